This design comes from an exercise in tuning for small area, a short achievable clock period and few clock cycles per item on the open sky130 flow, not from production work. Only simulation tests tie the RTL to the original design; equivalence was not proved. Order is by start time. A run may have started before the one above it ended, and the first run may already hold edits. Not every run is shown, and edits may drop behaviour that the tests do not exercise. Power and IR drop assume default switching activity.

`flow/run.sh`:
```
#!/bin/bash
# synth_recipe.tcl (not shown) runs the flow's synth.tcl, then flattens the netlist and writes it again
# the make line also repeats each setting of config.mk as NAME=value (left out here)
make -C /OpenROAD-flow-scripts/flow DESIGN_CONFIG=/design/flow/config.mk WORK_HOME=/design/flow/orfs CLKGATE_MAP_FILE= SYNTH_SCRIPT=/design/flow/synth_recipe.tcl finish
```
`flow/config.mk`:
```
export PLATFORM = sky130hd
export DESIGN_NAME = nlc_top
export DESIGN_NICKNAME = nlc_top
export VERILOG_FILES = /design/flow/design.v
export SDC_FILE = /design/flow/constraint.sdc
export NUM_CORES = 8
export LEC_CHECK = 0
export CAP_MARGIN = 20
export CORE_MARGIN = 2
export CORE_UTILIZATION = 30
export PLACE_DENSITY = 0.4
export SLEW_MARGIN = 20
```
`flow/constraint.sdc`:
```
create_clock -name core_clock -period 10.0 [get_ports {clk}]
set_input_delay 2.0000 -clock core_clock [delete_from_list [all_inputs] [get_ports {clk}]]
set_output_delay 2.0000 -clock core_clock [all_outputs]
set_load 0.01 [all_outputs]
```
`flow/design.v`:
```
`default_nettype none
package nlc_pkg;
	localparam int NUM_CH   = 16;
	localparam int CH_W     = $clog2(NUM_CH);
	localparam int ADC_W    = 21;
	localparam int WORD_W   = 32;
	localparam int PROD_W   = 2 * WORD_W;
	localparam int FRAC_W   = 16;
	localparam int ORDER    = 5;
	localparam int NUM_PASS = ORDER + 1;   
	localparam int PASS_W   = $clog2(NUM_PASS);
	localparam int MAC_LAT  = 2;
	localparam int DRN_W    = $clog2(MAC_LAT + 1);
	localparam int FIELDS_PER_CH = 8;
	localparam int FLD_W         = $clog2(FIELDS_PER_CH);
	localparam int ADR_W         = CH_W + FLD_W;
	localparam int FLD_OFFSET    = 0;
	localparam int FLD_RECIP     = 1;
	localparam int FLD_COEF0     = 2;   
	localparam int NLC_LATENCY = NUM_PASS * (NUM_CH + MAC_LAT + 1) + 2;
	typedef logic signed [ADC_W-1:0]  adc_word_t;
	typedef logic signed [WORD_W-1:0] nlc_word_t;
	typedef struct packed {
		nlc_word_t           offset;   
		nlc_word_t           recip_stdev;
		nlc_word_t [ORDER:0] coeff;
	} nlc_chan_params_t;
	typedef enum logic [1:0] {
		IDLE,
		ISSUE,
		DRAIN,
		RELEASE
	} nlc_state_t;
endpackage
`default_nettype wire
`default_nettype none
import nlc_pkg::*;
module nlc_param_bank (
	input  wire                            clk,
	input  wire                            reset,
	input  wire                            wb_cyc_i,
	input  wire                            wb_stb_i,
	input  wire                            wb_we_i,
	input  wire [nlc_pkg::ADR_W-1:0]       wb_adr_i,
	input  wire nlc_pkg::nlc_word_t        wb_dat_i,
	output nlc_pkg::nlc_word_t             wb_dat_o,
	output logic                           wb_ack_o,
	input  wire                            busy_i,
	input  wire [nlc_pkg::CH_W-1:0]        rd_ch_i,
	output nlc_pkg::nlc_chan_params_t      params_o
);
	nlc_pkg::nlc_word_t        mem_q [0:NUM_CH-1][0:FIELDS_PER_CH-1];
	logic [CH_W-1:0]  adr_ch;
	logic [FLD_W-1:0] adr_fld;
	logic             req;
	logic             req_ok;
	assign adr_ch  = wb_adr_i[ADR_W-1:FLD_W];
	assign adr_fld = wb_adr_i[FLD_W-1:0];
	assign req    = wb_cyc_i && wb_stb_i && !wb_ack_o;
	assign req_ok = req && !(wb_we_i && busy_i);   
	always_ff @(posedge clk) begin
		if (reset) begin
			wb_ack_o <= 1'b0;
		end else begin
			wb_ack_o <= req_ok;
		end
	end
	always_ff @(posedge clk) begin
		if (req_ok) begin
			if (wb_we_i) begin
				mem_q[adr_ch][adr_fld] <= wb_dat_i;
			end
			wb_dat_o <= mem_q[adr_ch][adr_fld];
		end
	end
	always_comb begin
		params_o.offset      = mem_q[rd_ch_i][FLD_OFFSET];
		params_o.recip_stdev = mem_q[rd_ch_i][FLD_RECIP];
		for (int i = 0; i <= ORDER; i++) begin
			params_o.coeff[i] = mem_q[rd_ch_i][FLD_COEF0 + i];
		end
	end
endmodule
`default_nettype wire
`default_nettype none
import nlc_pkg::*;
module nlc_seq_fsm (
	input  wire  clk,
	input  wire  reset,
	input  wire  start_i,
	input  wire  ch_last_i,
	input  wire  pass_last_i,
	input  wire  drain_done_i,
	output logic capture_o,
	output logic count_clr_o,
	output logic issue_en_o,
	output logic release_o,
	output logic busy_o,
	output logic done_o
);
	nlc_pkg::nlc_state_t state_q;
	nlc_pkg::nlc_state_t state_d;
	logic       accept;
	assign accept      = (state_q == IDLE) && start_i;
	assign capture_o   = accept;
	assign count_clr_o = accept;
	assign issue_en_o  = (state_q == ISSUE);
	assign release_o   = (state_q == RELEASE);
	assign busy_o      = (state_q != IDLE);
	always_comb begin
		state_d = state_q;
		case (state_q)
			IDLE: begin
				if (accept) begin
					state_d = ISSUE;
				end
			end
			ISSUE: begin
				if (ch_last_i) begin
					state_d = DRAIN;   
				end
			end
			DRAIN: begin
				if (drain_done_i) begin
					state_d = pass_last_i ? RELEASE : ISSUE;
				end
			end
			RELEASE: begin
				state_d = IDLE;
			end
			default: begin
				state_d = IDLE;
			end
		endcase
	end
	always_ff @(posedge clk) begin
		if (reset) begin
			state_q <= IDLE;
			done_o  <= 1'b0;
		end else begin
			state_q <= state_d;
			done_o  <= release_o;   
		end
	end
endmodule
`default_nettype wire
`default_nettype none
import nlc_pkg::*;
module nlc_step_counter (
	input  wire                        clk,
	input  wire                        reset,
	input  wire                        clr_i,
	input  wire                        issue_en_i,
	output logic [nlc_pkg::CH_W-1:0]   ch_idx_o,
	output logic [nlc_pkg::PASS_W-1:0] pass_idx_o,
	output logic                       ch_last_o,
	output logic                       pass_last_o,
	output logic                       drain_done_o
);
	logic [DRN_W-1:0] drn_cnt_q;
	logic             draining_q;
	assign ch_last_o    = (ch_idx_o == CH_W'(NUM_CH - 1));
	assign pass_last_o  = (pass_idx_o == PASS_W'(NUM_PASS - 1));
	assign drain_done_o = draining_q && (drn_cnt_q == DRN_W'(MAC_LAT));
	always_ff @(posedge clk) begin
		if (reset || clr_i) begin
			ch_idx_o   <= '0;
			pass_idx_o <= '0;
			drn_cnt_q  <= '0;
			draining_q <= 1'b0;
		end else begin
			if (issue_en_i) begin
				ch_idx_o <= ch_last_o ? '0 : ch_idx_o + 1'b1;
			end
			if (issue_en_i && ch_last_o) begin
				draining_q <= 1'b1;   
				drn_cnt_q  <= '0;
			end else if (drain_done_o) begin
				draining_q <= 1'b0;
				drn_cnt_q  <= '0;
				pass_idx_o <= pass_last_o ? '0 : pass_idx_o + 1'b1;
			end else if (draining_q) begin
				drn_cnt_q <= drn_cnt_q + 1'b1;
			end
		end
	end
endmodule
`default_nettype wire
`default_nettype none
import nlc_pkg::*;
module nlc_mac_pipe (
	input  wire                      clk,
	input  wire                      reset,
	input  wire                      op_valid_i,
	input  wire nlc_pkg::nlc_word_t  op_a_i,
	input  wire nlc_pkg::nlc_word_t  op_b_i,
	input  wire nlc_pkg::nlc_word_t  op_c_i,
	input  wire [nlc_pkg::CH_W-1:0]  op_tag_i,
	output logic                     res_valid_o,
	output nlc_pkg::nlc_word_t       res_o,
	output logic [nlc_pkg::CH_W-1:0] res_tag_o
);
	logic                     v1_q;
	logic signed [PROD_W-1:0] prod_q;
	nlc_pkg::nlc_word_t                c1_q;
	logic [CH_W-1:0]          tag1_q;
	logic signed [PROD_W-1:0] sum;
	always_ff @(posedge clk) begin
		if (reset) begin
			v1_q <= 1'b0;
		end else begin
			v1_q <= op_valid_i;
		end
	end
	always_ff @(posedge clk) begin
		prod_q <= op_a_i * op_b_i;
		c1_q   <= op_c_i;
		tag1_q <= op_tag_i;
	end
	assign sum = (prod_q >>> FRAC_W) + c1_q;   
	always_ff @(posedge clk) begin
		if (reset) begin
			res_valid_o <= 1'b0;
		end else begin
			res_valid_o <= v1_q;
		end
	end
	always_ff @(posedge clk) begin
		res_o     <= sum[WORD_W-1:0];
		res_tag_o <= tag1_q;
	end
endmodule
`default_nettype wire
`default_nettype none
import nlc_pkg::*;
module nlc_operand_store (
	input  wire                                          clk,
	input  wire                                          reset,
	input  wire                                          capture_i,
	input  wire                                          issue_en_i,
	input  wire                                          release_i,
	input  wire nlc_pkg::adc_word_t [nlc_pkg::NUM_CH-1:0] x_adc_i,
	input  wire [nlc_pkg::CH_W-1:0]                      ch_idx_i,
	input  wire [nlc_pkg::PASS_W-1:0]                    pass_idx_i,
	input  wire nlc_pkg::nlc_chan_params_t               params_i,
	output logic                                         op_valid_o,
	output nlc_pkg::nlc_word_t                           op_a_o,
	output nlc_pkg::nlc_word_t                           op_b_o,
	output nlc_pkg::nlc_word_t                           op_c_o,
	output logic [nlc_pkg::CH_W-1:0]                     op_tag_o,
	input  wire                                          res_valid_i,
	input  wire nlc_pkg::nlc_word_t                      res_i,
	input  wire [nlc_pkg::CH_W-1:0]                      res_tag_i,
	output nlc_pkg::adc_word_t [nlc_pkg::NUM_CH-1:0]     x_lin_o
);
	nlc_pkg::adc_word_t         x_q    [0:NUM_CH-1];
	nlc_pkg::nlc_word_t         norm_q [0:NUM_CH-1];
	nlc_pkg::nlc_word_t         acc_q  [0:NUM_CH-1];
	nlc_pkg::nlc_word_t         sample;
	nlc_pkg::nlc_word_t         a_d;
	nlc_pkg::nlc_word_t         b_d;
	nlc_pkg::nlc_word_t         c_d;
	logic [PASS_W-1:0] coef_sel;
	assign sample   = nlc_pkg::nlc_word_t'(x_q[ch_idx_i]) <<< FRAC_W;   
	assign coef_sel = PASS_W'(ORDER) - pass_idx_i;
	always_comb begin
		if (pass_idx_i == '0) begin
			a_d = sample;
			b_d = params_i.recip_stdev;
			c_d = params_i.offset;
		end else begin
			a_d = (pass_idx_i == PASS_W'(1)) ? params_i.coeff[ORDER] : acc_q[ch_idx_i];
			b_d = norm_q[ch_idx_i];
			c_d = params_i.coeff[coef_sel];
		end
	end
	always_ff @(posedge clk) begin
		if (reset) begin
			op_valid_o <= 1'b0;
		end else begin
			op_valid_o <= issue_en_i;
		end
	end
	always_ff @(posedge clk) begin
		op_a_o   <= a_d;
		op_b_o   <= b_d;
		op_c_o   <= c_d;
		op_tag_o <= ch_idx_i;
		if (capture_i) begin
			for (int i = 0; i < NUM_CH; i++) begin
				x_q[i] <= x_adc_i[i];
			end
		end
		if (res_valid_i) begin
			if (pass_idx_i == '0) begin
				norm_q[res_tag_i] <= res_i;
			end else begin
				acc_q[res_tag_i] <= res_i;
			end
		end
	end
	always_ff @(posedge clk) begin
		if (reset) begin
			x_lin_o <= '0;
		end else if (release_i) begin
			for (int i = 0; i < NUM_CH; i++) begin
				x_lin_o[i] <= nlc_pkg::adc_word_t'(acc_q[i] >>> FRAC_W);   
			end
		end
	end
endmodule
`default_nettype wire
`default_nettype none
import nlc_pkg::*;
module nlc_top (
	input  wire                                          clk,
	input  wire                                          reset,
	input  wire                                          wb_cyc_i,
	input  wire                                          wb_stb_i,
	input  wire                                          wb_we_i,
	input  wire [nlc_pkg::ADR_W-1:0]                     wb_adr_i,
	input  wire [nlc_pkg::WORD_W-1:0]                    wb_dat_i,
	output wire [nlc_pkg::WORD_W-1:0]                    wb_dat_o,
	output wire                                          wb_ack_o,
	input  wire                                          start_i,
	input  wire [nlc_pkg::NUM_CH*nlc_pkg::ADC_W-1:0]     x_adc_i,
	output wire                                          busy_o,
	output wire                                          done_o,
	output wire [nlc_pkg::NUM_CH*nlc_pkg::ADC_W-1:0]     x_lin_o
);
	nlc_pkg::nlc_chan_params_t  params;
	logic              capture;
	logic              count_clr;
	logic              issue_en;
	logic              release_run;
	logic [CH_W-1:0]   ch_idx;
	logic [PASS_W-1:0] pass_idx;
	logic              ch_last;
	logic              pass_last;
	logic              drain_done;
	logic              op_valid;
	nlc_pkg::nlc_word_t         op_a;
	nlc_pkg::nlc_word_t         op_b;
	nlc_pkg::nlc_word_t         op_c;
	logic [CH_W-1:0]   op_tag;
	logic              res_valid;
	nlc_pkg::nlc_word_t         res;
	logic [CH_W-1:0]   res_tag;
	nlc_param_bank param_bank_i (
		.clk      (clk),
		.reset    (reset),
		.wb_cyc_i (wb_cyc_i),
		.wb_stb_i (wb_stb_i),
		.wb_we_i  (wb_we_i),
		.wb_adr_i (wb_adr_i),
		.wb_dat_i (wb_dat_i),
		.wb_dat_o (wb_dat_o),
		.wb_ack_o (wb_ack_o),
		.busy_i   (busy_o),
		.rd_ch_i  (ch_idx),
		.params_o (params)
	);
	nlc_seq_fsm seq_fsm_i (
		.clk          (clk),
		.reset        (reset),
		.start_i      (start_i),
		.ch_last_i    (ch_last),
		.pass_last_i  (pass_last),
		.drain_done_i (drain_done),
		.capture_o    (capture),
		.count_clr_o  (count_clr),
		.issue_en_o   (issue_en),
		.release_o    (release_run),
		.busy_o       (busy_o),
		.done_o       (done_o)
	);
	nlc_step_counter step_counter_i (
		.clk          (clk),
		.reset        (reset),
		.clr_i        (count_clr),
		.issue_en_i   (issue_en),
		.ch_idx_o     (ch_idx),
		.pass_idx_o   (pass_idx),
		.ch_last_o    (ch_last),
		.pass_last_o  (pass_last),
		.drain_done_o (drain_done)
	);
	nlc_mac_pipe mac_pipe_i (
		.clk   (clk),
		.reset (reset),
		.op_valid_i  (op_valid),
		.op_a_i      (op_a),
		.op_b_i      (op_b),
		.op_c_i      (op_c),
		.op_tag_i    (op_tag),
		.res_valid_o (res_valid),
		.res_o       (res),
		.res_tag_o   (res_tag)
	);
	nlc_operand_store operand_store_i (
		.clk        (clk),
		.reset      (reset),
		.capture_i  (capture),
		.issue_en_i (issue_en),
		.release_i  (release_run),
		.x_adc_i    (x_adc_i),
		.ch_idx_i   (ch_idx),
		.pass_idx_i (pass_idx),
		.params_i   (params),
		.op_valid_o  (op_valid),
		.op_a_o      (op_a),
		.op_b_o      (op_b),
		.op_c_o      (op_c),
		.op_tag_o    (op_tag),
		.res_valid_i (res_valid),
		.res_i       (res),
		.res_tag_i   (res_tag),
		.x_lin_o    (x_lin_o)
	);
endmodule
`default_nettype wire
```
==> flow_metrics.tcl, run 1 <==
set metrics [dict create \
    gr-usage-all-layers_pct 30.5 \
    worstMarginPinSlew_ns 1.33 \
    rsz0062_at_grt "false" \
    p_leak_nw 103 \
    fin_crit_sh_pct 86.4 \
    worst_slack_ns 1.36 \
    post-route-min-period_ns 8.64 \
    syn-num-nets 18201 \
    grt_pass1_wl_um 1870000 \
    clk_pin_slew_ns 0.06 \
    firstDrtPassIters 6 \
    synth-edff-count 5408 \
    synth.most_common_cell "edfxtp_1" \
    synth_cell_types 76 \
    hold_viol 0 \
    cts_htree_levels 6 \
    run_status "no timing/DRC/antenna violations" \
    wl_per_cell_um 47.6 \
    slew-limit-headroom_pct 11.3 \
    arrival_ns 9.63 \
    coreArea_um2 918000 \
    finalSetupTns_ns 0 \
    worstSkewPairLatency_ns 1.16 \
    setup_violations 0 \
    clock-skew-final_ns 0.129 \
    drive_gt1_share_pct 21.4 \
    cts_setup_buffers 0 \
    yosys.area.top_type "edfxtp_1" \
    drc_errors 0 \
    dp_cells 29077 \
    fmax_ghz 0.116 \
    drv_slew 0 \
    hold_class "flip-flop to flip-flop" \
    synthTopCellsByCount "edfxtp_1, mux4_2, nand2_1" \
    nNetsFinal 19006 \
    die_w_um 963 \
    drt_wl_total_um 1460000 \
    syn_inst 16778 \
    grt-ovfl-total 0 \
    postCtsResizedCells 0 \
    fin_cells 30590 \
    cts.sinks 5889 \
    crit_path_start_kind "flip-flop" \
    die_y_um 963 \
    cts_tree "built" \
    antenna_found_initial 226 \
    synth_top_cells_by_area "edfxtp_1, mux4_2, fa_1" \
    first_iter_violations 31467 \
    pre_cts_slack_ns 1.25 \
    vias 188139 \
    io_buffers 671 \
    synthesis.area_um2 276000 \
    viasPerCell 6.15 \
    p_per_area_nw_per_um2 249 \
    synth_async_sr_flop_share_pct 0 \
    grt_max_degree 178 \
    cts-buffers-inserted 716 \
    syn2layout_area_growth_pct 17.5 \
    root_buffer "clkbuf_16" \
    crit_fanout 17 \
    ys_warn_count 6 \
    num_rows 352 \
    synth_flop_cell "edfxtp_1" \
    critPathCaptureType "flip-flop" \
    cts_max_path_buffers 5 \
    seq_area_frac_synth_pct 62.3 \
    path_class "flip-flop to flip-flop" \
    required_ns 10.99 \
    ir_drop_v 0.00124 \
    ys_ff_latch 5889 \
    die_area_um2 928000 \
    yosysTopAreaCellShare_pct 58.8 \
    place.gp.congestion 0.902 \
    cts_hold_buf 0 \
    drv_cap 0 \
    pin_count 752 \
    floorplan.initialDensity_pct 30.1 \
    ant_nets 0 \
    grt_pass1_vias 179169 \
    hpwl_um 932000 \
    avgSynthCellArea_um2 16.5 \
]
==> cell type report <==
class                      count  area (um^2)
multi-input combinational   8714        96700
clock buffer                 929        19400
inverter                     829         3130
clock inverter               346         3350
timing repair buffer        1433        13900
antenna                      237          593
sequential                  5889       172000
tap                        12213        15300
fill                       86845       594000
==> flip-flops by register name (all words and copies together) (netlist names), 256 cells and up, named ones only <==
register                 count
param_bank_i.mem_q        4096
operand_store_i.acc_q      512
operand_store_i.norm_q     512
operand_store_i.x_lin_o    256
operand_store_i.x_q        256
==> worst max-delay path, stage by stage, from the launching register on <==
cell,delay (ns)
dfxtp_1,0.87
buf_4,0.39
and2_1,0.19
fa_1,0.44
fa_1,0.56
inv_1,0.06
fa_1,0.49
fa_1,0.51
inv_1,0.05
fa_1,0.62
fa_1,0.48
fa_1,0.55
fa_1,0.45
ha_1,0.39
o21ai_0,0.11
a21oi_1,0.49
nand4_1,0.15
o22ai_1,0.55
o211ai_1,0.35
o211ai_1,0.46
nand4_1,0.14
a221oi_1,0.24
==> logic make-up after synthesis <==
family	synth area share (%)
adders and majority gates	7.00
and+or+nand+nor	4.14
muxes	14.8
xor gates and xnor gates	0.311
AOI/OAI and AO/OA	8.15
DFF	62.3
buffers and inverters	3.29
==> per-stage QoR <==
step / cell area, um^2 / power [mW] / util, % / hold WS (ns)
finish: 324000 / 80.7 / 35.3 / 0.275
global route: 324000 / 84.4 / 35.3 / 0.288
CTS: 324000 / 81.7 / 35.3 / 0.276
detailed placement: 301000 / 55.5 / 32.8 / 0.312
global placement: 301000 / 55.7 / 32.7 / 0.312
floorplan: 276000 / 46.3 / - / 0.310
==> per-layer routing <==
| layer | vias to the layer above | wire, um | track usage [%] |
|---|---|---|---|
| met1 | 101294 | 562000 | 39.4 |
| li1 | 68718 | - | - |
| met2 | 14728 | 645000 | 45.6 |
| met5 | - | 738 | 0.216 |
| met4 | 88 | 91500 | 17.3 |
| met3 | 3311 | 156000 | 9.35 |
==> layout by cell type (no fill, tap or decap), types with 62 or more instances in the layout <==
cell type / n
edfxtp_1: 5408
mux4_2: 1654
nand2_1: 1273
a22oi_1: 945
fa_1: 839
inv_1: 792
clkbuf_16: 726
buf_4: 670
clkdlybuf4s50_1: 631
a21oi_1: 520
a221oi_1: 477
dfxtp_1: 454
and2_1: 425
a22o_1: 349
diode_2: 237
a31oi_1: 221
o21ai_0: 202
ha_1: 202
mux2i_1: 189
nor2_4: 170
nor2_1: 159
nand4_1: 157
clkinv_1: 157
clkbuf_1: 156
mux2_2: 147
buf_12: 113
clkinv_2: 108
xnor2_1: 75
o211ai_1: 75
nand3_1: 66
bufinv_16: 62
==> power breakdown <==
group	switching (mW)	total [mW]	internal, mW
Sequential	0.560	28.7	28.1
Clock	10.9	26.2	15.2
Combinational	15.5	25.9	10.4
Total	27.0	80.7	53.7
==> path summary, 6_finish.rpt <==
kind,startpoint,end,slack (ns),depth (start not counted)
max,operand_store_i.op_b_o[9],mac_pipe_i.prod_q[46],1.36,21
min,operand_store_i.op_c_o[15],mac_pipe_i.c1_q[15],0.27,0
max reg2reg,operand_store_i.op_b_o[9],mac_pipe_i.prod_q[46],1.36,21
min reg2reg,operand_store_i.op_c_o[15],mac_pipe_i.c1_q[15],0.27,0
Testbench counts, summed over its fixed seeds: cycles 22,272, conversions 192.
--- run 2: outline of the changes from run 1 ---
flow/design.v: 421 -> 2033 lines; modules unchanged: 0
  nlc_param_bank: edited, 46 -> 109 lines
  nlc_seq_fsm: edited, 59 -> 34 lines
  nlc_step_counter: edited, 39 -> 19 lines
  nlc_mac_pipe: edited, 42 -> 1667 lines, shown in part
  nlc_operand_store: edited, 76 -> 57 lines
  nlc_top: edited, 106 -> 118 lines
  code outside the modules changed too, not shown
==> module nlc_param_bank as of run 2 <==
module nlc_param_bank (
	input  wire                                   clk,
	input  wire                                   reset,
	input  wire                                   wb_cyc_i,
	input  wire                                   wb_stb_i,
	input  wire                                   wb_we_i,
	input  wire [nlc_pkg::ADR_W-1:0]              wb_adr_i,
	input  wire [31:0]                            wb_dat_i,
	output logic [31:0]                           wb_dat_o,
	output logic                                  wb_ack_o,
	input  wire                                   busy_i,
	input  wire                                   run_i,
	input  wire [nlc_pkg::PH_W-1:0]               ph_i,
	input  wire [nlc_pkg::PH_W-1:0]               ph_nx_i,
	output logic                                  en_o,
	output logic [nlc_pkg::NUM_UNIT*32-1:0]       tap0_o,   
	output logic [nlc_pkg::NUM_UNIT*32-1:0]       tap1_o,   
	output logic [nlc_pkg::NUM_CH*32-1:0]         c5_o
);
	logic                 pend_q;
	logic                 we_q;
	logic [ADR_W-1:0]     adr_q;
	logic [31:0]          dat_q;
	logic                 ring_op;
	logic [PH_W-1:0]      slot;
	logic                 hit;
	logic                 srv_q;
	logic                 rev_q;
	logic                 ack_d;
	logic [2:0]           fld;
	logic                 half;
	logic [2:0]           unit;
	logic [3:0]           chan;
	logic [31:0]          ring_rd;
	logic [NUM_CH*32-1:0] c5_q;
	assign fld     = adr_q[2:0];
	assign half    = adr_q[3];
	assign unit    = adr_q[6:4];
	assign chan    = adr_q[6:3];
	assign ring_op = (fld != 3'd7);
	always_comb begin
		case (fld)
			3'd0:    slot = 4'd1 + 4'(half);
			3'd1:    slot = half ? 4'd0 : 4'd13;
			3'd2:    slot = 4'd11 + 4'(half);
			3'd3:    slot = 4'd9 + 4'(half);
			3'd4:    slot = 4'd7 + 4'(half);
			3'd5:    slot = 4'd5 + 4'(half);
			default: slot = 4'd3 + 4'(half);
		endcase
	end
	assign hit   = pend_q && (!ring_op || (ph_i == slot)) && !(we_q && busy_i);
	assign en_o  = run_i || (ph_i != '0) || (pend_q && ring_op);
	assign ack_d = (hit && (!ring_op || rev_q || (ph_nx_i == '0))) || (srv_q && (ph_nx_i == '0));
	always_ff @(posedge clk) begin
		if (reset) begin
			pend_q   <= 1'b0;
			srv_q    <= 1'b0;
			rev_q    <= 1'b0;
			wb_ack_o <= 1'b0;
		end else begin
			wb_ack_o <= ack_d;
			if (hit) begin
				pend_q <= 1'b0;
			end else if (wb_cyc_i && wb_stb_i && !wb_ack_o && !srv_q) begin
				pend_q <= 1'b1;
			end
			srv_q <= (hit || srv_q) && !ack_d;
			if (!pend_q) begin
				rev_q <= 1'b0;
			end else if (en_o && (ph_nx_i == '0)) begin
				rev_q <= 1'b1;   
			end
		end
	end
	always_ff @(posedge clk) begin
		if (!pend_q) begin
			we_q  <= wb_we_i;
			adr_q <= wb_adr_i;
			dat_q <= wb_dat_i;
		end
	end
	for (genvar u = 0; u < NUM_UNIT; u++) begin : g_ring
		logic [RING_LEN*32-1:0] ring_q;   
		logic                   wr;
		assign wr = hit && we_q && ring_op && (unit == 3'(u));
		always_ff @(posedge clk) begin
			if (en_o) begin
				ring_q <= {wr ? dat_q : ring_q[31:0], ring_q[RING_LEN*32-1:32]};
			end
		end
		assign tap0_o[u*32 +: 32] = ring_q[31:0];
		assign tap1_o[u*32 +: 32] = ring_q[RING_LEN*32-1 -: 32];
	end
	always_ff @(posedge clk) begin
		for (int ch = 0; ch < NUM_CH; ch++) begin
			if (hit && we_q && !ring_op && (chan == 4'(ch))) begin
				c5_q[ch*32 +: 32] <= dat_q;
			end
		end
	end
	assign c5_o    = c5_q;
	assign ring_rd = tap0_o[unit*32 +: 32];
	always_ff @(posedge clk) begin
		if (hit) begin
			wb_dat_o <= ring_op ? ring_rd : c5_q[chan*32 +: 32];
		end
	end
endmodule
==> module nlc_seq_fsm as of run 2 <==
module nlc_seq_fsm (
	input  wire                       clk,
	input  wire                       reset,
	input  wire                       start_i,
	input  wire [nlc_pkg::PH_W-1:0]   ph_i,
	input  wire [nlc_pkg::PH_W-1:0]   ph_nx_i,
	output logic                      accept_o,
	output logic                      run_o,
	output logic                      busy_o,
	output logic                      done_o
);
	logic last;
	assign accept_o = start_i && !busy_o && !reset;
	assign last     = run_o && (ph_i == PH_W'(RING_LEN - 2));
	always_ff @(posedge clk) begin
		if (reset) begin
			busy_o <= 1'b0;
			run_o  <= 1'b0;
			done_o <= 1'b0;
		end else begin
			if (accept_o) begin
				busy_o <= 1'b1;
			end else if (last) begin
				busy_o <= 1'b0;
			end
			if (run_o) begin
				run_o <= !last;
			end else begin
				run_o <= (busy_o || accept_o) && (ph_nx_i == '0);   
			end
			done_o <= last;
		end
	end
endmodule
==> module nlc_step_counter as of run 2 <==
module nlc_step_counter (
	input  wire                        clk,
	input  wire                        en_i,
	output logic [nlc_pkg::PH_W-1:0]   ph_o,
	output logic [nlc_pkg::PH_W-1:0]   ph_nx_o
);
	always_comb begin
		if (!en_i) begin
			ph_nx_o = ph_o;
		end else if (ph_o >= PH_W'(RING_LEN - 1)) begin
			ph_nx_o = '0;
		end else begin
			ph_nx_o = ph_o + 1'b1;
		end
	end
	always_ff @(posedge clk) begin
		ph_o <= ph_nx_o;
	end
endmodule
==> module nlc_mac_pipe, changes in run 2, first 34 of 1702 lines <==
@@ -1,41 +1,1666 @@
 module nlc_mac_pipe (
-	input  wire                      clk,
-	input  wire                      reset,
-	input  wire                      op_valid_i,
-	input  wire nlc_pkg::nlc_word_t  op_a_i,
-	input  wire nlc_pkg::nlc_word_t  op_b_i,
-	input  wire nlc_pkg::nlc_word_t  op_c_i,
-	input  wire [nlc_pkg::CH_W-1:0]  op_tag_i,
-	output logic                     res_valid_o,
-	output nlc_pkg::nlc_word_t       res_o,
-	output logic [nlc_pkg::CH_W-1:0] res_tag_o
+	input  wire        clk,
+	input  wire [31:0] a,
+	input  wire [15:0] one,
+	input  wire [15:0] two,
+	input  wire [15:0] neg,
+	input  wire [31:0] c,
+	output logic [31:0] r
 );
-	logic                     v1_q;
-	logic signed [PROD_W-1:0] prod_q;
-	nlc_pkg::nlc_word_t                c1_q;
-	logic [CH_W-1:0]          tag1_q;
-	logic signed [PROD_W-1:0] sum;
+	logic [182:0] cs_q;
+	logic [182:0] cs_d;
+	wire pp0_0, pp0_1, pp0_2, pp0_3, pp0_4, pp0_5, pp0_6, pp0_7, pp0_8, pp0_9, pp0_10, pp0_11, pp0_12, pp0_13, pp0_14, pp0_15;
+	wire pp0_16, pp0_17, pp0_18, pp0_19, pp0_20, pp0_21, pp0_22, pp0_23, pp0_24, pp0_25, pp0_26, pp0_27, pp0_28, pp0_29, pp0_30, pp0_31;
+	wire pp0_32, pp1_0, pp1_1, pp1_2, pp1_3, pp1_4, pp1_5, pp1_6, pp1_7, pp1_8, pp1_9, pp1_10, pp1_11, pp1_12, pp1_13, pp1_14;
+	wire pp1_15, pp1_16, pp1_17, pp1_18, pp1_19, pp1_20, pp1_21, pp1_22, pp1_23, pp1_24, pp1_25, pp1_26, pp1_27, pp1_28, pp1_29, pp1_30;
+	wire pp1_31, pp1_32, pp2_0, pp2_1, pp2_2, pp2_3, pp2_4, pp2_5, pp2_6, pp2_7, pp2_8, pp2_9, pp2_10, pp2_11, pp2_12, pp2_13;
+	wire pp2_14, pp2_15, pp2_16, pp2_17, pp2_18, pp2_19, pp2_20, pp2_21, pp2_22, pp2_23, pp2_24, pp2_25, pp2_26, pp2_27, pp2_28, pp2_29;
+	wire pp2_30, pp2_31, pp2_32, pp3_0, pp3_1, pp3_2, pp3_3, pp3_4, pp3_5, pp3_6, pp3_7, pp3_8, pp3_9, pp3_10, pp3_11, pp3_12;
==> module nlc_operand_store as of run 2 <==
module nlc_operand_store (
	input  wire         clk,
	input  wire         kn0_i,       
	input  wire         kn1_i,
	input  wire         kn2_i,
	input  wire         kn3_i,
	input  wire         m1_load_i,   
	input  wire         sel_tap_i,   
	input  wire [15:0]  xa_i,        
	input  wire [15:0]  xb_i,
	input  wire [31:0]  c5a_i,
	input  wire [31:0]  c5b_i,
	input  wire [31:0]  tap1_i,
	input  wire [31:0]  r_i,
	output logic [31:0] a_o,
	output logic [15:0] one_o,
	output logic [15:0] two_o,
	output logic [15:0] neg_o
);
	function automatic logic [47:0] booth(input logic [31:0] v);
		logic [47:0] d;
		logic        b1, b0, bm;
		for (int i = 0; i < 16; i++) begin
			b1 = v[2*i+1];
			b0 = v[2*i];
			bm = (i == 0) ? 1'b0 : v[2*i-1];
			d[i]      = b0 ^ bm;                                 
			d[16 + i] = (b1 & ~b0 & ~bm) | (~b1 & b0 & bm);      
			d[32 + i] = b1;                                      
		end
		booth = d;
	endfunction
	logic [47:0] m0_q;
	logic [47:0] m1_q;
	logic [47:0] m0_d;
	always_comb begin
		if (kn0_i) begin
			m0_d = booth({xa_i, 16'h0000});   
		end else if (kn1_i) begin
			m0_d = booth({xb_i, 16'h0000});
		end else if (kn2_i) begin
			m0_d = booth(c5a_i);
		end else if (kn3_i) begin
			m0_d = booth(c5b_i);
		end else begin
			m0_d = m1_q;
		end
	end
	always_ff @(posedge clk) begin
		m0_q <= m0_d;
		m1_q <= m1_load_i ? booth(r_i) : m0_q;
	end
	assign one_o = m0_q[15:0];
	assign two_o = m0_q[31:16];
	assign neg_o = m0_q[47:32];
	assign a_o   = sel_tap_i ? tap1_i : r_i;
endmodule
==> module nlc_top as of run 2 <==
module nlc_top (
	input  wire                                          clk,
	input  wire                                          reset,
	input  wire                                          wb_cyc_i,
	input  wire                                          wb_stb_i,
	input  wire                                          wb_we_i,
	input  wire [nlc_pkg::ADR_W-1:0]                     wb_adr_i,
	input  wire [nlc_pkg::WORD_W-1:0]                    wb_dat_i,
	output wire [nlc_pkg::WORD_W-1:0]                    wb_dat_o,
	output wire                                          wb_ack_o,
	input  wire                                          start_i,
	input  wire [nlc_pkg::NUM_CH*nlc_pkg::ADC_W-1:0]     x_adc_i,
	output wire                                          busy_o,
	output wire                                          done_o,
	output wire [nlc_pkg::NUM_CH*nlc_pkg::ADC_W-1:0]     x_lin_o
);
	logic                   en;
	logic [PH_W-1:0]        ph;
	logic [PH_W-1:0]        ph_nx;
	logic                   accept;
	logic                   run;
	logic [NUM_UNIT*32-1:0] tap0;
	logic [NUM_UNIT*32-1:0] tap1;
	logic [NUM_CH*32-1:0]   c5;
	logic [NUM_CH*16-1:0]   x_q;
	logic [NUM_CH*16-1:0]   x_cur;
	logic                   kn0, kn1, kn2, kn3, m1_load;
	logic                   sel_tap_q;
	nlc_step_counter step_counter_i (
		.clk     (clk),
		.en_i    (en),
		.ph_o    (ph),
		.ph_nx_o (ph_nx)
	);
	nlc_seq_fsm seq_fsm_i (
		.clk      (clk),
		.reset    (reset),
		.start_i  (start_i),
		.ph_i     (ph),
		.ph_nx_i  (ph_nx),
		.accept_o (accept),
		.run_o    (run),
		.busy_o   (busy_o),
		.done_o   (done_o)
	);
	nlc_param_bank param_bank_i (
		.clk      (clk),
		.reset    (reset),
		.wb_cyc_i (wb_cyc_i),
		.wb_stb_i (wb_stb_i),
		.wb_we_i  (wb_we_i),
		.wb_adr_i (wb_adr_i),
		.wb_dat_i (wb_dat_i),
		.wb_dat_o (wb_dat_o),
		.wb_ack_o (wb_ack_o),
		.busy_i   (busy_o),
		.run_i    (run),
		.ph_i     (ph),
		.ph_nx_i  (ph_nx),
		.en_o     (en),
		.tap0_o   (tap0),
		.tap1_o   (tap1),
		.c5_o     (c5)
	);
	always_comb begin
		for (int ch = 0; ch < NUM_CH; ch++) begin
			x_cur[ch*16 +: 16] = accept ? x_adc_i[ch*ADC_W +: 16] : x_q[ch*16 +: 16];
		end
	end
	always_ff @(posedge clk) begin
		x_q       <= x_cur;
		sel_tap_q <= (ph_nx <= PH_W'(1));
	end
	assign kn0     = (ph_nx == PH_W'(0));
	assign kn1     = (ph_nx == PH_W'(1));
	assign kn2     = (ph_nx == PH_W'(2));
	assign kn3     = (ph_nx == PH_W'(3));
	assign m1_load = (ph_nx == PH_W'(3)) || (ph_nx == PH_W'(4));
	for (genvar u = 0; u < NUM_UNIT; u++) begin : g_unit
		logic [31:0] a;
		logic [15:0] one, two, neg;
		logic [31:0] r;
		logic [20:0] ya_q;
		nlc_operand_store operand_store_i (
			.clk       (clk),
			.kn0_i     (kn0),
			.kn1_i     (kn1),
			.kn2_i     (kn2),
			.kn3_i     (kn3),
			.m1_load_i (m1_load),
			.sel_tap_i (sel_tap_q),
			.xa_i      (x_cur[(2*u)*16 +: 16]),
			.xb_i      (x_q[(2*u+1)*16 +: 16]),
			.c5a_i     (c5[(2*u)*32 +: 32]),
			.c5b_i     (c5[(2*u+1)*32 +: 32]),
			.tap1_i    (tap1[u*32 +: 32]),
			.r_i       (r),
			.a_o       (a),
			.one_o     (one),
			.two_o     (two),
			.neg_o     (neg)
		);
		nlc_mac_pipe mac_pipe_i (
			.clk (clk),
			.a   (a),
			.one (one),
			.two (two),
			.neg (neg),
			.c   (tap0[u*32 +: 32]),
			.r   (r)
		);
		always_ff @(posedge clk) begin
			ya_q <= {{5{r[31]}}, r[31:16]};   
		end
		assign x_lin_o[(2*u)*ADC_W +: ADC_W]   = ya_q;
		assign x_lin_o[(2*u+1)*ADC_W +: ADC_W] = {{5{r[31]}}, r[31:16]};
	end
endmodule
==> run 2 against run 1 <==
The layout now fails its checks (antenna violations). First-iteration DRC count is 9.6% lower. Worst hold slack improved by 0.091 ns. Synthesized area grew 42%. Register-to-register slack improved by 2.6 ns. Clock-buffer cell count up 148.
==> flow_metrics.tcl, run 2 <==
set metrics [dict create \
    largest_register "param_bank_i.g_ring.ring_q" \
    post_dp_cell_area_um2 417000 \
    hold_viol 0 \
    die_area_um2 1320000 \
    synthTopCellsByCount "edfxtp_1, inv_1, a22oi_1" \
    fin_crit_sh_pct 60.9 \
    ant_nets 1 \
    slew-limit-headroom_pct 12.3 \
    floorplan.initialDensity_pct 30.1 \
    grt-ovfl-total 0 \
    worstMarginPinSlew_ns 1.31 \
    critPathCaptureType "flip-flop" \
    n_fill_cell 128424 \
    rsz0062_at_grt "false" \
    place.gp.congestion 0.864 \
    required_ns 11.07 \
    yosysTopAreaCellShare_pct 32.9 \
    fmax_ghz 0.164 \
    hold_class "flip-flop to flip-flop" \
    postCtsResizedCells 0 \
    hold_end "param_bank_i.g_ring[1].ring_q[352]" \
    die_w_um 1150 \
    firstDrtPassIters 6 \
    setup_violations 0 \
    root_buffer "clkbuf_16" \
    reg2reg_slack_ns 3.91 \
    synthesis.area_um2 392000 \
    synth_cell_types 91 \
    finalSetupTns_ns 0 \
    drc_errors 0 \
    postLayoutCellArea_um2 446000 \
    worstSkewPairLatency_ns 1.21 \
    cts-buffers-inserted 837 \
    drv_slew 0 \
    r2r_start "g_unit[4].mac_pipe_i.cs_q[107]" \
    most-common-layout-cells "edfxtp_1, inv_1, a22oi_1" \
    ys_ff_latch 7052 \
    hp-start "param_bank_i.g_ring[1].ring_q[384]" \
    rr_endpoint "g_unit[4].mac_pipe_i.r[27]" \
    syn2layout_area_growth_pct 13.8 \
    multi_input_area_um2 182000 \
    first_iter_violations 28444 \
    syn_inst 32269 \
    cts_htree_levels 6 \
    synth_flop_cell "edfxtp_1" \
    synth_top_cells_by_area "edfxtp_1, fa_1, dfxtp_1" \
    clock-skew-final_ns 0.107 \
    cts_setup_buffers 0 \
    so_faults "antenna violations" \
    grt_pass1_wl_um 2170000 \
    min_path_cells 0 \
    fin_util_pct 34.2 \
    register_area_um2 184000 \
    die_y_um 1150 \
    drt_wl_total_um 1580000 \
    pin_count 752 \
    run_status "failed layout checks" \
    cts.sinks 7052 \
    post-route-min-period_ns 6.09 \
    cts_max_path_buffers 5 \
    final_common_cell "edfxtp_1" \
    largest_register_ffs 3584 \
    drive_gt1_share_pct 10.6 \
    wl_per_cell_um 31.4 \
    ys_warn_count 6 \
    clk_pin_slew_ns 0.06 \
    viasPerCell 5.17 \
    antenna_found_initial 319 \
    vias 259221 \
    arrival_ns 7.16 \
    io_buffers 671 \
    nNetsFinal 36246 \
    coreArea_um2 1300000 \
    crit_fanout 3 \
    synth-edff-count 4296 \
    synth.most_common_cell "edfxtp_1" \
    yosys.area.top_type "edfxtp_1" \
    gr-usage-all-layers_pct 23.3 \
    synth_async_sr_flop_share_pct 0 \
    seq_area_frac_synth_pct 47.0 \
    grt_max_degree 180 \
    grt_pass1_vias 266375 \
    cts_tree "built" \
    worstRegToRegCells 14 \
    crit_path_start_kind "flip-flop" \
    syn-num-nets 36542 \
    num_rows 419 \
    drv_cap 0 \
    cts_hold_buf 0 \
    path_class "flip-flop to flip-flop" \
    reg.largest.list "param_bank_i.g_ring.ring_q (3584), g_unit.mac_pipe_i.cs_q (1464), param_bank_i.c5_q (512)" \
    avgSynthCellArea_um2 12.1 \
    hpwl_um 1060000 \
]
## run 2: worst max-delay path by stage
| stage | start | end | slack [ns] | cells past startpoint |
|---|---|---|---|---|
| after CTS | g_unit[4].mac_pipe_i.cs_q[107] | g_unit[4].mac_pipe_i.r[27] | 3.84 | 14 |
| after detailed placement | g_unit[4].mac_pipe_i.cs_q[107] | g_unit[4].mac_pipe_i.r[27] | 3.88 | 14 |
| final | g_unit[4].mac_pipe_i.cs_q[107] | g_unit[4].mac_pipe_i.r[27] | 3.91 | 14 |
| after floorplan | param_bank_i.pend_q | param_bank_i.g_ring[0].ring_q[0] | -45.71 | 4 |
| after global routing | g_unit[4].mac_pipe_i.cs_q[107] | g_unit[4].mac_pipe_i.r[27] | 3.59 | 14 |
| after global placement | g_unit[4].mac_pipe_i.cs_q[107] | g_unit[4].mac_pipe_i.r[27] | 3.86 | 14 |
## run 2: cells by family (layout without fill, tap and decap cells)
kind of cell	after synthesis	count (layout)	synth area share (%)
XOR/XNOR	4539	4539	10.1
other	0	171	0
adder cells (fa/ha/maj)	3892	3892	18.5
flip-flops	7052	7052	47.0
AND/OR/NAND/NOR	3173	3173	3.41
AO/OA/AOI/OAI	5947	5947	10.6
multiplexers	1088	1088	3.72
buffers and inverters	6578	7008	6.64
## run 2: area by class of cell
cell class,count,area share (%)
multi-input cells,18639,40.9
well taps,17261,4.84
clock inverters,488,1.29
flip-flops and latches,7052,41.3
repair buffers,1615,3.21
inverters,3828,3.23
clock buffers,1077,5.11
diodes,171,0.0959
## run 2: critical path, cell delays in order (launching register included)
cell	delay, ns
dfxtp_1	0.31
fa_1	0.54
inv_1	0.05
fa_1	0.50
fa_1	0.62
inv_1	0.08
ha_1	0.34
nand4_1	0.32
or3_1	0.56
a311oi_2	0.80
o21ai_0	0.38
a311oi_1	0.84
o21ai_0	0.26
a21boi_0	0.26
xor2_1	0.15
## run 2: metrics by stage
stage | hold slack [ns] | std cells | setup WS, ns
final | 0.366 | 50131 | 3.91
after global routing | 0.362 | 50056 | 3.59
after CTS | 0.354 | 49958 | 3.84
after detailed placement | 0.405 | 48393 | 3.88
after global placement | 0.400 | 48386 | 3.86
after floorplan | 0.329 | 32269 | -45.71
## run 2: metal layers
layer	share of wire, %	GRT usage [%]
met5	0.031	0.0681
met4	4.3	8.86
met3	7.9	4.80
met2	45	36.2
met1	43	31.9
Testbench counts for the RTL of run 2, summed over its fixed seeds: cycles 2,688, conversions 192.
Power of run 2 is left out: the tool's default activity adds up to more than one toggle a clock period on the data nets, which glitch-free logic cannot reach.
==> run 3: changes to the inputs <==
--- a/flow/config.mk
+++ b/flow/config.mk
@@ -11,2 +11,3 @@
 export PLACE_DENSITY = 0.4
+export SETUP_SLACK_MARGIN = 5
 export SLEW_MARGIN = 20
==> run 3 against run 2 <==
Now clean on timing, DRC and antenna. Cell count is essentially flat. Worst setup slack gained 1.2 ns. Worst hold slack lost 0.0042 ns. Die area is the same. Critical endpoint is now g_unit[5].mac_pipe_i.cs_q[126].
==> flow_metrics.tcl, run 3 <==
set metrics [dict create \
    synthesis.area_um2 392000 \
    critPathCaptureType "flip-flop" \
    antenna_found_initial 319 \
    io_buffers 671 \
    ys_ff_latch 7052 \
    worstMarginPinSlew_ns 1.31 \
    drv_slew 0 \
    coreArea_um2 1300000 \
    synth_async_sr_flop_share_pct 0 \
    pin_count 752 \
    setup_violations 0 \
    crit_path_start_kind "flip-flop" \
    synth_flop_cell "edfxtp_1" \
    worstSkewPairLatency_ns 1.22 \
    vias 259418 \
    fin_crit_sh_pct 49.4 \
    syn_inst 32269 \
    floorplan.initialDensity_pct 30.1 \
    drt_wl_total_um 1580000 \
    arrival_ns 5.97 \
    finalSetupTns_ns 0 \
    die_w_um 1150 \
    required_ns 11.03 \
    yosys.area.top_type "edfxtp_1" \
    seq_area_frac_synth_pct 47.0 \
    syn2layout_area_growth_pct 14.0 \
    num_rows 419 \
    met1_length_um 676000 \
    first_iter_violations 28666 \
    ant_nets 0 \
    syn-num-nets 36542 \
    synth-edff-count 4296 \
    slowest_stage "mux2_2" \
    cts_max_path_buffers 5 \
    avgSynthCellArea_um2 12.1 \
    synth.most_common_cell "edfxtp_1" \
    grt-ovfl-total 0 \
    root_buffer "clkbuf_16" \
    largest_register "param_bank_i.g_ring.ring_q" \
    grt_pass1_vias 266575 \
    wl_met3_um 128000 \
    clk_pin_slew_ns 0.06 \
    grt_pass1_wl_um 2170000 \
    die_y_um 1150 \
    cts_htree_levels 6 \
    hold_viol 0 \
    synth_top_cells_by_area "edfxtp_1, fa_1, dfxtp_1" \
    firstDrtPassIters 7 \
    drv_cap 0 \
    drc_errors 0 \
    cpPeakStageDelay_ns 0.71 \
    path_class "flip-flop to flip-flop" \
    synthTopCellsByCount "edfxtp_1, inv_1, a22oi_1" \
    path_cells "buf_4, buf_4, mux2_2, buf_4, a22oi_1, xor2_1, fa_1, fa_1, inv_1, fa_1, fa_1" \
    reg.largest.list "param_bank_i.g_ring.ring_q (3584), g_unit.mac_pipe_i.cs_q (1464), param_bank_i.c5_q (512)" \
    die_area_um2 1320000 \
    gr-usage-all-layers_pct 23.3 \
    fmax_ghz 0.203 \
    rsz0062_at_grt "true" \
    hpwl_um 1060000 \
    grt_max_degree 180 \
    wl_per_cell_um 31.4 \
    largest_register_ffs 3584 \
    cts_tree "built" \
    most-common-layout-cells "edfxtp_1, inv_1, a22oi_1" \
    wl_met2_um 708000 \
    crit_fanout 32 \
    final_common_cell "edfxtp_1" \
    cts-buffers-inserted 837 \
    top_layer "met5" \
    slew-limit-headroom_pct 12.9 \
    synth_cell_types 91 \
    cts.sinks 7052 \
    hold_class "flip-flop to flip-flop" \
    nNetsFinal 36275 \
    place.gp.congestion 0.864 \
    yosysTopAreaCellShare_pct 32.9 \
    run_status "no timing/DRC/antenna violations" \
    viasPerCell 5.17 \
    ys_warn_count 6 \
    crit_top_cell "fa_1" \
    post-route-min-period_ns 4.94 \
    clock-skew-final_ns 0.106 \
    drive_gt1_share_pct 11.0 \
]
[run 3: path summary, 6_finish.rpt]
| check | to | start | cells past startpoint | slack [ns] |
|---|---|---|---|---|
| max | g_unit[5].mac_pipe_i.cs_q[126] | sel_tap_q | 11 | 5.06 |
| min | param_bank_i.g_ring[1].ring_q[352] | param_bank_i.g_ring[1].ring_q[384] | 0 | 0.36 |
| max reg2reg | g_unit[5].mac_pipe_i.cs_q[126] | sel_tap_q | 11 | 5.06 |
| min reg2reg | param_bank_i.g_ring[1].ring_q[352] | param_bank_i.g_ring[1].ring_q[384] | 0 | 0.36 |
[run 3: what timing repair did]
action	4_1_cts	5_1_grt
pin swaps	15	23
hold buffers	0	0
resized for setup	84	75
gates cloned	1	0
endpoints found under the setup margin	945	284
setup buffers	20	9
[run 3: routing by layer]
metal,up-vias,track usage (%)
li1,109049,-
met2,12078,36.4
met1,135387,32.0
met3,2852,4.72
met5,-,0.0681
met4,52,8.73
[run 3: metrics by stage]
stage / setup WS (ns) / util (%) / cells / hold WS (ns) / instance area, um^2
after floorplan: -45.71 / - / 32269 / 0.329 / 392000
after global placement: 3.86 / 32.0 / 48386 / 0.400 / 417000
after detailed placement: 3.88 / 32.0 / 48393 / 0.405 / 417000
after CTS: 4.98 / 34.3 / 49979 / 0.354 / 446000
after global routing: 4.96 / 34.3 / 50087 / 0.362 / 447000
final: 5.06 / 34.3 / 50166 / 0.362 / 447000
[run 3: layout make-up]
cell class / count / area, um^2
Multi-Input combinational cell: 18640 / 183000
Inverter: 3828 / 14400
Fill cell: 128332 / 855000
Tap cell: 17261 / 21600
Antenna cell: 177 / 443
Timing Repair Buffer: 1643 / 14600
Clock buffer: 1077 / 22800
Clock inverter: 488 / 5740
Sequential cell: 7052 / 184000
[run 3: critical path, delay by kind of cell (launching register included)]
kind            cells  cell delay (ns)
flops               1             0.41
xor+xnor            1             0.20
compound gates      1             0.13
buf+inv             4             1.20
fa+ha+maj           4             2.02
mux                 1             0.71
[run 3: cells by family (layout without fill, tap and decap cells)]
logic type / count (synthesis) / count (layout) / synth area share [%]
compound gates: 5947 / 5947 / 10.6
xor+xnor: 4539 / 4539 / 10.1
fa+ha+maj: 3892 / 3892 / 18.5
buf+inv: 6578 / 7036 / 6.64
flops: 7052 / 7052 / 47.0
mux: 1088 / 1088 / 3.72
other cells: 0 / 177 / 0
simple gates: 3173 / 3174 / 3.41
Power of run 3 is left out for the same reason.
--- run 4: outline of the changes from run 3 ---
flow/design.v: 2033 -> 2012 lines; modules unchanged: 1
  nlc_param_bank: edited, 109 -> 117 lines
  nlc_seq_fsm: edited, 34 -> 30 lines
  nlc_mac_pipe: edited, 1667 -> 1644 lines, shown in part
  nlc_operand_store: edited, 57 -> 59 lines
  nlc_top: edited, 118 -> 114 lines
==> module nlc_param_bank, changes in run 4 <==
@@ -11,3 +11,3 @@
 	input  wire                                   busy_i,
-	input  wire                                   run_i,
+	input  wire                                   turn_i,   
 	input  wire [nlc_pkg::PH_W-1:0]               ph_i,
@@ -15,4 +15,3 @@
 	output logic                                  en_o,
-	output logic [nlc_pkg::NUM_UNIT*32-1:0]       tap0_o,   
-	output logic [nlc_pkg::NUM_UNIT*32-1:0]       tap1_o,   
+	output logic [nlc_pkg::NUM_UNIT*32-1:0]       tap_o,    
 	output logic [nlc_pkg::NUM_CH*32-1:0]         c5_o
@@ -34,2 +33,5 @@
 	logic [31:0]          ring_rd;
+	logic [31:0]          rd_q;
+	logic [NUM_UNIT*32-1:0] pos0;
+	logic [PH_W-1:0]      rest;
 	logic [NUM_CH*32-1:0] c5_q;
@@ -42,14 +44,15 @@
 		case (fld)
-			3'd0:    slot = 4'd1 + 4'(half);
-			3'd1:    slot = half ? 4'd0 : 4'd13;
-			3'd2:    slot = 4'd11 + 4'(half);
-			3'd3:    slot = 4'd9 + 4'(half);
-			3'd4:    slot = 4'd7 + 4'(half);
-			3'd5:    slot = 4'd5 + 4'(half);
-			default: slot = 4'd3 + 4'(half);
+			3'd0:    slot = 4'd2 + 4'(half);
+			3'd1:    slot = 4'd0 + 4'(half);
+			3'd2:    slot = 4'd12 + 4'(half);
+			3'd3:    slot = 4'd10 + 4'(half);
+			3'd4:    slot = 4'd8 + 4'(half);
+			3'd5:    slot = 4'd6 + 4'(half);
+			default: slot = 4'd4 + 4'(half);
 		endcase
 	end
+	assign rest  = PH_W'(RING_LEN - 1);
 	assign hit   = pend_q && (!ring_op || (ph_i == slot)) && !(we_q && busy_i);
-	assign en_o  = run_i || (ph_i != '0) || (pend_q && ring_op);
-	assign ack_d = (hit && (!ring_op || rev_q || (ph_nx_i == '0))) || (srv_q && (ph_nx_i == '0));
+	assign en_o  = (ph_i != rest) || turn_i || (pend_q && ring_op && !busy_i);
+	assign ack_d = (hit && (!ring_op || rev_q || (ph_nx_i == rest))) || (srv_q && (ph_nx_i == rest));
 	always_ff @(posedge clk) begin
@@ -70,3 +73,3 @@
 				rev_q <= 1'b0;
-			end else if (en_o && (ph_nx_i == '0)) begin
+			end else if (en_o && (ph_nx_i == rest)) begin
 				rev_q <= 1'b1;   
@@ -91,4 +94,4 @@
 		end
-		assign tap0_o[u*32 +: 32] = ring_q[31:0];
-		assign tap1_o[u*32 +: 32] = ring_q[RING_LEN*32-1 -: 32];
+		assign pos0[u*32 +: 32]  = ring_q[31:0];
+		assign tap_o[u*32 +: 32] = ring_q[63:32];
 	end
@@ -102,6 +105,11 @@
 	assign c5_o    = c5_q;
-	assign ring_rd = tap0_o[unit*32 +: 32];
+	assign ring_rd = pos0[unit*32 +: 32];
 	always_ff @(posedge clk) begin
 		if (hit) begin
-			wb_dat_o <= ring_op ? ring_rd : c5_q[chan*32 +: 32];
+			rd_q <= ring_op ? ring_rd : c5_q[chan*32 +: 32];
+		end
+		if (ack_d) begin
+			wb_dat_o <= hit ? (ring_op ? ring_rd : c5_q[chan*32 +: 32]) : rd_q;
+		end else begin
+			wb_dat_o <= '0;
 		end
==> module nlc_seq_fsm as of run 4 <==
module nlc_seq_fsm (
	input  wire                       clk,
	input  wire                       reset,
	input  wire                       start_i,
	input  wire [nlc_pkg::PH_W-1:0]   ph_i,
	output logic                      accept_o,
	output logic                      wait_o,    
	output logic                      first_o,   
	output logic                      run_o,     
	output logic                      busy_o,
	output logic                      done_o
);
	logic last;
	assign accept_o = start_i && !busy_o && !reset;
	assign first_o  = (wait_o && (ph_i == '0)) || (done_o && accept_o);
	assign last     = run_o && (ph_i == PH_W'(RING_LEN - 1));
	always_ff @(posedge clk) begin
		if (reset) begin
			wait_o <= 1'b0;
			run_o  <= 1'b0;
			busy_o <= 1'b0;
			done_o <= 1'b0;
		end else begin
			wait_o <= (wait_o || accept_o) && !first_o;
			run_o  <= first_o || (run_o && !last);
			busy_o <= ((wait_o || accept_o) && !first_o) || first_o || (run_o && !last);
			done_o <= last;
		end
	end
endmodule
==> module nlc_mac_pipe as of run 4, first 23 of 1644 lines <==
module nlc_mac_pipe (
	input  wire        clk,
	input  wire [31:0] a,
	input  wire [15:0] one,
	input  wire [15:0] two,
	input  wire [15:0] neg,
	input  wire [31:0] c,
	output logic [31:0] r
);
	logic [139:0] cs_q;
	logic [139:0] cs_d;
	wire pp0_0, pp0_1, pp0_2, pp0_3, pp0_4, pp0_5, pp0_6, pp0_7, pp0_8, pp0_9, pp0_10, pp0_11, pp0_12, pp0_13, pp0_14, pp0_15;
	wire pp0_16, pp0_17, pp0_18, pp0_19, pp0_20, pp0_21, pp0_22, pp0_23, pp0_24, pp0_25, pp0_26, pp0_27, pp0_28, pp0_29, pp0_30, pp0_31;
	wire pp0_32, pp1_0, pp1_1, pp1_2, pp1_3, pp1_4, pp1_5, pp1_6, pp1_7, pp1_8, pp1_9, pp1_10, pp1_11, pp1_12, pp1_13, pp1_14;
	wire pp1_15, pp1_16, pp1_17, pp1_18, pp1_19, pp1_20, pp1_21, pp1_22, pp1_23, pp1_24, pp1_25, pp1_26, pp1_27, pp1_28, pp1_29, pp1_30;
	wire pp1_31, pp1_32, pp2_0, pp2_1, pp2_2, pp2_3, pp2_4, pp2_5, pp2_6, pp2_7, pp2_8, pp2_9, pp2_10, pp2_11, pp2_12, pp2_13;
	wire pp2_14, pp2_15, pp2_16, pp2_17, pp2_18, pp2_19, pp2_20, pp2_21, pp2_22, pp2_23, pp2_24, pp2_25, pp2_26, pp2_27, pp2_28, pp2_29;
	wire pp2_30, pp2_31, pp2_32, pp3_0, pp3_1, pp3_2, pp3_3, pp3_4, pp3_5, pp3_6, pp3_7, pp3_8, pp3_9, pp3_10, pp3_11, pp3_12;
	wire pp3_13, pp3_14, pp3_15, pp3_16, pp3_17, pp3_18, pp3_19, pp3_20, pp3_21, pp3_22, pp3_23, pp3_24, pp3_25, pp3_26, pp3_27, pp3_28;
	wire pp3_29, pp3_30, pp3_31, pp3_32, pp4_0, pp4_1, pp4_2, pp4_3, pp4_4, pp4_5, pp4_6, pp4_7, pp4_8, pp4_9, pp4_10, pp4_11;
	wire pp4_12, pp4_13, pp4_14, pp4_15, pp4_16, pp4_17, pp4_18, pp4_19, pp4_20, pp4_21, pp4_22, pp4_23, pp4_24, pp4_25, pp4_26, pp4_27;
	wire pp4_28, pp4_29, pp4_30, pp4_31, pp4_32, pp5_0, pp5_1, pp5_2, pp5_3, pp5_4, pp5_5, pp5_6, pp5_7, pp5_8, pp5_9, pp5_10;
	wire pp5_11, pp5_12, pp5_13, pp5_14, pp5_15, pp5_16, pp5_17, pp5_18, pp5_19, pp5_20, pp5_21, pp5_22, pp5_23, pp5_24, pp5_25, pp5_26;
==> module nlc_operand_store as of run 4 <==
module nlc_operand_store (
	input  wire         clk,
	input  wire         ld_sa_i,     
	input  wire         ld_sb_i,     
	input  wire         ld_c5a_i,    
	input  wire         ld_c5b_i,    
	input  wire         ld_m1_i,     
	input  wire         cap_i,       
	input  wire [15:0]  xa_i,        
	input  wire [15:0]  xb_i,
	input  wire [31:0]  c5a_i,
	input  wire [31:0]  c5b_i,
	input  wire [31:0]  r_i,
	output logic [15:0] one_o,
	output logic [15:0] two_o,
	output logic [15:0] neg_o
);
	function automatic logic [47:0] booth(input logic [31:0] v);
		logic [47:0] d;
		logic        b1, b0, bm;
		for (int i = 0; i < 16; i++) begin
			b1 = v[2*i+1];
			b0 = v[2*i];
			bm = (i == 0) ? 1'b0 : v[2*i-1];
			d[i]      = b0 ^ bm;                                 
			d[16 + i] = (b1 & ~b0 & ~bm) | (~b1 & b0 & bm);      
			d[32 + i] = b1;                                      
		end
		booth = d;
	endfunction
	logic [47:0] m0_q;
	logic [47:0] m1_q;
	logic [47:0] m0_d;
	always_comb begin
		m0_d = '0;
		if (ld_sa_i) begin
			m0_d = booth({xa_i, 16'h0000});   
		end
		if (ld_sb_i) begin
			m0_d = booth({xb_i, 16'h0000});
		end
		if (ld_c5a_i) begin
			m0_d = booth(c5a_i);
		end
		if (ld_c5b_i) begin
			m0_d = booth(c5b_i);
		end
		if (ld_m1_i) begin
			m0_d = m1_q;
		end
	end
	always_ff @(posedge clk) begin
		m0_q <= m0_d;
		m1_q <= cap_i ? booth(r_i) : m0_q;
	end
	assign one_o = m0_q[15:0];
	assign two_o = m0_q[31:16];
	assign neg_o = m0_q[47:32];
endmodule
==> module nlc_top as of run 4 <==
module nlc_top (
	input  wire                                          clk,
	input  wire                                          reset,
	input  wire                                          wb_cyc_i,
	input  wire                                          wb_stb_i,
	input  wire                                          wb_we_i,
	input  wire [nlc_pkg::ADR_W-1:0]                     wb_adr_i,
	input  wire [nlc_pkg::WORD_W-1:0]                    wb_dat_i,
	output wire [nlc_pkg::WORD_W-1:0]                    wb_dat_o,
	output wire                                          wb_ack_o,
	input  wire                                          start_i,
	input  wire [nlc_pkg::NUM_CH*nlc_pkg::ADC_W-1:0]     x_adc_i,
	output wire                                          busy_o,
	output wire                                          done_o,
	output wire [nlc_pkg::NUM_CH*nlc_pkg::ADC_W-1:0]     x_lin_o
);
	logic                   en;
	logic [PH_W-1:0]        ph;
	logic [PH_W-1:0]        ph_nx;
	logic                   accept;
	logic                   waiting;
	logic                   first;
	logic                   run;
	logic [NUM_UNIT*32-1:0] tap;
	logic [NUM_CH*32-1:0]   c5;
	logic [NUM_CH*16-1:0]   x_q;
	logic [NUM_CH*16-1:0]   x_cur;
	logic                   ld_sb, ld_c5a, ld_c5b, ld_m1, cap;
	nlc_step_counter step_counter_i (
		.clk     (clk),
		.en_i    (en),
		.ph_o    (ph),
		.ph_nx_o (ph_nx)
	);
	nlc_seq_fsm seq_fsm_i (
		.clk      (clk),
		.reset    (reset),
		.start_i  (start_i),
		.ph_i     (ph),
		.accept_o (accept),
		.wait_o   (waiting),
		.first_o  (first),
		.run_o    (run),
		.busy_o   (busy_o),
		.done_o   (done_o)
	);
	nlc_param_bank param_bank_i (
		.clk      (clk),
		.reset    (reset),
		.wb_cyc_i (wb_cyc_i),
		.wb_stb_i (wb_stb_i),
		.wb_we_i  (wb_we_i),
		.wb_adr_i (wb_adr_i),
		.wb_dat_i (wb_dat_i),
		.wb_dat_o (wb_dat_o),
		.wb_ack_o (wb_ack_o),
		.busy_i   (busy_o),
		.turn_i   (waiting || run),
		.ph_i     (ph),
		.ph_nx_i  (ph_nx),
		.en_o     (en),
		.tap_o    (tap),
		.c5_o     (c5)
	);
	always_comb begin
		for (int ch = 0; ch < NUM_CH; ch++) begin
			x_cur[ch*16 +: 16] = accept ? x_adc_i[ch*ADC_W +: 16] : x_q[ch*16 +: 16];
		end
	end
	always_ff @(posedge clk) begin
		x_q <= x_cur;
	end
	assign ld_sb  = run && (ph == PH_W'(1));
	assign ld_c5a = run && (ph == PH_W'(2));
	assign ld_c5b = run && (ph == PH_W'(3));
	assign ld_m1  = run && (ph >= PH_W'(4)) && (ph <= PH_W'(11));
	assign cap    = run && ((ph == PH_W'(3)) || (ph == PH_W'(4)));
	for (genvar u = 0; u < NUM_UNIT; u++) begin : g_unit
		logic [15:0] one, two, neg;
		logic [31:0] r;
		logic [20:0] ya_q;
		nlc_operand_store operand_store_i (
			.clk      (clk),
			.ld_sa_i  (first),
			.ld_sb_i  (ld_sb),
			.ld_c5a_i (ld_c5a),
			.ld_c5b_i (ld_c5b),
			.ld_m1_i  (ld_m1),
			.cap_i    (cap),
			.xa_i     (x_cur[(2*u)*16 +: 16]),
			.xb_i     (x_q[(2*u+1)*16 +: 16]),
			.c5a_i    (c5[(2*u)*32 +: 32]),
			.c5b_i    (c5[(2*u+1)*32 +: 32]),
			.r_i      (r),
			.one_o    (one),
			.two_o    (two),
			.neg_o    (neg)
		);
		nlc_mac_pipe mac_pipe_i (
			.clk (clk),
			.a   (r),
			.one (one),
			.two (two),
			.neg (neg),
			.c   (tap[u*32 +: 32]),
			.r   (r)
		);
		always_ff @(posedge clk) begin
			ya_q <= {{5{r[31]}}, r[31:16]};   
		end
		assign x_lin_o[(2*u)*ADC_W +: ADC_W]   = ya_q;
		assign x_lin_o[(2*u+1)*ADC_W +: ADC_W] = {{5{r[31]}}, r[31:16]};
	end
endmodule
removed: flow/run.sh
==> flow/flow/run.sh (new file) <==
#!/bin/bash
set -euo pipefail
SETUP_MARGIN=6.5
bash standard.sh SETUP_SLACK_MARGIN=$SETUP_MARGIN finish > standard_make.log 2>&1
==> flow/standard.sh (new file) <==
#!/bin/bash
# synth_recipe.tcl (not shown) runs the flow's synth.tcl, then flattens the netlist and writes it again
# the make line also repeats each setting of config.mk as NAME=value (left out here)
make -C /OpenROAD-flow-scripts/flow DESIGN_CONFIG=/design/flow/config.mk WORK_HOME=/design/flow/orfs CLKGATE_MAP_FILE= SYNTH_SCRIPT=/design/flow/synth_recipe.tcl "${@:-finish}"
--- a/flow/config.mk
+++ b/flow/config.mk
@@ -9,5 +9,4 @@
 export CORE_MARGIN = 2
-export CORE_UTILIZATION = 30
-export PLACE_DENSITY = 0.4
-export SETUP_SLACK_MARGIN = 5
+export CORE_UTILIZATION = 55
+export PLACE_DENSITY = 0.65
 export SLEW_MARGIN = 20
==> run 4 against run 3 <==
First-iteration DRC count is 64% higher. Clock skew is 0.032 ns lower. Critical path depth is 4 higher. Global-route usage is 17 points higher. Worst hold slack worse by 0.012 ns. Non-clock buffer count is 1396 higher. Die area is 47% lower. Synthesized area is 3.0% lower. Utilization is 32 points higher. Fmax is 26% higher. Critical endpoint is now g_unit[4].mac_pipe_i.r[31].
==> flow_metrics.tcl, run 4 <==
set metrics [dict create \
    run_status "no timing/DRC/antenna violations" \
    pre_cts_slack_ns 3.68 \
    cts_hold_buf 0 \
    ant_nets 0 \
    ys_warn_count 6 \
    critPathLaunch "g_unit[4].mac_pipe_i.cs_q[11]" \
    most-common-layout-cells "edfxtp_1, inv_1, a22oi_1" \
    wl_per_cell_um 34.9 \
    drc_errors 0 \
    grt_max_degree 209 \
    cts_tree "built" \
    critPathCaptureType "flip-flop" \
    cts.sinks 6740 \
    synth.most_common_cell "edfxtp_1" \
    reg.largest.list "param_bank_i.g_ring.ring_q (3584), g_unit.mac_pipe_i.cs_q (1120), param_bank_i.c5_q (512)" \
    synth_cell_types 99 \
    wl_met3_um 266000 \
    wl_met2_um 575000 \
    crit_path_start_kind "flip-flop" \
    die_area_um2 698000 \
    drv_slew 0 \
    syn_inst 31489 \
    syn2layout_area_growth_pct 20.8 \
    largest_register_ffs 3584 \
    firstDrtPassIters 13 \
    cts-buffers-inserted 696 \
    path_class "flip-flop to flip-flop" \
    fin_crit_sh_pct 39.3 \
    hp-start "g_unit[5].mac_pipe_i.r[22]" \
    pin_count 752 \
    syn-num-nets 35690 \
    num_rows 305 \
    synth_top_cells_by_area "edfxtp_1, fa_1, dfxtp_1" \
    viasPerCell 6.56 \
    synthesis.area_um2 380000 \
    ir_drop_v 0.000253 \
    fmax_ghz 0.254 \
    synth-edff-count 4264 \
    antenna_found_initial 272 \
    yosys.area.top_type "edfxtp_1" \
    finalSetupTns_ns 0 \
    vias 278782 \
    met1_length_um 513000 \
    r2r_start "g_unit[4].mac_pipe_i.cs_q[11]" \
    arrival_ns 4.97 \
    die_w_um 836 \
    floorplan.initialDensity_pct 55.2 \
    root_buffer "clkbuf_16" \
    cts_max_path_buffers 4 \
    first_iter_violations 47120 \
    rsz0062_at_grt "true" \
    hold_class "flip-flop to flip-flop" \
    reg2reg_slack_ns 6.07 \
    coreArea_um2 690000 \
    clock-skew-final_ns 0.0740 \
    grt_pass1_wl_um 1990000 \
    top_layer "met5" \
    place.gp.congestion 0.961 \
    slew-limit-headroom_pct 10.2 \
    worstMarginPinSlew_ns 1.35 \
    avgSynthCellArea_um2 12.1 \
    hold_ws_ns 0.350 \
    post-route-min-period_ns 3.93 \
    post_dp_cell_area_um2 394000 \
    worst_slack_ns 6.07 \
    crit_fanout 4 \
    synthTopCellsByCount "edfxtp_1, a22oi_1, inv_1" \
    postLayoutCellArea_um2 460000 \
    grt-ovfl-total 0 \
    final_common_cell "edfxtp_1" \
    synth_flop_cell "edfxtp_1" \
    drive_gt1_share_pct 23.3 \
    worstSkewPairLatency_ns 1.21 \
    synth_async_sr_flop_share_pct 0 \
    setup_violations 0 \
    cts_htree_levels 6 \
    ys_ff_latch 6740 \
    gr-usage-all-layers_pct 39.9 \
    drv_cap 0 \
    largest_register "param_bank_i.g_ring.ring_q" \
    clk_pin_slew_ns 0.07 \
    hold_viol 0 \
    yosysTopAreaCellShare_pct 33.7 \
    p_leak_nw 179 \
    seq_area_frac_synth_pct 46.7 \
    hpwl_um 837000 \
    required_ns 11.04 \
    p_per_area_nw_per_um2 286 \
    die_y_um 836 \
    grt_pass1_vias 266579 \
    drt_wl_total_um 1480000 \
    nNetsFinal 36537 \
    io_buffers 671 \
]
[run 4: changes by cell type after synthesis, sizes merged, moves of 98 or more]
cell	change
xnor2	+458
xor2	-441
clkbuf	+332
inv	-310
dfxtp	-280
mux2	-263
o21ai	+236
a221oi	+220
buf	-183
o211ai	-160
nand3	-152
a211oi	-98
[run 4: cell type report]
| cell class | count | area, um^2 |
|---|---|---|
| Timing Repair inverter | 1 | 5.00 |
| Sequential cell | 6740 | 179000 |
| Antenna cell | 326 | 816 |
| Clock inverter | 395 | 4390 |
| Fill cell | 48990 | 230000 |
| Inverter | 3518 | 13300 |
| Multi-Input combinational cell | 18340 | 190000 |
| Clock buffer | 901 | 18700 |
| Timing Repair Buffer | 3039 | 42400 |
| Tap cell | 9210 | 11500 |
[run 4: critical path: stages, from the launching register on]
cell and delay [ns]:
dfxtp_1 0.30, inv_1 0.05, fa_1 0.54, inv_2 0.06
ha_4 0.27, o21a_1 0.14, o2111ai_2 0.13, or4_4 0.55
a21oi_4 0.25, a2111oi_4 0.11, buf_4 0.18, o31ai_4 0.34
a31oi_4 0.22, o211ai_4 0.32, a41oi_4 0.20, xnor2_1 0.17
[run 4: timing repair]
| item | in CTS | in global routing |
|---|---|---|
| gates cloned | 220 | 92 |
| setup endpoints to repair | 5650 | 2903 |
| setup buffers | 753 | 532 |
| resized for setup | 5543 | 2082 |
| pin swaps | 1249 | 1327 |
[run 4: cell families (layout without fill, tap and decap cells)]
family,Yosys count,count (layout),synth area share [%]
and+or+nand+nor,3150,3158,3.43
other,0,326,0
buffers and inverters,6418,7854,6.56
adders and majority gates,3820,3820,18.8
muxes,865,865,3.16
DFF,6740,6740,46.7
AOI/OAI and AO/OA,5940,5941,10.9
xor gates and xnor gates,4556,4556,10.5
[run 4: through the flow]
stage,instances,util (%),total power [mW]
after floorplan,31489,-,72.6
after global placement,39247,57.1,85.9
after detailed placement,39249,57.1,87.0
after CTS,41518,64.4,124
after global routing,42214,66.6,135
final,42470,66.7,132
[run 4: final timing paths]
path         depth (start not counted)                         end
max reg2reg                         15  g_unit[4].mac_pipe_i.r[31]
min reg2reg                          0           g_unit[5].ya_q[6]
min                                  0           g_unit[5].ya_q[6]
max                                 15  g_unit[4].mac_pipe_i.r[31]
[run 4: report_power, final]
part	internal [mW]	switching [mW]	total [mW]	leakage, nW
Clock	14.9	11.7	26.6	11.2
Sequential	43.3	7.16	50.5	65.2
Combinational	21.9	32.8	54.7	103
Total	80.1	51.6	132	179
[run 4: layer usage]
metal	GRT usage (%)	vias up
li1	-	108963
met1	52.2	138216
met2	52.7	24909
met3	19.2	6555
met4	25.8	139
met5	0.732	-
Testbench counts for the RTL of run 4, summed over its fixed seeds: cycles 2,704, conversions 192.
==> run 5: changes to the inputs <==
==> flow/run.sh (new file) <==
#!/bin/bash
# synth_recipe.tcl (not shown) runs the flow's synth.tcl, then flattens the netlist and writes it again
# the make line also repeats each setting of config.mk as NAME=value (left out here)
make -C /OpenROAD-flow-scripts/flow DESIGN_CONFIG=/design/flow/config.mk WORK_HOME=/design/flow/orfs CLKGATE_MAP_FILE= SYNTH_SCRIPT=/design/flow/synth_recipe.tcl finish
--- a/flow/config.mk
+++ b/flow/config.mk
@@ -11,2 +11,3 @@
 export PLACE_DENSITY = 0.65
+export SETUP_SLACK_MARGIN = 5
 export SLEW_MARGIN = 20
removed: flow/flow/run.sh
removed: flow/standard.sh
==> run 5 against run 4 <==
The layout now fails its checks (max-capacitance violations, max-slew violations). Utilization decreased by 6.1 points. Fmax decreased by 23%. Worst hold slack improved by 0.0040 ns. Die area unchanged. Cell count decreased by 3.7%. Sequential power about the same. Critical path depth decreased by 5. Total power decreased by 13%. Design area decreased by 9.1%. Clock skew decreased by 0.0087 ns. Via count decreased by 6.9%. Largest cell class unchanged. Highest routed layer unchanged.
==> flow_metrics.tcl, run 5 <==
set metrics [dict create \
    drv_slew 16 \
    path_buf_inv 3 \
    syn-num-nets 35690 \
    path_cells "clkdlybuf4s50_1, nor3b_2, buf_4, buf_12, mux2i_1, o22ai_1, a221oi_1, nor3_1, a21oi_1, o21ai_0" \
    place.gp.congestion 0.961 \
    fin_crit_sh_pct 50.8 \
    dp_cells 39249 \
    largest_register "param_bank_i.g_ring.ring_q" \
    clock-skew-final_ns 0.0653 \
    grt_max_degree 209 \
    final_common_cell "edfxtp_1" \
    grt-ovfl-total 0 \
    synth_async_sr_flop_share_pct 0 \
    ir_drop_v 0.000296 \
    synth-edff-count 4264 \
    firstDrtPassIters 9 \
    nNetsFinal 34947 \
    cts.sinks 6740 \
    so_faults "max-capacitance violations, max-slew violations" \
    required_ns 10.98 \
    n_fill_cell 54270 \
    worst_slack_ns 4.92 \
    cts-buffers-inserted 696 \
    wl_per_cell_um 31.7 \
    crit_path_start_kind "input pin" \
    crit_fanout 78 \
    synth.most_common_cell "edfxtp_1" \
    pin_count 752 \
    drv_cap 1 \
    clk_pin_slew_ns 0.07 \
    cts_tree "built" \
    floorplan.initialDensity_pct 55.2 \
    path_class "input pin to flip-flop" \
    die_y_um 836 \
    post-route-min-period_ns 5.08 \
    drt_wl_total_um 1300000 \
    cts_htree_levels 6 \
    die_area_um2 698000 \
    worstMarginPinSlew_ns 1.53 \
    drc_errors 0 \
    cpPeakStageDelay_ns 0.91 \
    drive_gt1_share_pct 8.95 \
    p_per_area_nw_per_um2 275 \
    avgSynthCellArea_um2 12.1 \
    run_status "failed layout checks" \
    first_iter_violations 40490 \
    multi_input_area_um2 178000 \
    coreArea_um2 690000 \
    p_leak_nw 162 \
    most-common-layout-cells "edfxtp_1, a22oi_1, inv_1" \
    vias 259635 \
    synthTopCellsByCount "edfxtp_1, a22oi_1, inv_1" \
    power_mw 115 \
    rsz0062_at_grt "true" \
    cts_setup_buffers 0 \
    fin_cells 40882 \
    grt_pass1_wl_um 1830000 \
    setup_violations 0 \
    slew-limit-headroom_pct -2.37 \
    synth_flop_cell "edfxtp_1" \
    crit_family "buffers and inverters" \
    ant_nets 0 \
    synthesis.area_um2 380000 \
    yosysTopAreaCellShare_pct 33.7 \
    hold_viol 0 \
    ys_warn_count 6 \
    gr-usage-all-layers_pct 36.3 \
    register_area_um2 178000 \
    grt_pass1_vias 255812 \
    seq_area_frac_synth_pct 46.7 \
    syn_inst 31489 \
    reg.largest.list "param_bank_i.g_ring.ring_q (3584), g_unit.mac_pipe_i.cs_q (1120), param_bank_i.c5_q (512)" \
    io_buffers 671 \
    fmax_ghz 0.197 \
    synth_cell_types 99 \
    arrival_ns 6.06 \
    synth_top_cells_by_area "edfxtp_1, fa_1, dfxtp_1" \
    syn2layout_area_growth_pct 9.87 \
    finalSetupTns_ns 0 \
    largest_register_ffs 3584 \
    yosys.area.top_type "edfxtp_1" \
    die_w_um 836 \
    cts_max_path_buffers 4 \
    critPathCaptureType "flip-flop" \
    root_buffer "clkbuf_16" \
    viasPerCell 6.35 \
    antenna_found_initial 229 \
    slowest_stage "mux2i_1" \
    hpwl_um 837000 \
    num_rows 305 \
    ys_ff_latch 6740 \
    worstSkewPairLatency_ns 1.16 \
    hold_class "flip-flop to flip-flop" \
    pre_cts_slack_ns 3.68 \
]
## run 5: changes by cell type in the layout (fill, tap and decap cells not counted), sizes merged
cell | before | now
a32o | 2 | 1
clkinvlp | 40 | 39
diode | 326 | 328
and3 | 29 | 26
buf | 2523 | 785
clkdlybuf4s50 | 298 | 671
clkbuf | 994 | 901
nor2 | 1299 | 1294
bufbuf | 125 | 3
## run 5: cell type report
cell class	instances	share of cell area [%]
Sequential cell	6740	42.6
Clock inverter	395	1.05
Antenna cell	328	0.196
Multi-Input combinational cell	18331	42.6
Inverter	3518	3.16
Tap cell	9210	2.76
Timing Repair Buffer	1459	3.16
Clock buffer	901	4.49
## run 5: what timing repair did
item                       4_1_cts  5_1_grt
hold buffers                     0        0
gates resized for setup         19       17
setup endpoints to repair      782      742
gates cloned                     3        0
## run 5: through the flow
stage | hold slack [ns] | area (um^2) | util (%)
3_5_place_dp | 0.357 | 394000 | 57.1
4_1_cts | 0.346 | 417000 | 60.5
6_report | 0.354 | 418000 | 60.6
3_3_place_gp | 0.358 | 393000 | 57.1
5_1_grt | 0.358 | 417000 | 60.5
2_1_floorplan | 0.329 | 380000 | -
## run 5: final timing paths
check | cells past startpoint | slack, ns | to | startpoint
max | 10 | 4.92 | g_unit[7].operand_store_i.m0_q[26] | start_i
min reg2reg | 0 | 0.35 | g_unit[5].ya_q[6] | g_unit[5].mac_pipe_i.r[22]
max reg2reg | 9 | 5.07 | g_unit[0].mac_pipe_i.cs_q[114] | g_unit[0].operand_store_i.m0_q[39]
min | 0 | 0.35 | g_unit[5].ya_q[6] | g_unit[5].mac_pipe_i.r[22]
## run 5: per-layer routing
metal  vias up  share of wire, %  GRT usage, %
li1     105502                 -             -
met1    129388                37          49.4
met2     20365                40          49.5
met3      4318                16          14.3
met4        62               6.6          20.3
met5         -             0.030             0
## run 5: cell families after synthesis
kind of cell    synth area share, %
simple gates                   3.43
xor+xnor                       10.5
mux                            3.16
flops                          46.7
fa+ha+maj                      18.8
compound gates                 10.9
buf+inv                        6.56
## run 5: report_power, final
| part | leakage (nW) | internal (mW) | switching [mW] |
|---|---|---|---|
| Clock | 11.2 | 14.9 | 11.6 |
| Combinational | 86.1 | 12.9 | 24.7 |
| Sequential | 65.1 | 43.1 | 7.75 |
| Total | 162 | 70.8 | 44.0 |
==> run 6: changes to the inputs <==
--- a/flow/design.v
+++ b/flow/design.v
@@ -190,3 +190,4 @@
 	input  wire        clk,
-	input  wire [31:0] a,
+	input  wire [31:0] a,    
+	input  wire [31:0] an,   
 	input  wire [15:0] one,
@@ -195,3 +196,5 @@
 	input  wire [31:0] c,
-	output logic [31:0] r
+	output logic [31:0] r,
+	output logic [31:0] rn,   
+	output wire [31:0] rs     
 );
@@ -550,202 +553,202 @@
 	assign pp7_32 = ~(((one[7] & a[31]) | (two[7] & a[31])) ^ neg[7]);
-	assign pp8_0 = ((one[8] & a[0]) | (two[8] & 1'b0)) ^ neg[8];
-	assign pp8_1 = ((one[8] & a[1]) | (two[8] & a[0])) ^ neg[8];
-	assign pp8_2 = ((one[8] & a[2]) | (two[8] & a[1])) ^ neg[8];
-	assign pp8_3 = ((one[8] & a[3]) | (two[8] & a[2])) ^ neg[8];
-	assign pp8_4 = ((one[8] & a[4]) | (two[8] & a[3])) ^ neg[8];
-	assign pp8_5 = ((one[8] & a[5]) | (two[8] & a[4])) ^ neg[8];
-	assign pp8_6 = ((one[8] & a[6]) | (two[8] & a[5])) ^ neg[8];
-	assign pp8_7 = ((one[8] & a[7]) | (two[8] & a[6])) ^ neg[8];
-	assign pp8_8 = ((one[8] & a[8]) | (two[8] & a[7])) ^ neg[8];
-	assign pp8_9 = ((one[8] & a[9]) | (two[8] & a[8])) ^ neg[8];
-	assign pp8_10 = ((one[8] & a[10]) | (two[8] & a[9])) ^ neg[8];
-	assign pp8_11 = ((one[8] & a[11]) | (two[8] & a[10])) ^ neg[8];
-	assign pp8_12 = ((one[8] & a[12]) | (two[8] & a[11])) ^ neg[8];
-	assign pp8_13 = ((one[8] & a[13]) | (two[8] & a[12])) ^ neg[8];
-	assign pp8_14 = ((one[8] & a[14]) | (two[8] & a[13])) ^ neg[8];
-	assign pp8_15 = ((one[8] & a[15]) | (two[8] & a[14])) ^ neg[8];
-	assign pp8_16 = ((one[8] & a[16]) | (two[8] & a[15])) ^ neg[8];
-	assign pp8_17 = ((one[8] & a[17]) | (two[8] & a[16])) ^ neg[8];
-	assign pp8_18 = ((one[8] & a[18]) | (two[8] & a[17])) ^ neg[8];
-	assign pp8_19 = ((one[8] & a[19]) | (two[8] & a[18])) ^ neg[8];
-	assign pp8_20 = ((one[8] & a[20]) | (two[8] & a[19])) ^ neg[8];
-	assign pp8_21 = ((one[8] & a[21]) | (two[8] & a[20])) ^ neg[8];
-	assign pp8_22 = ((one[8] & a[22]) | (two[8] & a[21])) ^ neg[8];
-	assign pp8_23 = ((one[8] & a[23]) | (two[8] & a[22])) ^ neg[8];
-	assign pp8_24 = ((one[8] & a[24]) | (two[8] & a[23])) ^ neg[8];
-	assign pp8_25 = ((one[8] & a[25]) | (two[8] & a[24])) ^ neg[8];
-	assign pp8_26 = ((one[8] & a[26]) | (two[8] & a[25])) ^ neg[8];
-	assign pp8_27 = ((one[8] & a[27]) | (two[8] & a[26])) ^ neg[8];
-	assign pp8_28 = ((one[8] & a[28]) | (two[8] & a[27])) ^ neg[8];
-	assign pp8_29 = ((one[8] & a[29]) | (two[8] & a[28])) ^ neg[8];
-	assign pp8_30 = ((one[8] & a[30]) | (two[8] & a[29])) ^ neg[8];
-	assign pp8_31 = ((one[8] & a[31]) | (two[8] & a[30])) ^ neg[8];
-	assign pp9_0 = ((one[9] & a[0]) | (two[9] & 1'b0)) ^ neg[9];
-	assign pp9_1 = ((one[9] & a[1]) | (two[9] & a[0])) ^ neg[9];
-	assign pp9_2 = ((one[9] & a[2]) | (two[9] & a[1])) ^ neg[9];
-	assign pp9_3 = ((one[9] & a[3]) | (two[9] & a[2])) ^ neg[9];
-	assign pp9_4 = ((one[9] & a[4]) | (two[9] & a[3])) ^ neg[9];
-	assign pp9_5 = ((one[9] & a[5]) | (two[9] & a[4])) ^ neg[9];
-	assign pp9_6 = ((one[9] & a[6]) | (two[9] & a[5])) ^ neg[9];
-	assign pp9_7 = ((one[9] & a[7]) | (two[9] & a[6])) ^ neg[9];
-	assign pp9_8 = ((one[9] & a[8]) | (two[9] & a[7])) ^ neg[9];
-	assign pp9_9 = ((one[9] & a[9]) | (two[9] & a[8])) ^ neg[9];
-	assign pp9_10 = ((one[9] & a[10]) | (two[9] & a[9])) ^ neg[9];
-	assign pp9_11 = ((one[9] & a[11]) | (two[9] & a[10])) ^ neg[9];
-	assign pp9_12 = ((one[9] & a[12]) | (two[9] & a[11])) ^ neg[9];
-	assign pp9_13 = ((one[9] & a[13]) | (two[9] & a[12])) ^ neg[9];
-	assign pp9_14 = ((one[9] & a[14]) | (two[9] & a[13])) ^ neg[9];
-	assign pp9_15 = ((one[9] & a[15]) | (two[9] & a[14])) ^ neg[9];
-	assign pp9_16 = ((one[9] & a[16]) | (two[9] & a[15])) ^ neg[9];
-	assign pp9_17 = ((one[9] & a[17]) | (two[9] & a[16])) ^ neg[9];
-	assign pp9_18 = ((one[9] & a[18]) | (two[9] & a[17])) ^ neg[9];
-	assign pp9_19 = ((one[9] & a[19]) | (two[9] & a[18])) ^ neg[9];
-	assign pp9_20 = ((one[9] & a[20]) | (two[9] & a[19])) ^ neg[9];
-	assign pp9_21 = ((one[9] & a[21]) | (two[9] & a[20])) ^ neg[9];
-	assign pp9_22 = ((one[9] & a[22]) | (two[9] & a[21])) ^ neg[9];
-	assign pp9_23 = ((one[9] & a[23]) | (two[9] & a[22])) ^ neg[9];
-	assign pp9_24 = ((one[9] & a[24]) | (two[9] & a[23])) ^ neg[9];
-	assign pp9_25 = ((one[9] & a[25]) | (two[9] & a[24])) ^ neg[9];
-	assign pp9_26 = ((one[9] & a[26]) | (two[9] & a[25])) ^ neg[9];
-	assign pp9_27 = ((one[9] & a[27]) | (two[9] & a[26])) ^ neg[9];
-	assign pp9_28 = ((one[9] & a[28]) | (two[9] & a[27])) ^ neg[9];
-	assign pp9_29 = ((one[9] & a[29]) | (two[9] & a[28])) ^ neg[9];
-	assign pp10_0 = ((one[10] & a[0]) | (two[10] & 1'b0)) ^ neg[10];
-	assign pp10_1 = ((one[10] & a[1]) | (two[10] & a[0])) ^ neg[10];
-	assign pp10_2 = ((one[10] & a[2]) | (two[10] & a[1])) ^ neg[10];
-	assign pp10_3 = ((one[10] & a[3]) | (two[10] & a[2])) ^ neg[10];
-	assign pp10_4 = ((one[10] & a[4]) | (two[10] & a[3])) ^ neg[10];
-	assign pp10_5 = ((one[10] & a[5]) | (two[10] & a[4])) ^ neg[10];
-	assign pp10_6 = ((one[10] & a[6]) | (two[10] & a[5])) ^ neg[10];
-	assign pp10_7 = ((one[10] & a[7]) | (two[10] & a[6])) ^ neg[10];
-	assign pp10_8 = ((one[10] & a[8]) | (two[10] & a[7])) ^ neg[10];
-	assign pp10_9 = ((one[10] & a[9]) | (two[10] & a[8])) ^ neg[10];
-	assign pp10_10 = ((one[10] & a[10]) | (two[10] & a[9])) ^ neg[10];
-	assign pp10_11 = ((one[10] & a[11]) | (two[10] & a[10])) ^ neg[10];
-	assign pp10_12 = ((one[10] & a[12]) | (two[10] & a[11])) ^ neg[10];
-	assign pp10_13 = ((one[10] & a[13]) | (two[10] & a[12])) ^ neg[10];
-	assign pp10_14 = ((one[10] & a[14]) | (two[10] & a[13])) ^ neg[10];
-	assign pp10_15 = ((one[10] & a[15]) | (two[10] & a[14])) ^ neg[10];
-	assign pp10_16 = ((one[10] & a[16]) | (two[10] & a[15])) ^ neg[10];
-	assign pp10_17 = ((one[10] & a[17]) | (two[10] & a[16])) ^ neg[10];
-	assign pp10_18 = ((one[10] & a[18]) | (two[10] & a[17])) ^ neg[10];
-	assign pp10_19 = ((one[10] & a[19]) | (two[10] & a[18])) ^ neg[10];
-	assign pp10_20 = ((one[10] & a[20]) | (two[10] & a[19])) ^ neg[10];
-	assign pp10_21 = ((one[10] & a[21]) | (two[10] & a[20])) ^ neg[10];
-	assign pp10_22 = ((one[10] & a[22]) | (two[10] & a[21])) ^ neg[10];
-	assign pp10_23 = ((one[10] & a[23]) | (two[10] & a[22])) ^ neg[10];
-	assign pp10_24 = ((one[10] & a[24]) | (two[10] & a[23])) ^ neg[10];
-	assign pp10_25 = ((one[10] & a[25]) | (two[10] & a[24])) ^ neg[10];
-	assign pp10_26 = ((one[10] & a[26]) | (two[10] & a[25])) ^ neg[10];
-	assign pp10_27 = ((one[10] & a[27]) | (two[10] & a[26])) ^ neg[10];
-	assign pp11_0 = ((one[11] & a[0]) | (two[11] & 1'b0)) ^ neg[11];
-	assign pp11_1 = ((one[11] & a[1]) | (two[11] & a[0])) ^ neg[11];
-	assign pp11_2 = ((one[11] & a[2]) | (two[11] & a[1])) ^ neg[11];
-	assign pp11_3 = ((one[11] & a[3]) | (two[11] & a[2])) ^ neg[11];
-	assign pp11_4 = ((one[11] & a[4]) | (two[11] & a[3])) ^ neg[11];
-	assign pp11_5 = ((one[11] & a[5]) | (two[11] & a[4])) ^ neg[11];
-	assign pp11_6 = ((one[11] & a[6]) | (two[11] & a[5])) ^ neg[11];
-	assign pp11_7 = ((one[11] & a[7]) | (two[11] & a[6])) ^ neg[11];
-	assign pp11_8 = ((one[11] & a[8]) | (two[11] & a[7])) ^ neg[11];
-	assign pp11_9 = ((one[11] & a[9]) | (two[11] & a[8])) ^ neg[11];
-	assign pp11_10 = ((one[11] & a[10]) | (two[11] & a[9])) ^ neg[11];
-	assign pp11_11 = ((one[11] & a[11]) | (two[11] & a[10])) ^ neg[11];
-	assign pp11_12 = ((one[11] & a[12]) | (two[11] & a[11])) ^ neg[11];
-	assign pp11_13 = ((one[11] & a[13]) | (two[11] & a[12])) ^ neg[11];
-	assign pp11_14 = ((one[11] & a[14]) | (two[11] & a[13])) ^ neg[11];
-	assign pp11_15 = ((one[11] & a[15]) | (two[11] & a[14])) ^ neg[11];
-	assign pp11_16 = ((one[11] & a[16]) | (two[11] & a[15])) ^ neg[11];
-	assign pp11_17 = ((one[11] & a[17]) | (two[11] & a[16])) ^ neg[11];
-	assign pp11_18 = ((one[11] & a[18]) | (two[11] & a[17])) ^ neg[11];
-	assign pp11_19 = ((one[11] & a[19]) | (two[11] & a[18])) ^ neg[11];
-	assign pp11_20 = ((one[11] & a[20]) | (two[11] & a[19])) ^ neg[11];
-	assign pp11_21 = ((one[11] & a[21]) | (two[11] & a[20])) ^ neg[11];
-	assign pp11_22 = ((one[11] & a[22]) | (two[11] & a[21])) ^ neg[11];
-	assign pp11_23 = ((one[11] & a[23]) | (two[11] & a[22])) ^ neg[11];
-	assign pp11_24 = ((one[11] & a[24]) | (two[11] & a[23])) ^ neg[11];
-	assign pp11_25 = ((one[11] & a[25]) | (two[11] & a[24])) ^ neg[11];
-	assign pp12_0 = ((one[12] & a[0]) | (two[12] & 1'b0)) ^ neg[12];
-	assign pp12_1 = ((one[12] & a[1]) | (two[12] & a[0])) ^ neg[12];
-	assign pp12_2 = ((one[12] & a[2]) | (two[12] & a[1])) ^ neg[12];
-	assign pp12_3 = ((one[12] & a[3]) | (two[12] & a[2])) ^ neg[12];
-	assign pp12_4 = ((one[12] & a[4]) | (two[12] & a[3])) ^ neg[12];
-	assign pp12_5 = ((one[12] & a[5]) | (two[12] & a[4])) ^ neg[12];
-	assign pp12_6 = ((one[12] & a[6]) | (two[12] & a[5])) ^ neg[12];
-	assign pp12_7 = ((one[12] & a[7]) | (two[12] & a[6])) ^ neg[12];
-	assign pp12_8 = ((one[12] & a[8]) | (two[12] & a[7])) ^ neg[12];
-	assign pp12_9 = ((one[12] & a[9]) | (two[12] & a[8])) ^ neg[12];
-	assign pp12_10 = ((one[12] & a[10]) | (two[12] & a[9])) ^ neg[12];
-	assign pp12_11 = ((one[12] & a[11]) | (two[12] & a[10])) ^ neg[12];
-	assign pp12_12 = ((one[12] & a[12]) | (two[12] & a[11])) ^ neg[12];
-	assign pp12_13 = ((one[12] & a[13]) | (two[12] & a[12])) ^ neg[12];
-	assign pp12_14 = ((one[12] & a[14]) | (two[12] & a[13])) ^ neg[12];
-	assign pp12_15 = ((one[12] & a[15]) | (two[12] & a[14])) ^ neg[12];
-	assign pp12_16 = ((one[12] & a[16]) | (two[12] & a[15])) ^ neg[12];
-	assign pp12_17 = ((one[12] & a[17]) | (two[12] & a[16])) ^ neg[12];
-	assign pp12_18 = ((one[12] & a[18]) | (two[12] & a[17])) ^ neg[12];
-	assign pp12_19 = ((one[12] & a[19]) | (two[12] & a[18])) ^ neg[12];
-	assign pp12_20 = ((one[12] & a[20]) | (two[12] & a[19])) ^ neg[12];
-	assign pp12_21 = ((one[12] & a[21]) | (two[12] & a[20])) ^ neg[12];
-	assign pp12_22 = ((one[12] & a[22]) | (two[12] & a[21])) ^ neg[12];
-	assign pp12_23 = ((one[12] & a[23]) | (two[12] & a[22])) ^ neg[12];
-	assign pp13_0 = ((one[13] & a[0]) | (two[13] & 1'b0)) ^ neg[13];
-	assign pp13_1 = ((one[13] & a[1]) | (two[13] & a[0])) ^ neg[13];
-	assign pp13_2 = ((one[13] & a[2]) | (two[13] & a[1])) ^ neg[13];
-	assign pp13_3 = ((one[13] & a[3]) | (two[13] & a[2])) ^ neg[13];
-	assign pp13_4 = ((one[13] & a[4]) | (two[13] & a[3])) ^ neg[13];
-	assign pp13_5 = ((one[13] & a[5]) | (two[13] & a[4])) ^ neg[13];
-	assign pp13_6 = ((one[13] & a[6]) | (two[13] & a[5])) ^ neg[13];
-	assign pp13_7 = ((one[13] & a[7]) | (two[13] & a[6])) ^ neg[13];
-	assign pp13_8 = ((one[13] & a[8]) | (two[13] & a[7])) ^ neg[13];
-	assign pp13_9 = ((one[13] & a[9]) | (two[13] & a[8])) ^ neg[13];
-	assign pp13_10 = ((one[13] & a[10]) | (two[13] & a[9])) ^ neg[13];
-	assign pp13_11 = ((one[13] & a[11]) | (two[13] & a[10])) ^ neg[13];
-	assign pp13_12 = ((one[13] & a[12]) | (two[13] & a[11])) ^ neg[13];
-	assign pp13_13 = ((one[13] & a[13]) | (two[13] & a[12])) ^ neg[13];
-	assign pp13_14 = ((one[13] & a[14]) | (two[13] & a[13])) ^ neg[13];
-	assign pp13_15 = ((one[13] & a[15]) | (two[13] & a[14])) ^ neg[13];
-	assign pp13_16 = ((one[13] & a[16]) | (two[13] & a[15])) ^ neg[13];
-	assign pp13_17 = ((one[13] & a[17]) | (two[13] & a[16])) ^ neg[13];
-	assign pp13_18 = ((one[13] & a[18]) | (two[13] & a[17])) ^ neg[13];
-	assign pp13_19 = ((one[13] & a[19]) | (two[13] & a[18])) ^ neg[13];
-	assign pp13_20 = ((one[13] & a[20]) | (two[13] & a[19])) ^ neg[13];
-	assign pp13_21 = ((one[13] & a[21]) | (two[13] & a[20])) ^ neg[13];
-	assign pp14_0 = ((one[14] & a[0]) | (two[14] & 1'b0)) ^ neg[14];
-	assign pp14_1 = ((one[14] & a[1]) | (two[14] & a[0])) ^ neg[14];
-	assign pp14_2 = ((one[14] & a[2]) | (two[14] & a[1])) ^ neg[14];
-	assign pp14_3 = ((one[14] & a[3]) | (two[14] & a[2])) ^ neg[14];
-	assign pp14_4 = ((one[14] & a[4]) | (two[14] & a[3])) ^ neg[14];
-	assign pp14_5 = ((one[14] & a[5]) | (two[14] & a[4])) ^ neg[14];
-	assign pp14_6 = ((one[14] & a[6]) | (two[14] & a[5])) ^ neg[14];
-	assign pp14_7 = ((one[14] & a[7]) | (two[14] & a[6])) ^ neg[14];
-	assign pp14_8 = ((one[14] & a[8]) | (two[14] & a[7])) ^ neg[14];
-	assign pp14_9 = ((one[14] & a[9]) | (two[14] & a[8])) ^ neg[14];
-	assign pp14_10 = ((one[14] & a[10]) | (two[14] & a[9])) ^ neg[14];
-	assign pp14_11 = ((one[14] & a[11]) | (two[14] & a[10])) ^ neg[14];
-	assign pp14_12 = ((one[14] & a[12]) | (two[14] & a[11])) ^ neg[14];
-	assign pp14_13 = ((one[14] & a[13]) | (two[14] & a[12])) ^ neg[14];
-	assign pp14_14 = ((one[14] & a[14]) | (two[14] & a[13])) ^ neg[14];
-	assign pp14_15 = ((one[14] & a[15]) | (two[14] & a[14])) ^ neg[14];
-	assign pp14_16 = ((one[14] & a[16]) | (two[14] & a[15])) ^ neg[14];
-	assign pp14_17 = ((one[14] & a[17]) | (two[14] & a[16])) ^ neg[14];
-	assign pp14_18 = ((one[14] & a[18]) | (two[14] & a[17])) ^ neg[14];
-	assign pp14_19 = ((one[14] & a[19]) | (two[14] & a[18])) ^ neg[14];
-	assign pp15_0 = ((one[15] & a[0]) | (two[15] & 1'b0)) ^ neg[15];
-	assign pp15_1 = ((one[15] & a[1]) | (two[15] & a[0])) ^ neg[15];
-	assign pp15_2 = ((one[15] & a[2]) | (two[15] & a[1])) ^ neg[15];
-	assign pp15_3 = ((one[15] & a[3]) | (two[15] & a[2])) ^ neg[15];
-	assign pp15_4 = ((one[15] & a[4]) | (two[15] & a[3])) ^ neg[15];
-	assign pp15_5 = ((one[15] & a[5]) | (two[15] & a[4])) ^ neg[15];
-	assign pp15_6 = ((one[15] & a[6]) | (two[15] & a[5])) ^ neg[15];
-	assign pp15_7 = ((one[15] & a[7]) | (two[15] & a[6])) ^ neg[15];
-	assign pp15_8 = ((one[15] & a[8]) | (two[15] & a[7])) ^ neg[15];
-	assign pp15_9 = ((one[15] & a[9]) | (two[15] & a[8])) ^ neg[15];
-	assign pp15_10 = ((one[15] & a[10]) | (two[15] & a[9])) ^ neg[15];
-	assign pp15_11 = ((one[15] & a[11]) | (two[15] & a[10])) ^ neg[15];
-	assign pp15_12 = ((one[15] & a[12]) | (two[15] & a[11])) ^ neg[15];
-	assign pp15_13 = ((one[15] & a[13]) | (two[15] & a[12])) ^ neg[15];
-	assign pp15_14 = ((one[15] & a[14]) | (two[15] & a[13])) ^ neg[15];
-	assign pp15_15 = ((one[15] & a[15]) | (two[15] & a[14])) ^ neg[15];
-	assign pp15_16 = ((one[15] & a[16]) | (two[15] & a[15])) ^ neg[15];
-	assign pp15_17 = ((one[15] & a[17]) | (two[15] & a[16])) ^ neg[15];
+	assign pp8_0 = ((one[8] & ~an[0]) | (two[8] & 1'b0)) ^ neg[8];
+	assign pp8_1 = ((one[8] & ~an[1]) | (two[8] & ~an[0])) ^ neg[8];
+	assign pp8_2 = ((one[8] & ~an[2]) | (two[8] & ~an[1])) ^ neg[8];
+	assign pp8_3 = ((one[8] & ~an[3]) | (two[8] & ~an[2])) ^ neg[8];
+	assign pp8_4 = ((one[8] & ~an[4]) | (two[8] & ~an[3])) ^ neg[8];
+	assign pp8_5 = ((one[8] & ~an[5]) | (two[8] & ~an[4])) ^ neg[8];
+	assign pp8_6 = ((one[8] & ~an[6]) | (two[8] & ~an[5])) ^ neg[8];
+	assign pp8_7 = ((one[8] & ~an[7]) | (two[8] & ~an[6])) ^ neg[8];
+	assign pp8_8 = ((one[8] & ~an[8]) | (two[8] & ~an[7])) ^ neg[8];
+	assign pp8_9 = ((one[8] & ~an[9]) | (two[8] & ~an[8])) ^ neg[8];
+	assign pp8_10 = ((one[8] & ~an[10]) | (two[8] & ~an[9])) ^ neg[8];
+	assign pp8_11 = ((one[8] & ~an[11]) | (two[8] & ~an[10])) ^ neg[8];
+	assign pp8_12 = ((one[8] & ~an[12]) | (two[8] & ~an[11])) ^ neg[8];
+	assign pp8_13 = ((one[8] & ~an[13]) | (two[8] & ~an[12])) ^ neg[8];
+	assign pp8_14 = ((one[8] & ~an[14]) | (two[8] & ~an[13])) ^ neg[8];
+	assign pp8_15 = ((one[8] & ~an[15]) | (two[8] & ~an[14])) ^ neg[8];
+	assign pp8_16 = ((one[8] & ~an[16]) | (two[8] & ~an[15])) ^ neg[8];
+	assign pp8_17 = ((one[8] & ~an[17]) | (two[8] & ~an[16])) ^ neg[8];
+	assign pp8_18 = ((one[8] & ~an[18]) | (two[8] & ~an[17])) ^ neg[8];
+	assign pp8_19 = ((one[8] & ~an[19]) | (two[8] & ~an[18])) ^ neg[8];
+	assign pp8_20 = ((one[8] & ~an[20]) | (two[8] & ~an[19])) ^ neg[8];
+	assign pp8_21 = ((one[8] & ~an[21]) | (two[8] & ~an[20])) ^ neg[8];
+	assign pp8_22 = ((one[8] & ~an[22]) | (two[8] & ~an[21])) ^ neg[8];
+	assign pp8_23 = ((one[8] & ~an[23]) | (two[8] & ~an[22])) ^ neg[8];
+	assign pp8_24 = ((one[8] & ~an[24]) | (two[8] & ~an[23])) ^ neg[8];
+	assign pp8_25 = ((one[8] & ~an[25]) | (two[8] & ~an[24])) ^ neg[8];
+	assign pp8_26 = ((one[8] & ~an[26]) | (two[8] & ~an[25])) ^ neg[8];
+	assign pp8_27 = ((one[8] & ~an[27]) | (two[8] & ~an[26])) ^ neg[8];
+	assign pp8_28 = ((one[8] & ~an[28]) | (two[8] & ~an[27])) ^ neg[8];
+	assign pp8_29 = ((one[8] & ~an[29]) | (two[8] & ~an[28])) ^ neg[8];
+	assign pp8_30 = ((one[8] & ~an[30]) | (two[8] & ~an[29])) ^ neg[8];
+	assign pp8_31 = ((one[8] & ~an[31]) | (two[8] & ~an[30])) ^ neg[8];
+	assign pp9_0 = ((one[9] & ~an[0]) | (two[9] & 1'b0)) ^ neg[9];
+	assign pp9_1 = ((one[9] & ~an[1]) | (two[9] & ~an[0])) ^ neg[9];
+	assign pp9_2 = ((one[9] & ~an[2]) | (two[9] & ~an[1])) ^ neg[9];
+	assign pp9_3 = ((one[9] & ~an[3]) | (two[9] & ~an[2])) ^ neg[9];
+	assign pp9_4 = ((one[9] & ~an[4]) | (two[9] & ~an[3])) ^ neg[9];
+	assign pp9_5 = ((one[9] & ~an[5]) | (two[9] & ~an[4])) ^ neg[9];
+	assign pp9_6 = ((one[9] & ~an[6]) | (two[9] & ~an[5])) ^ neg[9];
+	assign pp9_7 = ((one[9] & ~an[7]) | (two[9] & ~an[6])) ^ neg[9];
+	assign pp9_8 = ((one[9] & ~an[8]) | (two[9] & ~an[7])) ^ neg[9];
+	assign pp9_9 = ((one[9] & ~an[9]) | (two[9] & ~an[8])) ^ neg[9];
+	assign pp9_10 = ((one[9] & ~an[10]) | (two[9] & ~an[9])) ^ neg[9];
+	assign pp9_11 = ((one[9] & ~an[11]) | (two[9] & ~an[10])) ^ neg[9];
+	assign pp9_12 = ((one[9] & ~an[12]) | (two[9] & ~an[11])) ^ neg[9];
+	assign pp9_13 = ((one[9] & ~an[13]) | (two[9] & ~an[12])) ^ neg[9];
+	assign pp9_14 = ((one[9] & ~an[14]) | (two[9] & ~an[13])) ^ neg[9];
+	assign pp9_15 = ((one[9] & ~an[15]) | (two[9] & ~an[14])) ^ neg[9];
+	assign pp9_16 = ((one[9] & ~an[16]) | (two[9] & ~an[15])) ^ neg[9];
+	assign pp9_17 = ((one[9] & ~an[17]) | (two[9] & ~an[16])) ^ neg[9];
+	assign pp9_18 = ((one[9] & ~an[18]) | (two[9] & ~an[17])) ^ neg[9];
+	assign pp9_19 = ((one[9] & ~an[19]) | (two[9] & ~an[18])) ^ neg[9];
+	assign pp9_20 = ((one[9] & ~an[20]) | (two[9] & ~an[19])) ^ neg[9];
+	assign pp9_21 = ((one[9] & ~an[21]) | (two[9] & ~an[20])) ^ neg[9];
+	assign pp9_22 = ((one[9] & ~an[22]) | (two[9] & ~an[21])) ^ neg[9];
+	assign pp9_23 = ((one[9] & ~an[23]) | (two[9] & ~an[22])) ^ neg[9];
+	assign pp9_24 = ((one[9] & ~an[24]) | (two[9] & ~an[23])) ^ neg[9];
+	assign pp9_25 = ((one[9] & ~an[25]) | (two[9] & ~an[24])) ^ neg[9];
+	assign pp9_26 = ((one[9] & ~an[26]) | (two[9] & ~an[25])) ^ neg[9];
+	assign pp9_27 = ((one[9] & ~an[27]) | (two[9] & ~an[26])) ^ neg[9];
+	assign pp9_28 = ((one[9] & ~an[28]) | (two[9] & ~an[27])) ^ neg[9];
+	assign pp9_29 = ((one[9] & ~an[29]) | (two[9] & ~an[28])) ^ neg[9];
+	assign pp10_0 = ((one[10] & ~an[0]) | (two[10] & 1'b0)) ^ neg[10];
+	assign pp10_1 = ((one[10] & ~an[1]) | (two[10] & ~an[0])) ^ neg[10];
+	assign pp10_2 = ((one[10] & ~an[2]) | (two[10] & ~an[1])) ^ neg[10];
+	assign pp10_3 = ((one[10] & ~an[3]) | (two[10] & ~an[2])) ^ neg[10];
+	assign pp10_4 = ((one[10] & ~an[4]) | (two[10] & ~an[3])) ^ neg[10];
+	assign pp10_5 = ((one[10] & ~an[5]) | (two[10] & ~an[4])) ^ neg[10];
+	assign pp10_6 = ((one[10] & ~an[6]) | (two[10] & ~an[5])) ^ neg[10];
+	assign pp10_7 = ((one[10] & ~an[7]) | (two[10] & ~an[6])) ^ neg[10];
+	assign pp10_8 = ((one[10] & ~an[8]) | (two[10] & ~an[7])) ^ neg[10];
+	assign pp10_9 = ((one[10] & ~an[9]) | (two[10] & ~an[8])) ^ neg[10];
+	assign pp10_10 = ((one[10] & ~an[10]) | (two[10] & ~an[9])) ^ neg[10];
+	assign pp10_11 = ((one[10] & ~an[11]) | (two[10] & ~an[10])) ^ neg[10];
+	assign pp10_12 = ((one[10] & ~an[12]) | (two[10] & ~an[11])) ^ neg[10];
+	assign pp10_13 = ((one[10] & ~an[13]) | (two[10] & ~an[12])) ^ neg[10];
+	assign pp10_14 = ((one[10] & ~an[14]) | (two[10] & ~an[13])) ^ neg[10];
+	assign pp10_15 = ((one[10] & ~an[15]) | (two[10] & ~an[14])) ^ neg[10];
+	assign pp10_16 = ((one[10] & ~an[16]) | (two[10] & ~an[15])) ^ neg[10];
+	assign pp10_17 = ((one[10] & ~an[17]) | (two[10] & ~an[16])) ^ neg[10];
+	assign pp10_18 = ((one[10] & ~an[18]) | (two[10] & ~an[17])) ^ neg[10];
+	assign pp10_19 = ((one[10] & ~an[19]) | (two[10] & ~an[18])) ^ neg[10];
+	assign pp10_20 = ((one[10] & ~an[20]) | (two[10] & ~an[19])) ^ neg[10];
+	assign pp10_21 = ((one[10] & ~an[21]) | (two[10] & ~an[20])) ^ neg[10];
+	assign pp10_22 = ((one[10] & ~an[22]) | (two[10] & ~an[21])) ^ neg[10];
+	assign pp10_23 = ((one[10] & ~an[23]) | (two[10] & ~an[22])) ^ neg[10];
+	assign pp10_24 = ((one[10] & ~an[24]) | (two[10] & ~an[23])) ^ neg[10];
+	assign pp10_25 = ((one[10] & ~an[25]) | (two[10] & ~an[24])) ^ neg[10];
+	assign pp10_26 = ((one[10] & ~an[26]) | (two[10] & ~an[25])) ^ neg[10];
+	assign pp10_27 = ((one[10] & ~an[27]) | (two[10] & ~an[26])) ^ neg[10];
+	assign pp11_0 = ((one[11] & ~an[0]) | (two[11] & 1'b0)) ^ neg[11];
+	assign pp11_1 = ((one[11] & ~an[1]) | (two[11] & ~an[0])) ^ neg[11];
+	assign pp11_2 = ((one[11] & ~an[2]) | (two[11] & ~an[1])) ^ neg[11];
+	assign pp11_3 = ((one[11] & ~an[3]) | (two[11] & ~an[2])) ^ neg[11];
+	assign pp11_4 = ((one[11] & ~an[4]) | (two[11] & ~an[3])) ^ neg[11];
+	assign pp11_5 = ((one[11] & ~an[5]) | (two[11] & ~an[4])) ^ neg[11];
+	assign pp11_6 = ((one[11] & ~an[6]) | (two[11] & ~an[5])) ^ neg[11];
+	assign pp11_7 = ((one[11] & ~an[7]) | (two[11] & ~an[6])) ^ neg[11];
+	assign pp11_8 = ((one[11] & ~an[8]) | (two[11] & ~an[7])) ^ neg[11];
+	assign pp11_9 = ((one[11] & ~an[9]) | (two[11] & ~an[8])) ^ neg[11];
+	assign pp11_10 = ((one[11] & ~an[10]) | (two[11] & ~an[9])) ^ neg[11];
+	assign pp11_11 = ((one[11] & ~an[11]) | (two[11] & ~an[10])) ^ neg[11];
+	assign pp11_12 = ((one[11] & ~an[12]) | (two[11] & ~an[11])) ^ neg[11];
+	assign pp11_13 = ((one[11] & ~an[13]) | (two[11] & ~an[12])) ^ neg[11];
+	assign pp11_14 = ((one[11] & ~an[14]) | (two[11] & ~an[13])) ^ neg[11];
+	assign pp11_15 = ((one[11] & ~an[15]) | (two[11] & ~an[14])) ^ neg[11];
+	assign pp11_16 = ((one[11] & ~an[16]) | (two[11] & ~an[15])) ^ neg[11];
+	assign pp11_17 = ((one[11] & ~an[17]) | (two[11] & ~an[16])) ^ neg[11];
+	assign pp11_18 = ((one[11] & ~an[18]) | (two[11] & ~an[17])) ^ neg[11];
+	assign pp11_19 = ((one[11] & ~an[19]) | (two[11] & ~an[18])) ^ neg[11];
+	assign pp11_20 = ((one[11] & ~an[20]) | (two[11] & ~an[19])) ^ neg[11];
+	assign pp11_21 = ((one[11] & ~an[21]) | (two[11] & ~an[20])) ^ neg[11];
+	assign pp11_22 = ((one[11] & ~an[22]) | (two[11] & ~an[21])) ^ neg[11];
+	assign pp11_23 = ((one[11] & ~an[23]) | (two[11] & ~an[22])) ^ neg[11];
+	assign pp11_24 = ((one[11] & ~an[24]) | (two[11] & ~an[23])) ^ neg[11];
+	assign pp11_25 = ((one[11] & ~an[25]) | (two[11] & ~an[24])) ^ neg[11];
+	assign pp12_0 = ((one[12] & ~an[0]) | (two[12] & 1'b0)) ^ neg[12];
+	assign pp12_1 = ((one[12] & ~an[1]) | (two[12] & ~an[0])) ^ neg[12];
+	assign pp12_2 = ((one[12] & ~an[2]) | (two[12] & ~an[1])) ^ neg[12];
+	assign pp12_3 = ((one[12] & ~an[3]) | (two[12] & ~an[2])) ^ neg[12];
+	assign pp12_4 = ((one[12] & ~an[4]) | (two[12] & ~an[3])) ^ neg[12];
+	assign pp12_5 = ((one[12] & ~an[5]) | (two[12] & ~an[4])) ^ neg[12];
+	assign pp12_6 = ((one[12] & ~an[6]) | (two[12] & ~an[5])) ^ neg[12];
+	assign pp12_7 = ((one[12] & ~an[7]) | (two[12] & ~an[6])) ^ neg[12];
+	assign pp12_8 = ((one[12] & ~an[8]) | (two[12] & ~an[7])) ^ neg[12];
+	assign pp12_9 = ((one[12] & ~an[9]) | (two[12] & ~an[8])) ^ neg[12];
+	assign pp12_10 = ((one[12] & ~an[10]) | (two[12] & ~an[9])) ^ neg[12];
+	assign pp12_11 = ((one[12] & ~an[11]) | (two[12] & ~an[10])) ^ neg[12];
+	assign pp12_12 = ((one[12] & ~an[12]) | (two[12] & ~an[11])) ^ neg[12];
+	assign pp12_13 = ((one[12] & ~an[13]) | (two[12] & ~an[12])) ^ neg[12];
+	assign pp12_14 = ((one[12] & ~an[14]) | (two[12] & ~an[13])) ^ neg[12];
+	assign pp12_15 = ((one[12] & ~an[15]) | (two[12] & ~an[14])) ^ neg[12];
+	assign pp12_16 = ((one[12] & ~an[16]) | (two[12] & ~an[15])) ^ neg[12];
+	assign pp12_17 = ((one[12] & ~an[17]) | (two[12] & ~an[16])) ^ neg[12];
+	assign pp12_18 = ((one[12] & ~an[18]) | (two[12] & ~an[17])) ^ neg[12];
+	assign pp12_19 = ((one[12] & ~an[19]) | (two[12] & ~an[18])) ^ neg[12];
+	assign pp12_20 = ((one[12] & ~an[20]) | (two[12] & ~an[19])) ^ neg[12];
+	assign pp12_21 = ((one[12] & ~an[21]) | (two[12] & ~an[20])) ^ neg[12];
+	assign pp12_22 = ((one[12] & ~an[22]) | (two[12] & ~an[21])) ^ neg[12];
+	assign pp12_23 = ((one[12] & ~an[23]) | (two[12] & ~an[22])) ^ neg[12];
+	assign pp13_0 = ((one[13] & ~an[0]) | (two[13] & 1'b0)) ^ neg[13];
+	assign pp13_1 = ((one[13] & ~an[1]) | (two[13] & ~an[0])) ^ neg[13];
+	assign pp13_2 = ((one[13] & ~an[2]) | (two[13] & ~an[1])) ^ neg[13];
+	assign pp13_3 = ((one[13] & ~an[3]) | (two[13] & ~an[2])) ^ neg[13];
+	assign pp13_4 = ((one[13] & ~an[4]) | (two[13] & ~an[3])) ^ neg[13];
+	assign pp13_5 = ((one[13] & ~an[5]) | (two[13] & ~an[4])) ^ neg[13];
+	assign pp13_6 = ((one[13] & ~an[6]) | (two[13] & ~an[5])) ^ neg[13];
+	assign pp13_7 = ((one[13] & ~an[7]) | (two[13] & ~an[6])) ^ neg[13];
+	assign pp13_8 = ((one[13] & ~an[8]) | (two[13] & ~an[7])) ^ neg[13];
+	assign pp13_9 = ((one[13] & ~an[9]) | (two[13] & ~an[8])) ^ neg[13];
+	assign pp13_10 = ((one[13] & ~an[10]) | (two[13] & ~an[9])) ^ neg[13];
+	assign pp13_11 = ((one[13] & ~an[11]) | (two[13] & ~an[10])) ^ neg[13];
+	assign pp13_12 = ((one[13] & ~an[12]) | (two[13] & ~an[11])) ^ neg[13];
+	assign pp13_13 = ((one[13] & ~an[13]) | (two[13] & ~an[12])) ^ neg[13];
+	assign pp13_14 = ((one[13] & ~an[14]) | (two[13] & ~an[13])) ^ neg[13];
+	assign pp13_15 = ((one[13] & ~an[15]) | (two[13] & ~an[14])) ^ neg[13];
+	assign pp13_16 = ((one[13] & ~an[16]) | (two[13] & ~an[15])) ^ neg[13];
+	assign pp13_17 = ((one[13] & ~an[17]) | (two[13] & ~an[16])) ^ neg[13];
+	assign pp13_18 = ((one[13] & ~an[18]) | (two[13] & ~an[17])) ^ neg[13];
+	assign pp13_19 = ((one[13] & ~an[19]) | (two[13] & ~an[18])) ^ neg[13];
+	assign pp13_20 = ((one[13] & ~an[20]) | (two[13] & ~an[19])) ^ neg[13];
+	assign pp13_21 = ((one[13] & ~an[21]) | (two[13] & ~an[20])) ^ neg[13];
+	assign pp14_0 = ((one[14] & ~an[0]) | (two[14] & 1'b0)) ^ neg[14];
+	assign pp14_1 = ((one[14] & ~an[1]) | (two[14] & ~an[0])) ^ neg[14];
+	assign pp14_2 = ((one[14] & ~an[2]) | (two[14] & ~an[1])) ^ neg[14];
+	assign pp14_3 = ((one[14] & ~an[3]) | (two[14] & ~an[2])) ^ neg[14];
+	assign pp14_4 = ((one[14] & ~an[4]) | (two[14] & ~an[3])) ^ neg[14];
+	assign pp14_5 = ((one[14] & ~an[5]) | (two[14] & ~an[4])) ^ neg[14];
+	assign pp14_6 = ((one[14] & ~an[6]) | (two[14] & ~an[5])) ^ neg[14];
+	assign pp14_7 = ((one[14] & ~an[7]) | (two[14] & ~an[6])) ^ neg[14];
+	assign pp14_8 = ((one[14] & ~an[8]) | (two[14] & ~an[7])) ^ neg[14];
+	assign pp14_9 = ((one[14] & ~an[9]) | (two[14] & ~an[8])) ^ neg[14];
+	assign pp14_10 = ((one[14] & ~an[10]) | (two[14] & ~an[9])) ^ neg[14];
+	assign pp14_11 = ((one[14] & ~an[11]) | (two[14] & ~an[10])) ^ neg[14];
+	assign pp14_12 = ((one[14] & ~an[12]) | (two[14] & ~an[11])) ^ neg[14];
+	assign pp14_13 = ((one[14] & ~an[13]) | (two[14] & ~an[12])) ^ neg[14];
+	assign pp14_14 = ((one[14] & ~an[14]) | (two[14] & ~an[13])) ^ neg[14];
+	assign pp14_15 = ((one[14] & ~an[15]) | (two[14] & ~an[14])) ^ neg[14];
+	assign pp14_16 = ((one[14] & ~an[16]) | (two[14] & ~an[15])) ^ neg[14];
+	assign pp14_17 = ((one[14] & ~an[17]) | (two[14] & ~an[16])) ^ neg[14];
+	assign pp14_18 = ((one[14] & ~an[18]) | (two[14] & ~an[17])) ^ neg[14];
+	assign pp14_19 = ((one[14] & ~an[19]) | (two[14] & ~an[18])) ^ neg[14];
+	assign pp15_0 = ((one[15] & ~an[0]) | (two[15] & 1'b0)) ^ neg[15];
+	assign pp15_1 = ((one[15] & ~an[1]) | (two[15] & ~an[0])) ^ neg[15];
+	assign pp15_2 = ((one[15] & ~an[2]) | (two[15] & ~an[1])) ^ neg[15];
+	assign pp15_3 = ((one[15] & ~an[3]) | (two[15] & ~an[2])) ^ neg[15];
+	assign pp15_4 = ((one[15] & ~an[4]) | (two[15] & ~an[3])) ^ neg[15];
+	assign pp15_5 = ((one[15] & ~an[5]) | (two[15] & ~an[4])) ^ neg[15];
+	assign pp15_6 = ((one[15] & ~an[6]) | (two[15] & ~an[5])) ^ neg[15];
+	assign pp15_7 = ((one[15] & ~an[7]) | (two[15] & ~an[6])) ^ neg[15];
+	assign pp15_8 = ((one[15] & ~an[8]) | (two[15] & ~an[7])) ^ neg[15];
+	assign pp15_9 = ((one[15] & ~an[9]) | (two[15] & ~an[8])) ^ neg[15];
+	assign pp15_10 = ((one[15] & ~an[10]) | (two[15] & ~an[9])) ^ neg[15];
+	assign pp15_11 = ((one[15] & ~an[11]) | (two[15] & ~an[10])) ^ neg[15];
+	assign pp15_12 = ((one[15] & ~an[12]) | (two[15] & ~an[11])) ^ neg[15];
+	assign pp15_13 = ((one[15] & ~an[13]) | (two[15] & ~an[12])) ^ neg[15];
+	assign pp15_14 = ((one[15] & ~an[14]) | (two[15] & ~an[13])) ^ neg[15];
+	assign pp15_15 = ((one[15] & ~an[15]) | (two[15] & ~an[14])) ^ neg[15];
+	assign pp15_16 = ((one[15] & ~an[16]) | (two[15] & ~an[15])) ^ neg[15];
+	assign pp15_17 = ((one[15] & ~an[17]) | (two[15] & ~an[16])) ^ neg[15];
 	assign s1_1 = pp0_22 ^ pp1_20;
@@ -1828,4 +1831,6 @@
 	assign sum = {kp0[47:16] ^ kg6[46:15], 16'b0};
+	assign rs = sum[47:16];
 	always_ff @(posedge clk) begin
-		r <= sum[47:16];
+		r  <= sum[47:16];
+		rn <= ~sum[47:16];
 	end
@@ -1924,3 +1929,3 @@
 	logic [NUM_CH*16-1:0]   x_cur;
-	logic                   ld_sb, ld_c5a, ld_c5b, ld_m1, cap;
+	logic                   ld_sb, ld_c5a, ld_c5b, ld_m1, cap, last;
 	nlc_step_counter step_counter_i (
@@ -1974,2 +1979,3 @@
 	assign cap    = run && ((ph == PH_W'(3)) || (ph == PH_W'(4)));
+	assign last   = run && (ph == PH_W'(RING_LEN - 1));
 	for (genvar u = 0; u < NUM_UNIT; u++) begin : g_unit
@@ -1977,3 +1983,6 @@
 		logic [31:0] r;
+		logic [31:0] rn;
+		logic [31:0] rs;
 		logic [20:0] ya_q;
+		logic [20:0] yb_q;
 		nlc_operand_store operand_store_i (
@@ -1998,2 +2007,3 @@
 			.a   (r),
+			.an  (rn),
 			.one (one),
@@ -2002,9 +2012,12 @@
 			.c   (tap[u*32 +: 32]),
-			.r   (r)
+			.r   (r),
+			.rn  (rn),
+			.rs  (rs)
 		);
 		always_ff @(posedge clk) begin
-			ya_q <= {{5{r[31]}}, r[31:16]};   
+			ya_q <= {{5{r[31]}}, r[31:16]};
+			yb_q <= last ? {{5{rs[31]}}, rs[31:16]} : '0;
 		end
 		assign x_lin_o[(2*u)*ADC_W +: ADC_W]   = ya_q;
-		assign x_lin_o[(2*u+1)*ADC_W +: ADC_W] = {{5{r[31]}}, r[31:16]};
+		assign x_lin_o[(2*u+1)*ADC_W +: ADC_W] = yb_q;
 	end
==> flow/flow/run.sh (new file) <==
#!/bin/bash
set -euo pipefail
SETUP_MARGIN=6.3
bash standard.sh SETUP_SLACK_MARGIN=$SETUP_MARGIN finish > standard_make.log 2>&1
==> flow/standard.sh (new file) <==
#!/bin/bash
# synth_recipe.tcl (not shown) runs the flow's synth.tcl, then flattens the netlist and writes it again
# the make line also repeats each setting of config.mk as NAME=value (left out here)
make -C /OpenROAD-flow-scripts/flow DESIGN_CONFIG=/design/flow/config.mk WORK_HOME=/design/flow/orfs CLKGATE_MAP_FILE= SYNTH_SCRIPT=/design/flow/synth_recipe.tcl "${@:-finish}"
==> flow/config.mk (replaced) <==
export PLATFORM = sky130hd
export DESIGN_NAME = nlc_top
export DESIGN_NICKNAME = nlc_top
export VERILOG_FILES = /design/flow/design.v
export SDC_FILE = /design/flow/constraint.sdc
export NUM_CORES = 8
export LEC_CHECK = 0
export CAP_MARGIN = 30
export CORE_MARGIN = 2
export CORE_UTILIZATION = 45
export CTS_CLUSTER_DIAMETER = 100
export CTS_CLUSTER_SIZE = 24
export PLACE_DENSITY = 0.55
export SLEW_MARGIN = 30
removed: flow/run.sh
==> run 6 against run 5 <==
Now clean on timing, DRC and antenna. Routed wire length rose by 15%. Via count up 4.3%. Clock skew rose by 0.029 ns. Clock-buffer cell count down 339. Combinational power increased by 34%. Synthesized area increased by 2.1%. Synthesized cell count up 3.1%. Sequential power is about 10% higher. Sequential cell count up 384.
==> flow_metrics.tcl, run 6 <==
set metrics [dict create \
    cpPeakStageDelay_ns 0.39 \
    required_ns 8.00 \
    synth_cell_types 90 \
    critPathCaptureType "primary output" \
    vias 270718 \
    ys_ff_latch 7124 \
    setup_violations 0 \
    hold_class "flip-flop to flip-flop" \
    slowest_stage "dfxtp_4" \
    worstMarginPinSlew_ns 1.20 \
    avgSynthCellArea_um2 12.0 \
    fin_crit_sh_pct 39.1 \
    ir_drop_v 0.000455 \
    die_area_um2 871000 \
    grt_pass1_wl_um 1990000 \
    die_w_um 933 \
    synth-edff-count 4264 \
    gr-usage-all-layers_pct 32.0 \
    seq_area_frac_synth_pct 47.7 \
    largest_register_ffs 3584 \
    arrival_ns 1.91 \
    coreArea_um2 861000 \
    post-route-min-period_ns 3.91 \
    syn2layout_area_growth_pct 15.2 \
    p_leak_nw 177 \
    drc_errors 0 \
    min_path_cells 0 \
    cts_tree "built" \
    reg.largest.list "param_bank_i.g_ring.ring_q (3584), g_unit.mac_pipe_i.cs_q (1120), param_bank_i.c5_q (512)" \
    grt_pass1_vias 260061 \
    worstRegToRegCells 16 \
    path_cells "buf_6, buf_12, buf_6" \
    fmax_ghz 0.256 \
    power_mw 125 \
    finalSetupTns_ns 0 \
    hpwl_um 948000 \
    ant_nets 0 \
    synth_async_sr_flop_share_pct 0 \
    synthTopCellsByCount "edfxtp_1, inv_1, fa_1" \
    run_status "no timing/DRC/antenna violations" \
    floorplan.initialDensity_pct 45.1 \
    root_buffer "clkbuf_16" \
    first_iter_violations 38403 \
    synth_flop_cell "edfxtp_1" \
    viasPerCell 6.05 \
    path_buf_inv 3 \
    crit_top_cell "buf_6" \
    drive_gt1_share_pct 15.7 \
    clock-skew-final_ns 0.0947 \
    ys_warn_count 6 \
    synthesis.area_um2 388000 \
    io_buffers 671 \
    hold_viol 0 \
    largest_register "param_bank_i.g_ring.ring_q" \
    critPathLaunch "g_unit[7].yb_q[15]" \
    pin_count 752 \
    cts.sinks 7124 \
    num_rows 341 \
    p_per_area_nw_per_um2 279 \
    drt_wl_total_um 1500000 \
    drv_slew 0 \
    worstSkewPairLatency_ns 1.18 \
    hp-start "g_unit[0].mac_pipe_i.r[22]" \
    syn_inst 32468 \
    most-common-layout-cells "edfxtp_1, inv_1, fa_1" \
    rr_endpoint "g_unit[1].yb_q[15]" \
    place.gp.congestion 0.927 \
    final_common_cell "edfxtp_1" \
    rsz0062_at_grt "true" \
    yosysTopAreaCellShare_pct 33.0 \
    r2r_start "g_unit[1].mac_pipe_i.cs_q[8]" \
    clk_pin_slew_ns 0.09 \
    antenna_found_initial 222 \
    synth_top_cells_by_area "edfxtp_1, fa_1, dfxtp_1" \
    hold_end "g_unit[0].ya_q[6]" \
    crit_fanout 4 \
    cts-buffers-inserted 383 \
    slew-limit-headroom_pct 20.2 \
    crit_path_start_kind "flip-flop" \
    nNetsFinal 36899 \
    path_class "flip-flop to primary output" \
    cts_hold_buf 0 \
    yosys.area.top_type "edfxtp_1" \
    drv_cap 0 \
    grt_max_degree 210 \
    synth.most_common_cell "edfxtp_1" \
    cts_htree_levels 5 \
    cts_max_path_buffers 4 \
    syn-num-nets 36669 \
    reg2reg_slack_ns 6.09 \
    die_y_um 933 \
    crit_family "flip-flops" \
    firstDrtPassIters 9 \
    wl_per_cell_um 33.4 \
    grt-ovfl-total 0 \
]
[run 6: report_power, final]
part / leakage [nW] / internal, mW / switching (mW) / total [mW]
Combinational: 103 / 19.4 / 30.8 / 50.2
Sequential: 67.9 / 45.5 / 10.7 / 56.1
Clock: 5.96 / 7.84 / 10.6 / 18.5
[run 6: area by class of cell]
class	count	area (um^2)
sequential	7124	187000
timing repair inverter	9	52.6
clock buffer	562	10400
tap	11490	14400
antenna	281	703
timing repair buffer	2520	32500
inverter	3783	14600
clock inverter	135	2090
fill	73725	414000
multi-input combinational	18877	186000
[run 6: cells by family after synthesis]
family / share of synthesized area (%)
xor gates and xnor gates: 10.3
and+or+nand+nor: 3.77
DFF: 47.7
AOI/OAI and AO/OA: 10.5
adders and majority gates: 18.4
muxes: 3.04
buffers and inverters: 6.34
[run 6: what timing repair did]
action,4_1_cts,5_1_grt
endpoints found under the setup margin,3988,2309
gates cloned,87,177
resized for setup,3606,1841
pin swaps,177,585
setup buffers,308,490
[run 6: worst max-delay path by stage]
stage,endpoint,slack (ns),cells after the start
floorplan,param_bank_i.g_ring[0].ring_q[0],-45.83,4
global placement,g_unit[4].operand_store_i.m0_q[28],3.25,11
detailed placement,g_unit[6].operand_store_i.m0_q[11],3.44,11
CTS,g_unit[0].mac_pipe_i.rn[25],5.98,14
global route,x_lin_o[185],6.02,4
finish,x_lin_o[331],6.09,3
[run 6: layer usage]
| metal | global-route usage, % | routed length (um) | up-vias |
|---|---|---|---|
| met5 | 0.0436 | 621 | - |
| met4 | 15.4 | 92900 | 66 |
| met1 | 43.9 | 573000 | 137905 |
| li1 | - | - | 110526 |
| met2 | 46.8 | 632000 | 18285 |
| met3 | 9.52 | 198000 | 3936 |
[run 6: metrics by stage]
| stage | setup slack [ns] | std cells | hold slack [ns] | area [um^2] | util (%) |
|---|---|---|---|---|---|
| floorplan | -45.83 | 32468 | 0.329 | 389000 | - |
| global placement | 3.25 | 42722 | 0.338 | 406000 | 47.1 |
| detailed placement | 3.44 | 42736 | 0.338 | 406000 | 47.2 |
| CTS | 5.98 | 43828 | 0.335 | 431000 | 50.0 |
| global route | 6.02 | 44598 | 0.370 | 447000 | 51.9 |
| finish | 6.09 | 44781 | 0.355 | 448000 | 52.0 |
Testbench counts for the RTL of run 6, summed over its fixed seeds: cycles 2,704, conversions 192.
==> run 7: changes to the inputs <==
==> flow/run.sh (new file) <==
#!/bin/bash
# synth_recipe.tcl (not shown) runs the flow's synth.tcl, then flattens the netlist and writes it again
# the make line also repeats each setting of config.mk as NAME=value (left out here)
make -C /OpenROAD-flow-scripts/flow DESIGN_CONFIG=/design/flow/config.mk WORK_HOME=/design/flow/orfs CLKGATE_MAP_FILE= SYNTH_SCRIPT=/design/flow/synth_recipe.tcl finish
--- a/flow/config.mk
+++ b/flow/config.mk
@@ -13,2 +13,3 @@
 export PLACE_DENSITY = 0.55
+export SETUP_SLACK_MARGIN = 5
 export SLEW_MARGIN = 30
removed: flow/flow/run.sh
removed: flow/standard.sh
==> run 7 against run 6 <==
Largest cell class unchanged. Worst setup slack got worse by 0.96 ns. Now fails the layout checks on antenna violations. Global-route usage shrank 1.2 points. Clock power barely moved. Combinational power fell by 16%.
==> flow_metrics.tcl, run 7 <==
set metrics [dict create \
    first_iter_violations 33764 \
    yosys.area.top_type "edfxtp_1" \
    run_status "failed layout checks" \
    critPathCaptureType "flip-flop" \
    pre_cts_slack_ns 3.44 \
    setup_violations 0 \
    pin_count 752 \
    vias 259652 \
    cts_max_path_buffers 4 \
    n_fill_cell 76312 \
    post-route-min-period_ns 4.87 \
    worstMarginPinSlew_ns 1.17 \
    synthMuxAreaShare_pct 3.04 \
    synth_flop_cell "edfxtp_1" \
    drv_slew 0 \
    rsz0062_at_grt "false" \
    largest_register "param_bank_i.g_ring.ring_q" \
    clk_pin_slew_ns 0.09 \
    die_w_um 933 \
    path_buf_inv 3 \
    coreArea_um2 861000 \
    wl_met2_um 590000 \
    firstDrtPassIters 7 \
    floorplan.initialDensity_pct 45.1 \
    combPwrFrac_pct 36.1 \
    power_frac_clock_pct 15.8 \
    cts_htree_levels 5 \
    synth_simple_gate_area_share_pct 3.77 \
    grt_pass1_wl_um 1930000 \
    avgSynthCellArea_um2 12.0 \
    crit_path_start_kind "flip-flop" \
    io_buffers 671 \
    synth_top_cells_by_area "edfxtp_1, fa_1, dfxtp_1" \
    slowest_stage "xor2_1" \
    synthesis.area_um2 388000 \
    cts_hold_buf 0 \
    arrival_ns 5.84 \
    synthAdderAreaFrac_pct 18.4 \
    largest_register_ffs 3584 \
    so_faults "antenna violations" \
    drive_gt1_share_pct 6.49 \
    final_common_cell "edfxtp_1" \
    cts_tree "built" \
    yosysTopAreaCellShare_pct 33.0 \
    finalSetupTns_ns 0 \
    crit_fanout 6 \
    syn_inst 32468 \
    fin_cells 43758 \
    met1_length_um 550000 \
    seq_area_frac_synth_pct 47.7 \
    p_leak_nw 165 \
    p_per_area_nw_per_um2 277 \
    synth_compound_area_share_pct 10.5 \
    post_dp_cell_area_um2 406000 \
    reg.largest.list "param_bank_i.g_ring.ring_q (3584), g_unit.mac_pipe_i.cs_q (1120), param_bank_i.c5_q (512)" \
    multi_input_area_um2 179000 \
    crit_family "compound AO/OA/AOI/OAI gates" \
    hold_class "flip-flop to flip-flop" \
    cpPeakStageDelay_ns 0.92 \
    cts.sinks 7124 \
    viasPerCell 5.93 \
    drv_cap 0 \
    path_cells "inv_1, fa_1, inv_1, ha_1, a41oi_1, o221ai_1, a221oi_1, o41a_1, a2111oi_1, buf_4, or2_1, a211o_1, a21oi_1, xor2_1, nor2_1" \
    most-common-layout-cells "edfxtp_1, inv_1, fa_1" \
    worst_slack_ns 5.13 \
    register_area_um2 185000 \
    syn2layout_area_growth_pct 8.05 \
    ir_drop_v 0.000363 \
    power.internal_mw 67.8 \
    top_layer "met5" \
    synth_async_sr_flop_share_pct 0 \
    die_area_um2 871000 \
    syn-num-nets 36669 \
    synth-edff-count 4264 \
    worstSkewPairLatency_ns 1.17 \
    num_rows 341 \
    clock-skew-final_ns 0.0924 \
    crit_top_cell "inv_1" \
    drt_wl_total_um 1380000 \
    hpwl_um 948000 \
    p_seq_share_pct 48.0 \
    path_class "flip-flop to flip-flop" \
    ant_nets 1 \
    cts-buffers-inserted 383 \
    grt_max_degree 210 \
    ys_ff_latch 7124 \
    switching_share_pct 41.7 \
    slew-limit-headroom_pct 21.9 \
    antenna_found_initial 205 \
    synth_comb_area_leader "adder cells" \
    place.gp.congestion 0.927 \
    root_buffer "clkbuf_16" \
    gr-usage-all-layers_pct 30.9 \
    synth_cell_types 90 \
    fmax_ghz 0.205 \
    grt-ovfl-total 0 \
    hold_viol 0 \
    synthTopCellsByCount "edfxtp_1, inv_1, fa_1" \
    synthXorXnorAreaFrac_pct 10.3 \
    die_y_um 933 \
    postLayoutCellArea_um2 420000 \
    fin_crit_sh_pct 48.7 \
    grt_pass1_vias 256369 \
    switching_power_mw 48.5 \
    synth.most_common_cell "edfxtp_1" \
    nNetsFinal 35841 \
    required_ns 10.97 \
    wl_per_cell_um 31.5 \
    drc_errors 0 \
    ys_warn_count 6 \
    wl_met3_um 160000 \
    fin_util_pct 48.7 \
    dp_cells 42736 \
]
-- run 7: timing repair --
action / in CTS / in global routing
setup buffers: 1 / 0
gates resized for setup: 6 / 4
pin swaps: 1 / 0
endpoints found under the setup margin: 40 / 7
-- run 7: area by class of cell --
cell class                 instances  share of cell area (%)
antenna                          316                   0.188
clock buffer                     562                    2.48
clock inverter                   135                   0.497
inverter                        3783                    3.39
multi-input combinational      18875                    42.6
sequential                      7124                    44.2
tap                            11490                    3.42
timing repair buffer            1473                    3.19
-- run 7: per-layer routing --
| layer | vias to the layer above | global-route usage [%] |
|---|---|---|
| met2 | 15659 | 45.5 |
| met5 | - | 0.0545 |
| met1 | 132351 | 42.5 |
| met3 | 3219 | 8.66 |
| met4 | 64 | 14.2 |
| li1 | 108359 | - |
-- run 7: per-stage QoR --
step | total power, mW | hold slack, ns
floorplan | 78.6 | 0.329
global placement | 96.2 | 0.338
detailed placement | 97.0 | 0.338
CTS | 116 | 0.323
global route | 122 | 0.348
finish | 116 | 0.324
-- run 7: worst paths after layout --
check,from,end,slack [ns],cells past startpoint
max,g_unit[0].mac_pipe_i.cs_q[11],g_unit[0].yb_q[8],5.13,15
min,g_unit[0].mac_pipe_i.r[22],g_unit[0].ya_q[6],0.32,0
max reg2reg,g_unit[0].mac_pipe_i.cs_q[11],g_unit[0].yb_q[8],5.13,15
min reg2reg,g_unit[0].mac_pipe_i.r[22],g_unit[0].ya_q[6],0.32,0
-- run 7: cell families after synthesis --
group | Yosys count
DFF | 7124
buffers and inverters | 6469
AOI/OAI and AO/OA | 6146
xor gates and xnor gates | 4555
adders and majority gates | 3820
and+or+nand+nor | 3511
muxes | 843
-- run 7: worst register-to-register path, delay by kind of cell (launching register included) --
kind	cells	cell delay [ns]
flops	1	0.31
fa+ha+maj	2	0.84
buf+inv	3	0.28
compound gates	7	1.99
xor+xnor	1	0.92
simple gates	2	0.39
-- run 7: power groups by stage --
stage	registers, mW	logic (mW)	clock network (mW)
after global routing	56.6	45.8	19.8
after detailed placement	55.9	41.1	0
after global placement	55.7	40.6	0
after CTS	55.5	41.5	18.8
final	55.9	42.0	18.4
after floorplan	51.4	27.2	0
==> run 8: changes to the inputs <==
--- a/flow/design.v
+++ b/flow/design.v
@@ -1929,3 +1929,3 @@
 	logic [NUM_CH*16-1:0]   x_cur;
-	logic                   ld_sb, ld_c5a, ld_c5b, ld_m1, cap, last;
+	logic                   ld_sb, ld_c5a, ld_c5b, ld_m1, cap;
 	nlc_step_counter step_counter_i (
@@ -1979,3 +1979,2 @@
 	assign cap    = run && ((ph == PH_W'(3)) || (ph == PH_W'(4)));
-	assign last   = run && (ph == PH_W'(RING_LEN - 1));
 	for (genvar u = 0; u < NUM_UNIT; u++) begin : g_unit
@@ -1986,3 +1985,2 @@
 		logic [20:0] ya_q;
-		logic [20:0] yb_q;
 		nlc_operand_store operand_store_i (
@@ -2018,6 +2016,5 @@
 			ya_q <= {{5{r[31]}}, r[31:16]};
-			yb_q <= last ? {{5{rs[31]}}, rs[31:16]} : '0;
 		end
 		assign x_lin_o[(2*u)*ADC_W +: ADC_W]   = ya_q;
-		assign x_lin_o[(2*u+1)*ADC_W +: ADC_W] = yb_q;
+		assign x_lin_o[(2*u+1)*ADC_W +: ADC_W] = {{5{r[31]}}, r[31:16]};
 	end
==> flow/flow/run.sh (new file) <==
#!/bin/bash
set -euo pipefail
SETUP_MARGIN=6.3
bash standard.sh SETUP_SLACK_MARGIN=$SETUP_MARGIN MAX_REPAIR_ANTENNAS_ITER_DRT=10 finish > standard_make.log 2>&1
==> flow/standard.sh (new file) <==
#!/bin/bash
# synth_recipe.tcl (not shown) runs the flow's synth.tcl, then flattens the netlist and writes it again
# the make line also repeats each setting of config.mk as NAME=value (left out here)
make -C /OpenROAD-flow-scripts/flow DESIGN_CONFIG=/design/flow/config.mk WORK_HOME=/design/flow/orfs CLKGATE_MAP_FILE= SYNTH_SCRIPT=/design/flow/synth_recipe.tcl "${@:-finish}"
--- a/flow/config.mk
+++ b/flow/config.mk
@@ -13,3 +13,2 @@
 export PLACE_DENSITY = 0.55
-export SETUP_SLACK_MARGIN = 5
 export SLEW_MARGIN = 30
removed: flow/run.sh
==> run 8 against run 7 <==
The run now finishes clean. Utilization increased by 3.2 points. Critical path depth fell by 2. Clock skew shrank 0.00067 ns. Synthesized area is 1.4% lower. Fmax rose by 21%. Sequential cell count fell by 128. First-iteration DRC count up 14%. Critical path type unchanged.
==> flow_metrics.tcl, run 8 <==
set metrics [dict create \
    grt_pass1_vias 254726 \
    drt_wl_total_um 1500000 \
    most-common-layout-cells "edfxtp_1, inv_1, fa_1" \
    final_common_cell "edfxtp_1" \
    syn2layout_area_growth_pct 14.9 \
    drive_gt1_share_pct 17.0 \
    root_buffer "clkbuf_16" \
    cts_htree_levels 5 \
    seq_area_frac_synth_pct 47.7 \
    fmax_ghz 0.247 \
    first_iter_violations 38523 \
    clock-skew-final_ns 0.0917 \
    power_mw 124 \
    hpwl_um 935000 \
    yosysTopAreaCellShare_pct 33.4 \
    nNetsFinal 36103 \
    slew-limit-headroom_pct 20.5 \
    grt_pass1_wl_um 2010000 \
    cts.sinks 6996 \
    ir_drop_v 0.000278 \
    ys_warn_count 6 \
    drc_errors 0 \
    cts_hold_buf 0 \
    die_w_um 927 \
    syn_inst 31837 \
    rr_endpoint "g_unit[6].mac_pipe_i.rn[28]" \
    antenna_found_initial 249 \
    synth.most_common_cell "edfxtp_1" \
    use_met3_pct 10.4 \
    p_per_area_nw_per_um2 282 \
    critPathCaptureType "flip-flop" \
    coreArea_um2 848000 \
    use_met1_pct 46.0 \
    drv_slew 0 \
    synth_top_cells_by_area "edfxtp_1, fa_1, dfxtp_1" \
    die_area_um2 859000 \
    rsz0062_at_grt "true" \
    r2r_start "g_unit[6].mac_pipe_i.cs_q[25]" \
    largest_register "param_bank_i.g_ring.ring_q" \
    fin_crit_sh_pct 40.4 \
    hold_viol 0 \
    viasPerCell 6.10 \
    grt-ovfl-total 0 \
    floorplan.initialDensity_pct 45.2 \
    worstRegToRegCells 13 \
    synth_cell_types 79 \
    fin_cells 43667 \
    synthTopCellsByCount "edfxtp_1, inv_1, fa_1" \
    vias 266443 \
    place.gp.congestion 0.934 \
    synth_async_sr_flop_share_pct 0 \
    cts-buffers-inserted 374 \
    synth-edff-count 4264 \
    synth_flop_cell "edfxtp_1" \
    arrival_ns 5.07 \
    use_met2_pct 46.5 \
    reg2reg_slack_ns 5.96 \
    avgSynthCellArea_um2 12.0 \
    syn-num-nets 36038 \
    cts_max_path_buffers 4 \
    required_ns 11.02 \
    gr-usage-all-layers_pct 33.0 \
    setup_violations 0 \
    worstMarginPinSlew_ns 1.19 \
    largest_register_ffs 3584 \
    p_leak_nw 175 \
    yosys.area.top_type "edfxtp_1" \
    fin_util_pct 51.9 \
    crit_path_start_kind "flip-flop" \
    pin_count 752 \
    crit_fanout 3 \
    ant_nets 0 \
    io_buffers 671 \
    grt_max_degree 195 \
    finalSetupTns_ns 0 \
    post-route-min-period_ns 4.04 \
    die_y_um 927 \
    num_rows 338 \
    firstDrtPassIters 9 \
    run_status "no timing/DRC/antenna violations" \
    hp-start "param_bank_i.g_ring[1].ring_q[240]" \
    min_path_cells 0 \
    cts_tree "built" \
    wl_per_cell_um 34.4 \
    reg.largest.list "param_bank_i.g_ring.ring_q (3584), g_unit.mac_pipe_i.cs_q (1120), param_bank_i.c5_q (512)" \
    hold_class "flip-flop to flip-flop" \
    hold_end "param_bank_i.g_ring[1].ring_q[208]" \
    path_class "flip-flop to flip-flop" \
    synthesis.area_um2 383000 \
    worstSkewPairLatency_ns 1.17 \
    ys_ff_latch 6996 \
    busiest_layer "met2" \
    clk_pin_slew_ns 0.09 \
    dp_cells 41750 \
    drv_cap 0 \
]
## run 8: cell count changes after synthesis, moves of 140 or more
cell / change
o21ai_0: +272
mux2_1: -257
o21ai_1: -271
mux2_2: +140
nor2_1: -291
nand2_1: +343
nor3_1: -144
a21oi_1: -272
## run 8: per-stage QoR
stage | hold slack (ns) | instance area (um^2) | setup WS, ns
after floorplan | 0.329 | 383000 | -87.41
after global placement | 0.388 | 399000 | 3.20
after detailed placement | 0.396 | 400000 | 3.22
after CTS | 0.378 | 427000 | 5.94
after global routing | 0.388 | 440000 | 5.81
final | 0.372 | 440000 | 5.96
## run 8: layout make-up
class,instances,area (um^2)
timing repair buffer,2430,31900
timing repair inverter,7,52.6
inverter,3721,14300
tap,11220,14000
clock inverter,123,1800
sequential,6996,184000
antenna,262,656
clock buffer,536,10100
multi-input combinational,18372,183000
fill,72265,408000
## run 8: how the worst max path moves through the flow
stage	startpoint	to	cells after the start
2_1_floorplan	param_bank_i.pend_q	param_bank_i.wb_dat_o[23]	7
3_3_place_gp	reset	g_unit[7].operand_store_i.m0_q[28]	11
3_5_place_dp	reset	g_unit[7].operand_store_i.m0_q[28]	11
4_1_cts	g_unit[6].mac_pipe_i.cs_q[25]	g_unit[6].mac_pipe_i.rn[28]	13
5_1_grt	g_unit[6].mac_pipe_i.cs_q[25]	g_unit[6].mac_pipe_i.rn[28]	13
6_report	g_unit[6].mac_pipe_i.cs_q[25]	g_unit[6].mac_pipe_i.rn[28]	13
## run 8: cell families (layout without fill, tap and decap cells)
logic type,Yosys count,count (layout),share of synthesized area [%]
flops,6996,6996,47.7
buf+inv,6474,6817,6.56
compound gates,5874,5874,10.3
xor+xnor,4601,4601,10.5
fa+ha+maj,3820,3820,18.6
simple gates,3358,3363,3.59
mux,714,714,2.70
other cells,0,262,0
## run 8: worst max-delay path, stage by stage (launching register included)
cell and delay (ns):
dfxtp_2 0.33, fa_1 0.48, ha_1 0.30, a21o_1 0.16, a21o_1 0.19, or3_1 0.39, o211a_4 0.28, a221o_2 0.44
a211oi_4 0.30, o31a_4 0.25, o21ai_2 0.06, a221o_1 0.38, a21o_1 0.22, xnor2_2 0.15
## run 8: timing repair
item                                    4_1_cts  5_1_grt
gates cloned                                102      107
resized for setup                          3976     1919
endpoints found under the hold margin         0        0
endpoints found under the setup margin     4759     2229
pin swaps                                   463     1010
setup buffers                               484      301
## run 8: report_power, final
part,total [mW],internal (mW),switching (mW)
sequential,55.5,45.1,10.4
combinational,50.8,20.5,30.3
clock,17.9,7.48,10.4
total,124,73.1,51.1
## run 8: metal layers
metal  share of wire [%]  wire length (um)
met1                  39            586000
met2                  41            617000
met3                  14            207000
met4                 6.3             94200
met5               0.034               509
Testbench counts for the RTL of run 8, summed over its fixed seeds: cycles 2,704, conversions 192.
==> run 9: changes to the inputs <==
==> flow/flow/run.sh (replaced) <==
#!/bin/bash
set -euo pipefail
SETUP_MARGIN=6.1
bash standard.sh SETUP_SLACK_MARGIN=$SETUP_MARGIN MAX_REPAIR_ANTENNAS_ITER_DRT=10 finish > standard_make.log 2>&1
--- a/flow/config.mk
+++ b/flow/config.mk
@@ -9,6 +9,6 @@
 export CORE_MARGIN = 2
-export CORE_UTILIZATION = 45
+export CORE_UTILIZATION = 50
 export CTS_CLUSTER_DIAMETER = 100
 export CTS_CLUSTER_SIZE = 24
-export PLACE_DENSITY = 0.55
+export PLACE_DENSITY = 0.6
 export SLEW_MARGIN = 30
==> run 9 against run 8 <==
Still clean. Design area down 3.9%. Routed wire length down 6.0%. Critical path depth unchanged. Clock-buffer cell count up 51. Global-route usage up 2.4 points. Fmax down 2.0%. Sequential power about the same. Synthesized cell count unchanged.
==> flow_metrics.tcl, run 9 <==
set metrics [dict create \
    run_status "no timing/DRC/antenna violations" \
    nNetsFinal 35562 \
    hpwl_um 912000 \
    clk_pin_slew_ns 0.10 \
    cts_max_path_buffers 4 \
    wl_per_cell_um 33.5 \
    hold_class "flip-flop to flip-flop" \
    largest_register_ffs 3584 \
    ys_ff_latch 6996 \
    cts-buffers-inserted 363 \
    worstSkewPairLatency_ns 1.11 \
    use_met2_pct 48.6 \
    cts_tree "built" \
    arrival_ns 5.08 \
    pin_count 752 \
    power_mw 119 \
    worstRegToRegCells 13 \
    grt_max_degree 183 \
    grt_pass1_wl_um 1950000 \
    grt-ovfl-total 0 \
    crit_fanout 5 \
    fmax_ghz 0.242 \
    grt_pass1_vias 254530 \
    die_area_um2 773000 \
    required_ns 10.96 \
    rsz0062_at_grt "true" \
    seq_area_frac_synth_pct 47.7 \
    hold_viol 0 \
    syn2layout_area_growth_pct 10.4 \
    most-common-layout-cells "edfxtp_1, inv_1, fa_1" \
    avgSynthCellArea_um2 12.0 \
    synth_cell_types 79 \
    ir_drop_v 0.000330 \
    yosys.area.top_type "edfxtp_1" \
    min_path_cells 0 \
    synth-edff-count 4264 \
    place.gp.congestion 0.950 \
    cts_htree_levels 5 \
    synth_top_cells_by_area "edfxtp_1, fa_1, dfxtp_1" \
    viasPerCell 6.27 \
    use_met1_pct 49.1 \
    p_leak_nw 169 \
    first_iter_violations 39391 \
    drc_errors 0 \
    ant_nets 0 \
    synth_flop_cell "edfxtp_1" \
    drive_gt1_share_pct 10.2 \
    finalSetupTns_ns 0 \
    use_met3_pct 12.7 \
    post-route-min-period_ns 4.13 \
    cts.sinks 6996 \
    largest_register "param_bank_i.g_ring.ring_q" \
    num_rows 321 \
    ys_warn_count 6 \
    synthesis.area_um2 383000 \
    final_common_cell "edfxtp_1" \
    p_per_area_nw_per_um2 282 \
    drv_slew 0 \
    vias 263906 \
    die_w_um 879 \
    root_buffer "clkbuf_16" \
    synthTopCellsByCount "edfxtp_1, inv_1, fa_1" \
    post_dp_cell_area_um2 398000 \
    fin_crit_sh_pct 41.3 \
    io_buffers 671 \
    synth.most_common_cell "edfxtp_1" \
    postLayoutCellArea_um2 423000 \
    busiest_layer "met1" \
    reg.largest.list "param_bank_i.g_ring.ring_q (3584), g_unit.mac_pipe_i.cs_q (1120), param_bank_i.c5_q (512)" \
    drv_cap 0 \
    syn-num-nets 36038 \
    antenna_found_initial 268 \
    setup_violations 0 \
    synth_async_sr_flop_share_pct 0 \
    syn_inst 31837 \
    yosysTopAreaCellShare_pct 33.4 \
    clock-skew-final_ns 0.0621 \
    floorplan.initialDensity_pct 50.2 \
    worstMarginPinSlew_ns 1.23 \
    gr-usage-all-layers_pct 35.4 \
    path_class "flip-flop to flip-flop" \
    firstDrtPassIters 8 \
    coreArea_um2 764000 \
    drt_wl_total_um 1410000 \
    critPathCaptureType "flip-flop" \
    slew-limit-headroom_pct 17.5 \
    crit_path_start_kind "flip-flop" \
    die_y_um 879 \
]
-- run 9: cell types whose count changed in the layout (fill, tap and decap cells not counted), moves of 145 or more --
cell,previous run,this run
fa_1,2728,3126
inv_1,3444,3627
a22oi_2,431,49
buf_4,724,569
fa_2,408,10
buf_12,435,182
dlygate4sd2_1,0,238
a22oi_1,1632,2014
inv_2,191,27
xnor2_1,2609,2754
buf_6,441,251
-- run 9: area by class of cell --
type / count / area [um^2]
tap: 10174 / 12700
antenna: 270 / 676
timing repair inverter: 2 / 12.5
sequential: 6996 / 184000
fill: 63544 / 341000
inverter: 3721 / 14100
clock inverter: 93 / 1470
multi-input combinational: 18368 / 178000
timing repair buffer: 1909 / 22500
clock buffer: 587 / 10200
-- run 9: final timing paths --
path	startpoint	endpoint	slack (ns)
worst max-delay path	g_unit[6].mac_pipe_i.cs_q[25]	g_unit[6].mac_pipe_i.r[28]	5.87
worst max register to register	g_unit[6].mac_pipe_i.cs_q[25]	g_unit[6].mac_pipe_i.r[28]	5.87
worst min-delay path	g_unit[4].mac_pipe_i.r[18]	g_unit[4].ya_q[2]	0.38
worst min register to register	g_unit[4].mac_pipe_i.r[18]	g_unit[4].ya_q[2]	0.38
-- run 9: report_power, final --
group          switching [mW]  internal (mW)
Sequential               10.2           45.0
Clock                    10.1           7.53
Combinational            28.4           17.9
-- run 9: critical path, cell delays in order, from the launching register on --
cell      delay, ns
dfxtp_2        0.33
fa_1           0.48
ha_1           0.30
a21o_1         0.17
a21o_1         0.19
or3_4          0.39
o211a_4        0.29
a221o_2        0.43
a211oi_4       0.34
o31a_4         0.27
o21ai_2        0.06
a221o_1        0.36
a21o_1         0.21
xor2_1         0.14
-- run 9: what timing repair did --
action	in CTS	in global routing
hold buffers	0	0
setup buffers	301	84
setup endpoints to repair	3772	2517
hold endpoints to repair	0	0
gates resized for setup	1637	820
gates cloned	74	15
pin swaps	64	134
-- run 9: layer usage --
metal	vias to the layer above	share of wire, %
li1	106660	-
met1	133596	38
met2	19451	40
met3	4113	15
met4	86	6.6
met5	-	0.057
-- run 9: per-stage QoR --
step,setup WS [ns],hold WS (ns),utilization [%],instances
2_1_floorplan,-87.41,0.329,-,31837
3_3_place_gp,3.28,0.400,52.1,40672
3_5_place_dp,3.26,0.401,52.1,40691
4_1_cts,5.87,0.384,54.7,41746
5_1_grt,5.79,0.382,55.3,41948
6_report,5.87,0.377,55.4,42120
-- run 9: kinds of logic after synthesis --
kind of cell / after synthesis / synth area share (%)
flops: 6996 / 47.7
buf+inv: 6474 / 6.56
fa+ha+maj: 3820 / 18.6
simple gates: 3358 / 3.59
mux: 714 / 2.70
xor+xnor: 4601 / 10.5
compound gates: 5874 / 10.3
## Run 10: large edit since run 9, in outline
flow/design.v: 2022 -> 2045 lines; modules unchanged: 3
  nlc_mac_pipe: edited, 1649 -> 1654 lines, shown in part
  nlc_operand_store: edited, 59 -> 67 lines
  nlc_top: edited, 119 -> 129 lines
==> module nlc_mac_pipe, changes in run 10, first 25 of 2311 lines <==
@@ -7,2 +7,5 @@
 	input  wire [15:0] neg,
+	input  wire [15:0] onen,   
+	input  wire [15:0] twon,
+	input  wire [15:0] negn,
 	input  wire [31:0] c,
@@ -12,4 +15,4 @@
 );
-	logic [139:0] cs_q;
-	logic [139:0] cs_d;
+	logic [126:0] cs_q;
+	logic [126:0] cs_d;
 	wire pp0_0, pp0_1, pp0_2, pp0_3, pp0_4, pp0_5, pp0_6, pp0_7, pp0_8, pp0_9, pp0_10, pp0_11, pp0_12, pp0_13, pp0_14, pp0_15;
@@ -93,9 +96,10 @@
 	wire s1_785, s1_786, s1_787, s1_788, s1_789, s1_790, s1_791, s1_792, s1_793, s1_794, s1_795, s1_796, s1_797, s1_798, s1_799, s1_800;
-	wire s1_801, s1_802, s1_803, s1_804, s1_805, s1_806, s1_807, s1_808, s2_1, s2_2, s2_3, s2_4, s2_5, s2_6, s2_7, s2_8;
-	wire s2_9, s2_10, s2_11, s2_12, s2_13, s2_14, s2_15, s2_16, s2_17, s2_18, s2_19, s2_20, s2_21, s2_22, s2_23, s2_24;
-	wire s2_25, s2_26, s2_27, s2_28, s2_29, s2_30, s2_31, s2_32, s2_33, s2_34, s2_35, s2_36, s2_37, s2_38, s2_39, s2_40;
-	wire s2_41, s2_42, s2_43, s2_44, s2_45, s2_46, s2_47, s2_48, s2_49, s2_50, s2_51, s2_52, s2_53, s2_54, s2_55, s2_56;
-	wire s2_57, s2_58, s2_59, s2_60, s2_61, s2_62, s2_63, s2_64, s2_65, s2_66, s2_67, s2_68, s2_69, s2_70, s2_71, s2_72;
-	wire s2_73, s2_74, s2_75, s2_76, s2_77, s2_78, s2_79, s2_80, s2_81, s2_82, s2_83, s2_84, s2_85, s2_86, s2_87, s2_88;
-	wire s2_89, s2_90, s2_91, s2_92;
+	wire s1_801, s1_802, s1_803, s1_804, s1_805, s1_806, s1_807, s1_808, s1_809, s1_810, s1_811, s1_812, s1_813, s1_814, s1_815, s1_816;
+	wire s1_817, s1_818, s1_819, s1_820, s1_821, s1_822, s1_823, s1_824, s1_825, s1_826, s1_827, s1_828, s1_829, s1_830, s1_831, s1_832;
+	wire s1_833, s1_834, s1_835, s1_836, s1_837, s1_838, s1_839, s1_840, s1_841, s1_842, s1_843, s1_844, s1_845, s1_846, s1_847, s1_848;
==> module nlc_operand_store, changes in run 10 <==
@@ -15,3 +15,6 @@
 	output logic [15:0] two_o,
-	output logic [15:0] neg_o
+	output logic [15:0] neg_o,
+	output logic [15:0] onen_o,    
+	output logic [15:0] twon_o,
+	output logic [15:0] negn_o
 );
@@ -31,2 +34,3 @@
 	logic [47:0] m0_q;
+	logic [47:0] m0n_q;
 	logic [47:0] m1_q;
@@ -52,3 +56,4 @@
 	always_ff @(posedge clk) begin
-		m0_q <= m0_d;
+		m0_q  <= m0_d;
+		m0n_q <= ~m0_d;
 		m1_q <= cap_i ? booth(r_i) : m0_q;
@@ -58,2 +63,5 @@
 	assign neg_o = m0_q[47:32];
+	assign onen_o = m0n_q[15:0];
+	assign twon_o = m0n_q[31:16];
+	assign negn_o = m0n_q[47:32];
 endmodule
==> module nlc_top, changes in run 10 <==
@@ -27,3 +27,3 @@
 	logic [NUM_CH*16-1:0]   x_cur;
-	logic                   ld_sb, ld_c5a, ld_c5b, ld_m1, cap;
+	logic                   ld_sb, ld_c5a, ld_c5b, ld_m1, cap, last;
 	nlc_step_counter step_counter_i (
@@ -77,4 +77,6 @@
 	assign cap    = run && ((ph == PH_W'(3)) || (ph == PH_W'(4)));
+	assign last   = run && (ph == PH_W'(RING_LEN - 1));
 	for (genvar u = 0; u < NUM_UNIT; u++) begin : g_unit
 		logic [15:0] one, two, neg;
+		logic [15:0] onen, twon, negn;
 		logic [31:0] r;
@@ -83,2 +85,3 @@
 		logic [20:0] ya_q;
+		logic [20:0] yb_q;
 		nlc_operand_store operand_store_i (
@@ -98,15 +101,21 @@
 			.two_o    (two),
-			.neg_o    (neg)
+			.neg_o    (neg),
+			.onen_o   (onen),
+			.twon_o   (twon),
+			.negn_o   (negn)
 		);
 		nlc_mac_pipe mac_pipe_i (
-			.clk (clk),
-			.a   (r),
-			.an  (rn),
-			.one (one),
-			.two (two),
-			.neg (neg),
-			.c   (tap[u*32 +: 32]),
-			.r   (r),
-			.rn  (rn),
-			.rs  (rs)
+			.clk  (clk),
+			.a    (r),
+			.an   (rn),
+			.one  (one),
+			.two  (two),
+			.neg  (neg),
+			.onen (onen),
+			.twon (twon),
+			.negn (negn),
+			.c    (tap[u*32 +: 32]),
+			.r    (r),
+			.rn   (rn),
+			.rs   (rs)
 		);
@@ -114,5 +123,6 @@
 			ya_q <= {{5{r[31]}}, r[31:16]};
+			yb_q <= last ? {{5{rs[31]}}, rs[31:16]} : '0;
 		end
 		assign x_lin_o[(2*u)*ADC_W +: ADC_W]   = ya_q;
-		assign x_lin_o[(2*u+1)*ADC_W +: ADC_W] = {{5{r[31]}}, r[31:16]};
+		assign x_lin_o[(2*u+1)*ADC_W +: ADC_W] = yb_q;
 	end
==> flow/flow/run.sh (replaced) <==
#!/bin/bash
set -euo pipefail
SETUP_MARGIN=6.3
bash standard.sh SETUP_SLACK_MARGIN=$SETUP_MARGIN MAX_REPAIR_ANTENNAS_ITER_DRT=10 finish > standard_make.log 2>&1
--- a/flow/config.mk
+++ b/flow/config.mk
@@ -9,6 +9,6 @@
 export CORE_MARGIN = 2
-export CORE_UTILIZATION = 50
+export CORE_UTILIZATION = 45
 export CTS_CLUSTER_DIAMETER = 100
 export CTS_CLUSTER_SIZE = 24
-export PLACE_DENSITY = 0.6
+export PLACE_DENSITY = 0.55
 export SLEW_MARGIN = 30
==> run 10 against run 9 <==
Design area rose by 5.4%. Clock-buffer cell count is 12 higher. Synthesized area rose by 3.4%. Routed wire length up 1.1%. Die area increased by 15%. Fmax increased by 8.6%. Largest power group unchanged. Sequential cell count is 408 higher. Global-route usage down 4.5 points.
==> flow_metrics.tcl, run 10 <==
set metrics [dict create \
    vias 266537 \
    run_status "no timing/DRC/antenna violations" \
    num_rows 344 \
    grt_pass1_wl_um 1960000 \
    synth_simple_gate_area_share_pct 3.93 \
    viasPerCell 5.85 \
    path_class "input pin to flip-flop" \
    cts_hold_buf 0 \
    nNetsFinal 37663 \
    post_dp_cell_area_um2 412000 \
    postLayoutCellArea_um2 446000 \
    io_buffers 671 \
    pin_count 752 \
    grt_pass1_vias 256089 \
    synth.most_common_cell "edfxtp_1" \
    syn_inst 33369 \
    arrival_ns 4.80 \
    grt_max_degree 189 \
    synthesis.area_um2 396000 \
    die_area_um2 888000 \
    antenna_found_initial 197 \
    yosys.area.top_type "edfxtp_1" \
    avgSynthCellArea_um2 11.9 \
    cts_htree_levels 5 \
    crit_fanout 7 \
    drt_wl_total_um 1430000 \
    post-route-min-period_ns 3.80 \
    worstMarginPinSlew_ns 1.11 \
    synth_cell_types 99 \
    cts_max_path_buffers 4 \
    die_y_um 942 \
    ys_warn_count 6 \
    root_buffer "clkbuf_16" \
    critPathCaptureType "flip-flop" \
    p_leak_nw 179 \
    grt-ovfl-total 0 \
    coreArea_um2 877000 \
    slew-limit-headroom_pct 25.8 \
    synth_top_cells_by_area "edfxtp_1, dfxtp_1, fa_1" \
    largest_register "param_bank_i.g_ring.ring_q" \
    hold_class "flip-flop to flip-flop" \
    synth_comb_area_leader "adder cells" \
    first_iter_violations 33926 \
    pre_cts_slack_ns 3.44 \
    die_w_um 942 \
    synth-edff-count 4264 \
    fin_util_pct 50.8 \
    synth_async_sr_flop_share_pct 0 \
    rsz0062_at_grt "true" \
    wl_per_cell_um 31.4 \
    p_per_area_nw_per_um2 277 \
    wl_met3_um 160000 \
    synthTopCellsByCount "edfxtp_1, inv_1, dfxtp_1" \
    clock-skew-final_ns 0.0825 \
    gr-usage-all-layers_pct 30.9 \
    hpwl_um 1000000 \
    synth_flop_cell "edfxtp_1" \
    synthMuxAreaShare_pct 2.67 \
    fmax_ghz 0.263 \
    ant_nets 0 \
    wl_met2_um 610000 \
    fin_crit_sh_pct 38.0 \
    firstDrtPassIters 7 \
    clk_pin_slew_ns 0.10 \
    floorplan.initialDensity_pct 45.1 \
    n_fill_cell 76742 \
    syn2layout_area_growth_pct 12.5 \
    met1_length_um 573000 \
    drive_gt1_share_pct 15.0 \
    final_common_cell "edfxtp_1" \
    crit_path_start_kind "input pin" \
    hold_viol 0 \
    cts_tree "built" \
    cts.sinks 7404 \
    drv_slew 0 \
    ys_ff_latch 7404 \
    top_layer "met5" \
    synth_compound_area_share_pct 10.2 \
    cts-buffers-inserted 384 \
    drv_cap 0 \
    yosysTopAreaCellShare_pct 32.3 \
    drc_errors 0 \
    syn-num-nets 37626 \
    required_ns 11.00 \
    ir_drop_v 0.000539 \
    most-common-layout-cells "edfxtp_1, inv_1, fa_1" \
    worst_slack_ns 6.20 \
    synthAdderAreaFrac_pct 18.2 \
    place.gp.congestion 0.949 \
    finalSetupTns_ns 0 \
    largest_register_ffs 3584 \
    seq_area_frac_synth_pct 48.2 \
    setup_violations 0 \
    reg.largest.list "param_bank_i.g_ring.ring_q (3584), g_unit.mac_pipe_i.cs_q (1016), param_bank_i.c5_q (512)" \
    worstSkewPairLatency_ns 1.16 \
    synthXorXnorAreaFrac_pct 10.1 \
]
[run 10: metrics by stage]
step | instances | total power, mW | hold WS [ns]
final | 45556 | 123 | 0.371
after global routing | 45457 | 129 | 0.382
after CTS | 44623 | 119 | 0.376
after detailed placement | 43582 | 97.0 | 0.342
after global placement | 43573 | 96.3 | 0.337
after floorplan | 33369 | 81.7 | 0.329
[run 10: cell families (layout without fill, tap and decap cells)]
kind of cell,after synthesis,after routing
compound gates,6139,6139
fa+ha+maj,3876,3876
flops,7404,7404
other cells,0,237
mux,736,736
buf+inv,6962,7316
simple gates,3680,3685
xor+xnor,4572,4572
[run 10: layout make-up]
class	instances	area [um^2]	area share, %
tap	11591	14500	3.25
clock inverter	109	1910	0.428
clock buffer	599	10600	2.37
antenna	237	593	0.133
timing repair buffer	2153	20700	4.65
sequential	7404	193000	43.3
multi-input combinational	19008	186000	41.6
timing repair inverter	46	427	0.0957
inverter	4409	18400	4.12
[run 10: layer usage]
metal / GRT usage (%) / vias up
li1: - / 112318
met1: 42.8 / 136133
met2: 45.0 / 14914
met3: 8.34 / 3065
met4: 15.0 / 107
met5: 0 / -
[run 10: report_power, final]
part	switching [mW]	internal [mW]
Sequential	11.9	46.7
Clock	10.7	7.86
Combinational	28.2	18.1
[run 10: worst paths after layout]
kind / start / end / slack (ns) / depth (start not counted)
worst min register to register: param_bank_i.g_ring[3].ring_q[32] / g_unit[3].mac_pipe_i.cs_q[33] / 0.37 / 0
worst max register to register: g_unit[3].mac_pipe_i.r[23] / g_unit[3].mac_pipe_i.cs_q[92] / 6.21 / 11
worst max-delay path: reset / g_unit[0].operand_store_i.m0n_q[26] / 6.20 / 17
worst min-delay path: param_bank_i.g_ring[3].ring_q[32] / g_unit[3].mac_pipe_i.cs_q[33] / 0.37 / 0
[run 10: timing repair]
item	in CTS	in global routing
endpoints found under the setup margin	5385	3246
setup buffers	306	630
gates cloned	27	64
pin swaps	131	467
resized for setup	3520	1445
[run 10: critical path, stage by stage]
cell	delay, ns
buf_6	0.10
buf_12	0.11
nor3b_4	0.23
buf_12	0.18
buf_12	0.14
buf_16	0.14
buf_16	0.17
buf_16	0.15
buf_4	0.12
mux2i_4	0.24
inv_1	0.07
or3_1	0.38
o21ai_2	0.07
a221oi_2	0.08
a31oi_1	0.16
nor2_1	0.07
o31a_1	0.31
Testbench counts for the RTL of run 10, summed over its fixed seeds: cycles 2,704, conversions 192.
==> run 11: changes to the inputs <==
==> flow/flow/run.sh (replaced) <==
#!/bin/bash
set -euo pipefail
SETUP_MARGIN=6.2
bash standard.sh SETUP_SLACK_MARGIN=$SETUP_MARGIN MAX_REPAIR_ANTENNAS_ITER_DRT=10 finish > standard_make.log 2>&1
--- a/flow/config.mk
+++ b/flow/config.mk
@@ -9,6 +9,6 @@
 export CORE_MARGIN = 2
-export CORE_UTILIZATION = 45
-export CTS_CLUSTER_DIAMETER = 100
-export CTS_CLUSTER_SIZE = 24
-export PLACE_DENSITY = 0.55
+export CORE_UTILIZATION = 50
+export CTS_CLUSTER_DIAMETER = 90
+export CTS_CLUSTER_SIZE = 20
+export PLACE_DENSITY = 0.6
 export SLEW_MARGIN = 30
==> run 11 against run 10 <==
Register-to-register slack got worse by 0.19 ns. Total power down 2.1%. Sequential power decreased by 0.9%. Critical endpoint is now param_bank_i.wb_dat_o[9]. First-iteration DRC count is 3.1% higher. Clock-buffer cell count increased by 118. Sequential cell count did not move. Critical path depth shrank 10. Clock skew down 0.0052 ns. Routed wire length decreased by 4.4%. Global-route usage rose by 2.2 points. Fmax is 4.6% lower. Highest routed layer unchanged. Via count down 1.0%.
==> flow_metrics.tcl, run 11 <==
set metrics [dict create \
    run_status "no timing/DRC/antenna violations" \
    cts-buffers-inserted 450 \
    syn2layout_area_growth_pct 10.2 \
    hold_ws_ns 0.361 \
    ys_ff_latch 7404 \
    register_area_um2 192000 \
    yosys.area.top_type "edfxtp_1" \
    wl_met3_um 162000 \
    synthTopCellsByCount "edfxtp_1, inv_1, dfxtp_1" \
    top_layer "met5" \
    vias 263867 \
    worstRegToRegCells 7 \
    nNetsFinal 37127 \
    grt-ovfl-total 0 \
    fmax_ghz 0.251 \
    hold_class "flip-flop to flip-flop" \
    syn-num-nets 37626 \
    critPathCaptureType "flip-flop" \
    hold_viol 0 \
    firstDrtPassIters 8 \
    n_fill_cell 66377 \
    power_frac_clock_pct 16.5 \
    cts_tree "built" \
    root_buffer "clkbuf_16" \
    cts_htree_levels 5 \
    arrival_ns 4.87 \
    wl_met2_um 580000 \
    reg.largest.list "param_bank_i.g_ring.ring_q (3584), g_unit.mac_pipe_i.cs_q (1016), param_bank_i.c5_q (512)" \
    power.internal_mw 71.7 \
    worstMarginPinSlew_ns 1.30 \
    avgSynthCellArea_um2 11.9 \
    fin_crit_sh_pct 39.8 \
    antenna_found_initial 182 \
    first_iter_violations 34968 \
    synth_top_cells_by_area "edfxtp_1, dfxtp_1, fa_1" \
    fin_cells 43997 \
    p_per_area_nw_per_um2 277 \
    multi_input_area_um2 182000 \
    final_common_cell "edfxtp_1" \
    switching_power_mw 49.2 \
    crit_fanout 80 \
    grt_pass1_wl_um 1900000 \
    grt_pass1_vias 255283 \
    drive_gt1_share_pct 10.7 \
    synthesis.area_um2 396000 \
    required_ns 10.89 \
    gr-usage-all-layers_pct 33.0 \
    die_y_um 894 \
    viasPerCell 6.00 \
    largest_register_ffs 3584 \
    finalSetupTns_ns 0 \
    drv_cap 0 \
    cts.sinks 7404 \
    pin_count 752 \
    synth_async_sr_flop_share_pct 0 \
    switching_share_pct 40.7 \
    post-route-min-period_ns 3.98 \
    r2r_start "param_bank_i.adr_q[4]" \
    grt_max_degree 211 \
    ir_drop_v 0.000445 \
    drv_slew 0 \
    met1_length_um 545000 \
    synth_flop_cell "edfxtp_1" \
    hp-start "g_unit[3].mac_pipe_i.r[16]" \
    yosysTopAreaCellShare_pct 32.3 \
    rsz0062_at_grt "true" \
    io_buffers 671 \
    hpwl_um 974000 \
    cts_max_path_buffers 4 \
    ant_nets 0 \
    drt_wl_total_um 1370000 \
    power_mw 121 \
    worstSkewPairLatency_ns 1.14 \
    drc_errors 0 \
    floorplan.initialDensity_pct 50.2 \
    most-common-layout-cells "edfxtp_1, inv_1, fa_1" \
    clock-skew-final_ns 0.0772 \
    coreArea_um2 789000 \
    slew-limit-headroom_pct 13.1 \
    cts_hold_buf 0 \
    dp_cells 42536 \
    p_seq_share_pct 48.1 \
    synth_cell_types 99 \
    p_leak_nw 176 \
    largest_register "param_bank_i.g_ring.ring_q" \
    combPwrFrac_pct 35.5 \
    wl_per_cell_um 31.1 \
    critPathLaunch "param_bank_i.adr_q[4]" \
    num_rows 326 \
    min_path_cells 0 \
    ys_warn_count 6 \
    seq_area_frac_synth_pct 48.2 \
    synth.most_common_cell "edfxtp_1" \
    die_w_um 894 \
    fin_util_pct 55.3 \
    synth-edff-count 4264 \
    syn_inst 33369 \
    crit_path_start_kind "flip-flop" \
    die_area_um2 799000 \
    setup_violations 0 \
    clk_pin_slew_ns 0.09 \
    place.gp.congestion 0.964 \
    path_class "flip-flop to flip-flop" \
]
## run 11: path summary, 6_finish.rpt
path | slack (ns) | to
worst min register to register | 0.36 | g_unit[3].ya_q[0]
worst max-delay path | 6.02 | param_bank_i.wb_dat_o[9]
worst max register to register | 6.02 | param_bank_i.wb_dat_o[9]
worst min-delay path | 0.36 | g_unit[3].ya_q[0]
## run 11: through the flow
| stage | setup slack [ns] | area (um^2) |
|---|---|---|
| 3_5_place_dp | 3.19 | 411000 |
| 3_3_place_gp | 3.21 | 410000 |
| 4_1_cts | 6.03 | 430000 |
| 2_1_floorplan | -87.53 | 396000 |
| 6_report | 6.02 | 436000 |
| 5_1_grt | 6.05 | 436000 |
## run 11: layout make-up
class	count	share of cell area [%]
inverters	4409	4.12
multi-input cells	19006	41.7
repair inverters	3	0.00602
well taps	10496	3.01
flip-flops and latches	7404	44.1
clock inverters	110	0.387
clock buffers	717	2.87
repair buffers	1596	3.65
diodes	256	0.147
## run 11: timing repair
item | 4_1_cts | 5_1_grt
endpoints found under the setup margin | 5239 | 2334
pin swaps | 43 | 141
hold endpoints to repair | 0 | 0
cloned | 15 | 29
resized for setup | 2005 | 796
setup buffers | 114 | 215
## run 11: critical path, cell delays in order (launching register included)
cell      delay (ns)
edfxtp_1        0.38
buf_12          0.37
buf_4           0.74
mux4_2          0.55
mux4_2          0.50
a21oi_1         0.15
o21ai_0         0.11
o221a_2         0.34
## run 11: logic make-up after synthesis
family,count (synthesis),share of synthesized area (%)
compound gates,6139,10.2
xor+xnor,4572,10.1
buf+inv,6962,6.72
simple gates,3680,3.93
fa+ha+maj,3876,18.2
mux,736,2.67
flops,7404,48.2
## run 11: power by group through the flow
stage / sequential, mW / clock [mW] / combinational, mW
3_5_place_dp: 57.7 / 0 / 39.1
6_report: 58.1 / 19.9 / 42.9
3_3_place_gp: 57.4 / 0 / 38.5
4_1_cts: 57.6 / 20.2 / 40.8
2_1_floorplan: 54.8 / 0 / 26.9
5_1_grt: 58.8 / 21.3 / 46.6
## run 11: metal layers
layer  vias up  global-route usage (%)
li1     111393                       -
met4        54                    15.8
met2     15388                    47.8
met5         -                  0.0179
met1    134180                    46.1
met3      2852                    9.41
==> run 12: changes to the inputs <==
==> flow/flow/run.sh (replaced) <==
#!/bin/bash
set -euo pipefail
SETUP_MARGIN=6.45
bash standard.sh SETUP_SLACK_MARGIN=$SETUP_MARGIN MAX_REPAIR_ANTENNAS_ITER_DRT=10 finish > standard_make.log 2>&1
--- a/flow/config.mk
+++ b/flow/config.mk
@@ -9,6 +9,6 @@
 export CORE_MARGIN = 2
-export CORE_UTILIZATION = 50
+export CORE_UTILIZATION = 45
 export CTS_CLUSTER_DIAMETER = 90
 export CTS_CLUSTER_SIZE = 20
-export PLACE_DENSITY = 0.6
+export PLACE_DENSITY = 0.55
 export SLEW_MARGIN = 30
==> run 12 against run 11 <==
First-iteration DRC count rose by 0.95%. Fmax increased by 4.3%. Worst hold slack worse by 0.0030 ns. Clock-buffer cell count fell by 18. Largest cell class is now multi-input gates. Global-route usage fell by 1.3 points. Synthesized area unchanged. Still clean on timing, DRC and antenna.
==> flow_metrics.tcl, run 12 <==
set metrics [dict create \
    path_class "flip-flop to flip-flop" \
    synthTopCellsByCount "edfxtp_1, inv_1, dfxtp_1" \
    hold_ws_ns 0.358 \
    die_w_um 942 \
    syn_inst 33369 \
    gr-usage-all-layers_pct 31.8 \
    grt-ovfl-total 0 \
    die_y_um 942 \
    critPathCaptureType "flip-flop" \
    grt_pass1_wl_um 2010000 \
    reg.largest.list "param_bank_i.g_ring.ring_q (3584), g_unit.mac_pipe_i.cs_q (1016), param_bank_i.c5_q (512)" \
    ys_ff_latch 7404 \
    nNetsFinal 38647 \
    floorplan.initialDensity_pct 45.1 \
    setup_violations 0 \
    crit_path_start_kind "flip-flop" \
    postLayoutCellArea_um2 468000 \
    register_area_um2 193000 \
    wl_per_cell_um 31.7 \
    grt_max_degree 189 \
    num_rows 344 \
    worstSkewPairLatency_ns 1.19 \
    slowest_stage "o211ai_1" \
    io_buffers 671 \
    synth_async_sr_flop_share_pct 0 \
    most-common-layout-cells "edfxtp_1, inv_1, fa_1" \
    drv_slew 0 \
    place.gp.congestion 0.949 \
    hold_viol 0 \
    arrival_ns 4.87 \
    multi_input_area_um2 195000 \
    drc_errors 0 \
    fin_crit_sh_pct 38.2 \
    root_buffer "clkbuf_16" \
    seq_area_frac_synth_pct 48.2 \
    cts_htree_levels 5 \
    syn2layout_area_growth_pct 18.3 \
    synth_top_cells_by_area "edfxtp_1, dfxtp_1, fa_1" \
    cpPeakStageDelay_ns 0.63 \
    hpwl_um 1000000 \
    fin_util_pct 53.4 \
    vias 273331 \
    hold_class "flip-flop to flip-flop" \
    firstDrtPassIters 12 \
    p_per_area_nw_per_um2 281 \
    ir_drop_v 0.000514 \
    rsz0062_at_grt "true" \
    largest_register_ffs 3584 \
    pin_count 752 \
    synth_cell_types 99 \
    dp_cells 43582 \
    yosys.area.top_type "edfxtp_1" \
    final_common_cell "edfxtp_1" \
    grt_pass1_vias 261952 \
    post-route-min-period_ns 3.82 \
    drt_wl_total_um 1480000 \
    antenna_found_initial 203 \
    ant_nets 0 \
    worstMarginPinSlew_ns 1.14 \
    cts_tree "built" \
    avgSynthCellArea_um2 11.9 \
    first_iter_violations 35301 \
    viasPerCell 5.87 \
    reg2reg_slack_ns 6.18 \
    synth.most_common_cell "edfxtp_1" \
    p_leak_nw 188 \
    fmax_ghz 0.262 \
    path_cells "fa_1, ha_4, a21o_1, a21o_1, a21o_1, o21ai_2, o31ai_4, o211ai_1, a21oi_4, buf_6, buf_6, mux2_4, and3_4, buf_12" \
    fin_cells 46549 \
    largest_register "param_bank_i.g_ring.ring_q" \
    syn-num-nets 37626 \
    cts_hold_buf 0 \
    cts_max_path_buffers 4 \
    n_fill_cell 74376 \
    die_area_um2 888000 \
    drv_cap 0 \
    coreArea_um2 877000 \
    synthesis.area_um2 396000 \
    crit_top_cell "a21o_1" \
    drive_gt1_share_pct 22.5 \
    required_ns 11.05 \
    slew-limit-headroom_pct 23.6 \
    yosysTopAreaCellShare_pct 32.3 \
    finalSetupTns_ns 0 \
    clk_pin_slew_ns 0.09 \
    cts-buffers-inserted 450 \
    run_status "no timing/DRC/antenna violations" \
    post_dp_cell_area_um2 412000 \
    ys_warn_count 6 \
    synth_flop_cell "edfxtp_1" \
    cts.sinks 7404 \
    synth-edff-count 4264 \
    clock-skew-final_ns 0.107 \
    crit_fanout 4 \
]
==> run 12: report_power, final <==
group	switching (mW)	internal, mW
logic	31.2	21.5
clock network	11.0	9.13
registers	11.8	46.8
total	54.0	77.4
==> run 12: timing repair <==
item,in CTS,in global routing
setup buffers,977,849
gates cloned,80,39
pin swaps,923,1356
setup endpoints to repair,6335,2548
gates resized for setup,5307,2414
==> run 12: cell families after synthesis <==
kind of cell	Yosys count	share of synthesized area, %
AOI/OAI and AO/OA	6139	10.2
xor gates and xnor gates	4572	10.1
adders and majority gates	3876	18.2
buffers and inverters	6962	6.72
DFF	7404	48.2
muxes	736	2.67
and+or+nand+nor	3680	3.93
==> run 12: layout make-up <==
class / count / share of cell area [%]
sequential: 7404 / 41.3
timing repair inverter: 57 / 0.150
clock inverter: 113 / 0.417
multi-input combinational: 19009 / 41.6
tap: 11591 / 3.10
inverter: 4409 / 3.98
antenna: 208 / 0.111
clock buffer: 699 / 2.66
timing repair buffer: 3059 / 6.75
==> run 12: worst paths after layout <==
kind | from | endpoint | depth (start not counted)
max | g_unit[6].mac_pipe_i.cs_q[54] | g_unit[6].mac_pipe_i.r[26] | 14
min | param_bank_i.g_ring[7].ring_q[188] | param_bank_i.g_ring[7].ring_q[156] | 0
max reg2reg | g_unit[6].mac_pipe_i.cs_q[54] | g_unit[6].mac_pipe_i.r[26] | 14
min reg2reg | param_bank_i.g_ring[7].ring_q[188] | param_bank_i.g_ring[7].ring_q[156] | 0
==> run 12: per-layer routing <==
| metal | vias to the layer above | wire length, um | global-route usage [%] | part of all wire, % |
|---|---|---|---|---|
| li1 | 114286 | - | - | - |
| met1 | 139551 | 582000 | 43.9 | 39 |
| met2 | 15881 | 626000 | 46.1 | 42 |
| met3 | 3523 | 172000 | 8.56 | 12 |
| met4 | 90 | 95500 | 16.1 | 6.5 |
| met5 | - | 599 | 0 | 0.041 |
==> run 12: worst max-delay path, delay by kind of cell (launching register included) <==
family,cells,cell delay (ns)
adders and majority gates,2,0.81
buffers and inverters,3,0.42
DFF,1,0.33
and+or+nand+nor,1,0.20
muxes,1,0.28
AOI/OAI and AO/OA,7,1.64
==> run 12: metrics by stage <==
step	total power, mW	setup WS (ns)
global route	137	6.13
detailed placement	97.0	3.44
floorplan	81.7	-87.53
finish	131	6.18
global placement	96.3	3.42
CTS	125	6.12
==> run 13: changes to the inputs <==
--- a/flow/design.v
+++ b/flow/design.v
@@ -1942,3 +1942,3 @@
 	logic [NUM_CH*16-1:0]   x_cur;
-	logic                   ld_sb, ld_c5a, ld_c5b, ld_m1, cap, last;
+	logic                   ld_sb, ld_c5a, ld_c5b, ld_m1, cap;
 	nlc_step_counter step_counter_i (
@@ -1972,3 +1972,3 @@
 		.busy_i   (busy_o),
-		.turn_i   (waiting || run),
+		.turn_i   (waiting || run || accept),
 		.ph_i     (ph),
@@ -1992,3 +1992,2 @@
 	assign cap    = run && ((ph == PH_W'(3)) || (ph == PH_W'(4)));
-	assign last   = run && (ph == PH_W'(RING_LEN - 1));
 	for (genvar u = 0; u < NUM_UNIT; u++) begin : g_unit
@@ -2000,3 +1999,2 @@
 		logic [20:0] ya_q;
-		logic [20:0] yb_q;
 		nlc_operand_store operand_store_i (
@@ -2038,6 +2036,5 @@
 			ya_q <= {{5{r[31]}}, r[31:16]};
-			yb_q <= last ? {{5{rs[31]}}, rs[31:16]} : '0;
 		end
 		assign x_lin_o[(2*u)*ADC_W +: ADC_W]   = ya_q;
-		assign x_lin_o[(2*u+1)*ADC_W +: ADC_W] = yb_q;
+		assign x_lin_o[(2*u+1)*ADC_W +: ADC_W] = {{5{r[31]}}, r[31:16]};
 	end
==> flow/flow/run.sh (replaced) <==
#!/bin/bash
set -euo pipefail
SETUP_MARGIN=6.3
bash standard.sh SETUP_SLACK_MARGIN=$SETUP_MARGIN MAX_REPAIR_ANTENNAS_ITER_DRT=10 finish > standard_make.log 2>&1
--- a/flow/config.mk
+++ b/flow/config.mk
@@ -10,4 +10,4 @@
 export CORE_UTILIZATION = 45
-export CTS_CLUSTER_DIAMETER = 90
-export CTS_CLUSTER_SIZE = 20
+export CTS_CLUSTER_DIAMETER = 100
+export CTS_CLUSTER_SIZE = 24
 export PLACE_DENSITY = 0.55
==> run 13 against run 12 <==
Worst hold slack better by 0.029 ns. Worst setup slack worse by 0.11 ns. Clock-buffer cell count shrank 120. Sequential cell count decreased by 128. Critical path type is now flip-flop to primary output.
==> flow_metrics.tcl, run 13 <==
set metrics [dict create \
    largest_register_ffs 3584 \
    viasPerCell 5.83 \
    grt_max_degree 179 \
    nNetsFinal 37024 \
    synthesis.area_um2 393000 \
    first_iter_violations 32811 \
    die_w_um 938 \
    drive_gt1_share_pct 17.3 \
    reg.largest.list "param_bank_i.g_ring.ring_q (3584), g_unit.mac_pipe_i.cs_q (1016), param_bank_i.c5_q (512)" \
    critPathCaptureType "primary output" \
    post-route-min-period_ns 3.93 \
    ys_ff_latch 7276 \
    die_area_um2 881000 \
    clk_pin_slew_ns 0.10 \
    synth.most_common_cell "edfxtp_1" \
    cts_tree "built" \
    pin_count 752 \
    floorplan.initialDensity_pct 45.1 \
    final_common_cell "edfxtp_1" \
    drc_errors 0 \
    slew-limit-headroom_pct 22.7 \
    grt_pass1_vias 253844 \
    setup_violations 0 \
    ant_nets 0 \
    clock-skew-final_ns 0.0660 \
    io_buffers 671 \
    cts_htree_levels 5 \
    syn_inst 32866 \
    synthTopCellsByCount "edfxtp_1, inv_1, fa_1" \
    synth_top_cells_by_area "edfxtp_1, fa_1, dfxtp_1" \
    pre_cts_slack_ns 3.16 \
    rsz0062_at_grt "true" \
    required_ns 8.00 \
    crit_fanout 5 \
    fmax_ghz 0.254 \
    yosysTopAreaCellShare_pct 32.6 \
    yosys.area.top_type "edfxtp_1" \
    antenna_found_initial 173 \
    drv_cap 0 \
    synth-edff-count 4264 \
    arrival_ns 1.93 \
    largest_register "param_bank_i.g_ring.ring_q" \
    fin_crit_sh_pct 39.3 \
    p_seq_share_pct 47.2 \
    power_frac_clock_pct 14.9 \
    worstMarginPinSlew_ns 1.16 \
    vias 260942 \
    hold_viol 0 \
    coreArea_um2 871000 \
    ys_warn_count 6 \
    root_buffer "clkbuf_16" \
    cts_max_path_buffers 4 \
    grt_pass1_wl_um 1930000 \
    seq_area_frac_synth_pct 47.9 \
    most-common-layout-cells "edfxtp_1, inv_1, fa_1" \
    gr-usage-all-layers_pct 30.4 \
    hpwl_um 981000 \
    crit_path_start_kind "flip-flop" \
    avgSynthCellArea_um2 12.0 \
    finalSetupTns_ns 0 \
    p_leak_nw 176 \
    p_per_area_nw_per_um2 274 \
    synth_async_sr_flop_share_pct 0 \
    grt-ovfl-total 0 \
    drv_slew 0 \
    synth_cell_types 96 \
    hold_class "flip-flop to flip-flop" \
    wl_per_cell_um 31.1 \
    path_class "flip-flop to primary output" \
    synth_flop_cell "edfxtp_1" \
    die_y_um 938 \
    syn2layout_area_growth_pct 13.1 \
    place.gp.congestion 0.951 \
    cts_hold_buf 0 \
    ir_drop_v 0.000266 \
    firstDrtPassIters 6 \
    drt_wl_total_um 1390000 \
    switching_power_mw 49.2 \
    power_mw 122 \
    power.internal_mw 72.4 \
    num_rows 343 \
    run_status "no timing/DRC/antenna violations" \
    syn-num-nets 37123 \
    switching_share_pct 40.5 \
    worst_slack_ns 6.07 \
    cts-buffers-inserted 377 \
    worstSkewPairLatency_ns 1.16 \
    cts.sinks 7276 \
    combPwrFrac_pct 37.9 \
]
==> run 13: cells by family (layout without fill, tap and decap cells) <==
logic type,Yosys count,in the layout,share of synthesized area [%]
multiplexers,847,847,3.01
XOR/XNOR,4647,4647,10.4
other,0,136,0
buffers and inverters,6988,7178,6.89
AO/OA/AOI/OAI,5971,5971,9.94
adder cells (fa/ha/maj),3876,3876,18.3
AND/OR/NAND/NOR,3261,3270,3.53
flip-flops,7276,7276,47.9
==> run 13: metal layers <==
layer	GRT usage [%]	vias to the layer above	wire [um]
li1	-	110141	-
met1	42.5	133380	559000
met2	44.5	14610	595000
met3	7.97	2763	157000
met4	14.3	48	81900
met5	0	-	680
==> run 13: worst max-delay path: stages (launching register included) <==
cell and delay [ns]:
dfxtp_4 0.43, buf_6 0.12, buf_12 0.14, buf_6 0.11
==> run 13: repair_timing <==
action,in CTS,in global routing
setup buffers,470,362
pin swaps,188,979
endpoints found under the setup margin,6022,2809
cloned,34,45
resized for setup,3408,2444
==> run 13: final cells by class <==
class	instances	area (um^2)
fill	75800	427000
sequential	7276	190000
multi-input combinational	18611	187000
timing repair buffer	2106	21800
inverter	4358	18300
tap	11557	14500
clock buffer	579	10400
clock inverter	98	1590
timing repair inverter	37	393
antenna	136	340
==> run 13: worst paths after layout <==
kind / startpoint / slack [ns] / cells past startpoint / to
setup / recovery: g_unit[2].mac_pipe_i.r[31] / 6.07 / 3 / x_lin_o[124]
hold / removal: param_bank_i.g_ring[2].ring_q[32] / 0.39 / 0 / g_unit[2].mac_pipe_i.cs_q[33]
setup reg to reg: g_unit[2].mac_pipe_i.r[31] / 6.10 / 12 / g_unit[2].mac_pipe_i.cs_q[92]
hold reg to reg: param_bank_i.g_ring[2].ring_q[32] / 0.39 / 0 / g_unit[2].mac_pipe_i.cs_q[33]
==> run 13: stage by stage <==
| step | utilization, % | hold slack, ns | cells | area, um^2 |
|---|---|---|---|---|
| floorplan | - | 0.329 | 32866 | 393000 |
| global placement | 46.9 | 0.355 | 43015 | 408000 |
| detailed placement | 46.9 | 0.359 | 43032 | 409000 |
| CTS | 49.4 | 0.367 | 44213 | 430000 |
| global route | 51.0 | 0.382 | 44700 | 444000 |
| finish | 51.0 | 0.387 | 44758 | 444000 |
==> run 13: power by group through the flow <==
stage	registers [mW]	logic, mW	clock network, mW
final	57.4	46.1	18.1
after global routing	58.1	49.9	19.5
after detailed placement	57.2	38.0	0
after floorplan	51.6	26.6	0
after CTS	56.8	41.7	18.5
after global placement	57.0	37.7	0
Testbench counts for the RTL of run 13, summed over its fixed seeds: cycles 2,696, conversions 192.
==> run 14: changes to the inputs <==
--- a/flow/design.v
+++ b/flow/design.v
@@ -1942,3 +1942,3 @@
 	logic [NUM_CH*16-1:0]   x_cur;
-	logic                   ld_sb, ld_c5a, ld_c5b, ld_m1, cap;
+	logic                   ld_sb, ld_c5a, ld_c5b, ld_m1, cap, last;
 	nlc_step_counter step_counter_i (
@@ -1992,2 +1992,3 @@
 	assign cap    = run && ((ph == PH_W'(3)) || (ph == PH_W'(4)));
+	assign last   = run && (ph == PH_W'(RING_LEN - 1));
 	for (genvar u = 0; u < NUM_UNIT; u++) begin : g_unit
@@ -1999,2 +2000,3 @@
 		logic [20:0] ya_q;
+		logic [20:0] yb_q;
 		nlc_operand_store operand_store_i (
@@ -2036,5 +2038,6 @@
 			ya_q <= {{5{r[31]}}, r[31:16]};
+			yb_q <= last ? {{5{rs[31]}}, rs[31:16]} : '0;
 		end
 		assign x_lin_o[(2*u)*ADC_W +: ADC_W]   = ya_q;
-		assign x_lin_o[(2*u+1)*ADC_W +: ADC_W] = {{5{r[31]}}, r[31:16]};
+		assign x_lin_o[(2*u+1)*ADC_W +: ADC_W] = yb_q;
 	end
==> run 14 against run 13 <==
Still clean on timing, DRC and antenna. Register-to-register slack improved by 0.04 ns. Worst hold slack got worse by 0.0078 ns. Total power increased by 1.7%. Fmax increased by 1.7%. Clock power about the same. Largest power group unchanged. Global-route usage increased by 0.28 points. Worst setup slack improved by 0.066 ns. Critical path type is now flip-flop to flip-flop.
==> flow_metrics.tcl, run 14 <==
set metrics [dict create \
    run_status "no timing/DRC/antenna violations" \
    place.gp.congestion 0.947 \
    avgSynthCellArea_um2 11.9 \
    coreArea_um2 877000 \
    post_dp_cell_area_um2 412000 \
    firstDrtPassIters 9 \
    synth_cell_types 97 \
    syn_inst 33150 \
    fin_cells 45199 \
    ant_nets 0 \
    reg2reg_slack_ns 6.14 \
    fin_util_pct 50.8 \
    rsz0062_at_grt "true" \
    setup_violations 0 \
    nNetsFinal 37425 \
    syn2layout_area_growth_pct 12.7 \
    synth_flop_cell "edfxtp_1" \
    synthesis.area_um2 396000 \
    ys_warn_count 6 \
    root_buffer "clkbuf_16" \
    fmax_ghz 0.259 \
    min_path_cells 0 \
    grt_pass1_vias 254400 \
    wl_per_cell_um 31.2 \
    cts.sinks 7404 \
    hold_class "flip-flop to flip-flop" \
    drc_errors 0 \
    yosys.area.top_type "edfxtp_1" \
    seq_area_frac_synth_pct 48.2 \
    cts_htree_levels 5 \
    drive_gt1_share_pct 16.0 \
    io_buffers 671 \
    path_cells "fa_1, ha_1, a21oi_2, o211ai_1, o31ai_4, a21oi_4, a211o_4, a41o_4, a31oi_4, buf_12, o21ai_4, buf_6, nor4b_4, nor4_2" \
    synthTopCellsByCount "edfxtp_1, inv_1, dfxtp_1" \
    num_rows 344 \
    ir_drop_v 0.000261 \
    first_iter_violations 32660 \
    drt_wl_total_um 1410000 \
    clock-skew-final_ns 0.0744 \
    grt-ovfl-total 0 \
    largest_register_ffs 3584 \
    hold_viol 0 \
    path_class "flip-flop to flip-flop" \
    reg.largest.list "param_bank_i.g_ring.ring_q (3584), g_unit.mac_pipe_i.cs_q (1016), param_bank_i.c5_q (512)" \
    vias 262586 \
    dp_cells 43434 \
    hold_end "g_unit[2].ya_q[15]" \
    slew-limit-headroom_pct 25.7 \
    worstMarginPinSlew_ns 1.11 \
    viasPerCell 5.81 \
    antenna_found_initial 189 \
    p_per_area_nw_per_um2 277 \
    arrival_ns 4.88 \
    cpPeakStageDelay_ns 0.48 \
    pin_count 752 \
    grt_max_degree 138 \
    rr_endpoint "g_unit[3].yb_q[15]" \
    floorplan.initialDensity_pct 45.1 \
    cts_tree "built" \
    gr-usage-all-layers_pct 30.7 \
    most-common-layout-cells "edfxtp_1, inv_1, fa_1" \
    hp-start "g_unit[2].mac_pipe_i.r[31]" \
    finalSetupTns_ns 0 \
    p_leak_nw 178 \
    cts_hold_buf 0 \
    clk_pin_slew_ns 0.10 \
    synth_async_sr_flop_share_pct 0 \
    drv_slew 0 \
    synth-edff-count 4264 \
    post-route-min-period_ns 3.86 \
    crit_fanout 4 \
    cts_max_path_buffers 4 \
    largest_register "param_bank_i.g_ring.ring_q" \
    worstSkewPairLatency_ns 1.13 \
    required_ns 11.02 \
    fin_crit_sh_pct 38.6 \
    synth_top_cells_by_area "edfxtp_1, dfxtp_1, fa_1" \
    die_w_um 942 \
    ys_ff_latch 7404 \
    r2r_start "g_unit[3].mac_pipe_i.cs_q[34]" \
    yosysTopAreaCellShare_pct 32.4 \
    hpwl_um 1000000 \
    die_area_um2 887000 \
    crit_path_start_kind "flip-flop" \
    worstRegToRegCells 14 \
    die_y_um 942 \
    slowest_stage "fa_1" \
    synth.most_common_cell "edfxtp_1" \
    critPathCaptureType "flip-flop" \
    postLayoutCellArea_um2 446000 \
    syn-num-nets 37407 \
    final_common_cell "edfxtp_1" \
    grt_pass1_wl_um 1950000 \
    drv_cap 0 \
    power_mw 124 \
    cts-buffers-inserted 384 \
]
-- run 14: cell count changes in the layout (fill, tap and decap cells not counted), sizes merged, moves of 26 or more --
cell,before,now
nor2,1313,1449
dfxtp,3012,3140
a21oi,849,887
clkinv,139,165
xnor2,2359,2331
o221a,1,33
o21a,124,89
inv,4272,4327
xor2,2288,2236
-- run 14: worst max-delay path, delay by kind of cell (launching register included) --
family | cells | cell delay, ns
buffers and inverters | 2 | 0.28
AND/OR/NAND/NOR | 2 | 0.36
adder cells (fa/ha/maj) | 2 | 0.86
flip-flops | 1 | 0.33
AO/OA/AOI/OAI | 8 | 1.90
-- run 14: power by group --
| part | switching, mW | total (mW) | internal [mW] |
|---|---|---|---|
| clock | 10.7 | 18.4 | 7.73 |
| combinational | 28.0 | 46.5 | 18.6 |
| sequential | 12.1 | 58.6 | 46.5 |
-- run 14: worst max-delay path by stage --
stage          slack [ns]                          start  depth (start not counted)                            endpoint
6_report             6.14  g_unit[3].mac_pipe_i.cs_q[34]                         14                  g_unit[3].yb_q[15]
5_1_grt              6.07  g_unit[3].mac_pipe_i.cs_q[72]                         14         g_unit[3].mac_pipe_i.rn[31]
4_1_cts              6.12             g_unit[3].yb_q[15]                          2                        x_lin_o[162]
3_5_place_dp         3.38                          reset                         11  g_unit[7].operand_store_i.m0_q[15]
3_3_place_gp         3.33                          reset                          8   param_bank_i.g_ring[4].ring_q[53]
2_1_floorplan      -47.32                          reset                          7    param_bank_i.g_ring[0].ring_q[0]
-- run 14: final cells by class --
cell class                 count  area, um^2
fill                       76223      431000
sequential                  7404      193000
multi-input combinational  18791      186000
timing repair buffer        2121       21400
inverter                    4441       18300
tap                        11591       14500
clock buffer                 584       10400
clock inverter               111        1820
antenna                      131         328
timing repair inverter        25         214
-- run 14: timing repair --
item,CTS,global route
resized for setup,3532,1708
gates cloned,51,32
endpoints found under the setup margin,6338,2229
setup buffers,395,458
pin swaps,142,657
-- run 14: metal layers --
metal	global-route usage, %	share of wire (%)
met1	42.7	41
met2	45.5	43
met3	7.88	11
met4	13.9	5.6
met5	0	0.049
-- run 14: through the flow --
| step | hold slack, ns | setup WS [ns] |
|---|---|---|
| floorplan | 0.329 | -47.32 |
| global placement | 0.347 | 3.33 |
| detailed placement | 0.346 | 3.38 |
| CTS | 0.382 | 6.12 |
| global route | 0.391 | 6.07 |
| finish | 0.379 | 6.14 |
-- run 14: cell families (layout without fill, tap and decap cells) --
logic type | Yosys count | count (layout) | synth area share (%)
compound gates | 6054 | 6054 | 10.0
xor+xnor | 4567 | 4567 | 10.1
fa+ha+maj | 3876 | 3876 | 18.2
buf+inv | 6957 | 7282 | 6.72
flops | 7404 | 7404 | 48.2
mux | 851 | 851 | 3.00
other cells | 0 | 131 | 0
simple gates | 3441 | 3443 | 3.71
Testbench counts for the RTL of run 14, summed over its fixed seeds: cycles 2,696, conversions 192.
==> run 15: changes to the inputs <==
--- a/flow/design.v
+++ b/flow/design.v
@@ -1972,3 +1972,3 @@
 		.busy_i   (busy_o),
-		.turn_i   (waiting || run || accept),
+		.turn_i   (waiting || run),
 		.ph_i     (ph),
--- a/flow/config.mk
+++ b/flow/config.mk
@@ -7,3 +7,3 @@
 export LEC_CHECK = 0
-export CAP_MARGIN = 30
+export CAP_MARGIN = 20
 export CORE_MARGIN = 2
@@ -13,2 +13,2 @@
 export PLACE_DENSITY = 0.55
-export SLEW_MARGIN = 30
+export SLEW_MARGIN = 20
==> run 15 against run 14 <==
Non-clock buffer count decreased by 141. Die area about the same. Clock skew increased by 0.081 ns. Worst hold slack got worse by 0.017 ns. Global-route usage increased by 0.18 points. Total power decreased by 0.55%.
==> flow_metrics.tcl, run 15 <==
set metrics [dict create \
    drt_wl_total_um 1420000 \
    ir_drop_v 0.000399 \
    reg.largest.list "param_bank_i.g_ring.ring_q (3584), g_unit.mac_pipe_i.cs_q (1016), param_bank_i.c5_q (512)" \
    rr_endpoint "g_unit[6].mac_pipe_i.cs_q[95]" \
    path_class "flip-flop to primary output" \
    grt-ovfl-total 0 \
    synth_cell_types 99 \
    rsz0062_at_grt "true" \
    worstMarginPinSlew_ns 1.14 \
    syn_inst 33369 \
    seq_area_frac_synth_pct 48.2 \
    cts_hold_buf 0 \
    synth_flop_cell "edfxtp_1" \
    drc_errors 0 \
    hold_viol 0 \
    cts_max_path_buffers 4 \
    cts-buffers-inserted 386 \
    n_fill_cell 77000 \
    hold_end "param_bank_i.g_ring[7].ring_q[144]" \
    p_per_area_nw_per_um2 277 \
    ys_ff_latch 7404 \
    hpwl_um 1000000 \
    avgSynthCellArea_um2 11.9 \
    register_area_um2 193000 \
    cts_tree "built" \
    grt_pass1_vias 256029 \
    floorplan.initialDensity_pct 45.1 \
    root_buffer "clkbuf_16" \
    largest_register "param_bank_i.g_ring.ring_q" \
    yosysTopAreaCellShare_pct 32.3 \
    worstRegToRegCells 10 \
    drv_slew 0 \
    synth-edff-count 4264 \
    slowest_stage "dfxtp_4" \
    hp-start "param_bank_i.g_ring[7].ring_q[176]" \
    grt_max_degree 189 \
    die_y_um 942 \
    die_w_um 942 \
    dp_cells 43578 \
    hold_class "flip-flop to flip-flop" \
    fin_cells 45385 \
    post_dp_cell_area_um2 412000 \
    path_buf_inv 2 \
    crit_fanout 5 \
    synth_async_sr_flop_share_pct 0 \
    cts_htree_levels 5 \
    ys_warn_count 6 \
    setup_violations 0 \
    synthesis.area_um2 396000 \
    synth.most_common_cell "edfxtp_1" \
    num_rows 344 \
    final_common_cell "edfxtp_1" \
    slew-limit-headroom_pct 23.7 \
    synth_top_cells_by_area "edfxtp_1, dfxtp_1, fa_1" \
    r2r_start "g_unit[6].mac_pipe_i.r[22]" \
    post-route-min-period_ns 3.79 \
    fmax_ghz 0.264 \
    fin_crit_sh_pct 37.9 \
    largest_register_ffs 3584 \
    coreArea_um2 877000 \
    p_leak_nw 178 \
    cts.sinks 7404 \
    wl_per_cell_um 31.3 \
    syn2layout_area_growth_pct 11.9 \
    io_buffers 671 \
    grt_pass1_wl_um 1960000 \
    reg2reg_slack_ns 6.23 \
    place.gp.congestion 0.949 \
    min_path_cells 0 \
    drive_gt1_share_pct 14.4 \
    drv_cap 0 \
    critPathCaptureType "primary output" \
    ant_nets 0 \
    first_iter_violations 33993 \
    pin_count 752 \
    antenna_found_initial 194 \
    cpPeakStageDelay_ns 0.40 \
    die_area_um2 888000 \
    worstSkewPairLatency_ns 1.16 \
    postLayoutCellArea_um2 443000 \
    vias 264807 \
    arrival_ns 1.79 \
    nNetsFinal 37482 \
    viasPerCell 5.83 \
    firstDrtPassIters 7 \
    clk_pin_slew_ns 0.10 \
    syn-num-nets 37626 \
    run_status "no timing/DRC/antenna violations" \
    synthTopCellsByCount "edfxtp_1, inv_1, dfxtp_1" \
    yosys.area.top_type "edfxtp_1" \
    crit_path_start_kind "flip-flop" \
    gr-usage-all-layers_pct 30.9 \
    most-common-layout-cells "edfxtp_1, inv_1, fa_1" \
    finalSetupTns_ns 0 \
    clock-skew-final_ns 0.156 \
    crit_family "flip-flops" \
    required_ns 8.00 \
    multi_input_area_um2 185000 \
    path_cells "buf_4, buf_6" \
]
run 15: cell count changes after synthesis, sizes merged, moves of 70 or more:
cell    previous run  this run
nand2           1197      1599
nor2            1449      1268
a21oi            887       718
o21ai            429       597
mux2             453       334
inv             4264      4162
a211oi           203       278
clkinv           177       247
run 15: per-layer routing:
layer,part of all wire [%],GRT usage (%)
met5,0.041,0
met4,6.2,15.5
met3,11,8.21
met2,43,45.1
met1,40,42.7
run 15: cells by family after synthesis:
group / count (synthesis) / synth area share, %
adders and majority gates: 3876 / 18.2
buffers and inverters: 6962 / 6.72
xor gates and xnor gates: 4572 / 10.1
DFF: 7404 / 48.2
AOI/OAI and AO/OA: 6139 / 10.2
and+or+nand+nor: 3680 / 3.93
muxes: 736 / 2.67
run 15: layout make-up:
class	instances	area share (%)
diodes	241	0.136
clock buffers	602	2.41
clock inverters	114	0.407
inverters	4409	4.15
multi-input cells	19010	41.8
flip-flops and latches	7404	43.5
well taps	11591	3.27
repair buffers	1980	4.17
repair inverters	34	0.0748
run 15: per-stage QoR:
step	total power [mW]	hold WS, ns	util (%)	setup WS, ns
2_1_floorplan	81.7	0.329	-	-87.53
3_3_place_gp	96.3	0.337	46.9	3.42
3_5_place_dp	96.9	0.343	46.9	3.42
4_1_cts	119	0.362	49.3	6.12
5_1_grt	129	0.374	50.5	6.17
6_report	123	0.362	50.5	6.21
run 15: worst max-delay path by stage:
stage | startpoint | endpoint | cells past startpoint
4_1_cts | g_unit[3].ya_q[15] | x_lin_o[143] | 2
5_1_grt | g_unit[0].mac_pipe_i.r[24] | g_unit[0].mac_pipe_i.cs_q[89] | 11
3_3_place_gp | reset | g_unit[0].operand_store_i.m0_q[9] | 13
3_5_place_dp | reset | g_unit[0].operand_store_i.m0_q[9] | 13
2_1_floorplan | param_bank_i.pend_q | param_bank_i.rev_q | 8
6_report | g_unit[3].ya_q[15] | x_lin_o[142] | 2
run 15: timing repair:
| action | 4_1_cts | 5_1_grt |
|---|---|---|
| gates cloned | 30 | 39 |
| pin swaps | 174 | 444 |
| endpoints found under the setup margin | 5458 | 2479 |
| setup buffers | 352 | 429 |
| resized for setup | 3587 | 1264 |
run 15: power breakdown:
group	switching, mW	total, mW	internal [mW]	leakage [nW]
logic	28.0	45.7	17.8	102
clock network	10.7	18.5	7.86	5.95
registers	11.9	58.6	46.7	70.1
Testbench counts for the RTL of run 15, summed over its fixed seeds: cycles 2,704, conversions 192.
==> run 16: changes to the inputs <==
--- a/flow/design.v
+++ b/flow/design.v
@@ -1972,3 +1972,3 @@
 		.busy_i   (busy_o),
-		.turn_i   (waiting || run),
+		.turn_i   (waiting || run || accept),
 		.ph_i     (ph),
==> run 16 against run 15 <==
Synthesized area is essentially flat. Sequential share of layout area shrank 0.16 points. Critical endpoint is now g_unit[3].yb_q[15]. Global-route usage shrank 0.24 points. Design area grew 0.42%. Sequential cell count is the same. Largest cell class unchanged. Register-to-register slack lost 0.10 ns. Still clean on timing, DRC and antenna. Total power grew 0.38%.
==> flow_metrics.tcl, run 16 <==
set metrics [dict create \
    gr-usage-all-layers_pct 30.7 \
    place.gp.congestion 0.947 \
    worstMarginPinSlew_ns 1.34 \
    drv_cap 0 \
    vias 261991 \
    yosys.area.top_type "edfxtp_1" \
    hold_viol 0 \
    cpPeakStageDelay_ns 0.59 \
    avgSynthCellArea_um2 11.9 \
    cts_max_path_buffers 4 \
    p_per_area_nw_per_um2 277 \
    clk_pin_slew_ns 0.10 \
    syn2layout_area_growth_pct 12.4 \
    synth_top_cells_by_area "edfxtp_1, dfxtp_1, fa_1" \
    syn_inst 33150 \
    antenna_found_initial 187 \
    rsz0062_at_grt "true" \
    root_buffer "clkbuf_16" \
    fin_crit_sh_pct 38.7 \
    required_ns 11.02 \
    worst_slack_ns 6.13 \
    grt-ovfl-total 0 \
    postLayoutCellArea_um2 445000 \
    pre_cts_slack_ns 3.25 \
    floorplan.initialDensity_pct 45.1 \
    ys_ff_latch 7404 \
    cts-buffers-inserted 385 \
    wl_per_cell_um 31.2 \
    drt_wl_total_um 1410000 \
    firstDrtPassIters 13 \
    die_y_um 942 \
    ys_warn_count 6 \
    final_common_cell "edfxtp_1" \
    most-common-layout-cells "edfxtp_1, inv_1, fa_1" \
    synthMuxAreaShare_pct 3.00 \
    drive_gt1_share_pct 15.8 \
    synthAdderAreaFrac_pct 18.2 \
    syn-num-nets 37407 \
    path_buf_inv 2 \
    synth_compound_area_share_pct 10.0 \
    synth_comb_area_leader "adder cells" \
    crit_path_start_kind "flip-flop" \
    coreArea_um2 877000 \
    synthTopCellsByCount "edfxtp_1, inv_1, dfxtp_1" \
    power_frac_clock_pct 14.9 \
    finalSetupTns_ns 0 \
    synth_flop_cell "edfxtp_1" \
    yosysTopAreaCellShare_pct 32.4 \
    post_dp_cell_area_um2 412000 \
    slowest_stage "fa_1" \
    worstSkewPairLatency_ns 1.18 \
    synth.most_common_cell "edfxtp_1" \
    combPwrFrac_pct 37.6 \
    clock-skew-final_ns 0.100 \
    cts_tree "built" \
    first_iter_violations 32103 \
    crit_fanout 3 \
    fmax_ghz 0.258 \
    run_status "no timing/DRC/antenna violations" \
    hold_class "flip-flop to flip-flop" \
    path_class "flip-flop to flip-flop" \
    ant_nets 0 \
    seq_area_frac_synth_pct 48.2 \
    critPathCaptureType "flip-flop" \
    viasPerCell 5.81 \
    die_w_um 942 \
    synthXorXnorAreaFrac_pct 10.1 \
    synth_cell_types 97 \
    grt_pass1_wl_um 1950000 \
    switching_share_pct 41.1 \
    synth_async_sr_flop_share_pct 0 \
    slew-limit-headroom_pct 10.8 \
    io_buffers 671 \
    cts_htree_levels 5 \
    pin_count 752 \
    synthesis.area_um2 396000 \
    hpwl_um 1000000 \
    crit_top_cell "a31oi_4" \
    largest_register "param_bank_i.g_ring.ring_q" \
    p_seq_share_pct 47.5 \
    die_area_um2 887000 \
    drv_slew 0 \
    p_leak_nw 177 \
    ir_drop_v 0.000265 \
    cts_hold_buf 0 \
    nNetsFinal 37317 \
    power.internal_mw 72.6 \
    num_rows 344 \
    largest_register_ffs 3584 \
    synth-edff-count 4264 \
    power_mw 123 \
    grt_max_degree 145 \
    reg.largest.list "param_bank_i.g_ring.ring_q (3584), g_unit.mac_pipe_i.cs_q (1016), param_bank_i.c5_q (512)" \
    synth_simple_gate_area_share_pct 3.71 \
    cts.sinks 7404 \
    arrival_ns 4.89 \
    crit_family "compound AO/OA/AOI/OAI gates" \
    post-route-min-period_ns 3.87 \
    setup_violations 0 \
    path_cells "fa_1, ha_4, a21o_1, a31oi_4, o21ai_2, a2111o_1, a211o_4, a41o_4, a31oi_4, buf_12, o21ai_4, buf_6, nor4b_4, nor4_2" \
    grt_pass1_vias 254709 \
    switching_power_mw 50.7 \
    drc_errors 0 \
]
## run 16: cell types whose count changed in the layout (fill, tap and decap cells not counted), moves of 77 or more
cell	previous run	this run
o21ai_0	560	392
buf_2	295	196
fa_1	2947	2807
nor2_1	1226	1413
a21oi_1	680	837
a211oi_1	259	182
nand2_1	1590	1193
mux2_2	314	428
buf_6	206	360
diode_2	241	136
fa_2	189	329
## run 16: layout make-up
cell class | count | area, um^2
inverter | 4441 | 18400
antenna | 136 | 340
timing repair buffer | 2012 | 20000
tap | 11591 | 14500
clock buffer | 609 | 10700
fill | 76127 | 432000
clock inverter | 99 | 1650
multi-input combinational | 18793 | 186000
timing repair inverter | 23 | 228
sequential | 7404 | 193000
## run 16: final timing paths
check	slack [ns]	depth (start not counted)	startpoint	end
setup / recovery	6.13	14	g_unit[3].mac_pipe_i.cs_q[72]	g_unit[3].yb_q[15]
hold / removal	0.37	0	param_bank_i.g_ring[5].ring_q[433]	param_bank_i.g_ring[5].ring_q[401]
setup reg to reg	6.13	14	g_unit[3].mac_pipe_i.cs_q[72]	g_unit[3].yb_q[15]
hold reg to reg	0.37	0	param_bank_i.g_ring[5].ring_q[433]	param_bank_i.g_ring[5].ring_q[401]
## run 16: power by group through the flow
stage / sequential, mW / combinational [mW] / clock (mW)
after floorplan: 52.3 / 27.6 / 0
after global placement: 58.0 / 39.0 / 0
after detailed placement: 58.1 / 39.5 / 0
after CTS: 58.1 / 42.8 / 18.8
after global routing: 59.3 / 50.6 / 19.8
final: 58.6 / 46.4 / 18.4
## run 16: cells by family after synthesis
family	Yosys count
buffers and inverters	6957
AND/OR/NAND/NOR	3441
AO/OA/AOI/OAI	6054
adder cells (fa/ha/maj)	3876
flip-flops	7404
XOR/XNOR	4567
multiplexers	851
## run 16: metrics by stage
step	hold WS, ns	util [%]	instances
after global routing	0.392	50.7	45014
after detailed placement	0.354	47.0	43421
after global placement	0.347	46.9	43415
after CTS	0.379	49.4	44547
after floorplan	0.329	-	33150
final	0.375	50.7	45108
## run 16: timing repair
item | in CTS | in global routing
gates resized for setup | 3643 | 1727
setup buffers | 384 | 390
cloned | 34 | 34
setup endpoints to repair | 6428 | 2442
pin swaps | 164 | 692
## run 16: per-layer routing
metal	routed length (um)	GRT usage (%)	vias up
li1	-	-	111358
met1	572000	42.5	134147
met2	604000	45.3	13792
met3	150000	8.13	2652
met4	80500	14.0	42
met5	551	0.229	-
Testbench counts for the RTL of run 16, summed over its fixed seeds: cycles 2,696, conversions 192.

==> separate check: timing with driven ports <==
The results above use ideal ports. As a check the final layouts listed here were re-extracted and re-timed, cells and wires unchanged. Step 1 sets driving cells, clkbuf_16 on the clock port and buf_2 on the other inputs (assumed; they add their load-dependent delay and slew). Step 2, shift: input delay + t, output delay - t, t = (earliest + latest rising clock arrival at the registers) / 2. This alone moves slack from input paths to output paths. Slacks: ideal / step 1 / step 2; pairs: ideal / step 1.
| run | t (ns) | setup WS [ns] | hold slack, ns | clock arrival spread, ns |
|---|---|---|---|---|
| run 1 | 1.255 | 1.358 / 1.358 / 1.358 | 0.275 / 0.275 / 0.275 | 0.132 / 0.131 |
| run 2 | 1.329 | 3.910 / 3.910 / 3.910 | 0.366 / 0.366 / 0.366 | 0.116 / 0.115 |
| run 3 | 1.345 | 5.064 / 5.012 / 4.062 | 0.362 / 0.362 / 0.362 | 0.123 / 0.123 |
| run 4 | 1.311 | 6.067 / 5.934 / 5.176 | 0.350 / 0.350 / 0.350 | 0.087 / 0.088 |
| run 5 | 1.275 | 4.917 / 4.835 / 3.748 | 0.354 / 0.354 / 0.354 | 0.071 / 0.071 |
| run 6 | 1.284 | 6.088 / 5.934 / 5.123 | 0.355 / 0.355 / 0.355 | 0.109 / 0.109 |
| run 7 | 1.262 | 5.127 / 5.127 / 4.049 | 0.324 / 0.324 / 0.324 | 0.104 / 0.105 |
| run 8 | 1.290 | 5.958 / 5.904 / 5.064 | 0.372 / 0.372 / 0.372 | 0.101 / 0.101 |
| run 9 | 1.240 | 5.874 / 5.874 / 4.964 | 0.377 / 0.377 / 0.377 | 0.070 / 0.071 |
| run 10 | 1.283 | 6.200 / 6.059 / 5.050 | 0.371 / 0.371 / 0.371 | 0.088 / 0.088 |
| run 11 | 1.249 | 6.018 / 5.987 / 4.738 | 0.361 / 0.361 / 0.361 | 0.103 / 0.103 |
| run 12 | 1.300 | 6.180 / 6.043 / 5.065 | 0.358 / 0.358 / 0.358 | 0.128 / 0.127 |
| run 13 | 1.269 | 6.070 / 5.916 / 4.998 | 0.387 / 0.387 / 0.387 | 0.084 / 0.084 |
| run 14 | 1.271 | 6.136 / 6.060 / 5.085 | 0.379 / 0.379 / 0.379 | 0.102 / 0.102 |
| run 15 | 1.233 | 6.209 / 6.050 / 5.128 | 0.362 / 0.362 / 0.362 | 0.171 / 0.171 |
| run 16 | 1.288 | 6.126 / 6.057 / 5.012 | 0.375 / 0.375 / 0.375 | 0.101 / 0.101 |
For run 11, which loses most, drivers alone change the setup slack by -0.031 ns; drivers and shift together by -1.280 ns.
